What follows belongs to an exercise in optimizing a design on an open flow for small area; a production flow would make more cautious choices.
At most, simulation tests tie the RTL to the original design; equivalence was not proved.
Runs are listed by start time; runs that overlapped did not see each other's results, and the first one shown may already differ from the original design.
The series may have gaps, and a smaller design here may also do less where the tests do not look.
No functional check of the RTL was part of runs 2 to 4, 10, 25 and 27.
No activity file was given, so power comes from the tool's default toggle rates. The clock port is modelled as an ideal driver; clocking choices that lean on that would not hold on a real chip.

[design/flow/config.mk]
export PLATFORM = sky130hd
export DESIGN_NAME = cam_core
export DESIGN_NICKNAME = cam_core
export VERILOG_FILES = /design/flow/design.v
export SDC_FILE = /design/flow/constraint.sdc
export NUM_CORES = 4
export LEC_CHECK = 0
export CAP_MARGIN = 20
export CORE_MARGIN = 2
export CORE_UTILIZATION = 40
export SLEW_MARGIN = 20
[design/flow/constraint.sdc]
create_clock -name core_clock -period 5.0 [get_ports {clk}]
set_input_delay 1.0000 -clock core_clock [delete_from_list [all_inputs] [get_ports {clk}]]
set_output_delay 1.0000 -clock core_clock [all_outputs]
set_load 0.01 [all_outputs]
[design/flow/design.v]
`default_nettype none
package cam_pkg;
  localparam int NUM_VARS = 4;
  localparam int VAR_WIDTH = 8;
  typedef logic [VAR_WIDTH-1:0] var_t;
  typedef var_t [NUM_VARS-1:0] vars_t;
  localparam int LEAF_WIDTH = 16;
  typedef logic signed [LEAF_WIDTH-1:0] leaf_t;
  localparam int TREE_ID_WIDTH = 4;
  typedef logic [TREE_ID_WIDTH-1:0] tree_id_t;
  localparam int CLASS_ID_WIDTH = 2;
  typedef logic [CLASS_ID_WIDTH-1:0] class_id_t;
  typedef enum logic [1:0] {
    MODE_INFER     = 2'd0,
    MODE_WRITE     = 2'd1,
    MODE_DONT_CARE = 2'd2,
    MODE_IDLE      = 2'd3
  } mode_t;
endpackage
`default_nettype wire
`timescale 1ns/1ns
`default_nettype none
module cam_ingress #(
  parameter int NUM_CLAUSES = 16
) (
  input  logic                                  clk,
  input  logic                                  rst_3,
  input  logic [1:0]                            i_mode,
  input  logic [$clog2(NUM_CLAUSES)-1:0]        i_clause,
  input  logic [$clog2(cam_pkg::NUM_VARS)-1:0]  i_variable,
  input  logic                                  i_threshold_kind,
  input  cam_pkg::vars_t                        i_vars,
  input  cam_pkg::leaf_t                        i_leaf,
  input  cam_pkg::tree_id_t                     i_tree_id,
  input  cam_pkg::class_id_t                    i_class_id,
  input  logic                                  advance,
  output logic                                  cmd_write,
  output logic                                  cmd_infer,
  output logic [$clog2(NUM_CLAUSES)-1:0]        cmd_clause,
  output logic                                  cmd_tkind,
  output cam_pkg::vars_t                        cmd_vars,
  output cam_pkg::leaf_t                        cmd_leaf,
  output cam_pkg::tree_id_t                     cmd_tree_id,
  output cam_pkg::class_id_t                    cmd_class_id,
  output logic [cam_pkg::NUM_VARS-1:0]          dont_care
);
  logic accept;
  assign accept = advance && (i_mode != cam_pkg::MODE_IDLE);
  always_ff @(posedge clk)
  begin
    if (rst_3)
    begin
      cmd_write <= 1'b0;
      cmd_infer <= 1'b0;
      dont_care <= '0;
    end
    else
    begin
      if (advance)
      begin
        cmd_write <= (i_mode == cam_pkg::MODE_WRITE);
        cmd_infer <= (i_mode == cam_pkg::MODE_INFER);
      end
      if (accept && (i_mode == cam_pkg::MODE_DONT_CARE))
      begin
        dont_care[i_variable] <= 1'b1;
      end
    end
  end
  always_ff @(posedge clk)
  begin
    if (advance)
    begin
      cmd_clause   <= i_clause;
      cmd_tkind    <= i_threshold_kind;
      cmd_vars     <= i_vars;
      cmd_leaf     <= i_leaf;
      cmd_tree_id  <= i_tree_id;
      cmd_class_id <= i_class_id;
    end
  end
endmodule
`default_nettype wire
`timescale 1ns/1ns
`default_nettype none
module clause_bank #(
  parameter int CLAUSES_PER_BANK = 4,
  parameter int BANK_INDEX       = 0,
  parameter int NUM_CLAUSES      = 16
) (
  input  logic                                          clk,
  input  logic                                          rst_3,
  input  logic                                          advance,
  input  logic                                          cmd_write,
  input  logic                                          cmd_infer,
  input  logic [$clog2(NUM_CLAUSES)-1:0]                cmd_clause,
  input  logic                                          cmd_tkind,
  input  logic [cam_pkg::NUM_VARS*cam_pkg::VAR_WIDTH-1:0] cmd_vars,
  input  cam_pkg::leaf_t                                cmd_leaf,
  input  cam_pkg::tree_id_t                             cmd_tree_id,
  input  cam_pkg::class_id_t                            cmd_class_id,
  input  logic [cam_pkg::NUM_VARS-1:0]                  dont_care,
  output logic [CLAUSES_PER_BANK-1:0]                   match_lines,
  output logic [CLAUSES_PER_BANK*cam_pkg::LEAF_WIDTH-1:0]     leaves,
  output logic [CLAUSES_PER_BANK*cam_pkg::TREE_ID_WIDTH-1:0]  tree_ids,
  output logic [CLAUSES_PER_BANK*cam_pkg::CLASS_ID_WIDTH-1:0] class_ids
);
  localparam int CLAUSE_BITS = $clog2(NUM_CLAUSES);
  localparam int BASE        = BANK_INDEX * CLAUSES_PER_BANK;
  logic [cam_pkg::NUM_VARS*cam_pkg::VAR_WIDTH-1:0] lower_rows  [CLAUSES_PER_BANK];
  logic [cam_pkg::NUM_VARS*cam_pkg::VAR_WIDTH-1:0] higher_rows [CLAUSES_PER_BANK];
  cam_pkg::leaf_t       leaf_mem    [CLAUSES_PER_BANK];
  cam_pkg::tree_id_t    tree_mem    [CLAUSES_PER_BANK];
  cam_pkg::class_id_t   class_mem   [CLAUSES_PER_BANK];
  logic [CLAUSES_PER_BANK-1:0]  enabled;
  logic [CLAUSES_PER_BANK-1:0]  hit;
  always_ff @(posedge clk)
  begin
    for (int k = 0; k < CLAUSES_PER_BANK; k++)
    begin
      if (advance && cmd_write && (cmd_clause == CLAUSE_BITS'(BASE + k)))
      begin
        if (!cmd_tkind)
        begin
          lower_rows[k] <= cmd_vars;
          tree_mem[k]   <= cmd_tree_id;
          class_mem[k]  <= cmd_class_id;
        end
        else
        begin
          higher_rows[k] <= cmd_vars;
          leaf_mem[k]    <= cmd_leaf;
        end
      end
    end
  end
  always_ff @(posedge clk)
  begin
    if (rst_3)
    begin
      enabled <= '0;
    end
    else
    begin
      for (int k = 0; k < CLAUSES_PER_BANK; k++)
      begin
        if (advance && cmd_write && cmd_tkind &&
            (cmd_clause == CLAUSE_BITS'(BASE + k)))
        begin
          enabled[k] <= 1'b1;
        end
      end
    end
  end
  for (genvar k = 0; k < CLAUSES_PER_BANK; k++)
  begin : g_cmp
    logic [cam_pkg::NUM_VARS-1:0] in_range;
    for (genvar j = 0; j < cam_pkg::NUM_VARS; j++)
    begin : g_var
      assign in_range[j] =
        (cmd_vars[j*cam_pkg::VAR_WIDTH +: cam_pkg::VAR_WIDTH] >=
         lower_rows[k][j*cam_pkg::VAR_WIDTH +: cam_pkg::VAR_WIDTH]) &&
        (cmd_vars[j*cam_pkg::VAR_WIDTH +: cam_pkg::VAR_WIDTH] <
         higher_rows[k][j*cam_pkg::VAR_WIDTH +: cam_pkg::VAR_WIDTH]);
    end
    assign hit[k] = &(in_range | dont_care) && enabled[k];
  end
  always_ff @(posedge clk)
  begin
    if (rst_3)
    begin
      match_lines <= '0;
    end
    else if (advance)
    begin
      match_lines <= cmd_infer ? hit : '0;
    end
  end
  always_comb
  begin
    for (int k = 0; k < CLAUSES_PER_BANK; k++)
    begin
      leaves[k*cam_pkg::LEAF_WIDTH +: cam_pkg::LEAF_WIDTH]         = leaf_mem[k];
      tree_ids[k*cam_pkg::TREE_ID_WIDTH +: cam_pkg::TREE_ID_WIDTH]   = tree_mem[k];
      class_ids[k*cam_pkg::CLASS_ID_WIDTH +: cam_pkg::CLASS_ID_WIDTH] = class_mem[k];
    end
  end
endmodule
`default_nettype wire
`timescale 1ns/1ns
`default_nettype none
module match_collector #(
  parameter  int NUM_CLAUSES       = 16,
  parameter  int NUM_BANKS         = 4,
  parameter  int BRANCHES_PER_SLOT = 2,
  localparam int NUM_SLOTS         = NUM_CLAUSES / BRANCHES_PER_SLOT
) (
  input  logic                                    clk,
  input  logic                                    rst_3,
  input  logic                                    cmd_infer,
  output logic                                    advance,
  input  logic [NUM_CLAUSES-1:0]                  all_lines,
  input  logic [NUM_CLAUSES*cam_pkg::LEAF_WIDTH-1:0]     all_leaves,
  input  logic [NUM_CLAUSES*cam_pkg::TREE_ID_WIDTH-1:0]  all_trees,
  input  logic [NUM_CLAUSES*cam_pkg::CLASS_ID_WIDTH-1:0] all_classes,
  input  logic                                    i_out_ready,
  output logic                                    o_valid,
  output logic [NUM_SLOTS*cam_pkg::LEAF_WIDTH-1:0]       o_leaves,
  output logic [NUM_SLOTS*cam_pkg::TREE_ID_WIDTH-1:0]    o_tree_ids,
  output logic [NUM_SLOTS*cam_pkg::CLASS_ID_WIDTH-1:0]   o_class_ids
);
  logic                   s2_valid;
  assign advance = !o_valid || i_out_ready;
  always_ff @(posedge clk)
  begin
    if (rst_3)
    begin
      s2_valid <= 1'b0;
      o_valid  <= 1'b0;
    end
    else if (advance)
    begin
      s2_valid <= cmd_infer;
      o_valid  <= s2_valid;
    end
  end
  always_ff @(posedge clk)
  begin
    if (advance && s2_valid)
    begin
      o_leaves    <= '0;
      o_tree_ids  <= '0;
      o_class_ids <= '0;
      for (int c = 0; c < NUM_CLAUSES; c++)
      begin
        if (all_lines[c])
        begin
          o_leaves[(c / BRANCHES_PER_SLOT)*cam_pkg::LEAF_WIDTH +: cam_pkg::LEAF_WIDTH] <=
            all_leaves[c*cam_pkg::LEAF_WIDTH +: cam_pkg::LEAF_WIDTH];
          o_tree_ids[(c / BRANCHES_PER_SLOT)*cam_pkg::TREE_ID_WIDTH +: cam_pkg::TREE_ID_WIDTH] <=
            all_trees[c*cam_pkg::TREE_ID_WIDTH +: cam_pkg::TREE_ID_WIDTH];
          o_class_ids[(c / BRANCHES_PER_SLOT)*cam_pkg::CLASS_ID_WIDTH +: cam_pkg::CLASS_ID_WIDTH] <=
            all_classes[c*cam_pkg::CLASS_ID_WIDTH +: cam_pkg::CLASS_ID_WIDTH];
        end
      end
    end
  end
endmodule
`default_nettype wire
`timescale 1ns/1ns
`default_nettype none
module cam_core (
  input  logic                clk,
  input  logic                rst_3,
  input  logic [1:0]          i_mode,
  input  logic [3:0]          i_clause,
  input  logic [1:0]          i_variable,
  input  logic                i_threshold_kind,
  input  logic [31:0]         i_vars,
  input  logic [15:0]         i_leaf,
  input  logic [3:0]          i_tree_id,
  input  logic [1:0]          i_class_id,
  output logic                o_ready,
  input  logic                i_out_ready,
  output logic                o_valid,
  output logic [127:0]        o_leaves,
  output logic [31:0]         o_tree_ids,
  output logic [15:0]         o_class_ids
);
  localparam int NUM_CLAUSES       = 16;
  localparam int NUM_BANKS         = 4;
  localparam int BRANCHES_PER_SLOT = 2;
  localparam int CLAUSES_PER_BANK  = NUM_CLAUSES / NUM_BANKS;
  logic                               advance;
  logic                               cmd_write;
  logic                               cmd_infer;
  logic [$clog2(NUM_CLAUSES)-1:0]     cmd_clause;
  logic                               cmd_tkind;
  cam_pkg::vars_t                     cmd_vars;
  cam_pkg::leaf_t                     cmd_leaf;
  cam_pkg::tree_id_t                  cmd_tree_id;
  cam_pkg::class_id_t                 cmd_class_id;
  logic [cam_pkg::NUM_VARS-1:0]       dont_care;
  logic [NUM_CLAUSES-1:0]                 all_lines;
  logic [NUM_CLAUSES*cam_pkg::LEAF_WIDTH-1:0]     all_leaves;
  logic [NUM_CLAUSES*cam_pkg::TREE_ID_WIDTH-1:0]  all_trees;
  logic [NUM_CLAUSES*cam_pkg::CLASS_ID_WIDTH-1:0] all_classes;
  assign o_ready = advance;
  cam_ingress #(
    .NUM_CLAUSES      (NUM_CLAUSES)
  ) u_ingress (
    .clk              (clk),
    .rst_3            (rst_3),
    .i_mode           (i_mode),
    .i_clause         (i_clause),
    .i_variable       (i_variable),
    .i_threshold_kind (i_threshold_kind),
    .i_vars           (i_vars),
    .i_leaf           (i_leaf),
    .i_tree_id        (i_tree_id),
    .i_class_id       (i_class_id),
    .advance          (advance),
    .cmd_write        (cmd_write),
    .cmd_infer        (cmd_infer),
    .cmd_clause       (cmd_clause),
    .cmd_tkind        (cmd_tkind),
    .cmd_vars         (cmd_vars),
    .cmd_leaf         (cmd_leaf),
    .cmd_tree_id      (cmd_tree_id),
    .cmd_class_id     (cmd_class_id),
    .dont_care        (dont_care)
  );
  for (genvar b = 0; b < NUM_BANKS; b++)
  begin : g_bank
    clause_bank #(
      .CLAUSES_PER_BANK (CLAUSES_PER_BANK),
      .BANK_INDEX       (b),
      .NUM_CLAUSES      (NUM_CLAUSES)
    ) u_bank (
      .clk              (clk),
      .rst_3            (rst_3),
      .advance          (advance),
      .cmd_write        (cmd_write),
      .cmd_infer        (cmd_infer),
      .cmd_clause       (cmd_clause),
      .cmd_tkind        (cmd_tkind),
      .cmd_vars         (cmd_vars),
      .cmd_leaf         (cmd_leaf),
      .cmd_tree_id      (cmd_tree_id),
      .cmd_class_id     (cmd_class_id),
      .dont_care        (dont_care),
      .match_lines      (all_lines  [b*CLAUSES_PER_BANK +: CLAUSES_PER_BANK]),
      .leaves           (all_leaves [b*CLAUSES_PER_BANK*cam_pkg::LEAF_WIDTH +:
                                     CLAUSES_PER_BANK*cam_pkg::LEAF_WIDTH]),
      .tree_ids         (all_trees  [b*CLAUSES_PER_BANK*cam_pkg::TREE_ID_WIDTH +:
                                     CLAUSES_PER_BANK*cam_pkg::TREE_ID_WIDTH]),
      .class_ids        (all_classes[b*CLAUSES_PER_BANK*cam_pkg::CLASS_ID_WIDTH +:
                                     CLAUSES_PER_BANK*cam_pkg::CLASS_ID_WIDTH])
    );
  end
  match_collector #(
    .NUM_CLAUSES       (NUM_CLAUSES),
    .NUM_BANKS         (NUM_BANKS),
    .BRANCHES_PER_SLOT (BRANCHES_PER_SLOT)
  ) u_collector (
    .clk               (clk),
    .rst_3             (rst_3),
    .cmd_infer         (cmd_infer),
    .advance           (advance),
    .all_lines         (all_lines),
    .all_leaves        (all_leaves),
    .all_trees         (all_trees),
    .all_classes       (all_classes),
    .i_out_ready       (i_out_ready),
    .o_valid           (o_valid),
    .o_leaves          (o_leaves),
    .o_tree_ids        (o_tree_ids),
    .o_class_ids       (o_class_ids)
  );
endmodule
`default_nettype wire
[design/flow/run.sh]
#!/bin/bash
# synth_recipe.tcl (not shown) runs the flow's synth.tcl, then flattens the netlist and writes it again
# the make line also repeats each setting of config.mk as NAME=value (left out here)
make -C /OpenROAD-flow-scripts/flow DESIGN_CONFIG=/design/flow/config.mk WORK_HOME=/design/flow/orfs CLKGATE_MAP_FILE= SYNTH_SCRIPT=/design/flow/synth_recipe.tcl finish
==> summary.txt, run 1 <==
Floorplan
  – Num rows: 158
  – Die H: 437 um
  – Chip Width: 437 um
  – Number of top-level design ports: 244
  – Core Box Area: 0.186 mm^2
  – Initial Util: 0.404
  – Die area: 0.191 mm^2

Global route
  – Largest net degree at the start of global routing: 65
  – Vias in the first global route: 43427
  – Global route total overflow: 0
  – Total global-route track usage: 0.204
  – Wire length of the first global-routing pass: 286 mm
  – Antenna violations before repair: 15

Yosys
  – Mean instance size in the synthesized netlist: 14.2 um^2
  – Primary flip-flop cell chosen by synthesis mapping: sky130_fd_sc_hd__edfxtp_1
  – Sequential share of the synthesized area: 0.656
  – Count of flip-flops with a built-in enable after synthesis: 1611
  – Cells taking the most area after synthesis: sky130_fd_sc_hd__edfxtp_1 (64%), sky130_fd_sc_hd__ha_1 (16%), sky130_fd_sc_hd__inv_1 (4.6%), sky130_fd_sc_hd__a22o_1 (2.0%), sky130_fd_sc_hd__a21oi_1 (1.8%)
  – Synth Cell Area: 0.0750 mm^2
  – Asr flop ratio synth: 0
  – Mapped Cells: 5273
  – Yosys reg bits: 1651
  – Proportion of netlist area held by the largest area contributor: 0.645
  – Synthesized netlist net count: 6299
  – Number of synthesis warnings: 26
  – Biggest area consumer among synthesized cells: sky130_fd_sc_hd__edfxtp_1
  – Number of library cell types mapped by synthesis: 59

Worst setup path
  – Critical path cell sequence: clkdlybuf4s50_1 > nor2b_4 > inv_4 > clkdlybuf4s50_1
  – Worst setup path category: in2out
  – Arrival time reported for the critical path endpoint: 2570 ps
  – Highest-delay cell along the critical path: sky130_fd_sc_hd__clkdlybuf4s50_1
  – Worst-path maximum fanout: 13
  – CP required: 4000 ps
  – Kind of start point of the critical path: primary input
  – Maximum single-stage delay on the critical path: 730 ps
  – Critical Path Most Common Cell: sky130_fd_sc_hd__clkdlybuf4s50_1
  – Crit path capture type: primary output

Hold path
  – Worst Hold Class: reg2reg

Timing
  – Post-route clock period utilization: 0.715
  – Worst Max-Slew Pin Slew: 1120 ps
  – Peak clock frequency supported by timing: 0.280 GHz
  – Setup tns final: 0 ps
  – Max-slew headroom at the worst pin: 0.249
  – Min cycle time layout: 3570 ps
  – Worst setup margin: 1430 ps
  – Final-layout worst hold slack: 466 ps
  – Final hold violations: 0
  – Unrepaired setup endpoints after global routing: false
  – Clock skew after layout: 49.9 ps
  – Max-slew violation total from the final report: 0
  – Final number of setup-violating endpoints: 0

Detailed routing
  – Number of routed nets with antenna violations: 0
  – WL/cell: 23.2 um
  – Residual DRC count: 0
  – Routed vias: 44067
  – 1st-pass router iterations: 6
  – Initial detailed-routing violation count: 3747
  – Final Routed Wirelength: 196 mm
  – Avg Vias per Cell: 5.23

Pwr
  – Part of the power in registers: 0.526
  – Switch Pwr: 6.64 mW
  – Proportion of power drawn by combinational gates: 0.057
  – Switching power as a share of total power: 0.226
  – Leakage Power: 35.3 nW
  – Peak supply drop: 0.283 mV
  – Relative contribution of the clock network to total power: 0.417
  – Internal Dissipation: 22.7 mW
  – Power density relative to cell area: 335 mW/mm^2

Final layout
  – Net count, final: 6822
  – Area Overhead vs Synth: 17.0%
  – Final standard cell area without fillers: 0.0877 mm^2
  – Fillers: 16107
  – Filler-free cell count of the finished design: 8430
  – Fraction of layout cells with a size suffix above 1: 0.0771

Clocking
  – Number of buffers inserted during clock tree synthesis: 171
  – Clock tree from TritonCTS: built
  – Resized cells post-CTS: 0
  – Hold_buf cts: 0
  – Worst-path clk slew: 60 ps
  – Post-CTS Setup Repair Bufs: 0
  – Clock network latency to the later pin of the worst-skew pair: 810 ps
  – Bufs on Longest Clock Path: 3
  – Number of clock sinks: 1651
  – H-Tree Depth: 4
  – Library cell used as clock root buffer: sky130_fd_sc_hd__clkbuf_16

Placed design
  – Post-Place Worst Slack: 1100 ps
  – Detailed placement HPWL: 126 mm
  – Routability cong.: 0.805
  – Area after DPL: 0.0823 mm^2
  – Placed Instances: 8103
  – Number of port buffers: 243

Status
  – Run status: complete, no violations

Job
  – Max-cap violations: 0
==> cell families (layout without fill, tap and decap cells) <==
logic type,Yosys count,after routing,share of synthesized area
AO/OA/AOI/OAI,1059,1059,0.0940
adder cells (fa/ha/maj),960,960,0.160
buffers and inverters,981,1649,0.0496
flip-flops,1651,1651,0.656
other,0,9,0
AND/OR/NAND/NOR,622,622,0.0407
==> path summary, 6_finish.rpt <==
check | start | endpoint | slack, ps | depth (start not counted)
worst max-delay path | i_out_ready | o_ready | 1430 | 4
worst min-delay path | g_bank[1].u_bank.enabled[0] | g_bank[1].u_bank.enabled[0] | 470 | 2
worst max register to register | u_ingress.cmd_vars[16] | g_bank[1].u_bank.match_lines[3] | 1460 | 8
worst min register to register | g_bank[1].u_bank.enabled[0] | g_bank[1].u_bank.enabled[0] | 470 | 2
==> cells in the final DEF, fill, tap and decap left out, drive strengths merged, types with 72 or more instances in the layout <==
cell / netlist / final
edfxtp: 1611 / 1611
nand2: 166 / 166
nor2b: 72 / 72
inv: 913 / 920
clkdlybuf4s50: 0 / 242
a21oi: 263 / 263
nor2: 158 / 158
nand3: 74 / 74
ha: 960 / 960
buf: 15 / 174
a21o: 100 / 100
o21ai: 224 / 224
clkbuf: 51 / 243
a22o: 172 / 172
==> flip-flops by register name (all words and copies together), names as in the netlist, 2 cells and up <==
signal                     count
g_bank.u_bank.class_mem       32
g_bank.u_bank.enabled         16
g_bank.u_bank.higher_rows    512
g_bank.u_bank.leaf_mem       256
g_bank.u_bank.lower_rows     512
g_bank.u_bank.match_lines     16
g_bank.u_bank.tree_mem        64
u_collector.o_class_ids       16
u_collector.o_leaves         128
u_collector.o_tree_ids        32
u_ingress.cmd_class_id         2
u_ingress.cmd_clause           4
u_ingress.cmd_leaf            16
u_ingress.cmd_tree_id          4
u_ingress.cmd_vars            32
u_ingress.dont_care            4
==> power groups by stage <==
stage          logic (mW)  clock network (mW)  registers (mW)
2_1_floorplan       0.686                   0            15.8
3_3_place_gp         1.61                   0            15.8
3_5_place_dp         1.67                   0            15.8
4_1_cts              1.68                12.5            15.5
5_1_grt              1.86                13.0            15.5
6_report             1.67                12.2            15.5
==> final cells by class <==
class	instances	area, um^2	share of cell area
Antenna cell	9	22.5	0.000257
Clock buffer	243	4730	0.0539
Clock inverter	75	638	0.00727
Inverter	915	3440	0.0392
Multi-Input combinational cell	2641	22400	0.255
Sequential cell	1651	49200	0.561
Tap cell	2480	3100	0.0354
Timing Repair Buffer	416	4240	0.0483
==> worst max-delay path: cells and delay by family <==
kind / cells / cell delay (ps)
AND/OR/NAND/NOR: 1 / 80
buffers and inverters: 3 / 1480
==> synthesized netlist by cell type, drive strengths merged, types with 51 or more instances <==
cell and n:
o21ai 224, ha 960, nand2 166, inv 913
nor2 158, a21oi 263, a21o 100, nand3 74
clkbuf 51, nor2b 72, edfxtp 1611, a22o 172
a211oi 62
==> through the flow <==
step	total power [mW]	util
final	29.4	0.472
after global routing	30.4	0.472
after CTS	29.6	0.472
after detailed placement	17.4	0.443
after global placement	17.4	0.443
after floorplan	16.5	-
==> layer usage <==
metal	global-route usage	share of wire	vias to the layer above
met5	0	0	-
met4	0.0715	0.035	0
met3	0.0358	0.063	350
met2	0.332	0.47	1250
met1	0.275	0.44	21914
li1	-	-	20553
==> run 2: changes to the inputs <==
==> design/flow/design.v (replaced) <==
`default_nettype none
package cam_pkg;
  localparam int NUM_VARS = 4;
  localparam int VAR_WIDTH = 8;
  typedef logic [VAR_WIDTH-1:0] var_t;
  typedef var_t [NUM_VARS-1:0] vars_t;
  localparam int LEAF_WIDTH = 16;
  typedef logic signed [LEAF_WIDTH-1:0] leaf_t;
  localparam int TREE_ID_WIDTH = 4;
  typedef logic [TREE_ID_WIDTH-1:0] tree_id_t;
  localparam int CLASS_ID_WIDTH = 2;
  typedef logic [CLASS_ID_WIDTH-1:0] class_id_t;
  typedef enum logic [1:0] {
    MODE_INFER     = 2'd0,
    MODE_WRITE     = 2'd1,
    MODE_DONT_CARE = 2'd2,
    MODE_IDLE      = 2'd3
  } mode_t;
endpackage
`default_nettype wire
`timescale 1ns/1ns
`default_nettype none
module cam_core (
  input  logic                clk,
  input  logic                rst_3,
  input  logic [1:0]          i_mode,
  input  logic [3:0]          i_clause,
  input  logic [1:0]          i_variable,
  input  logic                i_threshold_kind,
  input  logic [31:0]         i_vars,
  input  logic [15:0]         i_leaf,
  input  logic [3:0]          i_tree_id,
  input  logic [1:0]          i_class_id,
  output logic                o_ready,
  input  logic                i_out_ready,
  output logic                o_valid,
  output logic [127:0]        o_leaves,
  output logic [31:0]         o_tree_ids,
  output logic [15:0]         o_class_ids
);
  localparam int NC = 16;
  localparam int NV = 4;
  localparam int NS = 8;
  logic advance;
  assign advance = !o_valid || i_out_ready;
  assign o_ready = advance;
  logic m_infer, m_write, m_dc;
  assign m_infer = (i_mode == 2'd0);
  assign m_write = (i_mode == 2'd1);
  assign m_dc    = (i_mode == 2'd2);
  logic [31:0] lower_rows  [NC];
  logic [31:0] higher_rows [NC];
  logic [15:0] leaf_mem    [NC];
  logic [3:0]  tree_mem    [NC];
  logic [1:0]  class_mem   [NC];
  logic [NC-1:0] live;
  logic [NV-1:0] dont_care;
  always_ff @(posedge clk)
  begin
    for (int c = 0; c < NC; c++)
    begin
      if (advance && m_write && (i_clause == 4'(c)))
      begin
        if (!i_threshold_kind)
          lower_rows[c] <= ~i_vars;   
        else
          higher_rows[c] <= i_vars;
      end
    end
  end
  always_ff @(posedge clk)
  begin
    if (rst_3)
    begin
      live      <= '0;
      dont_care <= '0;
    end
    else if (advance)
    begin
      for (int c = 0; c < NC; c++)
        if (m_write && i_threshold_kind && (i_clause == 4'(c)))
          live[c] <= 1'b1;
      for (int j = 0; j < NV; j++)
        if (m_dc && (i_variable == 2'(j)))
          dont_care[j] <= 1'b1;
    end
  end
  logic [NC-1:0] hit;
  always_comb
  begin
    for (int c = 0; c < NC; c++)
    begin
      logic all_in;
      all_in = live[c];
      for (int j = 0; j < NV; j++)
      begin
        logic ge, gt;
        logic [7:0] q, lo, hi;
        q  = i_vars[8*j +: 8];
        lo = ~lower_rows[c][8*j +: 8];
        hi = higher_rows[c][8*j +: 8];
        ge = 1'b1;
        gt = 1'b0;
        for (int b = 0; b < 8; b++)
        begin
          ge = (q[b] & ~lo[b]) | (q[b] & ge) | (~lo[b] & ge);
          gt = (hi[b] & ~q[b]) | (hi[b] & gt) | (~q[b] & gt);
        end
        all_in = all_in & (dont_care[j] | (ge & gt));
      end
      hit[c] = all_in;
    end
  end
  logic [2*NS-1:0] sel_now;
  always_comb
  begin
    for (int s = 0; s < NS; s++)
    begin
      sel_now[2*s+1] = hit[2*s+1];
      sel_now[2*s]   = hit[2*s] & ~hit[2*s+1];
    end
  end
  logic        s1_infer, s1_write, s2_infer, s2_write;
  logic [15:0] s1_data,  s2_data;
  logic [3:0]  s1_clause, s2_clause;
  logic        s1_tkind,  s2_tkind;
  logic [2*NS-1:0] out_sel;
  always_ff @(posedge clk)
  begin
    if (rst_3)
    begin
      s1_infer <= 1'b0;
      s1_write <= 1'b0;
      s2_infer <= 1'b0;
      s2_write <= 1'b0;
      o_valid  <= 1'b0;
    end
    else if (advance)
    begin
      s1_infer <= m_infer;
      s1_write <= m_write;
      s2_infer <= s1_infer;
      s2_write <= s1_write;
      o_valid  <= s2_infer;
    end
  end
  always_ff @(posedge clk)
  begin
    if (advance)
    begin
      if (m_infer)
        s1_data <= sel_now;
      else if (i_threshold_kind)
        s1_data <= i_leaf;
      else
        s1_data <= {i_leaf[15:6], i_class_id, i_tree_id};
      s1_clause <= i_clause;
      s1_tkind  <= i_threshold_kind;
      s2_data   <= s1_data;
      s2_clause <= s1_clause;
      s2_tkind  <= s1_tkind;
      out_sel   <= s2_data;
    end
  end
  always_ff @(posedge clk)
  begin
    for (int c = 0; c < NC; c++)
    begin
      if (advance && s2_write && (s2_clause == 4'(c)))
      begin
        if (!s2_tkind)
        begin
          tree_mem[c]  <= s2_data[3:0];
          class_mem[c] <= s2_data[5:4];
        end
        else
        begin
          leaf_mem[c]  <= s2_data;
        end
      end
    end
  end
  always_comb
  begin
    for (int s = 0; s < NS; s++)
    begin
      o_leaves[16*s +: 16]  = ({16{out_sel[2*s+1]}} & leaf_mem[2*s+1]) |
                              ({16{out_sel[2*s]}}   & leaf_mem[2*s]);
      o_tree_ids[4*s +: 4]  = ({4{out_sel[2*s+1]}}  & tree_mem[2*s+1]) |
                              ({4{out_sel[2*s]}}    & tree_mem[2*s]);
      o_class_ids[2*s +: 2] = ({2{out_sel[2*s+1]}}  & class_mem[2*s+1]) |
                              ({2{out_sel[2*s]}}    & class_mem[2*s]);
    end
  end
endmodule
`default_nettype wire
==> run 2 against run 1 <==
  * Still clean
  * Register-to-register slack improved by 80 ps
  * Power is 9.2% lower
  * Wire length fell by 14%
  * Critical path type unchanged
  * Critical endpoint unchanged
==> summary.txt, run 2 <==
Timing
  – Worst Max-Slew Pin Slew: 1080 ps
  – Max-slew violation total from the final report: 0
  – Post-route clock period utilization: 0.759
  – Max-slew headroom at the worst pin: 0.280
  – Final number of setup-violating endpoints: 0
  – Final-layout worst hold slack: 394 ps
  – Unrepaired setup endpoints after global routing: false
  – Setup tns final: 0 ps
  – Peak clock frequency supported by timing: 0.263 GHz
  – Min cycle time layout: 3800 ps
  – Clock skew after layout: 32.0 ps
  – Final hold violations: 0

Detailed routing
  – Initial detailed-routing violation count: 3920
  – Avg Vias per Cell: 5.83
  – Residual DRC count: 0
  – Routed vias: 37445
  – 1st-pass router iterations: 9
  – WL/cell: 26.3 um
  – Number of routed nets with antenna violations: 0
  – Final Routed Wirelength: 169 mm

Yosys
  – Xor/xnor cell area share of the yosys netlist: 0
  – Area share of and/or/nand/nor cells after synthesis: 0.0671
  – Proportion of netlist area held by the largest area contributor: 0.724
  – Dominant combinational cell family by area after synthesis: compound AO/OA/AOI/OAI gates
  – Count of flip-flops with a built-in enable after synthesis: 1434
  – Number of synthesis warnings: 6
  – Asr flop ratio synth: 0
  – Mean instance size in the synthesized netlist: 14.9 um^2
  – Mapped Cells: 3986
  – Cells taking the most area after synthesis: sky130_fd_sc_hd__edfxtp_1 (72%), sky130_fd_sc_hd__maj3_1 (3.7%), sky130_fd_sc_hd__a22o_1 (2.9%), sky130_fd_sc_hd__nor2_1 (1.7%), sky130_fd_sc_hd__o21ai_0 (1.3%)
  – Fraction of synthesized area in multiplexers: 0.00290
  – Synthesized netlist net count: 4052
  – Biggest area consumer among synthesized cells: sky130_fd_sc_hd__edfxtp_1
  – Adder-cell share of the synthesized area: 0.0409
  – Area fraction in compound gates after synthesis: 0.137
  – Most common cell in the synthesized netlist: sky130_fd_sc_hd__edfxtp_1
  – Number of library cell types mapped by synthesis: 81
  – Synth Cell Area: 0.0595 mm^2
  – Yosys reg bits: 1459
  – Primary flip-flop cell chosen by synthesis mapping: sky130_fd_sc_hd__edfxtp_1
  – Sequential share of the synthesized area: 0.732
  – Commonest cells in the netlist: sky130_fd_sc_hd__edfxtp_1 (1434), sky130_fd_sc_hd__nor2_1 (274), sky130_fd_sc_hd__maj3_1 (217)

Worst setup path
  – Worst setup path category: in2out
  – Kind of start point of the critical path: primary input
  – Highest-delay cell along the critical path: sky130_fd_sc_hd__clkdlybuf4s50_1
  – Maximum single-stage delay on the critical path: 610 ps
  – Count of buffer and inverter cells on the critical path: 5
  – Critical path cell sequence: clkdlybuf4s50_1 > nor2b_1 > buf_4 > inv_2 > buf_4 > clkdlybuf4s50_1
  – Cell class contributing the biggest share of worst-path delay: buffers and inverters
  – Arrival time reported for the critical path endpoint: 2800 ps
  – Worst-path maximum fanout: 16
  – CP required: 4000 ps
  – Crit path capture type: primary output

Clocking
  – Number of clock sinks: 1459
  – Resized cells post-CTS: 0
  – Post-CTS Setup Repair Bufs: 0
  – Number of buffers inserted during clock tree synthesis: 153
  – Bufs on Longest Clock Path: 3
  – H-Tree Depth: 4
  – Clock network latency to the later pin of the worst-skew pair: 790 ps
  – Clock tree from TritonCTS: built
  – Hold_buf cts: 0
  – Worst-path clk slew: 60 ps
  – Library cell used as clock root buffer: sky130_fd_sc_hd__clkbuf_16

Status
  – Run status: complete, no violations

Global route
  – Total global-route track usage: 0.219
  – Largest net degree at the start of global routing: 59
  – Antenna violations before repair: 6
  – Wire length of the first global-routing pass: 245 mm
  – Vias in the first global route: 35143
  – Global route total overflow: 0

Floorplan
  – Core Box Area: 0.148 mm^2
  – Die H: 390 um
  – Number of top-level design ports: 244
  – Die area: 0.152 mm^2
  – Initial Util: 0.403
  – Num rows: 141
  – Chip Width: 390 um

Hold path
  – Worst Hold Class: reg2reg

Final layout
  – Fillers: 12434
  – Most common cell after layout, fill and taps aside: sky130_fd_sc_hd__edfxtp_1
  – Top Registers: higher_rows x512, lower_rows x512, leaf_mem x256
  – Leading cell types in the layout, fill and taps excluded: sky130_fd_sc_hd__edfxtp_1 (1434), sky130_fd_sc_hd__nor2_1 (241), sky130_fd_sc_hd__maj3_1 (217)
  – Net count, final: 4426
  – Area Overhead vs Synth: 18.1%
  – Fraction of layout cells with a size suffix above 1: 0.124

Pwr
  – Leakage Power: 22.6 nW
  – Peak supply drop: 0.284 mV
  – Power density relative to cell area: 379 mW/mm^2

Job
  – Max-cap violations: 0

Placed design
  – Number of port buffers: 243
  – Detailed placement HPWL: 109 mm
  – Routability cong.: 0.853
## run 2: logic make-up after synthesis
| family | Yosys count |
|---|---|
| AOI/OAI and AO/OA | 1124 |
| DFF | 1459 |
| and+or+nand+nor | 838 |
| adders and majority gates | 240 |
| buffers and inverters | 309 |
| muxes | 16 |
## run 2: worst paths after layout
path,cells after the start,slack [ps],from,end
setup / recovery,6,1200,i_out_ready,o_ready
hold reg to reg,0,390,s1_clause[3],s2_clause[3]
hold / removal,0,390,s1_clause[3],s2_clause[3]
setup reg to reg,9,1540,dont_care[0],s1_data[12]
## run 2: metal layers
| metal | routed length (um) | vias up | track usage |
|---|---|---|---|
| met3 | 13300 | 218 | 0.0421 |
| met4 | 4090 | 8 | 0.0616 |
| met1 | 73300 | 18976 | 0.310 |
| met2 | 78100 | 1539 | 0.344 |
| met5 | 46 | - | 0 |
| li1 | - | 16704 | - |
## run 2: area by class of cell
class	instances	area, um^2	area share
Sequential cell	1459	43600	0.620
Multi-Input combinational cell	2218	15000	0.214
Timing Repair Buffer	451	4100	0.0584
Clock buffer	197	4100	0.0583
Tap cell	1930	2410	0.0344
Clock inverter	87	779	0.0111
Inverter	77	292	0.00415
Antenna cell	2	5.00	0.0000712
## run 2: worst reg2reg max path, cell delays in order (launching register included)
cell,delay [ps]
sky130_fd_sc_hd__dfxtp_2,790
sky130_fd_sc_hd__buf_4,320
sky130_fd_sc_hd__o32a_1,150
sky130_fd_sc_hd__o31ai_1,70
sky130_fd_sc_hd__nor4_1,320
sky130_fd_sc_hd__nand3_1,130
sky130_fd_sc_hd__a211o_1,280
sky130_fd_sc_hd__a2111oi_0,750
sky130_fd_sc_hd__and4_4,350
sky130_fd_sc_hd__a211oi_2,40
## run 2: where the power goes
part	switching, mW	internal, mW
logic	1.10	0.680
clock network	4.78	6.34
registers	0.185	13.6
## run 2: metrics by stage
stage          setup WS [ps]  cell area [um^2]  power, mW  utilization  std cells
2_1_floorplan            337             59500       14.8            -       3986
3_3_place_gp             531             65400       15.8        0.443       6135
3_5_place_dp             491             65400       15.8        0.443       6135
4_1_cts                 1190             70300       26.9        0.476       6419
5_1_grt                 1030             70300       27.4        0.476       6419
6_report                1200             70300       26.7        0.476       6421
==> run 3: changes to the inputs <==
--- a/design/flow/design.v
+++ b/design/flow/design.v
@@ -20,6 +20,59 @@
 `default_nettype wire
 `timescale 1ns/1ns
 `default_nettype none
+module cam_maj2 (
+  input  logic [1:0] a,
+  input  logic [1:0] b,
+  input  logic       c,
+  output logic       y
+);
+  logic t;
+  assign t = (a[0] & b[0]) | (a[0] & c) | (b[0] & c);
+  assign y = (a[1] & b[1]) | (a[1] & t) | (b[1] & t);
+endmodule
+module cam_maj2_c1 (
+  input  logic [1:0] a,
+  input  logic [1:0] b,
+  output logic       y
+);
+  logic t;
+  assign t = a[0] | b[0];
+  assign y = (a[1] & b[1]) | (a[1] & t) | (b[1] & t);
+endmodule
+module cam_maj2_c0 (
+  input  logic [1:0] a,
+  input  logic [1:0] b,
+  output logic       y
+);
+  logic t;
+  assign t = a[0] & b[0];
+  assign y = (a[1] & b[1]) | (a[1] & t) | (b[1] & t);
+endmodule
+module cam_chain8 #(
+  parameter bit CIN = 1'b0
+) (
+  input  logic [7:0] a,
+  input  logic [7:0] b,
+  output logic       y
+);
+  logic [3:0] c;
+  if (CIN)
+  begin : g_c1
+    cam_maj2_c1 u_lsb (.a(a[1:0]), .b(b[1:0]), .y(c[0]));
+  end
+  else
+  begin : g_c0
+    cam_maj2_c0 u_lsb (.a(a[1:0]), .b(b[1:0]), .y(c[0]));
+  end
+  for (genvar k = 1; k < 4; k++)
+  begin : g_step
+    cam_maj2 u_step (.a(a[2*k +: 2]), .b(b[2*k +: 2]), .c(c[k-1]), .y(c[k]));
+  end
+  assign y = c[3];
+endmodule
+`default_nettype wire
+`timescale 1ns/1ns
+`default_nettype none
 module cam_core (
   input  logic                clk,
   input  logic                rst_3,
@@ -86,30 +139,19 @@
     end
   end
   logic [NC-1:0] hit;
-  always_comb
-  begin
-    for (int c = 0; c < NC; c++)
-    begin
-      logic all_in;
-      all_in = live[c];
-      for (int j = 0; j < NV; j++)
-      begin
-        logic ge, gt;
-        logic [7:0] q, lo, hi;
-        q  = i_vars[8*j +: 8];
-        lo = ~lower_rows[c][8*j +: 8];
-        hi = higher_rows[c][8*j +: 8];
-        ge = 1'b1;
-        gt = 1'b0;
-        for (int b = 0; b < 8; b++)
-        begin
-          ge = (q[b] & ~lo[b]) | (q[b] & ge) | (~lo[b] & ge);
-          gt = (hi[b] & ~q[b]) | (hi[b] & gt) | (~q[b] & gt);
-        end
-        all_in = all_in & (dont_care[j] | (ge & gt));
-      end
-      hit[c] = all_in;
-    end
+  logic [31:0]   q_n;
+  logic [NC*NV-1:0] in_range;
+  assign q_n = ~i_vars;
+  for (genvar c = 0; c < NC; c++)
+  begin : g_clause
+    for (genvar j = 0; j < NV; j++)
+    begin : g_var
+      logic ge, gt;
+      cam_chain8 #(.CIN(1'b1)) u_ge (.a(i_vars[8*j +: 8]), .b(lower_rows[c][8*j +: 8]), .y(ge));
+      cam_chain8 #(.CIN(1'b0)) u_gt (.a(higher_rows[c][8*j +: 8]), .b(q_n[8*j +: 8]), .y(gt));
+      assign in_range[NV*c+j] = dont_care[j] | (ge & gt);
+    end
+    assign hit[c] = live[c] & (&in_range[NV*c +: NV]);
   end
   logic [2*NS-1:0] sel_now;
   always_comb
--- a/design/flow/config.mk
+++ b/design/flow/config.mk
@@ -9,3 +9,4 @@
 export CORE_MARGIN = 2
 export CORE_UTILIZATION = 40
 export SLEW_MARGIN = 20
+export SYNTH_HIERARCHICAL = 1
==> run 3 against run 2 <==
  * Combinational power shrank 6%
  * Worst setup slack lost 53 ps
  * Count of clock-buffer cells in the layout grew 7
  * First-iteration DRC count shrank 7.0%
  * Final cell count grew 0.56%
  * Wire length shrank 11%
  * Sequential share of layout area grew 2.5 points
  * Flip-flop and latch count is the same
  * Clock skew shrank 9.7 ps
  * Still clean
  * Critical endpoint unchanged
  * Via count shrank 2.2%
  * Register-to-register slack gained 340 ps
==> summary.txt, run 3 <==
Status
  – Run status: complete, no violations

Yosys
  – Yosys reg bits: 1459
  – Synth Cell Area: 0.0567 mm^2
  – Mean instance size in the synthesized netlist: 14.4 um^2
  – Commonest cells in the netlist: sky130_fd_sc_hd__edfxtp_1 (1434), sky130_fd_sc_hd__a21oi_1 (534), sky130_fd_sc_hd__nand2_1 (476)
  – Sequential share of the synthesized area: 0.768
  – Number of library cell types mapped by synthesis: 48
  – Synthesized netlist net count: 3999
  – Biggest area consumer among synthesized cells: sky130_fd_sc_hd__edfxtp_1
  – Asr flop ratio synth: 0
  – Most common cell in the synthesized netlist: sky130_fd_sc_hd__edfxtp_1
  – Cells taking the most area after synthesis: sky130_fd_sc_hd__edfxtp_1 (76%), sky130_fd_sc_hd__a21oi_1 (4.7%), sky130_fd_sc_hd__o22ai_1 (4.2%), sky130_fd_sc_hd__o21ai_1 (3.4%), sky130_fd_sc_hd__nand2_1 (3.2%)
  – Primary flip-flop cell chosen by synthesis mapping: sky130_fd_sc_hd__edfxtp_1
  – Proportion of netlist area held by the largest area contributor: 0.759
  – Number of synthesis warnings: 17
  – Mapped Cells: 3933
  – Count of flip-flops with a built-in enable after synthesis: 1434

Timing
  – Final number of setup-violating endpoints: 0
  – Setup tns final: 0 ps
  – Unrepaired setup endpoints after global routing: false
  – Worst Max-Slew Pin Slew: 1080 ps
  – Final-layout worst hold slack: 414 ps
  – Max-slew violation total from the final report: 0
  – Clock skew after layout: 22.3 ps
  – Peak clock frequency supported by timing: 0.260 GHz
  – Max-slew headroom at the worst pin: 0.280
  – Post-route clock period utilization: 0.770
  – Final hold violations: 0
  – Min cycle time layout: 3850 ps

Final layout
  – Top Registers: higher_rows x512, lower_rows x512, leaf_mem x256
  – Fillers: 12052
  – Most common cell after layout, fill and taps aside: sky130_fd_sc_hd__edfxtp_1
  – Leading cell types in the layout, fill and taps excluded: sky130_fd_sc_hd__edfxtp_1 (1434), sky130_fd_sc_hd__a21oi_1 (534), sky130_fd_sc_hd__nand2_1 (476)
  – Area Overhead vs Synth: 19.1%
  – Final core utilization: 0.479
  – Fraction of layout cells with a size suffix above 1: 0.0968
  – Net count, final: 4511
  – Final standard cell area without fillers: 0.0676 mm^2

Global route
  – Routing usage on met2: 0.341
  – Global route total overflow: 0
  – Wire length of the first global-routing pass: 222 mm
  – Global routing met1 resource utilization: 0.267
  – Largest net degree at the start of global routing: 49
  – Global-route layer with the greatest usage: met2
  – Antenna violations before repair: 6
  – Vias in the first global route: 35154
  – Routing usage on met3: 0.0414
  – Total global-route track usage: 0.203

Placed design
  – Routability cong.: 0.833
  – Area after DPL: 0.0628 mm^2
  – Number of port buffers: 243
  – Detailed placement HPWL: 96.5 mm

Hold path
  – Startpoint of the tightest hold check path: s1_data[4]
  – Worst Hold Class: reg2reg

Clocking
  – Resized cells post-CTS: 0
  – Clock tree from TritonCTS: built
  – Post-CTS Setup Repair Bufs: 0
  – Number of clock sinks: 1459
  – H-Tree Depth: 4
  – Worst-path clk slew: 60 ps
  – Hold_buf cts: 0
  – Library cell used as clock root buffer: sky130_fd_sc_hd__clkbuf_16
  – Bufs on Longest Clock Path: 3
  – Clock network latency to the later pin of the worst-skew pair: 800 ps
  – Number of buffers inserted during clock tree synthesis: 153

Worst setup path
  – Critical path cell sequence: clkdlybuf4s50_1 > nor2b_4 > inv_2 > clkdlybuf4s50_1
  – Cell class contributing the biggest share of worst-path delay: buffers and inverters
  – Critical Path Most Common Cell: sky130_fd_sc_hd__clkdlybuf4s50_1
  – Launch point of the worst path: i_out_ready
  – Maximum single-stage delay on the critical path: 590 ps
  – Setup slack, reg-to-reg: 1880 ps
  – Highest-delay cell along the critical path: sky130_fd_sc_hd__clkdlybuf4s50_1
  – Worst setup path category: in2out
  – Crit path capture type: primary output
  – Count of buffer and inverter cells on the critical path: 3
  – Worst-path maximum fanout: 15
  – Reg-to-reg startpoint: higher_rows[11][24]
  – Arrival time reported for the critical path endpoint: 2850 ps
  – CP required: 4000 ps
  – Kind of start point of the critical path: primary input

Floorplan
  – Die area: 0.145 mm^2
  – Die H: 381 um
  – Initial Util: 0.402
  – Chip Width: 381 um
  – Core Box Area: 0.141 mm^2
  – Num rows: 138
  – Number of top-level design ports: 244

Pwr
  – Leakage Power: 21.8 nW
  – Power density relative to cell area: 387 mW/mm^2
  – Peak supply drop: 0.267 mV
  – Post-route total power: 26.2 mW

Detailed routing
  – Number of routed nets with antenna violations: 0
  – WL/cell: 23.3 um
  – 1st-pass router iterations: 5
  – Avg Vias per Cell: 5.67
  – Residual DRC count: 0
  – Final Routed Wirelength: 150 mm
  – Initial detailed-routing violation count: 3647
  – Routed vias: 36623

Job
  – Max-cap violations: 0
## run 3: path summary, 6_finish.rpt
kind | end | cells past startpoint
worst max-delay path | o_ready | 4
worst min-delay path | s2_data[4] | 0
worst max register to register | s1_data[10] | 12
worst min register to register | s2_data[4] | 0
## run 3: area by class of cell
class,instances,area (um^2),area share
Antenna cell,1,2.50,0.0000370
Clock buffer,204,4030,0.0597
Clock inverter,72,687,0.0102
Inverter,34,128,0.00189
Multi-Input combinational cell,2387,13000,0.193
Sequential cell,1459,43600,0.645
Tap cell,1890,2360,0.0350
Timing Repair Buffer,410,3770,0.0557
## run 3: power breakdown
group,switching [mW],internal (mW)
combinational,1.06,0.609
clock,4.73,5.99
sequential,0.173,13.6
total,5.97,20.2
## run 3: logic make-up after synthesis
kind of cell | synth area share
compound gates | 0.175
buf+inv | 0.00646
flops | 0.768
mux | 0.000530
simple gates | 0.0503
## run 3: modules after synthesis (local to each module, per instance), excerpt
| module | flops+latches | copies in the design |
|---|---|---|
| cam_maj2_c0 | 0 | 64 |
| cam_core | 1459 | 1 |
| cam_maj2 | 0 | 384 |
| cam_maj2_c1 | 0 | 64 |
## run 3: per-stage QoR
| stage | setup WS (ps) | std cells |
|---|---|---|
| floorplan | 1080 | 3933 |
| global placement | 371 | 6179 |
| detailed placement | 340 | 6180 |
| CTS | 1170 | 6456 |
| global route | 929 | 6456 |
| finish | 1150 | 6457 |
## run 3: routing by layer
| layer | part of all wire | vias up | routed length, um |
|---|---|---|---|
| met3 | 0.069 | 211 | 10400 |
| met4 | 0.023 | 10 | 3450 |
| met2 | 0.49 | 1253 | 74000 |
| li1 | - | 16895 | - |
| met5 | 0.00046 | - | 69 |
| met1 | 0.42 | 18254 | 62400 |
==> run 4: changes to the inputs <==
--- a/design/flow/config.mk
+++ b/design/flow/config.mk
@@ -7,6 +7,9 @@
 export LEC_CHECK = 0
 export CAP_MARGIN = 20
 export CORE_MARGIN = 2
-export CORE_UTILIZATION = 40
+export CORE_UTILIZATION = 65
+export CTS_BUF_LIST = sky130_fd_sc_hd__clkbuf_16
+export CTS_CLUSTER_DIAMETER = 100
+export CTS_CLUSTER_SIZE = 30
 export SLEW_MARGIN = 20
 export SYNTH_HIERARCHICAL = 1
==> run 4 against run 3 <==
  * Worst setup slack got worse by 440 ps
  * Flip-flop and latch count did not move
  * Global-route usage rose by 11 points
  * Area after synthesis did not move
  * Non-clock buffer count rose by 20
  * Highest routed layer unchanged
==> summary.txt, run 4 <==
Status
  – Run status: complete, no violations

Floorplan
  – Core Box Area: 0.0866 mm^2
  – Die H: 299 um
  – Initial Util: 0.655
  – Num rows: 108
  – Chip Width: 299 um
  – Number of top-level design ports: 244
  – Die area: 0.0896 mm^2

Yosys
  – Primary flip-flop cell chosen by synthesis mapping: sky130_fd_sc_hd__edfxtp_1
  – Cells taking the most area after synthesis: sky130_fd_sc_hd__edfxtp_1 (76%), sky130_fd_sc_hd__a21oi_1 (4.7%), sky130_fd_sc_hd__o22ai_1 (4.2%), sky130_fd_sc_hd__o21ai_1 (3.4%), sky130_fd_sc_hd__nand2_1 (3.2%)
  – Commonest cells in the netlist: sky130_fd_sc_hd__edfxtp_1 (1434), sky130_fd_sc_hd__a21oi_1 (534), sky130_fd_sc_hd__nand2_1 (476)
  – Mean instance size in the synthesized netlist: 14.4 um^2
  – Number of library cell types mapped by synthesis: 48
  – Synth Cell Area: 0.0567 mm^2
  – Number of synthesis warnings: 17
  – Biggest area consumer among synthesized cells: sky130_fd_sc_hd__edfxtp_1
  – Proportion of netlist area held by the largest area contributor: 0.759
  – Mapped Cells: 3933
  – Sequential share of the synthesized area: 0.768
  – Yosys reg bits: 1459
  – Asr flop ratio synth: 0
  – Most common cell in the synthesized netlist: sky130_fd_sc_hd__edfxtp_1
  – Count of flip-flops with a built-in enable after synthesis: 1434
  – Synthesized netlist net count: 3999

Detailed routing
  – Avg Vias per Cell: 6.62
  – Met2 wire length: 69.2 mm
  – Top routing layer in use: met5
  – Residual DRC count: 0
  – Initial detailed-routing violation count: 4287
  – Number of routed nets with antenna violations: 0
  – Routed vias: 36791
  – WL/cell: 25.4 um
  – Wire length the detailed router placed on met1: 55.6 mm
  – Final Routed Wirelength: 141 mm
  – Length of routed met3 wiring: 12.8 mm
  – 1st-pass router iterations: 6

Worst setup path
  – Logic depth of the worst register-to-register path: 12
  – Critical path cell sequence: clkdlybuf4s50_1 > inv_1 > buf_4 > a31oi_1 > nor2_1 > o22ai_1 > o21ai_1 > a21oi_1 > o21ai_1 > o22ai_1 > o21ai_1 > a21oi_1 > nor4_1 > nand2_1 > a32o_1
  – CP endpoint: s1_data[10]
  – Highest-delay cell along the critical path: sky130_fd_sc_hd__nor4_1
  – Crit path capture type: flop
  – Launch point of the worst path: i_vars[0]
  – Reg-to-reg startpoint: higher_rows[15][16]
  – Kind of start point of the critical path: primary input
  – Worst-path maximum fanout: 17
  – Setup slack, reg-to-reg: 1860 ps
  – Worst setup path category: in2reg
  – CP required: 5440 ps
  – Reg-to-reg critical path endpoint: s1_data[14]
  – Critical Path Most Common Cell: sky130_fd_sc_hd__o21ai_1
  – Maximum single-stage delay on the critical path: 620 ps
  – Arrival time reported for the critical path endpoint: 4730 ps

Final layout
  – Net count, final: 4432
  – Most common cell after layout, fill and taps aside: sky130_fd_sc_hd__edfxtp_1
  – Leading cell types in the layout, fill and taps excluded: sky130_fd_sc_hd__edfxtp_1 (1434), sky130_fd_sc_hd__a21oi_1 (534), sky130_fd_sc_hd__nand2_1 (476)
  – Top Registers: higher_rows x512, lower_rows x512, leaf_mem x256
  – Area Overhead vs Synth: 12.4%
  – Fraction of layout cells with a size suffix above 1: 0.0716

Clocking
  – Library cell used as clock root buffer: sky130_fd_sc_hd__clkbuf_16
  – Clock network latency to the later pin of the worst-skew pair: 670 ps
  – Resized cells post-CTS: 0
  – Worst-path clk slew: 120 ps
  – Hold_buf cts: 0
  – Post-CTS Setup Repair Bufs: 0
  – Bufs on Longest Clock Path: 3
  – H-Tree Depth: 2
  – Number of buffers inserted during clock tree synthesis: 54
  – Number of clock sinks: 1459
  – Clock tree from TritonCTS: built

Timing
  – Max-slew headroom at the worst pin: 0.301
  – Peak clock frequency supported by timing: 0.233 GHz
  – Post-route clock period utilization: 0.858
  – Clock skew after layout: 24.0 ps
  – Worst Max-Slew Pin Slew: 1050 ps
  – Final hold violations: 0
  – Setup tns final: 0 ps
  – Final number of setup-violating endpoints: 0
  – Max-slew violation total from the final report: 0
  – Unrepaired setup endpoints after global routing: false
  – Min cycle time layout: 4290 ps
  – Final-layout worst hold slack: 433 ps

Placed design
  – Detailed placement HPWL: 90.0 mm
  – Number of port buffers: 243
  – Routability cong.: 0.848

Global route
  – Global route total overflow: 0
  – Total global-route track usage: 0.312
  – Wire length of the first global-routing pass: 209 mm
  – Antenna violations before repair: 8
  – Largest net degree at the start of global routing: 55
  – Vias in the first global route: 34266

Hold path
  – Worst Hold Class: reg2reg
  – Startpoint of the tightest hold check path: s1_data[13]

Pwr
  – Peak supply drop: 0.318 mV
  – Power density relative to cell area: 329 mW/mm^2
  – Leakage Power: 20.5 nW
  – Post-route total power: 20.9 mW

Job
  – Max-cap violations: 0
-- run 4: cell counts after synthesis --
No cell type changed its count.
-- run 4: modules after synthesis (local to each module, per instance), excerpt --
module	cells	area, um^2	flops+latches
cam_maj2	4	20.0	0
cam_maj2_c0	3	15.0	0
cam_maj2_c1	3	16.3	0
cam_core	2013	47000	1459
-- run 4: kinds of logic after synthesis --
logic type | share of synthesized area
AO/OA/AOI/OAI | 0.175
flip-flops | 0.768
AND/OR/NAND/NOR | 0.0503
buffers and inverters | 0.00646
multiplexers | 0.000530
-- run 4: layer usage --
metal / up-vias / GRT usage
li1: 16641 / -
met1: 18245 / 0.441
met2: 1679 / 0.520
met3: 216 / 0.0451
met4: 10 / 0.0806
met5: - / 0
-- run 4: critical path: cells and delay by family --
kind,cells,cell delay (ps)
simple gates,3,990
compound gates,9,1500
buf+inv,3,1240
-- run 4: worst min-delay path by stage --
| stage | depth (start not counted) | slack, ps | endpoint |
|---|---|---|---|
| floorplan | 0 | 400 | s2_clause[0] |
| detailed placement | 0 | 410 | s2_data[13] |
| global placement | 0 | 400 | s2_clause[2] |
| global route | 0 | 440 | s2_data[13] |
| finish | 0 | 430 | s2_data[13] |
| CTS | 0 | 430 | s2_data[14] |
-- run 4: final cells by class --
| class | count | area (um^2) |
|---|---|---|
| timing repair buffer | 430 | 4000 |
| inverter | 34 | 128 |
| antenna | 4 | 10.0 |
| sequential | 1459 | 43600 |
| clock inverter | 35 | 144 |
| fill | 5433 | 22900 |
| tap | 1155 | 1450 |
| clock buffer | 57 | 1430 |
| multi-input combinational | 2387 | 13000 |
-- run 4: stage by stage --
stage / util / cells / worst slack (ps) / instance area (um^2)
2_1_floorplan: - / 3933 / 1080 / 56700
3_3_place_gp: 0.718 / 5465 / 255 / 62200
3_5_place_dp: 0.718 / 5465 / 130 / 62200
4_1_cts: 0.736 / 5557 / 868 / 63700
5_1_grt: 0.736 / 5557 / 425 / 63700
6_report: 0.736 / 5561 / 712 / 63700
-- run 4: where the power goes --
| group | leakage, nW | total, mW | switching, mW | internal, mW |
|---|---|---|---|---|
| sequential | 13.2 | 13.7 | 0.185 | 13.6 |
| clock | 0.890 | 5.53 | 3.44 | 2.09 |
| combinational | 6.38 | 1.67 | 1.05 | 0.627 |
==> run 5: changes to the inputs <==
--- a/design/flow/design.v
+++ b/design/flow/design.v
@@ -166,7 +166,7 @@
   logic [15:0] s1_data,  s2_data;
   logic [3:0]  s1_clause, s2_clause;
   logic        s1_tkind,  s2_tkind;
-  logic [2*NS-1:0] out_sel;
+  logic [2*NS-1:0] out_sel_n;
   always_ff @(posedge clk)
   begin
     if (rst_3)
@@ -191,17 +191,17 @@
     if (advance)
     begin
       if (m_infer)
-        s1_data <= sel_now;
+        s1_data <= ~sel_now;
       else if (i_threshold_kind)
-        s1_data <= i_leaf;
+        s1_data <= ~i_leaf;
       else
-        s1_data <= {i_leaf[15:6], i_class_id, i_tree_id};
+        s1_data <= ~{i_leaf[15:6], i_class_id, i_tree_id};
       s1_clause <= i_clause;
       s1_tkind  <= i_threshold_kind;
       s2_data   <= s1_data;
       s2_clause <= s1_clause;
       s2_tkind  <= s1_tkind;
-      out_sel   <= s2_data;
+      out_sel_n <= s2_data;
     end
   end
   always_ff @(posedge clk)
@@ -226,12 +226,12 @@
   begin
     for (int s = 0; s < NS; s++)
     begin
-      o_leaves[16*s +: 16]  = ({16{out_sel[2*s+1]}} & leaf_mem[2*s+1]) |
-                              ({16{out_sel[2*s]}}   & leaf_mem[2*s]);
-      o_tree_ids[4*s +: 4]  = ({4{out_sel[2*s+1]}}  & tree_mem[2*s+1]) |
-                              ({4{out_sel[2*s]}}    & tree_mem[2*s]);
-      o_class_ids[2*s +: 2] = ({2{out_sel[2*s+1]}}  & class_mem[2*s+1]) |
-                              ({2{out_sel[2*s]}}    & class_mem[2*s]);
+      o_leaves[16*s +: 16]  = ~(({16{out_sel_n[2*s+1]}} | leaf_mem[2*s+1]) &
+                                ({16{out_sel_n[2*s]}}   | leaf_mem[2*s]));
+      o_tree_ids[4*s +: 4]  = ~(({4{out_sel_n[2*s+1]}}  | tree_mem[2*s+1]) &
+                                ({4{out_sel_n[2*s]}}    | tree_mem[2*s]));
+      o_class_ids[2*s +: 2] = ~(({2{out_sel_n[2*s+1]}}  | class_mem[2*s+1]) &
+                                ({2{out_sel_n[2*s]}}    | class_mem[2*s]));
     end
   end
 endmodule
==> run 5 against run 4 <==
  * Still clean on timing, DRC and antenna
  * Clock skew is 4.6 ps higher
  * Die area is 0.71% lower
  * Clock power about the same
  * Synthesized cell count is essentially flat
  * Worst hold slack got worse by 2.5 ps
  * Global-route usage shrank 0.35 points
==> summary.txt, run 5 <==
Floorplan
  – Die area: 0.0890 mm^2
  – Chip Width: 298 um
  – Die H: 298 um
  – Core Box Area: 0.0855 mm^2
  – Number of top-level design ports: 244
  – Initial Util: 0.658
  – Num rows: 107

Clocking
  – Number of clock sinks: 1459
  – Post-CTS Setup Repair Bufs: 0
  – Library cell used as clock root buffer: sky130_fd_sc_hd__clkbuf_16
  – Bufs on Longest Clock Path: 3
  – Worst-path clk slew: 110 ps
  – Number of buffers inserted during clock tree synthesis: 54
  – Clock tree from TritonCTS: built
  – Hold_buf cts: 0
  – Clock network latency to the later pin of the worst-skew pair: 670 ps
  – Resized cells post-CTS: 0
  – H-Tree Depth: 2

Timing
  – Clock skew after layout: 28.6 ps
  – Setup tns final: 0 ps
  – Final-layout worst hold slack: 430 ps
  – Worst setup margin: 1030 ps
  – Final number of setup-violating endpoints: 0
  – Worst Max-Slew Pin Slew: 983 ps
  – Peak clock frequency supported by timing: 0.252 GHz
  – Min cycle time layout: 3970 ps
  – Final hold violations: 0
  – Max-slew headroom at the worst pin: 0.342
  – Post-route clock period utilization: 0.795
  – Unrepaired setup endpoints after global routing: false
  – Max-slew violation total from the final report: 0

Detailed routing
  – Residual DRC count: 0
  – Final Routed Wirelength: 139 mm
  – WL/cell: 25.1 um
  – 1st-pass router iterations: 6
  – Avg Vias per Cell: 6.57
  – Routed vias: 36375
  – Initial detailed-routing violation count: 3977
  – Number of routed nets with antenna violations: 0

Yosys
  – Proportion of netlist area held by the largest area contributor: 0.765
  – Commonest cells in the netlist: sky130_fd_sc_hd__edfxtp_1 (1434), sky130_fd_sc_hd__o22ai_1 (560), sky130_fd_sc_hd__a21oi_1 (534)
  – Synth Cell Area: 0.0563 mm^2
  – Primary flip-flop cell chosen by synthesis mapping: sky130_fd_sc_hd__edfxtp_1
  – Sequential share of the synthesized area: 0.774
  – Count of flip-flops with a built-in enable after synthesis: 1434
  – Biggest area consumer among synthesized cells: sky130_fd_sc_hd__edfxtp_1
  – Most common cell in the synthesized netlist: sky130_fd_sc_hd__edfxtp_1
  – Number of library cell types mapped by synthesis: 44
  – Synthesized netlist net count: 3997
  – Mapped Cells: 3931
  – Asr flop ratio synth: 0
  – Number of synthesis warnings: 17
  – Mean instance size in the synthesized netlist: 14.3 um^2
  – Cells taking the most area after synthesis: sky130_fd_sc_hd__edfxtp_1 (76%), sky130_fd_sc_hd__o22ai_1 (6.2%), sky130_fd_sc_hd__a21oi_1 (4.7%), sky130_fd_sc_hd__o21ai_1 (3.4%), sky130_fd_sc_hd__nand2_1 (3.1%)
  – Yosys reg bits: 1459

Pwr
  – Peak supply drop: 0.313 mV
  – Switch Pwr: 4.57 mW
  – Relative contribution of the clock network to total power: 0.266
  – Part of the power in registers: 0.659
  – Internal Dissipation: 16.2 mW
  – Proportion of power drawn by combinational gates: 0.075
  – Leakage Power: 19.9 nW
  – Switching power as a share of total power: 0.220
  – Power density relative to cell area: 329 mW/mm^2

Placed design
  – Routability cong.: 0.846
  – Number of port buffers: 243
  – Area after DPL: 0.0616 mm^2
  – Post-Place Worst Slack: 372 ps
  – Detailed placement HPWL: 92.9 mm

Worst setup path
  – CP required: 5440 ps
  – Arrival time reported for the critical path endpoint: 4420 ps
  – Kind of start point of the critical path: primary input
  – Crit path capture type: flop
  – Setup slack, reg-to-reg: 1910 ps
  – Worst-path maximum fanout: 18
  – Worst setup path category: in2reg

Final layout
  – Top Registers: higher_rows x512, lower_rows x512, leaf_mem x256
  – Footprint of the multi-input gates: 0.0126 mm^2
  – Net count, final: 4425
  – Leading cell types in the layout, fill and taps excluded: sky130_fd_sc_hd__edfxtp_1 (1434), sky130_fd_sc_hd__o22ai_1 (560), sky130_fd_sc_hd__a21oi_1 (534)
  – Area Overhead vs Synth: 12.2%
  – Final standard cell area without fillers: 0.0632 mm^2
  – Fraction of layout cells with a size suffix above 1: 0.0714
  – Sequential Area: 0.0436 mm^2
  – Most common cell after layout, fill and taps aside: sky130_fd_sc_hd__edfxtp_1
  – Fillers: 5335

Status
  – Run status: complete, no violations

Global route
  – Total global-route track usage: 0.308
  – Wire length of the first global-routing pass: 206 mm
  – Vias in the first global route: 33741
  – Antenna violations before repair: 8
  – Global route total overflow: 0
  – Largest net degree at the start of global routing: 55

Hold path
  – Worst Hold Class: reg2reg

Job
  – Max-cap violations: 0
## run 5: changes by cell type in the layout (fill, tap and decap cells not counted), sizes merged, moves of 4 or more
| cell | before | now |
|---|---|---|
| o22ai | 384 | 560 |
| a32o | 5 | 0 |
| a22o | 176 | 0 |
| inv | 68 | 58 |
| nand2 | 476 | 472 |
| nor3b | 3 | 7 |
| o21a | 0 | 5 |
| a32oi | 0 | 5 |
| buf | 205 | 200 |
| o21ai | 453 | 448 |
## run 5: cell type report
class / instances / share of cell area
diodes: 6 / 0.000238
clock buffers: 57 / 0.0226
clock inverters: 25 / 0.00198
inverters: 34 / 0.00202
multi-input cells: 2386 / 0.200
flip-flops and latches: 1459 / 0.689
well taps: 1144 / 0.0227
repair buffers: 424 / 0.0616
## run 5: path summary, 6_finish.rpt
check	cells past startpoint	start	to
setup / recovery	16	i_vars[0]	s1_data[13]
hold / removal	0	s1_clause[2]	s2_clause[2]
setup reg to reg	13	lower_rows[13][8]	s1_data[13]
hold reg to reg	0	s1_clause[2]	s2_clause[2]
## run 5: Yosys stat by module (local to each module, per instance), excerpt
module / flops+latches / cells inside
cam_core: 1459 / 2011
cam_maj2: 0 / 4
cam_maj2_c1: 0 / 3
cam_maj2_c0: 0 / 3
## run 5: kinds of logic (layout without fill, tap and decap cells)
family          Yosys count  in the layout  share of synthesized area
compound gates         1688           1688                      0.168
buf+inv                  86            540                    0.00656
flops                  1459           1459                      0.774
mux                       6              6                    0.00107
other cells               0              6                          0
simple gates            692            692                     0.0510
## run 5: stage by stage
step	utilization	std cells	power [mW]
3_5_place_dp	0.720	5447	15.5
4_1_cts	0.738	5529	20.8
2_1_floorplan	-	3931	14.6
6_report	0.739	5535	20.8
5_1_grt	0.738	5529	21.4
3_3_place_gp	0.720	5447	15.5
## run 5: metal layers
layer  part of all wire  global-route usage  vias up  wire length (um)
met4              0.033              0.0919        6              4550
met2               0.50               0.523     1636             69700
met3              0.082              0.0448      236             11300
met1               0.38               0.420    17879             53100
li1                   -                   -    16618                 -
met5            0.00034                   0        -                47
## run 5: power groups by stage
stage	combinational [mW]	sequential, mW	clock [mW]
after floorplan	0.738	13.9	0
after global placement	1.52	14.0	0
after detailed placement	1.56	14.0	0
after CTS	1.56	13.7	5.58
after global routing	1.69	13.7	5.96
final	1.57	13.7	5.53
## run 5: critical path, cell delays in order
cell,delay [ps]
sky130_fd_sc_hd__clkdlybuf4s50_1,420
sky130_fd_sc_hd__inv_1,360
sky130_fd_sc_hd__buf_4,310
sky130_fd_sc_hd__a21oi_1,90
sky130_fd_sc_hd__nor2_1,200
sky130_fd_sc_hd__o22ai_1,110
sky130_fd_sc_hd__o21ai_1,180
sky130_fd_sc_hd__a21oi_1,80
sky130_fd_sc_hd__o21ai_1,220
sky130_fd_sc_hd__o22ai_1,120
sky130_fd_sc_hd__o21ai_1,130
sky130_fd_sc_hd__a21oi_1,150
sky130_fd_sc_hd__nor4_1,570
sky130_fd_sc_hd__buf_4,200
sky130_fd_sc_hd__nand2_1,80
sky130_fd_sc_hd__o21a_1,170
==> run 6: changes to the inputs <==
==> design/flow/flow/run.sh (new file) <==
#!/bin/bash
# Standard synthesis, then the standard layout with a few layout-only
# settings passed to the ORFS make targets:
#  - port buffers use a small buffer cell,
#  - clock tree: larger sink clusters, no dummy loads,
#  - power/area recovery on paths with slack after global routing.
set -euo pipefail
bash standard.sh synth > synth.log 2>&1
bash standard.sh \
  BUFFER_PORTS_ARGS="-buffer_cell sky130_fd_sc_hd__buf_2" \
  CTS_ARGS="-sink_clustering_enable -repair_clock_nets -sink_clustering_size 30 -sink_clustering_max_diameter 100 -buf_list sky130_fd_sc_hd__clkbuf_16 -dont_use_dummy_load" \
  RECOVER_POWER=100 \
  finish > layout.log 2>&1
==> design/flow/standard.sh (new file) <==
#!/bin/bash
# synth_recipe.tcl (not shown) runs the flow's synth.tcl, then flattens the netlist and writes it again
# the make line also repeats each setting of config.mk as NAME=value (left out here)
make -C /OpenROAD-flow-scripts/flow DESIGN_CONFIG=/design/flow/config.mk WORK_HOME=/design/flow/orfs CLKGATE_MAP_FILE= SYNTH_SCRIPT=/design/flow/synth_recipe.tcl "${@:-finish}"
removed: design/flow/run.sh
==> run 6 against run 5 <==
  * The layout now fails its checks (capacitance limit, slew limit)
  * Clock power shrank 4.5%
  * Worst hold slack gained 1.0 ps
  * Count of clock-buffer cells in the layout shrank 3
  * Area after synthesis is the same
  * Critical path type unchanged
  * Critical endpoint is now lower_rows[4][8]
  * Largest cell class unchanged
==> summary.txt, run 6 <==
Status
  – Run status: failed layout checks
  – Reasons for failing layout checks: capacitance limit, slew limit

Clocking
  – Post-CTS Setup Repair Bufs: 0
  – Library cell used as clock root buffer: sky130_fd_sc_hd__clkbuf_16
  – Number of buffers inserted during clock tree synthesis: 54
  – Worst-path clk slew: 110 ps
  – Resized cells post-CTS: 0
  – Number of clock sinks: 1459
  – Clock network latency to the later pin of the worst-skew pair: 670 ps
  – H-Tree Depth: 2
  – Clock tree from TritonCTS: built
  – Bufs on Longest Clock Path: 3
  – Hold_buf cts: 0

Worst setup path
  – Logic depth of the worst register-to-register path: 5
  – Reg-to-reg critical path endpoint: lower_rows[4][8]
  – Setup slack, reg-to-reg: 860 ps
  – Worst setup path category: in2reg
  – CP required: 5320 ps
  – Critical path cell sequence: clkbuf_1 > nand2b_1 > nor3_1 > nand2_1 > nor2_1 > clkbuf_1
  – Kind of start point of the critical path: primary input
  – Maximum single-stage delay on the critical path: 2140 ps
  – Arrival time reported for the critical path endpoint: 4750 ps
  – Reg-to-reg startpoint: o_valid
  – Crit path capture type: flop
  – Critical Path Most Common Cell: sky130_fd_sc_hd__clkbuf_1
  – Highest-delay cell along the critical path: sky130_fd_sc_hd__nor2_1
  – Worst-path maximum fanout: 18

Global route
  – Total global-route track usage: 0.312
  – Largest net degree at the start of global routing: 50
  – Vias in the first global route: 34178
  – Wire length of the first global-routing pass: 208 mm
  – Antenna violations before repair: 11
  – Global route total overflow: 0

Pwr
  – Power density relative to cell area: 335 mW/mm^2
  – Peak supply drop: 0.452 mV
  – Leakage Power: 18.6 nW
  – Post-route total power: 20.4 mW

Yosys
  – Primary flip-flop cell chosen by synthesis mapping: sky130_fd_sc_hd__edfxtp_1
  – Synth Cell Area: 0.0563 mm^2
  – Asr flop ratio synth: 0
  – Sequential share of the synthesized area: 0.774
  – Number of library cell types mapped by synthesis: 44
  – Mapped Cells: 3931
  – Proportion of netlist area held by the largest area contributor: 0.765
  – Most common cell in the synthesized netlist: sky130_fd_sc_hd__edfxtp_1
  – Synthesized netlist net count: 3997
  – Commonest cells in the netlist: sky130_fd_sc_hd__edfxtp_1 (1434), sky130_fd_sc_hd__o22ai_1 (560), sky130_fd_sc_hd__a21oi_1 (534)
  – Count of flip-flops with a built-in enable after synthesis: 1434
  – Biggest area consumer among synthesized cells: sky130_fd_sc_hd__edfxtp_1
  – Mean instance size in the synthesized netlist: 14.3 um^2
  – Number of synthesis warnings: 17
  – Yosys reg bits: 1459
  – Cells taking the most area after synthesis: sky130_fd_sc_hd__edfxtp_1 (76%), sky130_fd_sc_hd__o22ai_1 (6.2%), sky130_fd_sc_hd__a21oi_1 (4.7%), sky130_fd_sc_hd__o21ai_1 (3.4%), sky130_fd_sc_hd__nand2_1 (3.1%)

Timing
  – Worst Max-Slew Pin Slew: 2740 ps
  – Setup tns final: 0 ps
  – Max-slew violation total from the final report: 1197
  – Unrepaired setup endpoints after global routing: false
  – Post-route clock period utilization: 0.886
  – Max-slew headroom at the worst pin: -0.833
  – Peak clock frequency supported by timing: 0.226 GHz
  – Final hold violations: 0
  – Clock skew after layout: 46.2 ps
  – Final number of setup-violating endpoints: 0
  – Min cycle time layout: 4430 ps

Floorplan
  – Num rows: 107
  – Core Box Area: 0.0855 mm^2
  – Chip Width: 298 um
  – Number of top-level design ports: 244
  – Initial Util: 0.658
  – Die H: 298 um
  – Die area: 0.0890 mm^2

Placed design
  – Number of port buffers: 243
  – Routability cong.: 0.835
  – Placed Instances: 5436
  – Detailed placement HPWL: 92.1 mm

Detailed routing
  – Routed vias: 36676
  – WL/cell: 25.6 um
  – Final Routed Wirelength: 141 mm
  – Residual DRC count: 0
  – Initial detailed-routing violation count: 3933
  – Number of routed nets with antenna violations: 0
  – Avg Vias per Cell: 6.67
  – 1st-pass router iterations: 6

Final layout
  – Area Overhead vs Synth: 8.00%
  – Fraction of layout cells with a size suffix above 1: 0.0380
  – Fillers: 5839
  – Filler-free cell count of the finished design: 5495
  – Net count, final: 4414
  – Leading cell types in the layout, fill and taps excluded: sky130_fd_sc_hd__edfxtp_1 (1434), sky130_fd_sc_hd__o22ai_1 (560), sky130_fd_sc_hd__a21oi_1 (534)
  – Top Registers: higher_rows x512, lower_rows x512, leaf_mem x256
  – Most common cell after layout, fill and taps aside: sky130_fd_sc_hd__edfxtp_1
  – Final core utilization: 0.711

Job
  – Max-cap violations: 42

Hold path
  – Worst Hold Class: reg2reg
  – Cells on Worst Hold Path: 0
  – Startpoint of the tightest hold check path: s1_clause[2]
  – Worst-case hold path end point: s2_clause[2]
## run 6: per-module statistics from Yosys (local to each module, per instance), a selection
module	cells	area, um^2	times used	flip-flops and latches
cam_core	2011	46600	1	1459
cam_maj2_c1	3	16.3	64	0
cam_maj2_c0	3	15.0	64	0
cam_maj2	4	20.0	384	0
## run 6: cell type report
class | count | area (um^2) | area share
Antenna cell | 5 | 12.5 | 0.000206
Timing Repair Buffer | 413 | 1950 | 0.0321
Clock buffer | 54 | 1350 | 0.0222
Tap cell | 1144 | 1430 | 0.0235
Sequential cell | 1459 | 43600 | 0.716
Inverter | 34 | 128 | 0.00210
Multi-Input combinational cell | 2386 | 12400 | 0.203
## run 6: cells by family after synthesis
logic type,share of synthesized area
AO/OA/AOI/OAI,0.168
buffers and inverters,0.00656
flip-flops,0.774
multiplexers,0.00107
AND/OR/NAND/NOR,0.0510
## run 6: worst max path at each step
stage | start | end | cells past startpoint
6_report | i_mode[1] | lower_rows[4][8] | 6
5_1_grt | i_vars[24] | s1_data[7] | 15
4_1_cts | i_vars[3] | s1_data[7] | 14
3_5_place_dp | i_vars[3] | s1_data[7] | 14
3_3_place_gp | i_vars[3] | s1_data[7] | 14
2_1_floorplan | i_out_ready | leaf_mem[11][0] | 4
## run 6: report_power, final
part,leakage [nW],switching (mW),internal [mW]
clock network,0.665,3.34,1.95
registers,13.1,0.165,13.6
logic,4.82,1.01,0.392
total,18.6,4.51,15.9
## run 6: critical path, delay by kind of cell
| kind | cells | cell delay (ps) |
|---|---|---|
| simple gates | 4 | 3180 |
| buf+inv | 2 | 560 |
## run 6: metal layers
layer	up-vias	part of all wire	GRT usage
met2	1656	0.51	0.537
met5	-	0.00076	0
met4	16	0.026	0.0827
li1	16577	-	-
met3	228	0.091	0.0462
met1	18199	0.38	0.422
## run 6: per-stage QoR
| step | hold WS [ps] | cell area, um^2 | setup slack (ps) |
|---|---|---|---|
| 6_report | 432 | 60800 | 569 |
| 5_1_grt | 437 | 60800 | 508 |
| 4_1_cts | 431 | 61700 | 1320 |
| 3_5_place_dp | 405 | 60400 | 622 |
| 3_3_place_gp | 401 | 60400 | 697 |
| 2_1_floorplan | 400 | 56300 | 1070 |
==> run 7: changes to the inputs <==
==> design/flow/flow/run.sh (replaced) <==
#!/bin/bash
# Standard synthesis, then the standard layout with a few layout-only
# settings passed to the ORFS make targets:
#  - port buffers use a small buffer cell,
#  - clock tree: larger sink clusters, no dummy loads,

set -euo pipefail
bash standard.sh synth > synth.log 2>&1
bash standard.sh \
  BUFFER_PORTS_ARGS="-buffer_cell sky130_fd_sc_hd__buf_1" \
  CTS_ARGS="-sink_clustering_enable -repair_clock_nets -sink_clustering_size 30 -sink_clustering_max_diameter 100 -buf_list sky130_fd_sc_hd__clkbuf_16 -dont_use_dummy_load" \
  finish > layout.log 2>&1
==> run 7 against run 6 <==
  * The run now finishes clean
  * Flip-flop and latch count did not move
  * Clock power about the same
  * Critical endpoint is now s1_data[13]
  * Sequential share of layout area is 0.74 points lower
  * Non-clock buffer count shrank 7
  * Critical path type unchanged
==> summary.txt, run 7 <==
Worst setup path
  – Maximum single-stage delay on the critical path: 540 ps
  – Reg-to-reg startpoint: higher_rows[11][8]
  – Setup slack, reg-to-reg: 1950 ps
  – Worst setup path category: in2reg
  – Worst-path maximum fanout: 20
  – CP required: 5420 ps
  – Arrival time reported for the critical path endpoint: 4180 ps
  – Kind of start point of the critical path: primary input
  – Reg-to-reg critical path endpoint: s1_data[11]
  – Logic depth of the worst register-to-register path: 12
  – Highest-delay cell along the critical path: sky130_fd_sc_hd__inv_1
  – Critical path cell sequence: clkbuf_2 > inv_1 > buf_4 > o22ai_1 > o21ai_1 > o22ai_1 > o21ai_1 > o22ai_1 > o21ai_1 > a21oi_1 > nor4_1 > buf_4 > nand2_1 > o21a_1
  – Crit path capture type: flop

Final layout
  – Fillers: 5572
  – Final core utilization: 0.718
  – Fraction of layout cells with a size suffix above 1: 0.0698
  – Area Overhead vs Synth: 9.13%
  – Leading cell types in the layout, fill and taps excluded: sky130_fd_sc_hd__edfxtp_1 (1434), sky130_fd_sc_hd__o22ai_1 (560), sky130_fd_sc_hd__a21oi_1 (534)
  – Net count, final: 4407
  – Top Registers: higher_rows x512, lower_rows x512, leaf_mem x256
  – Most common cell after layout, fill and taps aside: sky130_fd_sc_hd__edfxtp_1

Pwr
  – Post-route total power: 20.4 mW
  – Proportion of power drawn by combinational gates: 0.069
  – Switching power as a share of total power: 0.221
  – Peak supply drop: 0.310 mV
  – Power density relative to cell area: 332 mW/mm^2
  – Part of the power in registers: 0.672
  – Switch Pwr: 4.50 mW
  – Leakage Power: 19.1 nW
  – Relative contribution of the clock network to total power: 0.259
  – Internal Dissipation: 15.9 mW

Floorplan
  – Die area: 0.0890 mm^2
  – Number of top-level design ports: 244
  – Core Box Area: 0.0855 mm^2
  – Initial Util: 0.658
  – Num rows: 107
  – Die H: 298 um
  – Chip Width: 298 um

Job
  – Max-cap violations: 0

Clocking
  – Clock tree from TritonCTS: built
  – Worst-path clk slew: 110 ps
  – Resized cells post-CTS: 0
  – Post-CTS Setup Repair Bufs: 0
  – Number of clock sinks: 1459
  – Library cell used as clock root buffer: sky130_fd_sc_hd__clkbuf_16
  – Clock network latency to the later pin of the worst-skew pair: 670 ps
  – H-Tree Depth: 2
  – Hold_buf cts: 0
  – Number of buffers inserted during clock tree synthesis: 54
  – Bufs on Longest Clock Path: 3

Detailed routing
  – Top routing layer in use: met5
  – Routed vias: 36209
  – Final Routed Wirelength: 138 mm
  – Met2 wire length: 69.7 mm
  – WL/cell: 25.1 um
  – Avg Vias per Cell: 6.60
  – Residual DRC count: 0
  – Initial detailed-routing violation count: 4005
  – 1st-pass router iterations: 5
  – Number of routed nets with antenna violations: 0
  – Length of routed met3 wiring: 11.1 mm
  – Wire length the detailed router placed on met1: 52.6 mm

Yosys
  – Most common cell in the synthesized netlist: sky130_fd_sc_hd__edfxtp_1
  – Synthesized netlist net count: 3997
  – Proportion of netlist area held by the largest area contributor: 0.765
  – Sequential share of the synthesized area: 0.774
  – Yosys reg bits: 1459
  – Number of library cell types mapped by synthesis: 44
  – Biggest area consumer among synthesized cells: sky130_fd_sc_hd__edfxtp_1
  – Asr flop ratio synth: 0
  – Primary flip-flop cell chosen by synthesis mapping: sky130_fd_sc_hd__edfxtp_1
  – Cells taking the most area after synthesis: sky130_fd_sc_hd__edfxtp_1 (76%), sky130_fd_sc_hd__o22ai_1 (6.2%), sky130_fd_sc_hd__a21oi_1 (4.7%), sky130_fd_sc_hd__o21ai_1 (3.4%), sky130_fd_sc_hd__nand2_1 (3.1%)
  – Synth Cell Area: 0.0563 mm^2
  – Commonest cells in the netlist: sky130_fd_sc_hd__edfxtp_1 (1434), sky130_fd_sc_hd__o22ai_1 (560), sky130_fd_sc_hd__a21oi_1 (534)
  – Number of synthesis warnings: 17
  – Count of flip-flops with a built-in enable after synthesis: 1434
  – Mapped Cells: 3931
  – Mean instance size in the synthesized netlist: 14.3 um^2

Timing
  – Final hold violations: 0
  – Setup tns final: 0 ps
  – Post-route clock period utilization: 0.753
  – Worst Max-Slew Pin Slew: 1050 ps
  – Max-slew violation total from the final report: 0
  – Peak clock frequency supported by timing: 0.266 GHz
  – Final number of setup-violating endpoints: 0
  – Unrepaired setup endpoints after global routing: false
  – Min cycle time layout: 3760 ps
  – Final-layout worst hold slack: 432 ps
  – Clock skew after layout: 23.2 ps
  – Max-slew headroom at the worst pin: 0.299

Hold path
  – Cells on Worst Hold Path: 0
  – Worst Hold Class: reg2reg
  – Worst-case hold path end point: s2_data[8]
  – Startpoint of the tightest hold check path: s1_data[8]

Placed design
  – Detailed placement HPWL: 89.7 mm
  – Routability cong.: 0.822
  – Number of port buffers: 243

Global route
  – Antenna violations before repair: 2
  – Largest net degree at the start of global routing: 49
  – Total global-route track usage: 0.307
  – Global route total overflow: 0
  – Vias in the first global route: 33943
  – Wire length of the first global-routing pass: 205 mm

Status
  – Run status: complete, no violations
[run 7: cell count changes in the layout (fill, tap and decap cells not counted), sizes merged]
cell	delta
buf	+284
diode	-3
clkbuf	-291
[run 7: layout make-up]
cell class,instances,area [um^2],share of cell area
flip-flops and latches,1459,43600,0.709
multi-input cells,2386,12600,0.205
repair buffers,406,2350,0.0383
well taps,1144,1430,0.0233
clock buffers,54,1350,0.0220
inverters,34,128,0.00208
diodes,2,5.00,0.0000815
[run 7: how the worst max path moves through the flow]
| stage | slack (ps) | end | depth (start not counted) | startpoint |
|---|---|---|---|---|
| floorplan | 1070 | leaf_mem[11][0] | 4 | i_out_ready |
| finish | 1240 | s1_data[13] | 14 | i_vars[3] |
| global route | 1160 | s1_data[13] | 14 | i_vars[3] |
| global placement | 780 | s1_data[13] | 14 | i_vars[3] |
| detailed placement | 750 | s1_data[13] | 14 | i_vars[3] |
| CTS | 1430 | s1_data[13] | 14 | i_vars[3] |
[run 7: per-layer routing]
| metal | up-vias | track usage |
|---|---|---|
| met5 | - | 0 |
| met4 | 4 | 0.0925 |
| met1 | 18000 | 0.412 |
| met3 | 207 | 0.0449 |
| met2 | 1473 | 0.528 |
| li1 | 16525 | - |
[run 7: critical path, delay by kind of cell]
family          cells  cell delay [ps]
buf+inv             4             1200
compound gates      8             1320
simple gates        2              620
[run 7: power by group through the flow]
stage	Clock (mW)	Sequential, mW	Combinational [mW]
after global routing	5.70	13.7	1.54
after detailed placement	0	14.0	1.41
after floorplan	0	13.9	0.738
after CTS	5.33	13.7	1.41
after global placement	0	14.0	1.37
final	5.29	13.7	1.42
[run 7: cells by family after synthesis]
logic type | Yosys count | synth area share
buf+inv | 86 | 0.00656
flops | 1459 | 0.774
mux | 6 | 0.00107
simple gates | 692 | 0.0510
compound gates | 1688 | 0.168
[run 7: through the flow]
stage	cell area, um^2	cells	setup slack [ps]
after CTS	61400	5483	1430
final	61400	5485	1240
after global placement	60100	5429	781
after floorplan	56300	3931	1070
after detailed placement	60100	5429	747
after global routing	61400	5483	1160
[run 7: Yosys stat by module, one instance, submodules excluded, excerpt]
module / area, um^2 / flip-flops and latches / cells inside / copies in the design
cam_maj2_c0: 15.0 / 0 / 3 / 64
cam_maj2_c1: 16.3 / 0 / 3 / 64
cam_core: 46600 / 1459 / 2011 / 1
cam_maj2: 20.0 / 0 / 4 / 384
==> run 8: changes to the inputs <==
--- a/design/flow/flow/run.sh
+++ b/design/flow/flow/run.sh
@@ -7,6 +7,6 @@
 set -euo pipefail
 bash standard.sh synth > synth.log 2>&1
 bash standard.sh \
-  BUFFER_PORTS_ARGS="-buffer_cell sky130_fd_sc_hd__buf_1" \
+  BUFFER_PORTS_ARGS="-buffer_cell sky130_fd_sc_hd__buf_2" \
   CTS_ARGS="-sink_clustering_enable -repair_clock_nets -sink_clustering_size 30 -sink_clustering_max_diameter 100 -buf_list sky130_fd_sc_hd__clkbuf_16 -dont_use_dummy_load" \
   finish > layout.log 2>&1
==> run 8 against run 7 <==
  * Critical endpoint is now s1_data[4]
  * Synthesized cell count unchanged
  * Power increased by 0.21%
  * Highest routed layer unchanged
  * Via count increased by 1.2%
==> summary.txt, run 8 <==
Status
  – Run status: complete, no violations

Clocking
  – Number of buffers inserted during clock tree synthesis: 54
  – Bufs on Longest Clock Path: 3
  – Library cell used as clock root buffer: sky130_fd_sc_hd__clkbuf_16
  – Number of clock sinks: 1459
  – Clock tree from TritonCTS: built
  – Resized cells post-CTS: 0
  – Post-CTS Setup Repair Bufs: 0
  – Hold_buf cts: 0
  – Worst-path clk slew: 110 ps
  – Clock network latency to the later pin of the worst-skew pair: 660 ps
  – H-Tree Depth: 2

Pwr
  – Internal Dissipation: 15.9 mW
  – Proportion of power drawn by combinational gates: 0.071
  – Peak supply drop: 0.451 mV
  – Relative contribution of the clock network to total power: 0.258
  – Switching power as a share of total power: 0.220
  – Power density relative to cell area: 331 mW/mm^2
  – Post-route total power: 20.4 mW
  – Leakage Power: 19.8 nW
  – Part of the power in registers: 0.670
  – Switch Pwr: 4.51 mW

Yosys
  – Mean instance size in the synthesized netlist: 14.3 um^2
  – Area fraction in compound gates after synthesis: 0.168
  – Sequential share of the synthesized area: 0.774
  – Number of library cell types mapped by synthesis: 44
  – Commonest cells in the netlist: sky130_fd_sc_hd__edfxtp_1 (1434), sky130_fd_sc_hd__o22ai_1 (560), sky130_fd_sc_hd__a21oi_1 (534)
  – Area share of and/or/nand/nor cells after synthesis: 0.0510
  – Yosys reg bits: 1459
  – Count of flip-flops with a built-in enable after synthesis: 1434
  – Number of synthesis warnings: 17
  – Proportion of netlist area held by the largest area contributor: 0.765
  – Synth Cell Area: 0.0563 mm^2
  – Most common cell in the synthesized netlist: sky130_fd_sc_hd__edfxtp_1
  – Fraction of synthesized area in multiplexers: 0.00107
  – Dominant combinational cell family by area after synthesis: compound AO/OA/AOI/OAI gates
  – Mapped Cells: 3931
  – Asr flop ratio synth: 0
  – Cells taking the most area after synthesis: sky130_fd_sc_hd__edfxtp_1 (76%), sky130_fd_sc_hd__o22ai_1 (6.2%), sky130_fd_sc_hd__a21oi_1 (4.7%), sky130_fd_sc_hd__o21ai_1 (3.4%), sky130_fd_sc_hd__nand2_1 (3.1%)
  – Xor/xnor cell area share of the yosys netlist: 0
  – Primary flip-flop cell chosen by synthesis mapping: sky130_fd_sc_hd__edfxtp_1
  – Synthesized netlist net count: 3997
  – Biggest area consumer among synthesized cells: sky130_fd_sc_hd__edfxtp_1
  – Adder-cell share of the synthesized area: 0

Timing
  – Final-layout worst hold slack: 426 ps
  – Worst Max-Slew Pin Slew: 1130 ps
  – Max-slew violation total from the final report: 0
  – Min cycle time layout: 3790 ps
  – Setup tns final: 0 ps
  – Worst setup margin: 1210 ps
  – Unrepaired setup endpoints after global routing: false
  – Peak clock frequency supported by timing: 0.264 GHz
  – Final number of setup-violating endpoints: 0
  – Final hold violations: 0
  – Post-route clock period utilization: 0.757
  – Max-slew headroom at the worst pin: 0.242
  – Clock skew after layout: 44.8 ps

Placed design
  – Routability cong.: 0.835
  – Number of port buffers: 243
  – Post-Place Worst Slack: 622 ps
  – Detailed placement HPWL: 92.1 mm

Detailed routing
  – Final Routed Wirelength: 141 mm
  – Initial detailed-routing violation count: 4046
  – Number of routed nets with antenna violations: 0
  – 1st-pass router iterations: 5
  – Avg Vias per Cell: 6.67
  – Routed vias: 36650
  – WL/cell: 25.6 um
  – Residual DRC count: 0

Worst setup path
  – Reg-to-reg critical path endpoint: s1_data[11]
  – Crit path capture type: flop
  – CP endpoint: s1_data[4]
  – Logic depth of the worst register-to-register path: 12
  – Arrival time reported for the critical path endpoint: 4190 ps
  – Reg-to-reg startpoint: higher_rows[11][8]
  – Worst setup path category: in2reg
  – Kind of start point of the critical path: primary input
  – CP required: 5410 ps
  – Launch point of the worst path: i_vars[3]
  – Setup slack, reg-to-reg: 1900 ps
  – Worst-path maximum fanout: 28

Floorplan
  – Die H: 298 um
  – Number of top-level design ports: 244
  – Die area: 0.0890 mm^2
  – Initial Util: 0.658
  – Core Box Area: 0.0855 mm^2
  – Chip Width: 298 um
  – Num rows: 107

Final layout
  – Leading cell types in the layout, fill and taps excluded: sky130_fd_sc_hd__edfxtp_1 (1434), sky130_fd_sc_hd__o22ai_1 (560), sky130_fd_sc_hd__a21oi_1 (534)
  – Fillers: 5551
  – Fraction of layout cells with a size suffix above 1: 0.120
  – Net count, final: 4414
  – Top Registers: higher_rows x512, lower_rows x512, leaf_mem x256
  – Sequential Area: 0.0436 mm^2
  – Most common cell after layout, fill and taps aside: sky130_fd_sc_hd__edfxtp_1
  – Final core utilization: 0.722
  – Area Overhead vs Synth: 9.71%
  – Footprint of the multi-input gates: 0.0126 mm^2

Global route
  – Largest net degree at the start of global routing: 50
  – Global route total overflow: 0
  – Total global-route track usage: 0.312
  – Vias in the first global route: 34178
  – Wire length of the first global-routing pass: 208 mm
  – Antenna violations before repair: 13

Job
  – Max-cap violations: 0

Hold path
  – Startpoint of the tightest hold check path: s1_data[6]
  – Worst Hold Class: reg2reg
run 8: cell counts after synthesis:
Identical to the previous run, type by type.
run 8: kinds of logic after synthesis:
| logic type | Yosys count |
|---|---|
| muxes | 6 |
| DFF | 1459 |
| buffers and inverters | 86 |
| and+or+nand+nor | 692 |
| AOI/OAI and AO/OA | 1688 |
run 8: power by group through the flow:
| stage | clock network [mW] | logic, mW | registers, mW |
|---|---|---|---|
| after detailed placement | 0 | 1.45 | 14.0 |
| final | 5.28 | 1.46 | 13.7 |
| after global routing | 5.70 | 1.58 | 13.7 |
| after CTS | 5.32 | 1.45 | 13.7 |
| after floorplan | 0 | 0.738 | 13.9 |
| after global placement | 0 | 1.41 | 14.0 |
run 8: per-stage QoR:
step | cell area [um^2] | instances
after floorplan | 56300 | 3931
after global placement | 60400 | 5436
after detailed placement | 60400 | 5436
after CTS | 61700 | 5490
after global routing | 61800 | 5491
final | 61800 | 5498
run 8: per-module statistics from Yosys (local to each module, per instance), excerpt:
module,cells,flops+latches
cam_maj2,4,0
cam_maj2_c1,3,0
cam_maj2_c0,3,0
cam_core,2011,1459
run 8: how the worst min path moves through the flow:
stage | cells past startpoint | end | slack (ps)
3_3_place_gp | 0 | s2_tkind | 400
3_5_place_dp | 0 | s2_clause[2] | 400
6_report | 0 | s2_data[6] | 430
5_1_grt | 0 | s2_tkind | 440
4_1_cts | 0 | s2_clause[2] | 430
2_1_floorplan | 0 | s2_clause[0] | 400
run 8: final cells by class:
cell class              count  share of cell area
flip-flops and latches   1459               0.705
multi-input cells        2386               0.204
repair buffers            413              0.0432
well taps                1144              0.0232
clock buffers              54              0.0219
inverters                  34             0.00207
diodes                      8            0.000324
run 8: critical path, stage by stage:
cell and delay, ps:
sky130_fd_sc_hd__buf_2 280, sky130_fd_sc_hd__inv_1 580, sky130_fd_sc_hd__buf_4 320, sky130_fd_sc_hd__o22ai_1 110, sky130_fd_sc_hd__o21ai_1 340, sky130_fd_sc_hd__o22ai_1 150, sky130_fd_sc_hd__o21ai_1 260, sky130_fd_sc_hd__o22ai_1 130
sky130_fd_sc_hd__o21ai_1 180, sky130_fd_sc_hd__a21oi_1 180, sky130_fd_sc_hd__nor4_1 510, sky130_fd_sc_hd__a21oi_1 140
run 8: metal layers:
metal,GRT usage,vias up,wire length (um)
li1,-,16580,-
met1,0.422,18238,53000
met2,0.537,1589,71100
met3,0.0462,227,12700
met4,0.0827,16,3750
met5,0,-,103
==> run 9: changes to the inputs <==
--- a/design/flow/flow/run.sh
+++ b/design/flow/flow/run.sh
@@ -7,6 +7,6 @@
 set -euo pipefail
 bash standard.sh synth > synth.log 2>&1
 bash standard.sh \
-  BUFFER_PORTS_ARGS="-buffer_cell sky130_fd_sc_hd__buf_2" \
+  BUFFER_PORTS_ARGS="-buffer_cell sky130_fd_sc_hd__buf_1" \
   CTS_ARGS="-sink_clustering_enable -repair_clock_nets -sink_clustering_size 30 -sink_clustering_max_diameter 100 -buf_list sky130_fd_sc_hd__clkbuf_16 -dont_use_dummy_load" \
   finish > layout.log 2>&1
==> design/flow/config.mk (replaced) <==
export PLATFORM = sky130hd
export DESIGN_NAME = cam_core
export DESIGN_NICKNAME = cam_core
export VERILOG_FILES = /design/flow/design.v
export SDC_FILE = /design/flow/constraint.sdc
export NUM_CORES = 4
export LEC_CHECK = 0
export CAP_MARGIN = 0
export CORE_MARGIN = 2
export CORE_UTILIZATION = 75
export SLEW_MARGIN = 0
export SYNTH_HIERARCHICAL = 1
==> run 9 against run 8 <==
  * Still clean on timing, DRC and antenna
  * Maximum frequency fell by 3.2%
  * Via count rose by 2.4%
  * Critical path depth rose by 3
  * Power barely moved
  * Non-clock buffer count fell by 10
  * Sequential share of layout area rose by 0.65 points
  * Largest power group unchanged
==> summary.txt, run 9 <==
Yosys
  – Mapped Cells: 3931
  – Cells taking the most area after synthesis: sky130_fd_sc_hd__edfxtp_1 (76%), sky130_fd_sc_hd__o22ai_1 (6.2%), sky130_fd_sc_hd__a21oi_1 (4.7%), sky130_fd_sc_hd__o21ai_1 (3.4%), sky130_fd_sc_hd__nand2_1 (3.1%)
  – Primary flip-flop cell chosen by synthesis mapping: sky130_fd_sc_hd__edfxtp_1
  – Yosys reg bits: 1459
  – Synth Cell Area: 0.0563 mm^2
  – Commonest cells in the netlist: sky130_fd_sc_hd__edfxtp_1 (1434), sky130_fd_sc_hd__o22ai_1 (560), sky130_fd_sc_hd__a21oi_1 (534)
  – Most common cell in the synthesized netlist: sky130_fd_sc_hd__edfxtp_1
  – Asr flop ratio synth: 0
  – Number of synthesis warnings: 17
  – Mean instance size in the synthesized netlist: 14.3 um^2
  – Count of flip-flops with a built-in enable after synthesis: 1434
  – Biggest area consumer among synthesized cells: sky130_fd_sc_hd__edfxtp_1
  – Synthesized netlist net count: 3997
  – Proportion of netlist area held by the largest area contributor: 0.765
  – Sequential share of the synthesized area: 0.774
  – Number of library cell types mapped by synthesis: 44

Worst setup path
  – Kind of start point of the critical path: primary input
  – Crit path capture type: flop
  – Worst-path maximum fanout: 19
  – Worst setup path category: in2reg
  – CP required: 5480 ps
  – Launch point of the worst path: i_vars[16]
  – Reg-to-reg startpoint: higher_rows[11][8]
  – Reg-to-reg critical path endpoint: s1_data[11]
  – Arrival time reported for the critical path endpoint: 4390 ps
  – Logic depth of the worst register-to-register path: 12
  – Setup slack, reg-to-reg: 1850 ps
  – CP endpoint: s1_data[6]

Global route
  – Vias in the first global route: 35748
  – Largest net degree at the start of global routing: 51
  – Wire length of the first global-routing pass: 209 mm
  – Global route total overflow: 0
  – Antenna violations before repair: 13
  – Total global-route track usage: 0.363

Timing
  – Peak clock frequency supported by timing: 0.256 GHz
  – Final number of setup-violating endpoints: 0
  – Min cycle time layout: 3910 ps
  – Final-layout worst hold slack: 426 ps
  – Clock skew after layout: 41.4 ps
  – Unrepaired setup endpoints after global routing: false
  – Final hold violations: 0
  – Max-slew headroom at the worst pin: 0.184
  – Post-route clock period utilization: 0.782
  – Worst Max-Slew Pin Slew: 1220 ps
  – Max-slew violation total from the final report: 0
  – Setup tns final: 0 ps

Hold path
  – Worst Hold Class: reg2reg

Clocking
  – Clock network latency to the later pin of the worst-skew pair: 670 ps
  – H-Tree Depth: 2
  – Number of buffers inserted during clock tree synthesis: 54
  – Clock tree from TritonCTS: built
  – Number of clock sinks: 1459
  – Worst-path clk slew: 110 ps
  – Resized cells post-CTS: 0
  – Post-CTS Setup Repair Bufs: 0
  – Library cell used as clock root buffer: sky130_fd_sc_hd__clkbuf_16
  – Hold_buf cts: 0
  – Bufs on Longest Clock Path: 3

Final layout
  – Final standard cell area without fillers: 0.0612 mm^2
  – Fillers: 3751
  – Leading cell types in the layout, fill and taps excluded: sky130_fd_sc_hd__edfxtp_1 (1434), sky130_fd_sc_hd__o22ai_1 (560), sky130_fd_sc_hd__a21oi_1 (534)
  – Filler-free cell count of the finished design: 5312
  – Fraction of layout cells with a size suffix above 1: 0.0690
  – Net count, final: 4404
  – Top Registers: higher_rows x512, lower_rows x512, leaf_mem x256
  – Area Overhead vs Synth: 8.72%
  – Most common cell after layout, fill and taps aside: sky130_fd_sc_hd__edfxtp_1

Pwr
  – Leakage Power: 19.0 nW
  – Peak supply drop: 0.391 mV
  – Power density relative to cell area: 334 mW/mm^2
  – Post-route total power: 20.4 mW

Floorplan
  – Chip Width: 278 um
  – Initial Util: 0.758
  – Num rows: 100
  – Core Box Area: 0.0743 mm^2
  – Die area: 0.0773 mm^2
  – Number of top-level design ports: 244
  – Die H: 278 um

Status
  – Run status: complete, no violations

Detailed routing
  – 1st-pass router iterations: 6
  – Avg Vias per Cell: 7.06
  – Number of routed nets with antenna violations: 0
  – Routed vias: 37513
  – Initial detailed-routing violation count: 5294
  – Final Routed Wirelength: 142 mm
  – Residual DRC count: 0
  – WL/cell: 26.7 um

Placed design
  – Area after DPL: 0.0598 mm^2
  – Detailed placement HPWL: 89.9 mm
  – Number of port buffers: 243
  – Routability cong.: 0.867
  – Placed Instances: 5251

Job
  – Max-cap violations: 0
==> run 9: kinds of logic (layout without fill, tap and decap cells) <==
group | count (synthesis) | after routing | share of synthesized area
buffers and inverters | 86 | 491 | 0.00656
muxes | 6 | 6 | 0.00107
other | 0 | 7 | 0
AOI/OAI and AO/OA | 1688 | 1688 | 0.168
DFF | 1459 | 1459 | 0.774
and+or+nand+nor | 692 | 692 | 0.0510
==> run 9: layer usage <==
metal | vias to the layer above | routed length (um) | GRT usage
met5 | - | 96 | 0
met4 | 16 | 7170 | 0.166
met3 | 407 | 14800 | 0.0656
met2 | 2379 | 71500 | 0.622
met1 | 18153 | 48300 | 0.458
li1 | 16558 | - | -
==> run 9: through the flow <==
stage / setup slack, ps / utilization
floorplan: 1070 / -
global placement: 783 / 0.805
detailed placement: 631 / 0.805
CTS: 1310 / 0.823
global route: 1010 / 0.823
finish: 1090 / 0.824
==> run 9: per-module statistics from Yosys, one instance, submodules excluded, a selection <==
module / times used / area (um^2)
cam_maj2: 384 / 20.0
cam_core: 1 / 46600
cam_maj2_c0: 64 / 15.0
cam_maj2_c1: 64 / 16.3
==> run 9: layout make-up <==
type,count,area [um^2],area share
Clock buffer,54,1350,0.0221
Antenna cell,7,17.5,0.000286
Multi-Input combinational cell,2386,12600,0.206
Timing Repair Buffer,403,2330,0.0380
Tap cell,969,1210,0.0198
Inverter,34,128,0.00209
Sequential cell,1459,43600,0.712
==> run 9: report_power, final <==
part | switching (mW) | internal, mW | total (mW) | leakage, nW
combinational | 1.03 | 0.407 | 1.44 | 5.24
clock | 3.33 | 1.95 | 5.28 | 0.665
sequential | 0.160 | 13.5 | 13.7 | 13.1
total | 4.53 | 15.9 | 20.4 | 19.0
==> run 9: worst min path at each step <==
stage                            start            to  cells past startpoint
final                       s1_data[5]    s2_data[5]                      0
after floorplan           s1_clause[0]  s2_clause[0]                      0
after global placement    s1_clause[2]  s2_clause[2]                      0
after global routing        s1_data[3]    s2_data[3]                      0
after CTS                   s1_data[5]    s2_data[5]                      0
after detailed placement    s1_data[0]    s2_data[0]                      0
==> run 9: critical path, cell delays in order <==
cell	delay, ps
sky130_fd_sc_hd__clkbuf_2	90
sky130_fd_sc_hd__inv_1	420
sky130_fd_sc_hd__buf_4	350
sky130_fd_sc_hd__a31oi_1	120
sky130_fd_sc_hd__nor2_1	160
sky130_fd_sc_hd__o22ai_1	110
sky130_fd_sc_hd__o21ai_1	270
sky130_fd_sc_hd__a21oi_1	130
sky130_fd_sc_hd__o21ai_1	220
sky130_fd_sc_hd__a21oi_1	120
sky130_fd_sc_hd__o21ai_1	170
sky130_fd_sc_hd__a21oi_1	140
sky130_fd_sc_hd__nor4_1	650
sky130_fd_sc_hd__nand2_1	180
sky130_fd_sc_hd__a32oi_1	260
==> run 10: changes to the inputs <==
--- a/design/flow/design.v
+++ b/design/flow/design.v
@@ -117,7 +117,7 @@
         if (!i_threshold_kind)
           lower_rows[c] <= ~i_vars;   
         else
-          higher_rows[c] <= i_vars;
+          higher_rows[c] <= ~i_vars;  
       end
     end
   end
@@ -139,17 +139,15 @@
     end
   end
   logic [NC-1:0] hit;
-  logic [31:0]   q_n;
   logic [NC*NV-1:0] in_range;
-  assign q_n = ~i_vars;
   for (genvar c = 0; c < NC; c++)
   begin : g_clause
     for (genvar j = 0; j < NV; j++)
     begin : g_var
-      logic ge, gt;
+      logic ge, nlt;
       cam_chain8 #(.CIN(1'b1)) u_ge (.a(i_vars[8*j +: 8]), .b(lower_rows[c][8*j +: 8]), .y(ge));
-      cam_chain8 #(.CIN(1'b0)) u_gt (.a(higher_rows[c][8*j +: 8]), .b(q_n[8*j +: 8]), .y(gt));
-      assign in_range[NV*c+j] = dont_care[j] | (ge & gt);
+      cam_chain8 #(.CIN(1'b1)) u_nlt (.a(i_vars[8*j +: 8]), .b(higher_rows[c][8*j +: 8]), .y(nlt));
+      assign in_range[NV*c+j] = dont_care[j] | (ge & ~nlt);
     end
     assign hit[c] = live[c] & (&in_range[NV*c +: NV]);
   end
==> design/flow/config.mk (replaced) <==
export PLATFORM = sky130hd
export DESIGN_NAME = cam_core
export DESIGN_NICKNAME = cam_core
export VERILOG_FILES = /design/flow/design.v
export SDC_FILE = /design/flow/constraint.sdc
export NUM_CORES = 4
export LEC_CHECK = 0
export CAP_MARGIN = 20
export CORE_MARGIN = 2
export CORE_UTILIZATION = 65
export CTS_BUF_LIST = sky130_fd_sc_hd__clkbuf_16
export CTS_CLUSTER_DIAMETER = 100
export CTS_CLUSTER_SIZE = 30
export SLEW_MARGIN = 20
export SYNTH_HIERARCHICAL = 1
==> run 10 against run 9 <==
  * Still clean
  * Combinational power about the same
  * Clock power hardly changed
  * Core utilization down 11 points
  * Flip-flop and latch count did not move
  * Final cell count up 3.9%
  * Global-route usage decreased by 5.0 points
  * Worst setup slack improved by 10 ps
  * Worst hold slack better by 3.7 ps
  * Maximum frequency increased by 0.26%
  * First-iteration DRC count is 24% lower
  * Critical endpoint is now s1_data[3]
  * Highest routed layer unchanged
==> summary.txt, run 10 <==
Placed design
  – Routability cong.: 0.850
  – Number of port buffers: 243
  – Area after DPL: 0.0603 mm^2
  – Detailed placement HPWL: 88.9 mm

Global route
  – Antenna violations before repair: 8
  – Wire length of the first global-routing pass: 208 mm
  – Global route total overflow: 0
  – Largest net degree at the start of global routing: 66
  – Vias in the first global route: 33866
  – Total global-route track usage: 0.313

Final layout
  – Top Registers: higher_rows x512, lower_rows x512, leaf_mem x256
  – Area Overhead vs Synth: 9.18%
  – Most common cell after layout, fill and taps aside: sky130_fd_sc_hd__edfxtp_1
  – Net count, final: 4429
  – Fraction of layout cells with a size suffix above 1: 0.0667
  – Leading cell types in the layout, fill and taps excluded: sky130_fd_sc_hd__edfxtp_1 (1434), sky130_fd_sc_hd__o22ai_1 (565), sky130_fd_sc_hd__nand2_1 (527)
  – Final standard cell area without fillers: 0.0617 mm^2

Timing
  – Post-route clock period utilization: 0.780
  – Final-layout worst hold slack: 430 ps
  – Peak clock frequency supported by timing: 0.256 GHz
  – Clock skew after layout: 26.8 ps
  – Final hold violations: 0
  – Min cycle time layout: 3900 ps
  – Setup tns final: 0 ps
  – Unrepaired setup endpoints after global routing: false
  – Max-slew headroom at the worst pin: 0.284
  – Max-slew violation total from the final report: 0
  – Worst Max-Slew Pin Slew: 1070 ps
  – Final number of setup-violating endpoints: 0

Status
  – Run status: complete, no violations

Yosys
  – Count of flip-flops with a built-in enable after synthesis: 1434
  – Yosys reg bits: 1459
  – Mapped Cells: 3966
  – Biggest area consumer among synthesized cells: sky130_fd_sc_hd__edfxtp_1
  – Most common cell in the synthesized netlist: sky130_fd_sc_hd__edfxtp_1
  – Number of synthesis warnings: 17
  – Cells taking the most area after synthesis: sky130_fd_sc_hd__edfxtp_1 (76%), sky130_fd_sc_hd__o22ai_1 (6.3%), sky130_fd_sc_hd__a21oi_1 (4.0%), sky130_fd_sc_hd__nand2_1 (3.5%), sky130_fd_sc_hd__o21ai_1 (3.4%)
  – Number of library cell types mapped by synthesis: 42
  – Proportion of netlist area held by the largest area contributor: 0.762
  – Primary flip-flop cell chosen by synthesis mapping: sky130_fd_sc_hd__edfxtp_1
  – Synthesized netlist net count: 4032
  – Commonest cells in the netlist: sky130_fd_sc_hd__edfxtp_1 (1434), sky130_fd_sc_hd__o22ai_1 (565), sky130_fd_sc_hd__nand2_1 (527)
  – Sequential share of the synthesized area: 0.771
  – Synth Cell Area: 0.0565 mm^2
  – Mean instance size in the synthesized netlist: 14.2 um^2
  – Asr flop ratio synth: 0

Clocking
  – Clock network latency to the later pin of the worst-skew pair: 660 ps
  – H-Tree Depth: 2
  – Number of clock sinks: 1459
  – Post-CTS Setup Repair Bufs: 0
  – Bufs on Longest Clock Path: 3
  – Number of buffers inserted during clock tree synthesis: 54
  – Hold_buf cts: 0
  – Clock tree from TritonCTS: built
  – Worst-path clk slew: 110 ps
  – Resized cells post-CTS: 0
  – Library cell used as clock root buffer: sky130_fd_sc_hd__clkbuf_16

Worst setup path
  – Worst-path maximum fanout: 33
  – Arrival time reported for the critical path endpoint: 4260 ps
  – Count of buffer and inverter cells on the critical path: 3
  – Critical path cell sequence: clkbuf_2 > buf_12 > o21ai_0 > nand2_1 > o22ai_1 > o21ai_1 > o22ai_1 > o21ai_1 > o22ai_1 > o21ai_1 > nor2b_1 > o21ai_0 > nor4_1 > buf_4 > a21oi_1
  – CP required: 5360 ps
  – Worst setup path category: in2reg
  – Kind of start point of the critical path: primary input
  – Cell class contributing the biggest share of worst-path delay: compound AO/OA/AOI/OAI gates
  – Highest-delay cell along the critical path: sky130_fd_sc_hd__nor4_1
  – Crit path capture type: flop
  – Maximum single-stage delay on the critical path: 630 ps

Floorplan
  – Num rows: 108
  – Die H: 299 um
  – Die area: 0.0893 mm^2
  – Number of top-level design ports: 244
  – Core Box Area: 0.0865 mm^2
  – Initial Util: 0.653
  – Chip Width: 299 um

Detailed routing
  – Number of routed nets with antenna violations: 0
  – Routed vias: 36438
  – Initial detailed-routing violation count: 4031
  – Final Routed Wirelength: 141 mm
  – Residual DRC count: 0
  – Avg Vias per Cell: 6.60
  – WL/cell: 25.5 um
  – 1st-pass router iterations: 8

Pwr
  – Peak supply drop: 0.312 mV
  – Leakage Power: 19.2 nW
  – Power density relative to cell area: 332 mW/mm^2

Hold path
  – Worst Hold Class: reg2reg

Job
  – Max-cap violations: 0
==> run 10: path summary, 6_finish.rpt <==
| check | startpoint | end | slack [ps] | cells past startpoint |
|---|---|---|---|---|
| hold reg to reg | s1_tkind | s2_tkind | 430 | 0 |
| setup reg to reg | lower_rows[13][8] | s1_data[12] | 1790 | 11 |
| hold / removal | s1_tkind | s2_tkind | 430 | 0 |
| setup / recovery | i_vars[17] | s1_data[3] | 1100 | 15 |
==> run 10: final cells by class <==
cell class	instances	area, um^2
repair buffers	394	2360
inverters	72	270
clock buffers	54	1350
fillers	5728	24800
multi-input cells	2382	12700
diodes	3	7.51
flip-flops and latches	1459	43600
well taps	1155	1450
==> run 10: metrics by stage <==
stage	total power, mW	setup slack, ps	utilization	cells
after floorplan	14.6	1010	-	3966
after global placement	15.4	587	0.698	5462
after detailed placement	15.4	484	0.698	5462
after CTS	20.5	1160	0.713	5516
after global routing	21.0	889	0.713	5516
final	20.5	1100	0.713	5519
==> run 10: cell families after synthesis <==
family,share of synthesized area
buffers and inverters,0.00870
muxes,0.00215
DFF,0.771
AOI/OAI and AO/OA,0.168
and+or+nand+nor,0.0503
==> run 10: power breakdown <==
group / total (mW) / internal, mW / switching, mW
clock: 5.29 / 1.95 / 3.34
sequential: 13.7 / 13.5 / 0.150
combinational: 1.47 / 0.414 / 1.05
total: 20.5 / 15.9 / 4.55
==> run 10: worst register-to-register path, stage by stage (launching register included) <==
cell,delay (ps)
sky130_fd_sc_hd__edfxtp_1,420
sky130_fd_sc_hd__o31ai_1,280
sky130_fd_sc_hd__nand2_1,130
sky130_fd_sc_hd__o22ai_1,150
sky130_fd_sc_hd__o21ai_1,100
sky130_fd_sc_hd__a21oi_1,130
sky130_fd_sc_hd__o21ai_1,120
sky130_fd_sc_hd__a21oi_1,140
sky130_fd_sc_hd__o21ai_1,130
sky130_fd_sc_hd__a21oi_1,620
sky130_fd_sc_hd__nor4_1,270
sky130_fd_sc_hd__o41a_1,470
==> run 10: layer usage <==
| layer | track usage | vias to the layer above | wire [um] |
|---|---|---|---|
| li1 | - | 16596 | - |
| met1 | 0.437 | 18076 | 55300 |
| met2 | 0.513 | 1541 | 67800 |
| met3 | 0.0497 | 217 | 12800 |
| met4 | 0.100 | 8 | 4800 |
| met5 | 0 | - | 50 |
==> run 10: modules after synthesis (local to each module, per instance), a selection <==
module	flops+latches	cells	times used	cell area, um^2
cam_core	1459	2046	1	46700
cam_maj2	0	4	384	20.0
cam_maj2_c1	0	3	128	16.3
==> run 11: changes to the inputs <==
--- a/design/flow/design.v
+++ b/design/flow/design.v
@@ -20,6 +20,32 @@
 `default_nettype wire
 `timescale 1ns/1ns
 `default_nettype none
+module cam_hold_bit (
+  input  logic we,
+  input  logic nwe,
+  input  logic d,
+  input  logic q,
+  output logic y
+);
+  assign y = (we & d) | (nwe & q);
+endmodule
+module cam_hold #(
+  parameter int W = 1
+) (
+  input  logic         we,
+  input  logic         nwe,
+  input  logic [W-1:0] d,
+  input  logic [W-1:0] q,
+  output logic [W-1:0] y
+);
+  for (genvar i = 0; i < W; i++)
+  begin : g_bit
+    cam_hold_bit u_bit (.we(we), .nwe(nwe), .d(d[i]), .q(q[i]), .y(y[i]));
+  end
+endmodule
+`default_nettype wire
+`timescale 1ns/1ns
+`default_nettype none
 module cam_maj2 (
   input  logic [1:0] a,
   input  logic [1:0] b,
@@ -108,17 +134,30 @@
   logic [1:0]  class_mem   [NC];
   logic [NC-1:0] live;
   logic [NV-1:0] dont_care;
-  always_ff @(posedge clk)
-  begin
-    for (int c = 0; c < NC; c++)
-    begin
-      if (advance && m_write && (i_clause == 4'(c)))
-      begin
-        if (!i_threshold_kind)
-          lower_rows[c] <= ~i_vars;   
-        else
-          higher_rows[c] <= ~i_vars;  
-      end
+  logic [NC-1:0] we_lo, we_hi;
+  logic [31:0]   lower_next  [NC];
+  logic [31:0]   higher_next [NC];
+  always_comb
+  begin
+    for (int c = 0; c < NC; c++)
+    begin
+      we_lo[c] = advance && m_write && (i_clause == 4'(c)) && !i_threshold_kind;
+      we_hi[c] = advance && m_write && (i_clause == 4'(c)) &&  i_threshold_kind;
+    end
+  end
+  for (genvar c = 0; c < NC; c++)
+  begin : g_rows
+    cam_hold #(.W(32)) u_lo (.we(we_lo[c]), .nwe(!we_lo[c]), .d(~i_vars),
+                             .q(lower_rows[c]),  .y(lower_next[c]));
+    cam_hold #(.W(32)) u_hi (.we(we_hi[c]), .nwe(!we_hi[c]), .d(i_vars),
+                             .q(higher_rows[c]), .y(higher_next[c]));
+  end
+  always_ff @(posedge clk)
+  begin
+    for (int c = 0; c < NC; c++)
+    begin
+      lower_rows[c]  <= lower_next[c];
+      higher_rows[c] <= higher_next[c];
     end
   end
   always_ff @(posedge clk)
@@ -139,15 +178,17 @@
     end
   end
   logic [NC-1:0] hit;
+  logic [31:0]   q_n;
   logic [NC*NV-1:0] in_range;
+  assign q_n = ~i_vars;
   for (genvar c = 0; c < NC; c++)
   begin : g_clause
     for (genvar j = 0; j < NV; j++)
     begin : g_var
-      logic ge, nlt;
+      logic ge, gt;
       cam_chain8 #(.CIN(1'b1)) u_ge (.a(i_vars[8*j +: 8]), .b(lower_rows[c][8*j +: 8]), .y(ge));
-      cam_chain8 #(.CIN(1'b1)) u_nlt (.a(i_vars[8*j +: 8]), .b(higher_rows[c][8*j +: 8]), .y(nlt));
-      assign in_range[NV*c+j] = dont_care[j] | (ge & ~nlt);
+      cam_chain8 #(.CIN(1'b0)) u_gt (.a(higher_rows[c][8*j +: 8]), .b(q_n[8*j +: 8]), .y(gt));
+      assign in_range[NV*c+j] = dont_care[j] | (ge & gt);
     end
     assign hit[c] = live[c] & (&in_range[NV*c +: NV]);
   end
@@ -184,40 +225,56 @@
       o_valid  <= s2_infer;
     end
   end
-  always_ff @(posedge clk)
-  begin
-    if (advance)
-    begin
-      if (m_infer)
-        s1_data <= ~sel_now;
-      else if (i_threshold_kind)
-        s1_data <= ~i_leaf;
-      else
-        s1_data <= ~{i_leaf[15:6], i_class_id, i_tree_id};
-      s1_clause <= i_clause;
-      s1_tkind  <= i_threshold_kind;
-      s2_data   <= s1_data;
-      s2_clause <= s1_clause;
-      s2_tkind  <= s1_tkind;
-      out_sel_n <= s2_data;
-    end
-  end
-  always_ff @(posedge clk)
-  begin
-    for (int c = 0; c < NC; c++)
-    begin
-      if (advance && s2_write && (s2_clause == 4'(c)))
-      begin
-        if (!s2_tkind)
-        begin
-          tree_mem[c]  <= s2_data[3:0];
-          class_mem[c] <= s2_data[5:4];
-        end
-        else
-        begin
-          leaf_mem[c]  <= s2_data;
-        end
-      end
+  logic [15:0] s1_load;
+  always_comb
+  begin
+    if (m_infer)
+      s1_load = ~sel_now;
+    else if (i_threshold_kind)
+      s1_load = ~i_leaf;
+    else
+      s1_load = ~{i_leaf[15:6], i_class_id, i_tree_id};
+  end
+  localparam int PW = 16 + 4 + 1;
+  logic [3*PW+2*NS-1:0] pipe_q, pipe_d, pipe_next;
+  assign pipe_q = {s1_data, s1_clause, s1_tkind,
+                   s2_data, s2_clause, s2_tkind,
+                   out_sel_n};
+  assign pipe_d = {s1_load, i_clause, i_threshold_kind,
+                   s1_data, s1_clause, s1_tkind,
+                   s2_data};
+  cam_hold #(.W(3*PW+2*NS)) u_pipe (.we(advance), .nwe(!advance), .d(pipe_d),
+                                    .q(pipe_q), .y(pipe_next));
+  always_ff @(posedge clk)
+  begin
+    {s1_data, s1_clause, s1_tkind,
+     s2_data, s2_clause, s2_tkind,
+     out_sel_n} <= pipe_next;
+  end
+  logic [NC-1:0] we_ids, we_leaf;
+  logic [15:0]   leaf_next [NC];
+  logic [5:0]    ids_next  [NC];
+  always_comb
+  begin
+    for (int c = 0; c < NC; c++)
+    begin
+      we_ids[c]  = advance && s2_write && (s2_clause == 4'(c)) && !s2_tkind;
+      we_leaf[c] = advance && s2_write && (s2_clause == 4'(c)) &&  s2_tkind;
+    end
+  end
+  for (genvar c = 0; c < NC; c++)
+  begin : g_payload
+    cam_hold #(.W(16)) u_leaf (.we(we_leaf[c]), .nwe(!we_leaf[c]), .d(s2_data),
+                               .q(leaf_mem[c]), .y(leaf_next[c]));
+    cam_hold #(.W(6))  u_ids  (.we(we_ids[c]),  .nwe(!we_ids[c]),  .d(s2_data[5:0]),
+                               .q({class_mem[c], tree_mem[c]}), .y(ids_next[c]));
+  end
+  always_ff @(posedge clk)
+  begin
+    for (int c = 0; c < NC; c++)
+    begin
+      leaf_mem[c]                <= leaf_next[c];
+      {class_mem[c], tree_mem[c]} <= ids_next[c];
     end
   end
   always_comb
==> run 11 against run 10 <==
  * Flip-flop and latch count unchanged
  * Die area is 3.1% lower
  * Critical path depth fell by 1
  * Sequential share of layout area shrank 22 points
  * Largest cell class unchanged
==> summary.txt, run 11 <==
Status
  – Run status: complete, no violations

Timing
  – Post-route clock period utilization: 0.751
  – Max-slew headroom at the worst pin: 0.193
  – Worst setup margin: 1250 ps
  – Clock skew after layout: 64.9 ps
  – Unrepaired setup endpoints after global routing: false
  – Min cycle time layout: 3750 ps
  – Max-slew violation total from the final report: 0
  – Worst Max-Slew Pin Slew: 1210 ps
  – Peak clock frequency supported by timing: 0.266 GHz
  – Final number of setup-violating endpoints: 0
  – Setup tns final: 0 ps
  – Final hold violations: 0

Clocking
  – Resized cells post-CTS: 0
  – Number of clock sinks: 1459
  – Hold_buf cts: 0
  – Post-CTS Setup Repair Bufs: 0
  – Bufs on Longest Clock Path: 3
  – Number of buffers inserted during clock tree synthesis: 54
  – Clock tree from TritonCTS: built
  – Clock network latency to the later pin of the worst-skew pair: 690 ps
  – Library cell used as clock root buffer: sky130_fd_sc_hd__clkbuf_16
  – H-Tree Depth: 2
  – Worst-path clk slew: 120 ps

Detailed routing
  – Initial detailed-routing violation count: 6082
  – Avg Vias per Cell: 7.26
  – Routed vias: 50501
  – Number of routed nets with antenna violations: 0
  – 1st-pass router iterations: 6
  – Residual DRC count: 0
  – Final Routed Wirelength: 187 mm
  – WL/cell: 26.9 um

Floorplan
  – Core Box Area: 0.0836 mm^2
  – Die area: 0.0866 mm^2
  – Num rows: 106
  – Number of top-level design ports: 244
  – Initial Util: 0.655
  – Chip Width: 294 um
  – Die H: 294 um

Final layout
  – Top Registers: higher_rows x512, lower_rows x512, leaf_mem x256
  – Area Overhead vs Synth: 9.18%
  – Final standard cell area without fillers: 0.0598 mm^2
  – Net count, final: 5939
  – Leading cell types in the layout, fill and taps excluded: sky130_fd_sc_hd__dfxtp_1 (1456), sky130_fd_sc_hd__a22o_1 (1434), sky130_fd_sc_hd__o22ai_1 (560)
  – Most common cell after layout, fill and taps aside: sky130_fd_sc_hd__dfxtp_1
  – Fraction of layout cells with a size suffix above 1: 0.0506
  – Final core utilization: 0.715
  – Fillers: 6490

Worst setup path
  – CP required: 5600 ps
  – Critical path cell sequence: clkbuf_2 > inv_1 > a21oi_1 > nor2_1 > a21oi_1 > o21ai_1 > a21oi_1 > o21ai_1 > o22ai_1 > o21ai_1 > a21oi_1 > nor4_1 > a31oi_1 > a22o_1
  – Kind of start point of the critical path: primary input
  – Arrival time reported for the critical path endpoint: 4350 ps
  – Maximum single-stage delay on the critical path: 700 ps
  – Crit path capture type: flop
  – Worst setup path category: in2reg
  – Critical Path Most Common Cell: sky130_fd_sc_hd__a21oi_1
  – Highest-delay cell along the critical path: sky130_fd_sc_hd__nor4_1
  – Worst-path maximum fanout: 20

Pwr
  – Peak supply drop: 0.413 mV
  – Leakage Power: 23.4 nW
  – Post-route total power: 23.2 mW
  – Power density relative to cell area: 388 mW/mm^2

Placed design
  – Area after DPL: 0.0584 mm^2
  – Post-Place Worst Slack: 791 ps
  – Number of port buffers: 243
  – Routability cong.: 0.952
  – Detailed placement HPWL: 116 mm

Global route
  – Largest net degree at the start of global routing: 54
  – Antenna violations before repair: 11
  – Wire length of the first global-routing pass: 277 mm
  – Total global-route track usage: 0.413
  – Vias in the first global route: 45321
  – Global route total overflow: 0

Yosys
  – Mapped Cells: 5442
  – Number of synthesis warnings: 21
  – Synth Cell Area: 0.0547 mm^2
  – Synthesized netlist net count: 5508
  – Mean instance size in the synthesized netlist: 10.1 um^2

Hold path
  – Worst Hold Class: reg2reg

Job
  – Max-cap violations: 0
run 11: worst max-delay path, delay by kind of cell:
kind	cells	cell delay [ps]
compound gates	10	1820
simple gates	2	890
buf+inv	2	620
run 11: power breakdown:
part,total [mW],internal [mW],switching (mW)
clock network,5.45,1.95,3.50
logic,3.69,1.70,1.99
registers,14.1,13.0,1.08
total,23.2,16.7,6.57
run 11: metal layers:
metal  part of all wire  routed length, um  up-vias  global-route usage
met5             0.0011                215        -             0.00964
met4              0.061              11400       16               0.234
met3               0.12              23200      504              0.0997
met2               0.42              78200     3028               0.601
met1               0.40              74000    24393               0.561
li1                   -                  -    22560                   -
run 11: worst paths after layout:
check / start / end / slack (ps) / cells after the start
max: i_vars[0] / s1_data[5] / 1250 / 14
min: s1_infer / s1_infer / 460 / 2
max reg2reg: o_valid / lower_rows[5][13] / 1860 / 8
min reg2reg: s1_infer / s1_infer / 460 / 2
run 11: layout make-up:
| cell class | instances | area [um^2] | share of cell area |
|---|---|---|---|
| antenna | 5 | 12.5 | 0.000209 |
| clock buffer | 54 | 1350 | 0.0226 |
| inverter | 83 | 314 | 0.00525 |
| multi-input combinational | 3839 | 24900 | 0.417 |
| sequential | 1459 | 29200 | 0.489 |
| tap | 1080 | 1350 | 0.0226 |
| timing repair buffer | 436 | 2580 | 0.0432 |
run 11: through the flow:
stage,hold WS [ps],cells
floorplan,429,5442
global placement,440,6896
detailed placement,450,6896
CTS,465,6950
global route,483,6952
finish,465,6956
==> run 12: changes to the inputs <==
==> design/flow/run.sh (new file) <==
#!/bin/bash
# synth_recipe.tcl (not shown) runs the flow's synth.tcl, then flattens the netlist and writes it again
# the make line also repeats each setting of config.mk as NAME=value (left out here)
make -C /OpenROAD-flow-scripts/flow DESIGN_CONFIG=/design/flow/config.mk WORK_HOME=/design/flow/orfs CLKGATE_MAP_FILE= SYNTH_SCRIPT=/design/flow/synth_recipe.tcl finish
removed: design/flow/flow/run.sh
removed: design/flow/standard.sh
==> run 12 against run 11 <==
  * Critical endpoint is now s1_data[11]
  * Sequential share of layout area shrank 1.4 points
  * Maximum frequency about the same
  * Flip-flop and latch count unchanged
  * Critical path type unchanged
  * Clock power up 3%
  * Global-route usage up 0.43 points
==> summary.txt, run 12 <==
Status
  – Run status: complete, no violations

Worst setup path
  – Kind of start point of the critical path: primary input
  – Maximum single-stage delay on the critical path: 790 ps
  – Arrival time reported for the critical path endpoint: 4350 ps
  – Critical Path Most Common Cell: sky130_fd_sc_hd__o21ai_1
  – CP required: 5590 ps
  – Crit path capture type: flop
  – Highest-delay cell along the critical path: sky130_fd_sc_hd__nor4_1
  – Worst-path maximum fanout: 19
  – Worst setup path category: in2reg
  – Critical path cell sequence: buf_2 > inv_1 > a31oi_1 > nor2_1 > a21oi_1 > o21ai_1 > o22ai_1 > o21ai_1 > o22ai_1 > o21ai_1 > a21oi_1 > nor4_1 > nand2_1 > o21a_1 > a22o_1

Detailed routing
  – Final Routed Wirelength: 188 mm
  – Routed vias: 50480
  – Residual DRC count: 0
  – Avg Vias per Cell: 7.22
  – Initial detailed-routing violation count: 5958
  – WL/cell: 26.9 um
  – 1st-pass router iterations: 9
  – Number of routed nets with antenna violations: 0

Global route
  – Total global-route track usage: 0.417
  – Global route total overflow: 0
  – Largest net degree at the start of global routing: 60
  – Vias in the first global route: 45736
  – Wire length of the first global-routing pass: 280 mm
  – Antenna violations before repair: 17

Clocking
  – Worst-path clk slew: 110 ps
  – Number of clock sinks: 1459
  – Hold_buf cts: 0
  – Post-CTS Setup Repair Bufs: 0
  – Library cell used as clock root buffer: sky130_fd_sc_hd__clkbuf_16
  – H-Tree Depth: 2
  – Clock network latency to the later pin of the worst-skew pair: 700 ps
  – Clock tree from TritonCTS: built
  – Resized cells post-CTS: 0
  – Bufs on Longest Clock Path: 3
  – Number of buffers inserted during clock tree synthesis: 54

Final layout
  – Footprint of the multi-input gates: 0.0250 mm^2
  – Filler-free cell count of the finished design: 6993
  – Net count, final: 5971
  – Leading cell types in the layout, fill and taps excluded: sky130_fd_sc_hd__dfxtp_1 (1458), sky130_fd_sc_hd__a22o_1 (1434), sky130_fd_sc_hd__o22ai_1 (560)
  – Fraction of layout cells with a size suffix above 1: 0.0560
  – Most common cell after layout, fill and taps aside: sky130_fd_sc_hd__dfxtp_1
  – Area Overhead vs Synth: 12.3%
  – Sequential Area: 0.0292 mm^2
  – Top Registers: higher_rows x512, lower_rows x512, leaf_mem x256
  – Fillers: 6217

Floorplan
  – Die H: 294 um
  – Number of top-level design ports: 244
  – Initial Util: 0.655
  – Chip Width: 294 um
  – Num rows: 106
  – Die area: 0.0866 mm^2
  – Core Box Area: 0.0836 mm^2

Timing
  – Final hold violations: 0
  – Max-slew headroom at the worst pin: 0.184
  – Setup tns final: 0 ps
  – Peak clock frequency supported by timing: 0.266 GHz
  – Min cycle time layout: 3760 ps
  – Worst Max-Slew Pin Slew: 1220 ps
  – Unrepaired setup endpoints after global routing: false
  – Worst setup margin: 1240 ps
  – Max-slew violation total from the final report: 0
  – Clock skew after layout: 29.6 ps
  – Final number of setup-violating endpoints: 0
  – Post-route clock period utilization: 0.751

Yosys
  – Number of synthesis warnings: 21
  – Mean instance size in the synthesized netlist: 10.1 um^2
  – Synth Cell Area: 0.0547 mm^2
  – Synthesized netlist net count: 5508
  – Mapped Cells: 5442

Hold path
  – Worst Hold Class: reg2reg

Pwr
  – Power density relative to cell area: 385 mW/mm^2
  – Peak supply drop: 0.365 mV
  – Leakage Power: 24.2 nW

Placed design
  – Number of port buffers: 243
  – Placed Instances: 6928
  – Detailed placement HPWL: 121 mm
  – Routability cong.: 0.912
  – Post-Place Worst Slack: 734 ps

Job
  – Max-cap violations: 0
==> run 12: cell count changes in the layout (fill, tap and decap cells not counted), moves of 3 or more <==
cell	before	now
sky130_fd_sc_hd__clkbuf_16	54	57
sky130_fd_sc_hd__clkdlybuf4s50_1	0	211
sky130_fd_sc_hd__buf_4	178	206
sky130_fd_sc_hd__buf_2	0	32
sky130_fd_sc_hd__buf_12	14	19
sky130_fd_sc_hd__buf_1	211	0
sky130_fd_sc_hd__clkbuf_2	32	0
==> run 12: worst paths after layout <==
path	startpoint	to	slack, ps	cells after the start
min reg2reg	s2_infer	s2_infer	460	2
max reg2reg	higher_rows[11][17]	s1_data[11]	1710	13
min	s2_infer	s2_infer	460	2
max	i_vars[0]	s1_data[11]	1240	15
==> run 12: stage by stage <==
step	total power [mW]	hold WS, ps	util	cell area, um^2
4_1_cts	23.5	463	0.736	61500
3_5_place_dp	18.1	447	0.718	60000
2_1_floorplan	16.5	429	-	54700
3_3_place_gp	18.0	440	0.718	60000
6_report	23.6	465	0.736	61500
5_1_grt	24.5	483	0.736	61500
==> run 12: cell type report <==
cell class              instances  share of cell area
clock inverters                 1            0.000265
multi-input cells            3839               0.406
well taps                    1080              0.0220
clock buffers                  57              0.0232
repair buffers                468              0.0683
inverters                      83             0.00511
flip-flops and latches       1459               0.475
diodes                          6            0.000244
==> run 12: where the power goes <==
part	switching [mW]	internal, mW
Clock	3.55	2.06
Sequential	1.09	13.0
Combinational	2.00	1.95
Total	6.64	17.0
==> run 12: critical path: cells and delay by family <==
kind                   cells  cell delay (ps)
and+or+nand+nor            3             1130
AOI/OAI and AO/OA         10             1640
buffers and inverters      2              560
==> run 12: routing by layer <==
| metal | part of all wire | GRT usage | vias up | routed length (um) |
|---|---|---|---|---|
| met1 | 0.39 | 0.552 | 24324 | 73400 |
| met5 | 0.0017 | 0.0136 | - | 320 |
| met3 | 0.12 | 0.115 | 524 | 23400 |
| met2 | 0.43 | 0.625 | 2981 | 80500 |
| met4 | 0.058 | 0.213 | 20 | 10900 |
| li1 | - | - | 22631 | - |
==> run 13: changes to the inputs <==
==> design/flow/flow/run.sh (new file) <==
#!/bin/bash
# Standard synthesis, then the standard layout with a few layout-only
# settings passed to the ORFS make targets:
#  - port buffers use a small buffer cell,
#  - clock tree: larger sink clusters, no dummy loads,

set -euo pipefail
bash standard.sh synth > synth.log 2>&1
bash standard.sh \
  BUFFER_PORTS_ARGS="-buffer_cell sky130_fd_sc_hd__buf_1" \
  CTS_ARGS="-sink_clustering_enable -repair_clock_nets -sink_clustering_size 24 -sink_clustering_max_diameter 100 -buf_list sky130_fd_sc_hd__clkbuf_16 -dont_use_dummy_load" \
  finish > layout.log 2>&1
==> design/flow/standard.sh (new file) <==
#!/bin/bash
# synth_recipe.tcl (not shown) runs the flow's synth.tcl, then flattens the netlist and writes it again
# the make line also repeats each setting of config.mk as NAME=value (left out here)
make -C /OpenROAD-flow-scripts/flow DESIGN_CONFIG=/design/flow/config.mk WORK_HOME=/design/flow/orfs CLKGATE_MAP_FILE= SYNTH_SCRIPT=/design/flow/synth_recipe.tcl "${@:-finish}"
--- a/design/flow/config.mk
+++ b/design/flow/config.mk
@@ -8,8 +8,6 @@
 export CAP_MARGIN = 20
 export CORE_MARGIN = 2
 export CORE_UTILIZATION = 65
-export CTS_BUF_LIST = sky130_fd_sc_hd__clkbuf_16
-export CTS_CLUSTER_DIAMETER = 100
-export CTS_CLUSTER_SIZE = 30
+export GPL_TIMING_DRIVEN = 0
 export SLEW_MARGIN = 20
 export SYNTH_HIERARCHICAL = 1
removed: design/flow/run.sh
==> run 13 against run 12 <==
  * Worst hold slack gained 12 ps
  * Wire length shrank 2.2%
  * Power grew 1.4%
  * First-iteration DRC count shrank 2.5%
  * Critical endpoint is now s1_data[9]
  * Sequential power is essentially flat
  * Still clean on timing, DRC and antenna
==> summary.txt, run 13 <==
Final layout
  – Leading cell types in the layout, fill and taps excluded: sky130_fd_sc_hd__dfxtp_1 (1453), sky130_fd_sc_hd__a22o_1 (1434), sky130_fd_sc_hd__o22ai_1 (560)
  – Fraction of layout cells with a size suffix above 1: 0.0588
  – Area Overhead vs Synth: 11.8%
  – Net count, final: 5919
  – Top Registers: higher_rows x512, lower_rows x512, leaf_mem x256
  – Filler-free cell count of the finished design: 6934
  – Most common cell after layout, fill and taps aside: sky130_fd_sc_hd__dfxtp_1
  – Final standard cell area without fillers: 0.0612 mm^2
  – Fillers: 6129
  – Final core utilization: 0.732

Yosys
  – Synth Cell Area: 0.0547 mm^2
  – Mapped Cells: 5442
  – Number of synthesis warnings: 21
  – Mean instance size in the synthesized netlist: 10.1 um^2
  – Synthesized netlist net count: 5508

Placed design
  – Number of port buffers: 242
  – Routability cong.: 0.878
  – Detailed placement HPWL: 119 mm
  – Area after DPL: 0.0594 mm^2
  – Post-Place Worst Slack: 275 ps
  – Placed Instances: 6860

Detailed routing
  – Avg Vias per Cell: 7.28
  – Residual DRC count: 0
  – 1st-pass router iterations: 8
  – Routed vias: 50512
  – Initial detailed-routing violation count: 5807
  – WL/cell: 26.6 um
  – Number of routed nets with antenna violations: 0
  – Final Routed Wirelength: 184 mm

Global route
  – Largest net degree at the start of global routing: 68
  – Total global-route track usage: 0.406
  – Antenna violations before repair: 19
  – Wire length of the first global-routing pass: 274 mm
  – Global route total overflow: 0
  – Vias in the first global route: 45590

Clocking
  – Clock tree from TritonCTS: built
  – Bufs on Longest Clock Path: 3
  – Post-CTS Setup Repair Bufs: 0
  – H-Tree Depth: 3
  – Clock network latency to the later pin of the worst-skew pair: 650 ps
  – Hold_buf cts: 0
  – Library cell used as clock root buffer: sky130_fd_sc_hd__clkbuf_16
  – Resized cells post-CTS: 0
  – Number of buffers inserted during clock tree synthesis: 70
  – Worst-path clk slew: 90 ps
  – Number of clock sinks: 1459

Pwr
  – Proportion of power drawn by combinational gates: 0.158
  – Switching power as a share of total power: 0.279
  – Switch Pwr: 6.68 mW
  – Post-route total power: 24.0 mW
  – Part of the power in registers: 0.585
  – Leakage Power: 23.7 nW
  – Peak supply drop: 0.333 mV
  – Power density relative to cell area: 392 mW/mm^2
  – Internal Dissipation: 17.3 mW
  – Relative contribution of the clock network to total power: 0.256

Job
  – Max-cap violations: 0

Floorplan
  – Core Box Area: 0.0836 mm^2
  – Number of top-level design ports: 244
  – Die area: 0.0866 mm^2
  – Num rows: 106
  – Initial Util: 0.655
  – Chip Width: 294 um
  – Die H: 294 um

Worst setup path
  – Kind of start point of the critical path: primary input
  – Critical path cell sequence: buf_2 > inv_2 > a31oi_1 > nor2_1 > a21oi_1 > o21ai_1 > a21oi_1 > o21ai_1 > a21oi_1 > o21ai_1 > a21oi_1 > nor4_1 > nand2_1 > o21a_1 > a22o_1
  – Critical Path Most Common Cell: sky130_fd_sc_hd__a21oi_1
  – Crit path capture type: flop
  – Worst-path maximum fanout: 32
  – Highest-delay cell along the critical path: sky130_fd_sc_hd__nor4_1
  – Worst setup path category: in2reg
  – Setup slack, reg-to-reg: 1320 ps
  – Maximum single-stage delay on the critical path: 940 ps
  – Arrival time reported for the critical path endpoint: 4940 ps
  – CP required: 5520 ps
  – Cell class contributing the biggest share of worst-path delay: compound AO/OA/AOI/OAI gates
  – Count of buffer and inverter cells on the critical path: 2

Status
  – Run status: complete, no violations

Timing
  – Worst setup margin: 585 ps
  – Setup tns final: 0 ps
  – Unrepaired setup endpoints after global routing: false
  – Post-route clock period utilization: 0.883
  – Max-slew violation total from the final report: 0
  – Min cycle time layout: 4420 ps
  – Final-layout worst hold slack: 477 ps
  – Max-slew headroom at the worst pin: 0.167
  – Clock skew after layout: 31.5 ps
  – Worst Max-Slew Pin Slew: 1250 ps
  – Final number of setup-violating endpoints: 0
  – Peak clock frequency supported by timing: 0.226 GHz
  – Final hold violations: 0

Hold path
  – Worst Hold Class: reg2reg
run 13: cell types whose count changed in the layout (fill, tap and decap cells not counted), sizes merged:
cell	before	now
clkdlybuf4s50	211	0
clkbuf	57	99
diode	6	3
buf	257	371
clkinv	1	0
run 13: layer usage:
metal  part of all wire  global-route usage  vias to the layer above
li1                   -                   -                    22560
met5            0.00052                   0                        -
met4              0.055               0.208                       16
met3               0.11              0.0795                      492
met2               0.43               0.612                     2822
met1               0.40               0.556                    24622
run 13: power by group through the flow:
stage               clock [mW]  sequential [mW]  combinational, mW
finish                    6.14             14.0               3.80
global route              6.55             14.2               4.13
CTS                       6.16             14.0               3.73
detailed placement           0             14.2               3.71
global placement             0             14.2               3.38
floorplan                    0             14.0               2.55
run 13: path summary, 6_finish.rpt:
path                                       start  cells after the start                end
worst max-delay path                  i_vars[17]                     15         s1_data[9]
worst min-delay path            leaf_mem[14][14]                      1   leaf_mem[14][14]
worst max register to register           o_valid                     10  lower_rows[12][9]
worst min register to register  leaf_mem[14][14]                      1   leaf_mem[14][14]
run 13: final cells by class:
| type | instances | area (um^2) | area share |
|---|---|---|---|
| Clock buffer | 70 | 1750 | 0.0286 |
| Inverter | 83 | 314 | 0.00513 |
| Sequential cell | 1459 | 29200 | 0.477 |
| Buffer | 61 | 275 | 0.00450 |
| Multi-Input combinational cell | 3839 | 25100 | 0.410 |
| Timing Repair Buffer | 339 | 3220 | 0.0526 |
| Tap cell | 1080 | 1350 | 0.0221 |
| Antenna cell | 3 | 7.51 | 0.000123 |
==> run 14: changes to the inputs <==
--- a/design/flow/config.mk
+++ b/design/flow/config.mk
@@ -7,7 +7,7 @@
 export LEC_CHECK = 0
 export CAP_MARGIN = 20
 export CORE_MARGIN = 2
-export CORE_UTILIZATION = 65
+export CORE_UTILIZATION = 75
 export GPL_TIMING_DRIVEN = 0
 export SLEW_MARGIN = 20
 export SYNTH_HIERARCHICAL = 1
==> run 14 against run 13 <==
  * Global-route usage increased by 6.3 points
  * Worst hold slack got worse by 1.8 ps
  * Sequential share of layout area up 0.52 points
  * Clock skew is essentially flat
  * Register-to-register slack worse by 260 ps
  * Via count grew 3.1%
  * Sequential power about the same
  * Critical path type unchanged
  * Largest cell class unchanged
==> summary.txt, run 14 <==
Status
  – Run status: complete, no violations

Hold path
  – Worst Hold Class: reg2reg
  – Startpoint of the tightest hold check path: lower_rows[8][2]

Worst setup path
  – CP required: 5540 ps
  – Reg-to-reg startpoint: o_valid
  – Critical path cell sequence: buf_2 > buf_12 > inv_2 > a31oi_1 > nor2_1 > a21oi_1 > o21ai_1 > a21oi_1 > o21ai_1 > a21oi_1 > o21ai_1 > a21oi_1 > nor4_1 > nand2_1 > o21a_1 > a22o_1
  – Launch point of the worst path: i_vars[17]
  – Maximum single-stage delay on the critical path: 640 ps
  – Critical Path Most Common Cell: sky130_fd_sc_hd__a21oi_1
  – Highest-delay cell along the critical path: sky130_fd_sc_hd__inv_2
  – Kind of start point of the critical path: primary input
  – Arrival time reported for the critical path endpoint: 4740 ps
  – Worst-path maximum fanout: 32
  – Crit path capture type: flop
  – Worst setup path category: in2reg

Clocking
  – Number of buffers inserted during clock tree synthesis: 70
  – Clock tree from TritonCTS: built
  – H-Tree Depth: 3
  – Resized cells post-CTS: 0
  – Post-CTS Setup Repair Bufs: 0
  – Library cell used as clock root buffer: sky130_fd_sc_hd__clkbuf_16
  – Worst-path clk slew: 90 ps
  – Hold_buf cts: 0
  – Number of clock sinks: 1459
  – Bufs on Longest Clock Path: 3
  – Clock network latency to the later pin of the worst-skew pair: 650 ps

Timing
  – Worst setup margin: 807 ps
  – Peak clock frequency supported by timing: 0.239 GHz
  – Min cycle time layout: 4190 ps
  – Clock skew after layout: 31.3 ps
  – Max-slew headroom at the worst pin: 0.197
  – Final hold violations: 0
  – Unrepaired setup endpoints after global routing: false
  – Final number of setup-violating endpoints: 0
  – Worst Max-Slew Pin Slew: 1200 ps
  – Final-layout worst hold slack: 475 ps
  – Max-slew violation total from the final report: 0
  – Post-route clock period utilization: 0.839

Detailed routing
  – WL/cell: 27.1 um
  – Final Routed Wirelength: 184 mm
  – Initial detailed-routing violation count: 7663
  – Avg Vias per Cell: 7.66
  – Residual DRC count: 0
  – Number of routed nets with antenna violations: 0
  – 1st-pass router iterations: 7
  – Routed vias: 52074

Floorplan
  – Number of top-level design ports: 244
  – Die area: 0.0752 mm^2
  – Num rows: 99
  – Die H: 274 um
  – Initial Util: 0.754
  – Core Box Area: 0.0726 mm^2
  – Chip Width: 274 um

Final layout
  – Fillers: 4274
  – Net count, final: 5900
  – Fraction of layout cells with a size suffix above 1: 0.0561
  – Sequential Area: 0.0292 mm^2
  – Final core utilization: 0.834
  – Footprint of the multi-input gates: 0.0251 mm^2
  – Most common cell after layout, fill and taps aside: sky130_fd_sc_hd__dfxtp_1
  – Top Registers: higher_rows x512, lower_rows x512, leaf_mem x256
  – Leading cell types in the layout, fill and taps excluded: sky130_fd_sc_hd__dfxtp_1 (1452), sky130_fd_sc_hd__a22o_1 (1434), sky130_fd_sc_hd__o22ai_1 (560)
  – Area Overhead vs Synth: 10.6%

Global route
  – Total global-route track usage: 0.469
  – Antenna violations before repair: 19
  – Global route total overflow: 0
  – Vias in the first global route: 48329
  – Largest net degree at the start of global routing: 68
  – Wire length of the first global-routing pass: 277 mm

Placed design
  – Number of port buffers: 242
  – Detailed placement HPWL: 115 mm
  – Routability cong.: 0.916
  – Post-Place Worst Slack: 409 ps

Yosys
  – Mean instance size in the synthesized netlist: 10.1 um^2
  – Synth Cell Area: 0.0547 mm^2
  – Synthesized netlist net count: 5508
  – Number of synthesis warnings: 21
  – Mapped Cells: 5442

Pwr
  – Power density relative to cell area: 397 mW/mm^2
  – Leakage Power: 23.5 nW
  – Post-route total power: 24.1 mW
  – Peak supply drop: 0.408 mV

Job
  – Max-cap violations: 0
## run 14: path summary, 6_finish.rpt
check / slack (ps) / cells after the start / end
setup / recovery: 810 / 16 / s1_data[7]
hold / removal: 480 / 1 / lower_rows[8][2]
setup reg to reg: 1060 / 9 / lower_rows[0][16]
hold reg to reg: 480 / 1 / lower_rows[8][2]
## run 14: power by group
part / internal [mW] / switching (mW) / leakage, nW / total, mW
Combinational: 1.76 / 2.09 / 10.6 / 3.85
Clock: 2.52 / 3.61 / 0.863 / 6.13
Sequential: 13.0 / 1.07 / 12.0 / 14.1
## run 14: cell type report
class | count | area share
Sequential cell | 1459 | 0.483
Inverter | 83 | 0.00519
Clock buffer | 70 | 0.0289
Tap cell | 959 | 0.0198
Buffer | 61 | 0.00455
Multi-Input combinational cell | 3839 | 0.414
Antenna cell | 10 | 0.000413
Timing Repair Buffer | 320 | 0.0445
## run 14: metal layers
metal | vias to the layer above | share of wire | GRT usage
met5 | - | 0.00059 | 0
met4 | 16 | 0.076 | 0.307
met3 | 808 | 0.14 | 0.129
met2 | 3722 | 0.43 | 0.712
met1 | 25025 | 0.36 | 0.588
li1 | 22503 | - | -
## run 14: worst max-delay path: cells and delay by family
family	cells	cell delay [ps]
AOI/OAI and AO/OA	10	1700
buffers and inverters	3	1160
and+or+nand+nor	3	820
## run 14: stage by stage
| step | TNS, ps | area, um^2 | std cells |
|---|---|---|---|
| final | 0 | 60500 | 6801 |
| after global placement | -144710 | 56900 | 6643 |
| after floorplan | 0 | 54700 | 5442 |
| after global routing | 0 | 60500 | 6793 |
| after detailed placement | 0 | 58700 | 6720 |
| after CTS | 0 | 60500 | 6790 |
==> run 15: changes to the inputs <==
==> design/flow/flow/run.sh (replaced) <==
#!/bin/bash
# Standard synthesis, then the standard layout with a few layout-only
# settings passed to the ORFS make targets:
#  - port buffers use a small buffer cell,
#  - clock tree: larger sink clusters, no dummy loads,

set -euo pipefail
bash standard.sh synth > synth.log 2>&1
bash standard.sh \
  BUFFER_PORTS_ARGS="-buffer_cell sky130_fd_sc_hd__buf_1" \
  CTS_ARGS="-sink_clustering_enable -repair_clock_nets -sink_clustering_size 16 -sink_clustering_max_diameter 50 -buf_list sky130_fd_sc_hd__clkbuf_8 -dont_use_dummy_load" \
  finish > layout.log 2>&1
--- a/design/flow/config.mk
+++ b/design/flow/config.mk
@@ -7,7 +7,6 @@
 export LEC_CHECK = 0
 export CAP_MARGIN = 20
 export CORE_MARGIN = 2
-export CORE_UTILIZATION = 75
-export GPL_TIMING_DRIVEN = 0
+export CORE_UTILIZATION = 65
 export SLEW_MARGIN = 20
 export SYNTH_HIERARCHICAL = 1
==> run 15 against run 14 <==
  * Clock power is essentially flat
  * Die area grew 15%
  * Register-to-register slack gained 800 ps
  * Combinational power shrank 4%
  * Via count shrank 2.4%
  * Area after synthesis is the same
  * Worst setup slack gained 680 ps
  * First-iteration DRC count shrank 16%
  * Sequential share of layout area grew 0.23 points
  * Wire length grew 2.0%
  * Critical path type unchanged
  * Largest power group unchanged
  * Highest routed layer unchanged
==> summary.txt, run 15 <==
Timing
  – Final hold violations: 0
  – Worst Max-Slew Pin Slew: 1250 ps
  – Unrepaired setup endpoints after global routing: false
  – Final number of setup-violating endpoints: 0
  – Peak clock frequency supported by timing: 0.285 GHz
  – Setup tns final: 0 ps
  – Post-route clock period utilization: 0.702
  – Min cycle time layout: 3510 ps
  – Max-slew violation total from the final report: 0
  – Max-slew headroom at the worst pin: 0.167
  – Clock skew after layout: 72.7 ps
  – Worst setup margin: 1490 ps

Detailed routing
  – Initial detailed-routing violation count: 6427
  – Routed vias: 50814
  – 1st-pass router iterations: 8
  – Residual DRC count: 0
  – Final Routed Wirelength: 188 mm
  – Avg Vias per Cell: 7.22
  – Number of routed nets with antenna violations: 0
  – WL/cell: 26.7 um

Placed design
  – Post-Place Worst Slack: 791 ps
  – Detailed placement HPWL: 116 mm
  – Area after DPL: 0.0584 mm^2
  – Routability cong.: 0.952
  – Number of port buffers: 243

Worst setup path
  – Reg-to-reg critical path endpoint: lower_rows[5][8]
  – Worst setup path category: in2reg
  – Arrival time reported for the critical path endpoint: 4190 ps
  – Worst-path maximum fanout: 20
  – CP required: 5680 ps
  – Crit path capture type: flop
  – Reg-to-reg startpoint: o_valid
  – Logic depth of the worst register-to-register path: 8
  – Setup slack, reg-to-reg: 1860 ps
  – Kind of start point of the critical path: primary input

Job
  – Max-cap violations: 0

Yosys
  – Synth Cell Area: 0.0547 mm^2
  – Synthesized netlist net count: 5508
  – Mapped Cells: 5442
  – Mean instance size in the synthesized netlist: 10.1 um^2
  – Number of synthesis warnings: 21

Hold path
  – Cells on Worst Hold Path: 2
  – Startpoint of the tightest hold check path: s2_infer
  – Worst-case hold path end point: s2_infer
  – Worst Hold Class: reg2reg

Pwr
  – Internal Dissipation: 17.1 mW
  – Power density relative to cell area: 397 mW/mm^2
  – Proportion of power drawn by combinational gates: 0.154
  – Switch Pwr: 6.82 mW
  – Switching power as a share of total power: 0.285
  – Leakage Power: 23.7 nW
  – Relative contribution of the clock network to total power: 0.257
  – Peak supply drop: 0.295 mV
  – Part of the power in registers: 0.589

Floorplan
  – Number of top-level design ports: 244
  – Core Box Area: 0.0836 mm^2
  – Initial Util: 0.655
  – Die H: 294 um
  – Num rows: 106
  – Die area: 0.0866 mm^2
  – Chip Width: 294 um

Final layout
  – Final standard cell area without fillers: 0.0602 mm^2
  – Leading cell types in the layout, fill and taps excluded: sky130_fd_sc_hd__dfxtp_1 (1456), sky130_fd_sc_hd__a22o_1 (1434), sky130_fd_sc_hd__o22ai_1 (560)
  – Fillers: 6436
  – Sequential Area: 0.0292 mm^2
  – Top Registers: higher_rows x512, lower_rows x512, leaf_mem x256
  – Most common cell after layout, fill and taps aside: sky130_fd_sc_hd__dfxtp_1
  – Net count, final: 6018
  – Footprint of the multi-input gates: 0.0249 mm^2
  – Area Overhead vs Synth: 10.1%
  – Fraction of layout cells with a size suffix above 1: 0.0632

Status
  – Run status: complete, no violations

Clocking
  – Clock tree from TritonCTS: built
  – Clock network latency to the later pin of the worst-skew pair: 840 ps
  – Post-CTS Setup Repair Bufs: 0
  – Library cell used as clock root buffer: sky130_fd_sc_hd__clkbuf_8
  – Number of buffers inserted during clock tree synthesis: 134
  – H-Tree Depth: 4
  – Resized cells post-CTS: 0
  – Number of clock sinks: 1459
  – Hold_buf cts: 0
  – Worst-path clk slew: 90 ps
  – Bufs on Longest Clock Path: 3

Global route
  – Vias in the first global route: 45924
  – Wire length of the first global-routing pass: 280 mm
  – Largest net degree at the start of global routing: 54
  – Antenna violations before repair: 10
  – Global route total overflow: 0
  – Total global-route track usage: 0.418
run 15: layer usage:
| metal | wire length [um] | GRT usage | vias up |
|---|---|---|---|
| li1 | - | - | 22715 |
| met1 | 74200 | 0.566 | 24432 |
| met2 | 78000 | 0.604 | 3105 |
| met3 | 23600 | 0.104 | 544 |
| met4 | 11800 | 0.249 | 18 |
| met5 | 259 | 0.0136 | - |
run 15: final cells by class:
type,count,area share
inverters,83,0.00521
multi-input cells,3839,0.414
diodes,4,0.000166
well taps,1080,0.0224
repair buffers,435,0.0426
clock buffers,134,0.0306
flip-flops and latches,1459,0.485
run 15: metrics by stage:
step                utilization  total power, mW  cells  hold slack (ps)
global placement          0.699             17.7   6896              440
global route              0.721             24.8   7034              480
detailed placement        0.699             17.9   6896              450
CTS                       0.721             23.8   7030              461
finish                    0.721             23.9   7034              461
floorplan                     -             16.5   5442              429
run 15: power groups by stage:
stage,clock network (mW),logic [mW],registers [mW]
global route,6.60,4.00,14.2
global placement,0,3.48,14.2
finish,6.14,3.69,14.1
detailed placement,0,3.60,14.3
CTS,6.17,3.62,14.0
floorplan,0,2.55,14.0
run 15: how the worst max path moves through the flow:
stage / cells after the start / to / startpoint / slack (ps)
2_1_floorplan: 14 / s1_data[15] / i_vars[0] / 1340
3_3_place_gp: 14 / s1_data[5] / i_vars[0] / 890
3_5_place_dp: 14 / s1_data[5] / i_vars[0] / 790
4_1_cts: 14 / s1_data[5] / i_vars[0] / 1630
5_1_grt: 15 / s1_data[4] / i_vars[0] / 1280
6_report: 14 / s1_data[5] / i_vars[0] / 1490
run 15: worst max-delay path, cell delays in order:
cell                       delay, ps
sky130_fd_sc_hd__clkbuf_2         90
sky130_fd_sc_hd__inv_1           530
sky130_fd_sc_hd__a21oi_1         150
sky130_fd_sc_hd__nor2_1          180
sky130_fd_sc_hd__a21oi_1          80
sky130_fd_sc_hd__o21ai_1         200
sky130_fd_sc_hd__a21oi_1          80
sky130_fd_sc_hd__o21ai_1         400
sky130_fd_sc_hd__o22ai_1         150
sky130_fd_sc_hd__o21ai_1         180
sky130_fd_sc_hd__a21oi_1          90
sky130_fd_sc_hd__nor4_1          600
sky130_fd_sc_hd__a31oi_1         190
sky130_fd_sc_hd__a22o_1          250
==> run 16: changes to the inputs <==
==> design/flow/flow/run.sh (replaced) <==
#!/bin/bash
# Standard synthesis, then the standard layout with a few layout-only
# settings passed to the ORFS make targets:
#  - port buffers use a small buffer cell,
#  - clock tree: larger sink clusters, no dummy loads,

set -euo pipefail
bash standard.sh synth > synth.log 2>&1
bash standard.sh \
  BUFFER_PORTS_ARGS="-buffer_cell sky130_fd_sc_hd__buf_1" \
  CTS_ARGS="-sink_clustering_enable -repair_clock_nets -sink_clustering_size 30 -sink_clustering_max_diameter 50 -buf_list sky130_fd_sc_hd__clkbuf_16 -dont_use_dummy_load" \
  finish > layout.log 2>&1
==> run 16 against run 15 <==
  * Count of clock-buffer cells in the layout decreased by 3
  * Combinational power about the same
  * Sequential share of layout area down 1.1 points
  * Critical path type unchanged
  * Largest cell class unchanged
  * Power grew 11%
  * Clock power grew 41%
  * Clock skew down 9.8 ps
  * Area after synthesis did not move
  * Largest power group unchanged
  * Still clean on timing, DRC and antenna
==> summary.txt, run 16 <==
Yosys
  – Mapped Cells: 5442
  – Synthesized netlist net count: 5508
  – Number of synthesis warnings: 21
  – Synth Cell Area: 0.0547 mm^2
  – Mean instance size in the synthesized netlist: 10.1 um^2

Worst setup path
  – Critical path cell sequence: clkbuf_2 > inv_1 > a21oi_1 > nor2_1 > a21oi_1 > o21ai_1 > a21oi_1 > o21ai_1 > o22ai_1 > o21ai_1 > a21oi_1 > nor4_1 > a31oi_1 > a22o_1
  – Highest-delay cell along the critical path: sky130_fd_sc_hd__nor4_1
  – Count of buffer and inverter cells on the critical path: 2
  – Maximum single-stage delay on the critical path: 710 ps
  – Worst-path maximum fanout: 20
  – Cell class contributing the biggest share of worst-path delay: compound AO/OA/AOI/OAI gates
  – Crit path capture type: flop
  – Critical Path Most Common Cell: sky130_fd_sc_hd__a21oi_1
  – Arrival time reported for the critical path endpoint: 4370 ps
  – Worst setup path category: in2reg
  – CP required: 5590 ps
  – Kind of start point of the critical path: primary input

Placed design
  – Placed Instances: 6896
  – Number of port buffers: 243
  – Detailed placement HPWL: 116 mm
  – Post-Place Worst Slack: 791 ps
  – Routability cong.: 0.952

Detailed routing
  – 1st-pass router iterations: 8
  – Number of routed nets with antenna violations: 0
  – Avg Vias per Cell: 7.25
  – Residual DRC count: 0
  – WL/cell: 27.0 um
  – Initial detailed-routing violation count: 6072
  – Final Routed Wirelength: 189 mm
  – Routed vias: 50965

Status
  – Run status: complete, no violations

Floorplan
  – Number of top-level design ports: 244
  – Die area: 0.0866 mm^2
  – Num rows: 106
  – Chip Width: 294 um
  – Initial Util: 0.655
  – Core Box Area: 0.0836 mm^2
  – Die H: 294 um

Global route
  – Antenna violations before repair: 10
  – Global route total overflow: 0
  – Wire length of the first global-routing pass: 282 mm
  – Total global-route track usage: 0.422
  – Largest net degree at the start of global routing: 54
  – Vias in the first global route: 46392

Clocking
  – Worst-path clk slew: 60 ps
  – H-Tree Depth: 4
  – Library cell used as clock root buffer: sky130_fd_sc_hd__clkbuf_16
  – Resized cells post-CTS: 0
  – Clock network latency to the later pin of the worst-skew pair: 750 ps
  – Post-CTS Setup Repair Bufs: 0
  – Number of buffers inserted during clock tree synthesis: 131
  – Number of clock sinks: 1459
  – Hold_buf cts: 0
  – Clock tree from TritonCTS: built
  – Bufs on Longest Clock Path: 3

Job
  – Max-cap violations: 0

Timing
  – Clock skew after layout: 62.9 ps
  – Unrepaired setup endpoints after global routing: false
  – Final number of setup-violating endpoints: 0
  – Final hold violations: 0
  – Peak clock frequency supported by timing: 0.265 GHz
  – Worst Max-Slew Pin Slew: 1230 ps
  – Min cycle time layout: 3770 ps
  – Post-route clock period utilization: 0.755
  – Final-layout worst hold slack: 458 ps
  – Worst setup margin: 1230 ps
  – Max-slew headroom at the worst pin: 0.178
  – Max-slew violation total from the final report: 0
  – Setup tns final: 0 ps

Hold path
  – Worst Hold Class: reg2reg

Pwr
  – Power density relative to cell area: 429 mW/mm^2
  – Peak supply drop: 0.367 mV
  – Leakage Power: 24.3 nW

Final layout
  – Fraction of layout cells with a size suffix above 1: 0.0627
  – Leading cell types in the layout, fill and taps excluded: sky130_fd_sc_hd__dfxtp_1 (1456), sky130_fd_sc_hd__a22o_1 (1434), sky130_fd_sc_hd__o22ai_1 (560)
  – Most common cell after layout, fill and taps aside: sky130_fd_sc_hd__dfxtp_1
  – Top Registers: higher_rows x512, lower_rows x512, leaf_mem x256
  – Filler-free cell count of the finished design: 7029
  – Net count, final: 6015
  – Area Overhead vs Synth: 12.7%
-- run 16: worst register-to-register path: stages, from the launching register on --
cell,delay [ps]
sky130_fd_sc_hd__dfxtp_1,360
sky130_fd_sc_hd__nand2b_2,170
sky130_fd_sc_hd__inv_4,140
sky130_fd_sc_hd__nor4b_4,840
sky130_fd_sc_hd__nand2_1,120
sky130_fd_sc_hd__buf_4,320
sky130_fd_sc_hd__inv_1,580
sky130_fd_sc_hd__buf_4,390
sky130_fd_sc_hd__a22o_1,210
-- run 16: per-stage QoR --
step	total power, mW	utilization	area, um^2
6_report	26.5	0.738	61700
5_1_grt	27.4	0.738	61700
4_1_cts	26.4	0.738	61700
3_5_place_dp	17.9	0.699	58400
3_3_place_gp	17.7	0.699	58400
2_1_floorplan	16.5	-	54700
-- run 16: final cells by class --
type / count / area (um^2)
Fill cell: 6246 / 21900
Multi-Input combinational cell: 3839 / 24900
Inverter: 83 / 314
Timing Repair Buffer: 435 / 2570
Clock buffer: 131 / 3280
Tap cell: 1080 / 1350
Antenna cell: 2 / 5.00
Sequential cell: 1459 / 29200
-- run 16: metal layers --
layer / track usage / vias to the layer above / wire, um
met5: 0 / - / 98
met4: 0.264 / 16 / 12600
met3: 0.116 / 559 / 24200
met2: 0.609 / 3127 / 78800
met1: 0.559 / 24530 / 73800
li1: - / 22733 / -
-- run 16: worst paths after layout --
kind	startpoint	end	slack (ps)	cells past startpoint
setup / recovery	i_vars[0]	s1_data[5]	1230	14
hold / removal	s2_infer	s2_infer	460	2
setup reg to reg	o_valid	lower_rows[5][8]	1810	8
hold reg to reg	s2_infer	s2_infer	460	2
-- run 16: report_power, final --
group	internal [mW]	leakage [nW]	total, mW	switching, mW
Sequential	13.0	12.0	14.1	1.09
Clock	4.60	1.61	8.67	4.07
Combinational	1.70	10.7	3.70	2.00
==> run 17: changes to the inputs <==
==> design/flow/flow/run.sh (replaced) <==
#!/bin/bash
# Standard synthesis, then the standard layout with a few layout-only
# settings passed to the ORFS make targets:
#  - port buffers use a small buffer cell,
#  - clock tree: larger sink clusters, no dummy loads,

set -euo pipefail
bash standard.sh synth > synth.log 2>&1
bash standard.sh \
  BUFFER_PORTS_ARGS="-buffer_cell sky130_fd_sc_hd__buf_1" \
  CTS_ARGS="-sink_clustering_enable -repair_clock_nets -sink_clustering_size 30 -sink_clustering_max_diameter 100 -buf_list \"sky130_fd_sc_hd__clkbuf_8 sky130_fd_sc_hd__clkbuf_16\" -dont_use_dummy_load" \
  finish > layout.log 2>&1
==> run 17 against run 16 <==
  * The run now fails in 4_1_cts
  * Synthesized cell count unchanged
  * Area after synthesis unchanged
==> summary.txt, run 17 <==
Placed design
  – Number of port buffers: 243
  – Routability cong.: 0.952
  – Post-Place Worst Slack: 791 ps
  – Placed Instances: 6896
  – Detailed placement HPWL: 116 mm

Status
  – Run status: did not finish
  – Stage at which the flow ended: 4_1_cts
  – Tool Error: [ERROR STA-0564] clock_tree_synthesis positional arguments not supported.

Floorplan
  – Die H: 294 um
  – Number of top-level design ports: 244
  – Num rows: 106
  – Chip Width: 294 um
  – Initial Util: 0.655

Yosys
  – Mapped Cells: 5442
  – Mean instance size in the synthesized netlist: 10.1 um^2
  – Number of synthesis warnings: 21
  – Synthesized netlist net count: 5508
  – Synth Cell Area: 0.0547 mm^2
-- run 17: worst min path at each step --
stage,from,slack [ps],to,cells past startpoint
2_1_floorplan,live[10],430,live[10],2
3_5_place_dp,s2_infer,450,s2_infer,2
3_3_place_gp,live[10],440,live[10],2
-- run 17: power groups by stage --
stage | Combinational [mW] | Clock [mW] | Sequential [mW]
floorplan | 2.55 | 0 | 14.0
global placement | 3.48 | 0 | 14.2
detailed placement | 3.60 | 0 | 14.3
-- run 17: stage by stage --
stage	area [um^2]	utilization
global placement	58400	0.699
floorplan	54700	-
detailed placement	58400	0.699
==> run 18: changes to the inputs <==
==> design/flow/flow/run.sh (replaced) <==
#!/bin/bash
# Standard synthesis, then the standard layout with a few layout-only
# settings passed to the ORFS make targets:
#  - port buffers use a small buffer cell,
#  - clock tree: larger sink clusters, no dummy loads,

set -euo pipefail
bash standard.sh synth > synth.log 2>&1
bash standard.sh \
  BUFFER_PORTS_ARGS="-buffer_cell sky130_fd_sc_hd__buf_1" \
  CTS_ARGS="-sink_clustering_enable -repair_clock_nets -sink_clustering_size 26 -sink_clustering_max_diameter 100 -buf_list sky130_fd_sc_hd__clkbuf_16 -dont_use_dummy_load" \
  finish > layout.log 2>&1
--- a/design/flow/config.mk
+++ b/design/flow/config.mk
@@ -8,5 +8,6 @@
 export CAP_MARGIN = 20
 export CORE_MARGIN = 2
 export CORE_UTILIZATION = 65
+export PLACE_DENSITY = 0.8
 export SLEW_MARGIN = 20
 export SYNTH_HIERARCHICAL = 1
==> run 18 against run 17 <==
  * Now clean on timing, DRC and antenna
  * Synthesized cell count did not move
  * Area after synthesis did not move
==> summary.txt, run 18 <==
Status
  – Run status: complete, no violations

Detailed routing
  – Length of routed met3 wiring: 24.5 mm
  – Number of routed nets with antenna violations: 0
  – Avg Vias per Cell: 7.36
  – Met2 wire length: 78.9 mm
  – Wire length the detailed router placed on met1: 72.6 mm
  – Residual DRC count: 0
  – Routed vias: 51373
  – Final Routed Wirelength: 188 mm
  – WL/cell: 26.9 um
  – Top routing layer in use: met5
  – 1st-pass router iterations: 9
  – Initial detailed-routing violation count: 6193

Global route
  – Antenna violations before repair: 11
  – Vias in the first global route: 46210
  – Wire length of the first global-routing pass: 278 mm
  – Global route total overflow: 0
  – Largest net degree at the start of global routing: 51
  – Total global-route track usage: 0.414

Clocking
  – Clock tree from TritonCTS: built
  – H-Tree Depth: 3
  – Library cell used as clock root buffer: sky130_fd_sc_hd__clkbuf_16
  – Number of buffers inserted during clock tree synthesis: 66
  – Number of clock sinks: 1459
  – Bufs on Longest Clock Path: 3
  – Clock network latency to the later pin of the worst-skew pair: 660 ps
  – Worst-path clk slew: 100 ps
  – Hold_buf cts: 0
  – Resized cells post-CTS: 0
  – Post-CTS Setup Repair Bufs: 0

Timing
  – Max-slew headroom at the worst pin: 0.206
  – Final-layout worst hold slack: 476 ps
  – Unrepaired setup endpoints after global routing: false
  – Worst Max-Slew Pin Slew: 1190 ps
  – Max-slew violation total from the final report: 0
  – Peak clock frequency supported by timing: 0.266 GHz
  – Min cycle time layout: 3750 ps
  – Setup tns final: 0 ps
  – Clock skew after layout: 64.5 ps
  – Final number of setup-violating endpoints: 0
  – Final hold violations: 0
  – Post-route clock period utilization: 0.751

Final layout
  – Most common cell after layout, fill and taps aside: sky130_fd_sc_hd__dfxtp_1
  – Final core utilization: 0.720
  – Fillers: 6298
  – Fraction of layout cells with a size suffix above 1: 0.0548
  – Final standard cell area without fillers: 0.0601 mm^2
  – Leading cell types in the layout, fill and taps excluded: sky130_fd_sc_hd__dfxtp_1 (1458), sky130_fd_sc_hd__a22o_1 (1434), sky130_fd_sc_hd__o22ai_1 (560)
  – Net count, final: 5964
  – Area Overhead vs Synth: 9.86%
  – Top Registers: higher_rows x512, lower_rows x512, leaf_mem x256

Floorplan
  – Initial Util: 0.655
  – Chip Width: 294 um
  – Die H: 294 um
  – Die area: 0.0866 mm^2
  – Core Box Area: 0.0836 mm^2
  – Number of top-level design ports: 244
  – Num rows: 106

Worst setup path
  – CP required: 5570 ps
  – Worst-path maximum fanout: 22
  – Worst setup path category: in2reg
  – Kind of start point of the critical path: primary input
  – Logic depth of the worst register-to-register path: 13
  – Crit path capture type: flop
  – Arrival time reported for the critical path endpoint: 4320 ps

Pwr
  – Power density relative to cell area: 396 mW/mm^2
  – Leakage Power: 23.6 nW
  – Post-route total power: 23.8 mW
  – Peak supply drop: 0.359 mV

Placed design
  – Detailed placement HPWL: 116 mm
  – Area after DPL: 0.0585 mm^2
  – Routability cong.: 0.921
  – Number of port buffers: 243

Yosys
  – Synth Cell Area: 0.0547 mm^2
  – Mapped Cells: 5442
  – Number of synthesis warnings: 21
  – Synthesized netlist net count: 5508
  – Mean instance size in the synthesized netlist: 10.1 um^2

Hold path
  – Cells on Worst Hold Path: 2
  – Worst Hold Class: reg2reg

Job
  – Max-cap violations: 0
-- run 18: cell type report --
| cell class | instances | area, um^2 | area share |
|---|---|---|---|
| Sequential cell | 1459 | 29200 | 0.486 |
| Multi-Input combinational cell | 3839 | 25000 | 0.415 |
| Timing Repair Buffer | 449 | 2650 | 0.0440 |
| Clock buffer | 66 | 1650 | 0.0275 |
| Tap cell | 1080 | 1350 | 0.0225 |
| Inverter | 83 | 314 | 0.00522 |
| Antenna cell | 3 | 7.51 | 0.000125 |
-- run 18: layer usage --
metal  up-vias  global-route usage
met5         -                   0
met4        16               0.235
met3       590               0.105
met2      3303               0.607
met1     24820               0.555
li1      22644                   -
-- run 18: worst max-delay path, cell delays in order --
cell                       delay, ps
sky130_fd_sc_hd__clkbuf_2         90
sky130_fd_sc_hd__inv_1           240
sky130_fd_sc_hd__buf_4           340
sky130_fd_sc_hd__a31oi_1         130
sky130_fd_sc_hd__nor2_1          180
sky130_fd_sc_hd__a21oi_1         100
sky130_fd_sc_hd__o21ai_1         230
sky130_fd_sc_hd__o22ai_1         110
sky130_fd_sc_hd__o21ai_1         200
sky130_fd_sc_hd__o22ai_1         110
sky130_fd_sc_hd__o21ai_1         160
sky130_fd_sc_hd__a21oi_1         130
sky130_fd_sc_hd__nor4_1          690
sky130_fd_sc_hd__nand2_1         170
sky130_fd_sc_hd__o21a_1          210
sky130_fd_sc_hd__a22o_1          200
-- run 18: power by group --
part	internal [mW]	total, mW	switching [mW]
clock	2.39	6.02	3.63
combinational	1.71	3.71	2.00
sequential	13.0	14.1	1.08
total	17.1	23.8	6.72
-- run 18: path summary, 6_finish.rpt --
path                            from     endpoint  slack (ps)
setup / recovery          i_vars[24]  s1_data[11]        1250
setup reg to reg  higher_rows[11][1]  s1_data[11]        1820
hold reg to reg             s1_infer     s1_infer         480
hold / removal              s1_infer     s1_infer         480
-- run 18: metrics by stage --
stage,instances,worst slack [ps]
6_report,6979,1250
5_1_grt,6976,1100
4_1_cts,6976,1470
3_5_place_dp,6910,811
3_3_place_gp,6910,903
2_1_floorplan,5442,1340
==> run 19: changes to the inputs <==
--- a/design/flow/config.mk
+++ b/design/flow/config.mk
@@ -8,6 +8,5 @@
 export CAP_MARGIN = 20
 export CORE_MARGIN = 2
 export CORE_UTILIZATION = 65
-export PLACE_DENSITY = 0.8
 export SLEW_MARGIN = 20
 export SYNTH_HIERARCHICAL = 1
==> run 19 against run 18 <==
  * Count of clock-buffer cells in the layout unchanged
  * Register-to-register slack better by 50 ps
  * Maximum frequency up 3.2%
  * Design area about the same
  * Largest cell class unchanged
  * Clock skew down 14 ps
  * Die area unchanged
  * Flip-flop and latch count unchanged
  * First-iteration DRC count down 0.24%
==> summary.txt, run 19 <==
Pwr
  – Peak supply drop: 0.378 mV
  – Leakage Power: 23.5 nW
  – Post-route total power: 23.7 mW
  – Power density relative to cell area: 395 mW/mm^2

Detailed routing
  – Routed vias: 50533
  – WL/cell: 26.8 um
  – Final Routed Wirelength: 187 mm
  – Avg Vias per Cell: 7.25
  – Number of routed nets with antenna violations: 0
  – Initial detailed-routing violation count: 6178
  – 1st-pass router iterations: 9
  – Residual DRC count: 0

Clocking
  – H-Tree Depth: 3
  – Number of clock sinks: 1459
  – Post-CTS Setup Repair Bufs: 0
  – Number of buffers inserted during clock tree synthesis: 66
  – Library cell used as clock root buffer: sky130_fd_sc_hd__clkbuf_16
  – Clock tree from TritonCTS: built
  – Bufs on Longest Clock Path: 3
  – Clock network latency to the later pin of the worst-skew pair: 640 ps
  – Hold_buf cts: 0
  – Resized cells post-CTS: 0
  – Worst-path clk slew: 110 ps

Timing
  – Final hold violations: 0
  – Clock skew after layout: 50.3 ps
  – Peak clock frequency supported by timing: 0.275 GHz
  – Worst setup margin: 1360 ps
  – Max-slew violation total from the final report: 0
  – Final number of setup-violating endpoints: 0
  – Unrepaired setup endpoints after global routing: false
  – Min cycle time layout: 3640 ps
  – Post-route clock period utilization: 0.727
  – Setup tns final: 0 ps
  – Max-slew headroom at the worst pin: 0.189
  – Worst Max-Slew Pin Slew: 1220 ps
  – Final-layout worst hold slack: 464 ps

Job
  – Max-cap violations: 0

Global route
  – Largest net degree at the start of global routing: 54
  – Total global-route track usage: 0.414
  – Antenna violations before repair: 11
  – Wire length of the first global-routing pass: 278 mm
  – Vias in the first global route: 45269
  – Global route total overflow: 0

Final layout
  – Leading cell types in the layout, fill and taps excluded: sky130_fd_sc_hd__dfxtp_1 (1456), sky130_fd_sc_hd__a22o_1 (1434), sky130_fd_sc_hd__o22ai_1 (560)
  – Top Registers: higher_rows x512, lower_rows x512, leaf_mem x256
  – Area Overhead vs Synth: 9.75%
  – Fillers: 6475
  – Fraction of layout cells with a size suffix above 1: 0.0525
  – Most common cell after layout, fill and taps aside: sky130_fd_sc_hd__dfxtp_1
  – Final standard cell area without fillers: 0.0601 mm^2
  – Net count, final: 5951

Worst setup path
  – Maximum single-stage delay on the critical path: 590 ps
  – Arrival time reported for the critical path endpoint: 4180 ps
  – Worst-path maximum fanout: 20
  – CP Depth: 14
  – Highest-delay cell along the critical path: sky130_fd_sc_hd__nor4_1
  – Worst setup path category: in2reg
  – Count of buffer and inverter cells on the critical path: 2
  – Kind of start point of the critical path: primary input
  – Critical path cell sequence: clkbuf_2 > inv_1 > a21oi_1 > nor2_1 > a21oi_1 > o21ai_1 > a21oi_1 > o21ai_1 > o22ai_1 > o21ai_1 > a21oi_1 > nor4_1 > a31oi_1 > a22o_1
  – Crit path capture type: flop
  – Critical Path Most Common Cell: sky130_fd_sc_hd__a21oi_1
  – Cell class contributing the biggest share of worst-path delay: compound AO/OA/AOI/OAI gates
  – Logic depth of the worst register-to-register path: 8
  – CP required: 5540 ps

Yosys
  – Synth Cell Area: 0.0547 mm^2
  – Synthesized netlist net count: 5508
  – Number of synthesis warnings: 21
  – Mapped Cells: 5442
  – Mean instance size in the synthesized netlist: 10.1 um^2

Placed design
  – Post-Place Worst Slack: 791 ps
  – Area after DPL: 0.0584 mm^2
  – Routability cong.: 0.952
  – Number of port buffers: 243
  – Detailed placement HPWL: 116 mm

Hold path
  – Worst Hold Class: reg2reg
  – Cells on Worst Hold Path: 2

Status
  – Run status: complete, no violations

Floorplan
  – Num rows: 106
  – Die area: 0.0866 mm^2
  – Chip Width: 294 um
  – Die H: 294 um
  – Initial Util: 0.655
  – Number of top-level design ports: 244
  – Core Box Area: 0.0836 mm^2
run 19: stage by stage:
stage	util	instances
floorplan	-	5442
finish	0.719	6968
CTS	0.719	6962
detailed placement	0.699	6896
global route	0.719	6965
global placement	0.699	6896
run 19: worst register-to-register path, cell delays in order (launching register included):
cell and delay [ps]:
sky130_fd_sc_hd__dfxtp_1 370, sky130_fd_sc_hd__nand2b_2 160, sky130_fd_sc_hd__inv_4 130, sky130_fd_sc_hd__nor4b_4 810
sky130_fd_sc_hd__nand2_1 120, sky130_fd_sc_hd__buf_4 310, sky130_fd_sc_hd__inv_1 590, sky130_fd_sc_hd__buf_4 380
sky130_fd_sc_hd__a22o_1 200
run 19: report_power, final:
part	internal (mW)	switching (mW)	leakage, nW	total (mW)
logic	1.70	1.99	10.7	3.69
registers	13.0	1.08	12.0	14.1
clock network	2.39	3.58	0.813	5.97
total	17.1	6.66	23.5	23.7
run 19: routing by layer:
metal,wire (um),part of all wire,GRT usage,vias up
li1,-,-,-,22592
met1,74100,0.40,0.564,24474
met2,78800,0.42,0.606,2984
met3,23200,0.12,0.102,467
met4,10700,0.057,0.222,16
met5,242,0.0013,0.0136,-
run 19: final timing paths:
path / from / endpoint / slack [ps]
setup reg to reg: o_valid / lower_rows[5][30] / 1870
hold / removal: s2_infer / s2_infer / 460
hold reg to reg: s2_infer / s2_infer / 460
setup / recovery: i_vars[0] / s1_data[5] / 1360
run 19: cell type report:
cell class                 count  area, um^2  area share
antenna                        5        12.5    0.000208
clock buffer                  66        1650      0.0275
inverter                      83         314     0.00523
multi-input combinational   3839       24900       0.415
sequential                  1459       29200       0.486
tap                         1080        1350      0.0225
timing repair buffer         436        2600      0.0432
==> run 20: changes to the inputs <==
--- a/design/flow/config.mk
+++ b/design/flow/config.mk
@@ -8,5 +8,6 @@
 export CAP_MARGIN = 20
 export CORE_MARGIN = 2
 export CORE_UTILIZATION = 65
+export GPL_ROUTABILITY_DRIVEN = 0
 export SLEW_MARGIN = 20
 export SYNTH_HIERARCHICAL = 1
==> run 20 against run 19 <==
  * Sequential share of layout area unchanged
  * Worst hold slack did not move
  * Via count unchanged
  * Critical path type unchanged
  * Largest cell class unchanged
  * Highest routed layer unchanged
==> summary.txt, run 20 <==
Pwr
  – Post-route total power: 23.7 mW
  – Peak supply drop: 0.378 mV
  – Leakage Power: 23.5 nW
  – Power density relative to cell area: 395 mW/mm^2

Global route
  – Wire length of the first global-routing pass: 278 mm
  – Antenna violations before repair: 11
  – Vias in the first global route: 45269
  – Total global-route track usage: 0.414
  – Largest net degree at the start of global routing: 54
  – Global route total overflow: 0

Clocking
  – Bufs on Longest Clock Path: 3
  – Resized cells post-CTS: 0
  – Worst-path clk slew: 110 ps
  – Clock tree from TritonCTS: built
  – H-Tree Depth: 3
  – Clock network latency to the later pin of the worst-skew pair: 640 ps
  – Number of clock sinks: 1459
  – Library cell used as clock root buffer: sky130_fd_sc_hd__clkbuf_16
  – Post-CTS Setup Repair Bufs: 0
  – Number of buffers inserted during clock tree synthesis: 66
  – Hold_buf cts: 0

Placed design
  – Placed Instances: 6896
  – Detailed placement HPWL: 116 mm
  – Number of port buffers: 243
  – Area after DPL: 0.0584 mm^2
  – Post-Place Worst Slack: 791 ps

Final layout
  – Net count, final: 5951
  – Final standard cell area without fillers: 0.0601 mm^2
  – Sequential Area: 0.0292 mm^2
  – Final core utilization: 0.719
  – Top Registers: higher_rows x512, lower_rows x512, leaf_mem x256
  – Area Overhead vs Synth: 9.75%
  – Filler-free cell count of the finished design: 6968
  – Fraction of layout cells with a size suffix above 1: 0.0525
  – Most common cell after layout, fill and taps aside: sky130_fd_sc_hd__dfxtp_1
  – Footprint of the multi-input gates: 0.0249 mm^2
  – Leading cell types in the layout, fill and taps excluded: sky130_fd_sc_hd__dfxtp_1 (1456), sky130_fd_sc_hd__a22o_1 (1434), sky130_fd_sc_hd__o22ai_1 (560)
  – Fillers: 6475

Job
  – Max-cap violations: 0

Yosys
  – Number of synthesis warnings: 21
  – Synth Cell Area: 0.0547 mm^2
  – Synthesized netlist net count: 5508
  – Mapped Cells: 5442
  – Mean instance size in the synthesized netlist: 10.1 um^2

Detailed routing
  – Final Routed Wirelength: 187 mm
  – Avg Vias per Cell: 7.25
  – Routed vias: 50533
  – WL/cell: 26.8 um
  – 1st-pass router iterations: 9
  – Number of routed nets with antenna violations: 0
  – Residual DRC count: 0
  – Initial detailed-routing violation count: 6178

Timing
  – Final hold violations: 0
  – Max-slew headroom at the worst pin: 0.189
  – Clock skew after layout: 50.3 ps
  – Worst setup margin: 1360 ps
  – Final-layout worst hold slack: 464 ps
  – Unrepaired setup endpoints after global routing: false
  – Max-slew violation total from the final report: 0
  – Setup tns final: 0 ps
  – Final number of setup-violating endpoints: 0
  – Post-route clock period utilization: 0.727
  – Peak clock frequency supported by timing: 0.275 GHz
  – Worst Max-Slew Pin Slew: 1220 ps
  – Min cycle time layout: 3640 ps

Floorplan
  – Core Box Area: 0.0836 mm^2
  – Die area: 0.0866 mm^2
  – Die H: 294 um
  – Num rows: 106
  – Initial Util: 0.655
  – Number of top-level design ports: 244
  – Chip Width: 294 um

Worst setup path
  – Highest-delay cell along the critical path: sky130_fd_sc_hd__nor4_1
  – Worst setup path category: in2reg
  – Setup slack, reg-to-reg: 1870 ps
  – Kind of start point of the critical path: primary input
  – Crit path capture type: flop
  – Reg-to-reg critical path endpoint: lower_rows[5][30]
  – Worst-path maximum fanout: 20
  – Critical Path Most Common Cell: sky130_fd_sc_hd__a21oi_1
  – Logic depth of the worst register-to-register path: 8
  – Reg-to-reg startpoint: o_valid
  – Critical path cell sequence: clkbuf_2 > inv_1 > a21oi_1 > nor2_1 > a21oi_1 > o21ai_1 > a21oi_1 > o21ai_1 > o22ai_1 > o21ai_1 > a21oi_1 > nor4_1 > a31oi_1 > a22o_1
  – Maximum single-stage delay on the critical path: 590 ps
  – CP required: 5540 ps
  – Arrival time reported for the critical path endpoint: 4180 ps

Hold path
  – Worst Hold Class: reg2reg
  – Cells on Worst Hold Path: 2
  – Worst-case hold path end point: s2_infer
  – Startpoint of the tightest hold check path: s2_infer

Status
  – Run status: complete, no violations
==> run 20: how the worst max path moves through the flow <==
stage | startpoint | end | slack, ps
2_1_floorplan | i_vars[0] | s1_data[15] | 1340
3_3_place_gp | i_vars[0] | s1_data[5] | 890
3_5_place_dp | i_vars[0] | s1_data[5] | 790
4_1_cts | i_vars[0] | s1_data[5] | 1460
5_1_grt | i_vars[0] | s1_data[4] | 1160
6_report | i_vars[0] | s1_data[5] | 1360
==> run 20: layout make-up <==
| cell class | count | area share |
|---|---|---|
| Antenna cell | 5 | 0.000208 |
| Clock buffer | 66 | 0.0275 |
| Inverter | 83 | 0.00523 |
| Multi-Input combinational cell | 3839 | 0.415 |
| Sequential cell | 1459 | 0.486 |
| Tap cell | 1080 | 0.0225 |
| Timing Repair Buffer | 436 | 0.0432 |
==> run 20: power by group <==
part	total [mW]	internal (mW)	switching, mW
Combinational	3.69	1.70	1.99
Clock	5.97	2.39	3.58
Sequential	14.1	13.0	1.08
Total	23.7	17.1	6.66
==> run 20: worst max-delay path: cells and delay by family <==
| kind | cells | cell delay, ps |
|---|---|---|
| and+or+nand+nor | 2 | 770 |
| AOI/OAI and AO/OA | 10 | 1780 |
| buffers and inverters | 2 | 610 |
==> run 20: routing by layer <==
| metal | global-route usage | wire (um) | vias up |
|---|---|---|---|
| met4 | 0.222 | 10700 | 16 |
| li1 | - | - | 22592 |
| met5 | 0.0136 | 242 | - |
| met1 | 0.564 | 74100 | 24474 |
| met3 | 0.102 | 23200 | 467 |
| met2 | 0.606 | 78800 | 2984 |
==> run 21: changes to the inputs <==
==> design/flow/flow/run.sh (replaced) <==
#!/bin/bash
# Standard synthesis, then the standard layout with a few layout-only
# settings passed to the ORFS make targets:
#  - port buffers use a small buffer cell,
#  - clock tree: larger sink clusters, no dummy loads,

set -euo pipefail
bash standard.sh synth > synth.log 2>&1
bash standard.sh \
  BUFFER_PORTS_ARGS="-buffer_cell sky130_fd_sc_hd__buf_1" \
  CTS_ARGS="-sink_clustering_enable -repair_clock_nets -sink_clustering_size 28 -sink_clustering_max_diameter 100 -buf_list sky130_fd_sc_hd__clkbuf_16 -dont_use_dummy_load" \
  finish > layout.log 2>&1
--- a/design/flow/config.mk
+++ b/design/flow/config.mk
@@ -8,6 +8,5 @@
 export CAP_MARGIN = 20
 export CORE_MARGIN = 2
 export CORE_UTILIZATION = 65
-export GPL_ROUTABILITY_DRIVEN = 0
 export SLEW_MARGIN = 20
 export SYNTH_HIERARCHICAL = 1
==> run 21 against run 20 <==
  * Via count is 0.14% lower
  * Sequential share of layout area is 0.18 points higher
  * Combinational power barely moved
  * Maximum frequency is 1.9% higher
  * Clock power shrank 5.7%
  * Final cell count fell by 0.16%
  * Clock skew up 35 ps
  * First-iteration DRC count down 5.5%
  * Critical endpoint unchanged
  * Largest cell class unchanged
  * Largest power group unchanged
==> summary.txt, run 21 <==
Timing
  – Final number of setup-violating endpoints: 0
  – Clock skew after layout: 85.6 ps
  – Max-slew headroom at the worst pin: 0.196
  – Peak clock frequency supported by timing: 0.280 GHz
  – Setup tns final: 0 ps
  – Min cycle time layout: 3570 ps
  – Worst Max-Slew Pin Slew: 1210 ps
  – Post-route clock period utilization: 0.714
  – Final hold violations: 0
  – Unrepaired setup endpoints after global routing: false
  – Max-slew violation total from the final report: 0

Placed design
  – Routability cong.: 0.952
  – Placed Instances: 6896
  – Detailed placement HPWL: 116 mm
  – Number of port buffers: 243

Yosys
  – Mean instance size in the synthesized netlist: 10.1 um^2
  – Synthesized netlist net count: 5508
  – Mapped Cells: 5442
  – Synth Cell Area: 0.0547 mm^2
  – Number of synthesis warnings: 21

Clocking
  – Number of clock sinks: 1459
  – Post-CTS Setup Repair Bufs: 0
  – Bufs on Longest Clock Path: 3
  – H-Tree Depth: 2
  – Hold_buf cts: 0
  – Clock tree from TritonCTS: built
  – Resized cells post-CTS: 0
  – Worst-path clk slew: 120 ps
  – Library cell used as clock root buffer: sky130_fd_sc_hd__clkbuf_16
  – Clock network latency to the later pin of the worst-skew pair: 700 ps
  – Number of buffers inserted during clock tree synthesis: 58

Detailed routing
  – Number of routed nets with antenna violations: 0
  – Final Routed Wirelength: 187 mm
  – Initial detailed-routing violation count: 5841
  – Residual DRC count: 0
  – 1st-pass router iterations: 9
  – Routed vias: 50460
  – Avg Vias per Cell: 7.25
  – WL/cell: 26.9 um

Global route
  – Total global-route track usage: 0.413
  – Global route total overflow: 0
  – Antenna violations before repair: 10
  – Vias in the first global route: 45283
  – Largest net degree at the start of global routing: 54
  – Wire length of the first global-routing pass: 277 mm

Status
  – Run status: complete, no violations

Worst setup path
  – Setup slack, reg-to-reg: 1840 ps
  – Reg-to-reg critical path endpoint: lower_rows[5][12]
  – Arrival time reported for the critical path endpoint: 4170 ps
  – Reg-to-reg startpoint: o_valid
  – Logic depth of the worst register-to-register path: 8
  – Worst setup path category: in2reg
  – CP required: 5600 ps
  – Kind of start point of the critical path: primary input
  – Crit path capture type: flop
  – Worst-path maximum fanout: 20

Final layout
  – Area Overhead vs Synth: 9.35%
  – Net count, final: 5943
  – Fillers: 6504
  – Fraction of layout cells with a size suffix above 1: 0.0512
  – Footprint of the multi-input gates: 0.0249 mm^2
  – Sequential Area: 0.0292 mm^2
  – Filler-free cell count of the finished design: 6957
  – Most common cell after layout, fill and taps aside: sky130_fd_sc_hd__dfxtp_1
  – Leading cell types in the layout, fill and taps excluded: sky130_fd_sc_hd__dfxtp_1 (1456), sky130_fd_sc_hd__a22o_1 (1434), sky130_fd_sc_hd__o22ai_1 (560)
  – Top Registers: higher_rows x512, lower_rows x512, leaf_mem x256

Pwr
  – Peak supply drop: 0.336 mV
  – Leakage Power: 23.4 nW
  – Power density relative to cell area: 391 mW/mm^2

Job
  – Max-cap violations: 0

Floorplan
  – Num rows: 106
  – Die area: 0.0866 mm^2
  – Core Box Area: 0.0836 mm^2
  – Initial Util: 0.655
  – Number of top-level design ports: 244
  – Die H: 294 um
  – Chip Width: 294 um

Hold path
  – Worst-case hold path end point: s1_infer
  – Startpoint of the tightest hold check path: s1_infer
  – Cells on Worst Hold Path: 2
  – Worst Hold Class: reg2reg
-- run 21: cell types whose count changed in the layout (fill, tap and decap cells not counted), sizes merged --
cell,delta
diode,-3
inv,+1
clkbuf,-8
clkinv,-1
-- run 21: layer usage --
metal / track usage / wire length [um] / vias up
met4: 0.225 / 11100 / 20
met1: 0.562 / 73500 / 24318
li1: - / - / 22573
met5: 0.0119 / 262 / -
met3: 0.106 / 24200 / 485
met2: 0.600 / 78100 / 3064
-- run 21: where the power goes --
| group | internal [mW] | leakage, nW | switching, mW |
|---|---|---|---|
| clock | 2.08 | 0.715 | 3.55 |
| sequential | 13.0 | 12.0 | 1.08 |
| combinational | 1.70 | 10.7 | 1.99 |
| total | 16.8 | 23.4 | 6.63 |
-- run 21: final cells by class --
cell class / instances / area share
tap: 1080 / 0.0226
sequential: 1459 / 0.488
multi-input combinational: 3839 / 0.417
clock buffer: 58 / 0.0242
timing repair buffer: 436 / 0.0432
antenna: 2 / 0.0000836
inverter: 83 / 0.00525
-- run 21: through the flow --
step | total power [mW] | instance area (um^2) | setup WS [ps] | hold WS, ps | util
4_1_cts | 23.3 | 59800 | 1520 | 463 | 0.716
3_3_place_gp | 17.7 | 58400 | 895 | 440 | 0.699
2_1_floorplan | 16.5 | 54700 | 1340 | 429 | -
5_1_grt | 24.3 | 59900 | 1220 | 482 | 0.716
3_5_place_dp | 17.9 | 58400 | 791 | 450 | 0.699
6_report | 23.4 | 59900 | 1430 | 464 | 0.716
-- run 21: worst max path at each step --
stage / from / end / slack (ps)
after global placement: i_vars[0] / s1_data[5] / 890
after detailed placement: i_vars[0] / s1_data[5] / 790
after CTS: i_vars[0] / s1_data[5] / 1520
after global routing: i_vars[0] / s1_data[4] / 1220
final: i_vars[0] / s1_data[5] / 1430
after floorplan: i_vars[0] / s1_data[15] / 1340
-- run 21: worst max-delay path, cell delays in order --
cell	delay, ps
sky130_fd_sc_hd__clkbuf_2	90
sky130_fd_sc_hd__inv_1	530
sky130_fd_sc_hd__a21oi_1	150
sky130_fd_sc_hd__nor2_1	180
sky130_fd_sc_hd__a21oi_1	80
sky130_fd_sc_hd__o21ai_1	200
sky130_fd_sc_hd__a21oi_1	80
sky130_fd_sc_hd__o21ai_1	410
sky130_fd_sc_hd__o22ai_1	150
sky130_fd_sc_hd__o21ai_1	180
sky130_fd_sc_hd__a21oi_1	90
sky130_fd_sc_hd__nor4_1	590
sky130_fd_sc_hd__a31oi_1	180
sky130_fd_sc_hd__a22o_1	250
==> run 22: changes to the inputs <==
==> design/flow/flow/run.sh (replaced) <==
#!/bin/bash
# Standard synthesis, then the standard layout with a few layout-only
# settings passed to the ORFS make targets:
#  - port buffers use a small buffer cell,
#  - clock tree: larger sink clusters, no dummy loads,

set -euo pipefail
bash standard.sh synth > synth.log 2>&1
bash standard.sh \
  BUFFER_PORTS_ARGS="-buffer_cell sky130_fd_sc_hd__buf_1" \
  CTS_ARGS="-sink_clustering_enable -repair_clock_nets -sink_clustering_size 27 -sink_clustering_max_diameter 80 -buf_list sky130_fd_sc_hd__clkbuf_16 -dont_use_dummy_load" \
  finish > layout.log 2>&1
==> run 22 against run 21 <==
  * Still clean
  * Area after synthesis unchanged
  * Maximum frequency decreased by 1.1%
  * Sequential power about the same
  * Clock power increased by 1%
  * Power increased by 0.25%
  * Critical path depth unchanged
  * Critical path type unchanged
  * Critical endpoint unchanged
==> summary.txt, run 22 <==
Status
  – Run status: complete, no violations

Detailed routing
  – Residual DRC count: 0
  – 1st-pass router iterations: 6
  – Final Routed Wirelength: 187 mm
  – WL/cell: 26.8 um
  – Routed vias: 50415
  – Number of routed nets with antenna violations: 0
  – Initial detailed-routing violation count: 6171
  – Avg Vias per Cell: 7.24

Timing
  – Max-slew violation total from the final report: 0
  – Max-slew headroom at the worst pin: 0.189
  – Clock skew after layout: 36.2 ps
  – Final number of setup-violating endpoints: 0
  – Worst Max-Slew Pin Slew: 1220 ps
  – Min cycle time layout: 3610 ps
  – Setup tns final: 0 ps
  – Post-route clock period utilization: 0.722
  – Unrepaired setup endpoints after global routing: false
  – Peak clock frequency supported by timing: 0.277 GHz
  – Final hold violations: 0
  – Final-layout worst hold slack: 464 ps

Placed design
  – Detailed placement HPWL: 116 mm
  – Number of port buffers: 243
  – Routability cong.: 0.952

Worst setup path
  – Crit path capture type: flop
  – Launch point of the worst path: i_vars[0]
  – Worst setup path category: in2reg
  – Worst-path maximum fanout: 20
  – Kind of start point of the critical path: primary input
  – Arrival time reported for the critical path endpoint: 4200 ps
  – Reg-to-reg startpoint: o_valid
  – CP required: 5590 ps

Clocking
  – Clock network latency to the later pin of the worst-skew pair: 700 ps
  – Library cell used as clock root buffer: sky130_fd_sc_hd__clkbuf_16
  – H-Tree Depth: 2
  – Number of buffers inserted during clock tree synthesis: 60
  – Clock tree from TritonCTS: built
  – Resized cells post-CTS: 0
  – Number of clock sinks: 1459
  – Hold_buf cts: 0
  – Post-CTS Setup Repair Bufs: 0
  – Bufs on Longest Clock Path: 3
  – Worst-path clk slew: 100 ps

Pwr
  – Part of the power in registers: 0.600
  – Internal Dissipation: 16.8 mW
  – Switch Pwr: 6.62 mW
  – Relative contribution of the clock network to total power: 0.243
  – Proportion of power drawn by combinational gates: 0.157
  – Switching power as a share of total power: 0.282
  – Leakage Power: 23.5 nW
  – Peak supply drop: 0.333 mV
  – Power density relative to cell area: 392 mW/mm^2

Global route
  – Global route total overflow: 0
  – Total global-route track usage: 0.413
  – Vias in the first global route: 45428
  – Largest net degree at the start of global routing: 54
  – Antenna violations before repair: 8
  – Wire length of the first global-routing pass: 278 mm

Final layout
  – Top Registers: higher_rows x512, lower_rows x512, leaf_mem x256
  – Area Overhead vs Synth: 9.45%
  – Most common cell after layout, fill and taps aside: sky130_fd_sc_hd__dfxtp_1
  – Fraction of layout cells with a size suffix above 1: 0.0516
  – Fillers: 6469
  – Net count, final: 5945
  – Leading cell types in the layout, fill and taps excluded: sky130_fd_sc_hd__dfxtp_1 (1456), sky130_fd_sc_hd__a22o_1 (1434), sky130_fd_sc_hd__o22ai_1 (560)

Job
  – Max-cap violations: 0

Yosys
  – Synthesized netlist net count: 5508
  – Number of synthesis warnings: 21
  – Mean instance size in the synthesized netlist: 10.1 um^2
  – Synth Cell Area: 0.0547 mm^2
  – Mapped Cells: 5442

Floorplan
  – Die area: 0.0866 mm^2
  – Core Box Area: 0.0836 mm^2
  – Chip Width: 294 um
  – Initial Util: 0.655
  – Number of top-level design ports: 244
  – Die H: 294 um
  – Num rows: 106

Hold path
  – Worst Hold Class: reg2reg
  – Startpoint of the tightest hold check path: s1_infer
run 22: final timing paths:
kind / cells after the start / slack, ps / endpoint
setup / recovery: 14 / 1390 / s1_data[5]
hold / removal: 2 / 460 / s1_infer
setup reg to reg: 8 / 1820 / lower_rows[5][12]
hold reg to reg: 2 / 460 / s1_infer
run 22: worst max-delay path: stages:
cell and delay [ps]:
sky130_fd_sc_hd__clkbuf_2 90, sky130_fd_sc_hd__inv_1 520, sky130_fd_sc_hd__a21oi_1 160, sky130_fd_sc_hd__nor2_1 180, sky130_fd_sc_hd__a21oi_1 80, sky130_fd_sc_hd__o21ai_1 200, sky130_fd_sc_hd__a21oi_1 80, sky130_fd_sc_hd__o21ai_1 420
sky130_fd_sc_hd__o22ai_1 150, sky130_fd_sc_hd__o21ai_1 180, sky130_fd_sc_hd__a21oi_1 100, sky130_fd_sc_hd__nor4_1 600, sky130_fd_sc_hd__a31oi_1 180, sky130_fd_sc_hd__a22o_1 250
run 22: layout make-up:
class / count / area, um^2 / share of cell area
Multi-Input combinational cell: 3839 / 24900 / 0.416
Clock buffer: 60 / 1500 / 0.0251
Tap cell: 1080 / 1350 / 0.0226
Inverter: 83 / 314 / 0.00524
Antenna cell: 3 / 7.51 / 0.000125
Sequential cell: 1459 / 29200 / 0.488
Timing Repair Buffer: 436 / 2580 / 0.0431
run 22: power groups by stage:
stage / registers, mW / clock network [mW] / logic [mW]
final: 14.1 / 5.70 / 3.69
after global routing: 14.2 / 6.08 / 4.00
after CTS: 14.0 / 5.70 / 3.62
after detailed placement: 14.3 / 0 / 3.60
after global placement: 14.2 / 0 / 3.48
after floorplan: 14.0 / 0 / 2.55
run 22: through the flow:
step / cells / cell area, um^2 / power [mW] / util / worst slack, ps
after floorplan: 5442 / 54700 / 16.5 / - / 1340
after global placement: 6896 / 58400 / 17.7 / 0.699 / 895
after detailed placement: 6896 / 58400 / 17.9 / 0.699 / 791
after CTS: 6956 / 59900 / 23.4 / 0.717 / 1500
after global routing: 6958 / 59900 / 24.3 / 0.717 / 1140
final: 6960 / 59900 / 23.5 / 0.717 / 1390
run 22: metal layers:
layer,vias up,share of wire,track usage
met5,-,0.0013,0.0136
met2,2968,0.42,0.604
met3,466,0.13,0.103
met1,24378,0.39,0.558
li1,22589,-,-
met4,14,0.060,0.229
==> run 23: changes to the inputs <==
==> design/flow/flow/run.sh (replaced) <==
#!/bin/bash
# Standard synthesis, then the standard layout with a few layout-only
# settings passed to the ORFS make targets:
#  - port buffers use a small buffer cell,
#  - clock tree: larger sink clusters, no dummy loads,

set -euo pipefail
bash standard.sh synth > synth.log 2>&1
bash standard.sh \
  BUFFER_PORTS_ARGS="-buffer_cell sky130_fd_sc_hd__buf_1" \
  CTS_ARGS="-sink_clustering_enable -repair_clock_nets -sink_clustering_size 14 -sink_clustering_max_diameter 100 -buf_list sky130_fd_sc_hd__clkbuf_8 -dont_use_dummy_load" \
  finish > layout.log 2>&1
==> run 23 against run 22 <==
  * Worst setup slack gained 98 ps
  * Area after synthesis is the same
  * Synthesized cell count is the same
  * Critical path type unchanged
  * Critical endpoint unchanged
  * Largest cell class unchanged
  * Highest routed layer unchanged
==> summary.txt, run 23 <==
Yosys
  – Mean instance size in the synthesized netlist: 10.1 um^2
  – Number of synthesis warnings: 21
  – Synth Cell Area: 0.0547 mm^2
  – Synthesized netlist net count: 5508
  – Mapped Cells: 5442

Clocking
  – Number of clock sinks: 1459
  – Hold_buf cts: 0
  – Clock network latency to the later pin of the worst-skew pair: 800 ps
  – Bufs on Longest Clock Path: 3
  – Number of buffers inserted during clock tree synthesis: 114
  – Worst-path clk slew: 100 ps
  – Clock tree from TritonCTS: built
  – Post-CTS Setup Repair Bufs: 0
  – H-Tree Depth: 3
  – Library cell used as clock root buffer: sky130_fd_sc_hd__clkbuf_8
  – Resized cells post-CTS: 0

Global route
  – Total global-route track usage: 0.417
  – Wire length of the first global-routing pass: 279 mm
  – Largest net degree at the start of global routing: 54
  – Antenna violations before repair: 12
  – Global route total overflow: 0
  – Vias in the first global route: 45771

Worst setup path
  – Critical path cell sequence: clkbuf_2 > inv_1 > a21oi_1 > nor2_1 > a21oi_1 > o21ai_1 > a21oi_1 > o21ai_1 > o22ai_1 > o21ai_1 > a21oi_1 > nor4_1 > a31oi_1 > a22o_1
  – Arrival time reported for the critical path endpoint: 4220 ps
  – Kind of start point of the critical path: primary input
  – Highest-delay cell along the critical path: sky130_fd_sc_hd__nor4_1
  – Critical Path Most Common Cell: sky130_fd_sc_hd__a21oi_1
  – Maximum single-stage delay on the critical path: 600 ps
  – Worst-path maximum fanout: 20
  – Crit path capture type: flop
  – CP required: 5710 ps
  – Worst setup path category: in2reg

Floorplan
  – Chip Width: 294 um
  – Num rows: 106
  – Die H: 294 um
  – Die area: 0.0866 mm^2
  – Number of top-level design ports: 244
  – Core Box Area: 0.0836 mm^2
  – Initial Util: 0.655

Hold path
  – Worst Hold Class: reg2reg

Final layout
  – Fraction of layout cells with a size suffix above 1: 0.0600
  – Most common cell after layout, fill and taps aside: sky130_fd_sc_hd__dfxtp_1
  – Fillers: 6468
  – Leading cell types in the layout, fill and taps excluded: sky130_fd_sc_hd__dfxtp_1 (1456), sky130_fd_sc_hd__a22o_1 (1434), sky130_fd_sc_hd__o22ai_1 (560)
  – Net count, final: 5998
  – Area Overhead vs Synth: 9.55%
  – Top Registers: higher_rows x512, lower_rows x512, leaf_mem x256
  – Filler-free cell count of the finished design: 7014

Pwr
  – Internal Dissipation: 16.7 mW
  – Switching power as a share of total power: 0.288
  – Relative contribution of the clock network to total power: 0.244
  – Power density relative to cell area: 392 mW/mm^2
  – Proportion of power drawn by combinational gates: 0.157
  – Part of the power in registers: 0.599
  – Leakage Power: 23.5 nW
  – Peak supply drop: 0.310 mV
  – Switch Pwr: 6.76 mW
  – Post-route total power: 23.5 mW

Placed design
  – Placed Instances: 6896
  – Routability cong.: 0.952
  – Detailed placement HPWL: 116 mm
  – Number of port buffers: 243
  – Post-Place Worst Slack: 791 ps

Detailed routing
  – Number of routed nets with antenna violations: 0
  – Initial detailed-routing violation count: 6207
  – 1st-pass router iterations: 6
  – WL/cell: 26.8 um
  – Residual DRC count: 0
  – Final Routed Wirelength: 188 mm
  – Avg Vias per Cell: 7.23
  – Routed vias: 50745

Job
  – Max-cap violations: 0

Timing
  – Worst setup margin: 1490 ps
  – Post-route clock period utilization: 0.703
  – Worst Max-Slew Pin Slew: 1230 ps
  – Peak clock frequency supported by timing: 0.285 GHz
  – Final hold violations: 0
  – Min cycle time layout: 3510 ps
  – Clock skew after layout: 77.2 ps
  – Unrepaired setup endpoints after global routing: false
  – Final number of setup-violating endpoints: 0
  – Max-slew headroom at the worst pin: 0.179
  – Max-slew violation total from the final report: 0
  – Setup tns final: 0 ps

Status
  – Run status: complete, no violations
[run 23: path summary, 6_finish.rpt]
check	start	endpoint	slack [ps]	cells after the start
worst max-delay path	i_vars[0]	s1_data[5]	1490	14
worst min-delay path	s2_infer	s2_infer	460	2
worst max register to register	o_valid	lower_rows[5][13]	1850	8
worst min register to register	s2_infer	s2_infer	460	2
[run 23: per-layer routing]
metal,vias up,share of wire,GRT usage
li1,22678,-,-
met1,24487,0.40,0.562
met2,3066,0.42,0.605
met4,18,0.061,0.239
met5,-,0.00061,0.00113
met3,496,0.13,0.109
[run 23: power by group through the flow]
stage | Combinational (mW) | Clock, mW | Sequential, mW
after floorplan | 2.55 | 0 | 14.0
after detailed placement | 3.60 | 0 | 14.3
final | 3.69 | 5.72 | 14.1
after CTS | 3.62 | 5.73 | 14.0
after global routing | 4.00 | 6.15 | 14.2
after global placement | 3.48 | 0 | 14.2
[run 23: metrics by stage]
step	hold slack (ps)	area, um^2	util
after global placement	440	58400	0.699
after detailed placement	450	58400	0.699
after global routing	480	60000	0.718
after CTS	462	60000	0.718
after floorplan	429	54700	-
final	463	60000	0.718
[run 23: area by class of cell]
cell class / count / area [um^2] / share of cell area
multi-input cells: 3839 / 24900 / 0.416
inverters: 83 / 314 / 0.00524
repair buffers: 435 / 2570 / 0.0428
flip-flops and latches: 1459 / 29200 / 0.487
well taps: 1080 / 1350 / 0.0225
clock buffers: 114 / 1570 / 0.0262
diodes: 4 / 10.0 / 0.000167
[run 23: worst max-delay path, delay by kind of cell]
kind                   cells  cell delay, ps
buffers and inverters      2             630
AO/OA/AOI/OAI             10            1790
AND/OR/NAND/NOR            2             780
==> run 24: changes to the inputs <==
==> design/flow/flow/run.sh (replaced) <==
#!/bin/bash
# Standard synthesis, then the standard layout with a few layout-only
# settings passed to the ORFS make targets:
#  - port buffers use a small buffer cell,
#  - clock tree: larger sink clusters, no dummy loads,

set -euo pipefail
bash standard.sh synth > synth.log 2>&1
bash standard.sh \
  BUFFER_PORTS_ARGS="-buffer_cell sky130_fd_sc_hd__buf_1" \
  CTS_ARGS="-sink_clustering_enable -repair_clock_nets -sink_clustering_size 16 -sink_clustering_max_diameter 100 -buf_list sky130_fd_sc_hd__clkbuf_8 -dont_use_dummy_load" \
  finish > layout.log 2>&1
==> run 24 against run 23 <==
  * Largest power group unchanged
  * Maximum frequency decreased by 1.4%
  * Still clean
  * Flip-flop and latch count unchanged
  * Synthesized cell count unchanged
  * Via count about the same
  * Clock skew decreased by 15 ps
  * Clock power decreased by 5.2%
==> summary.txt, run 24 <==
Floorplan
  – Die area: 0.0866 mm^2
  – Core Box Area: 0.0836 mm^2
  – Chip Width: 294 um
  – Number of top-level design ports: 244
  – Die H: 294 um
  – Initial Util: 0.655
  – Num rows: 106

Global route
  – Wire length of the first global-routing pass: 278 mm
  – Antenna violations before repair: 12
  – Total global-route track usage: 0.415
  – Vias in the first global route: 45622
  – Global route total overflow: 0
  – Largest net degree at the start of global routing: 54

Worst setup path
  – Worst-path maximum fanout: 20
  – Setup slack, reg-to-reg: 1900 ps
  – Crit path capture type: flop
  – Arrival time reported for the critical path endpoint: 4200 ps
  – CP required: 5640 ps
  – Worst setup path category: in2reg
  – Kind of start point of the critical path: primary input

Yosys
  – Mean instance size in the synthesized netlist: 10.1 um^2
  – Number of synthesis warnings: 21
  – Mapped Cells: 5442
  – Synthesized netlist net count: 5508
  – Synth Cell Area: 0.0547 mm^2

Detailed routing
  – 1st-pass router iterations: 6
  – Initial detailed-routing violation count: 6352
  – Final Routed Wirelength: 188 mm
  – Residual DRC count: 0
  – Avg Vias per Cell: 7.25
  – WL/cell: 26.8 um
  – Number of routed nets with antenna violations: 0
  – Routed vias: 50781

Clocking
  – Library cell used as clock root buffer: sky130_fd_sc_hd__clkbuf_8
  – Hold_buf cts: 0
  – Number of clock sinks: 1459
  – Bufs on Longest Clock Path: 3
  – Worst-path clk slew: 110 ps
  – Number of buffers inserted during clock tree synthesis: 101
  – Clock tree from TritonCTS: built
  – H-Tree Depth: 3
  – Resized cells post-CTS: 0
  – Clock network latency to the later pin of the worst-skew pair: 780 ps
  – Post-CTS Setup Repair Bufs: 0

Pwr
  – Peak supply drop: 0.262 mV
  – Power density relative to cell area: 388 mW/mm^2
  – Leakage Power: 23.4 nW

Timing
  – Worst Max-Slew Pin Slew: 1190 ps
  – Min cycle time layout: 3570 ps
  – Clock skew after layout: 62.2 ps
  – Peak clock frequency supported by timing: 0.281 GHz
  – Unrepaired setup endpoints after global routing: false
  – Max-slew violation total from the final report: 0
  – Final number of setup-violating endpoints: 0
  – Max-slew headroom at the worst pin: 0.202
  – Post-route clock period utilization: 0.713
  – Final-layout worst hold slack: 464 ps
  – Final hold violations: 0
  – Setup tns final: 0 ps

Final layout
  – Net count, final: 5986
  – Most common cell after layout, fill and taps aside: sky130_fd_sc_hd__dfxtp_1
  – Top Registers: higher_rows x512, lower_rows x512, leaf_mem x256
  – Area Overhead vs Synth: 9.25%
  – Filler-free cell count of the finished design: 7002
  – Fillers: 6492
  – Leading cell types in the layout, fill and taps excluded: sky130_fd_sc_hd__dfxtp_1 (1456), sky130_fd_sc_hd__a22o_1 (1434), sky130_fd_sc_hd__o22ai_1 (560)
  – Fraction of layout cells with a size suffix above 1: 0.0581

Placed design
  – Number of port buffers: 243
  – Placed Instances: 6896
  – Detailed placement HPWL: 116 mm
  – Routability cong.: 0.952

Job
  – Max-cap violations: 0

Hold path
  – Worst Hold Class: reg2reg

Status
  – Run status: complete, no violations
==> run 24: layer usage <==
metal  up-vias  GRT usage  part of all wire
met5         -    0.00964            0.0013
met4        20      0.233             0.062
met3       550      0.111              0.13
met2      3132      0.602              0.42
met1     24438      0.560              0.39
li1      22641          -                 -
==> run 24: metrics by stage <==
step | utilization | instance area, um^2 | power (mW) | setup WS, ps
after floorplan | - | 54700 | 16.5 | 1340
after global placement | 0.699 | 58400 | 17.7 | 895
after detailed placement | 0.699 | 58400 | 17.9 | 791
after CTS | 0.715 | 59800 | 23.1 | 1580
after global routing | 0.716 | 59800 | 24.1 | 1260
final | 0.716 | 59800 | 23.2 | 1430
==> run 24: final cells by class <==
class                   count  area (um^2)  area share
well taps                1080         1350      0.0226
flip-flops and latches   1459        29200       0.488
repair buffers            436         2580      0.0432
clock buffers             101         1390      0.0232
multi-input cells        3839        24900       0.417
inverters                  83          314     0.00525
diodes                      4         10.0    0.000167
==> run 24: worst paths after layout <==
path,startpoint,to,cells after the start
min,s1_infer,s1_infer,2
min reg2reg,s1_infer,s1_infer,2
max reg2reg,o_valid,higher_rows[15][6],8
max,i_vars[0],s1_data[5],14
==> run 24: worst max-delay path, cell delays in order <==
cell and delay, ps:
sky130_fd_sc_hd__clkbuf_2 90, sky130_fd_sc_hd__inv_1 520, sky130_fd_sc_hd__a21oi_1 160, sky130_fd_sc_hd__nor2_1 180
sky130_fd_sc_hd__a21oi_1 80, sky130_fd_sc_hd__o21ai_1 200, sky130_fd_sc_hd__a21oi_1 80, sky130_fd_sc_hd__o21ai_1 390
sky130_fd_sc_hd__o22ai_1 150, sky130_fd_sc_hd__o21ai_1 180, sky130_fd_sc_hd__a21oi_1 90, sky130_fd_sc_hd__nor4_1 610
sky130_fd_sc_hd__a31oi_1 190, sky130_fd_sc_hd__a22o_1 250
==> run 24: power breakdown <==
part / switching, mW / total (mW) / internal [mW]
sequential: 1.08 / 14.1 / 13.0
combinational: 1.99 / 3.69 / 1.70
clock: 3.61 / 5.42 / 1.81
==> run 25: changes to the inputs <==
--- a/design/flow/design.v
+++ b/design/flow/design.v
@@ -44,6 +44,23 @@
   end
 endmodule
 `default_nettype wire
+`default_nettype none
+module cam_hold_row16 (
+  input  logic        sel,
+  input  logic        kind,
+  input  logic [15:0] d,
+  input  logic [15:0] q,
+  output logic [15:0] y
+);
+  logic we, nwe;
+  assign we  = sel & kind;
+  assign nwe = !(sel & kind);
+  for (genvar i = 0; i < 16; i++)
+  begin : g_bit
+    cam_hold_bit u_bit (.we(we), .nwe(nwe), .d(d[i]), .q(q[i]), .y(y[i]));
+  end
+endmodule
+`default_nettype wire
 `timescale 1ns/1ns
 `default_nettype none
 module cam_maj2 (
@@ -134,23 +151,26 @@
   logic [1:0]  class_mem   [NC];
   logic [NC-1:0] live;
   logic [NV-1:0] dont_care;
-  logic [NC-1:0] we_lo, we_hi;
+  logic [NC-1:0] row_sel;
+  logic          kind_lo, kind_hi;
   logic [31:0]   lower_next  [NC];
   logic [31:0]   higher_next [NC];
+  assign kind_lo = !i_threshold_kind;
+  assign kind_hi =  i_threshold_kind;
   always_comb
   begin
     for (int c = 0; c < NC; c++)
-    begin
-      we_lo[c] = advance && m_write && (i_clause == 4'(c)) && !i_threshold_kind;
-      we_hi[c] = advance && m_write && (i_clause == 4'(c)) &&  i_threshold_kind;
-    end
+      row_sel[c] = advance && m_write && (i_clause == 4'(c));
   end
   for (genvar c = 0; c < NC; c++)
   begin : g_rows
-    cam_hold #(.W(32)) u_lo (.we(we_lo[c]), .nwe(!we_lo[c]), .d(~i_vars),
-                             .q(lower_rows[c]),  .y(lower_next[c]));
-    cam_hold #(.W(32)) u_hi (.we(we_hi[c]), .nwe(!we_hi[c]), .d(i_vars),
-                             .q(higher_rows[c]), .y(higher_next[c]));
+    for (genvar h = 0; h < 2; h++)
+    begin : g_half
+      cam_hold_row16 u_lo (.sel(row_sel[c]), .kind(kind_lo), .d(~i_vars[16*h +: 16]),
+                           .q(lower_rows[c][16*h +: 16]),  .y(lower_next[c][16*h +: 16]));
+      cam_hold_row16 u_hi (.sel(row_sel[c]), .kind(kind_hi), .d(i_vars[16*h +: 16]),
+                           .q(higher_rows[c][16*h +: 16]), .y(higher_next[c][16*h +: 16]));
+    end
   end
   always_ff @(posedge clk)
   begin
==> design/flow/flow/run.sh (replaced) <==
#!/bin/bash
# Standard synthesis, then the standard layout with a few layout-only
# settings passed to the ORFS make targets:
#  - port buffers use a small buffer cell,
#  - clock tree: larger sink clusters, no dummy loads,

set -euo pipefail
bash standard.sh synth > synth.log 2>&1
bash standard.sh \
  BUFFER_PORTS_ARGS="-buffer_cell sky130_fd_sc_hd__buf_1" \
  CTS_ARGS="-sink_clustering_enable -repair_clock_nets -sink_clustering_size 26 -sink_clustering_max_diameter 100 -buf_list sky130_fd_sc_hd__clkbuf_16 -dont_use_dummy_load" \
  finish > layout.log 2>&1
==> run 25 against run 24 <==
  * Critical endpoint is now s1_data[11]
  * Worst setup slack lost 190 ps
  * Highest routed layer unchanged
  * Core utilization grew 0.21 points
  * Critical path type unchanged
  * Sequential power about the same
  * Largest power group unchanged
==> summary.txt, run 25 <==
Timing
  – Worst setup margin: 1240 ps
  – Max-slew violation total from the final report: 0
  – Final number of setup-violating endpoints: 0
  – Min cycle time layout: 3760 ps
  – Final-layout worst hold slack: 456 ps
  – Setup tns final: 0 ps
  – Unrepaired setup endpoints after global routing: false
  – Final hold violations: 0
  – Worst Max-Slew Pin Slew: 1170 ps
  – Post-route clock period utilization: 0.752
  – Clock skew after layout: 49.9 ps
  – Max-slew headroom at the worst pin: 0.216
  – Peak clock frequency supported by timing: 0.266 GHz

Worst setup path
  – Critical path cell sequence: clkbuf_2 > inv_2 > a31oi_1 > nor2_1 > a21oi_1 > o21ai_1 > o22ai_1 > o21ai_1 > o22ai_1 > o21ai_1 > a21oi_1 > nor4_1 > nand2_1 > o21a_1 > a22o_1
  – Worst setup path category: in2reg
  – CP Depth: 15
  – Maximum single-stage delay on the critical path: 740 ps
  – Crit path capture type: flop
  – Kind of start point of the critical path: primary input
  – Highest-delay cell along the critical path: sky130_fd_sc_hd__nor4_1
  – Cell class contributing the biggest share of worst-path delay: compound AO/OA/AOI/OAI gates
  – Arrival time reported for the critical path endpoint: 4290 ps
  – Critical Path Most Common Cell: sky130_fd_sc_hd__o21ai_1
  – CP required: 5530 ps
  – Logic depth of the worst register-to-register path: 13
  – Worst-path maximum fanout: 19
  – Count of buffer and inverter cells on the critical path: 2

Final layout
  – Final core utilization: 0.718
  – Leading cell types in the layout, fill and taps excluded: sky130_fd_sc_hd__dfxtp_1 (1457), sky130_fd_sc_hd__a22o_1 (1434), sky130_fd_sc_hd__o22ai_1 (560)
  – Most common cell after layout, fill and taps aside: sky130_fd_sc_hd__dfxtp_1
  – Fillers: 6473
  – Net count, final: 5990
  – Filler-free cell count of the finished design: 7059
  – Area Overhead vs Synth: 9.02%
  – Fraction of layout cells with a size suffix above 1: 0.0488
  – Top Registers: higher_rows x512, lower_rows x512, leaf_mem x256

Detailed routing
  – WL/cell: 24.5 um
  – Final Routed Wirelength: 173 mm
  – Initial detailed-routing violation count: 5098
  – Residual DRC count: 0
  – 1st-pass router iterations: 6
  – Avg Vias per Cell: 7.08
  – Number of routed nets with antenna violations: 0
  – Routed vias: 49995

Floorplan
  – Die area: 0.0873 mm^2
  – Die H: 295 um
  – Core Box Area: 0.0838 mm^2
  – Number of top-level design ports: 244
  – Initial Util: 0.658
  – Num rows: 106
  – Chip Width: 295 um

Clocking
  – Bufs on Longest Clock Path: 3
  – Worst-path clk slew: 100 ps
  – Clock network latency to the later pin of the worst-skew pair: 650 ps
  – H-Tree Depth: 3
  – Post-CTS Setup Repair Bufs: 0
  – Clock tree from TritonCTS: built
  – Number of clock sinks: 1459
  – Library cell used as clock root buffer: sky130_fd_sc_hd__clkbuf_16
  – Number of buffers inserted during clock tree synthesis: 66
  – Resized cells post-CTS: 0
  – Hold_buf cts: 0

Yosys
  – Synth Cell Area: 0.0552 mm^2
  – Number of synthesis warnings: 21
  – Synthesized netlist net count: 5585
  – Mapped Cells: 5519
  – Mean instance size in the synthesized netlist: 10.0 um^2

Hold path
  – Worst Hold Class: reg2reg
  – Cells on Worst Hold Path: 2

Placed design
  – Placed Instances: 6990
  – Post-Place Worst Slack: 759 ps
  – Routability cong.: 0.858
  – Detailed placement HPWL: 110 mm
  – Number of port buffers: 243

Status
  – Run status: complete, no violations

Global route
  – Global route total overflow: 0
  – Total global-route track usage: 0.378
  – Antenna violations before repair: 9
  – Wire length of the first global-routing pass: 262 mm
  – Vias in the first global route: 45092
  – Largest net degree at the start of global routing: 70

Pwr
  – Power density relative to cell area: 395 mW/mm^2
  – Peak supply drop: 0.346 mV
  – Leakage Power: 23.2 nW

Job
  – Max-cap violations: 0
==> run 25: worst register-to-register path, stage by stage (launching register included) <==
cell and delay [ps]:
sky130_fd_sc_hd__dfxtp_1 370, sky130_fd_sc_hd__a31oi_1 90, sky130_fd_sc_hd__nor2_1 140, sky130_fd_sc_hd__o22ai_1 100, sky130_fd_sc_hd__o21ai_1 180, sky130_fd_sc_hd__o22ai_1 100, sky130_fd_sc_hd__o21ai_1 180, sky130_fd_sc_hd__o22ai_1 110
sky130_fd_sc_hd__o21ai_1 180, sky130_fd_sc_hd__a21oi_1 170, sky130_fd_sc_hd__nor4_1 730, sky130_fd_sc_hd__nand2_1 180, sky130_fd_sc_hd__o21a_1 210, sky130_fd_sc_hd__a22o_1 220
==> run 25: through the flow <==
stage	instance area [um^2]	total power, mW
5_1_grt	60200	24.7
2_1_floorplan	55200	16.5
3_3_place_gp	58500	17.7
3_5_place_dp	58500	17.9
4_1_cts	60200	23.7
6_report	60200	23.7
==> run 25: worst paths after layout <==
kind                                          start     endpoint  slack, ps
worst max-delay path                      i_vars[8]  s1_data[11]       1240
worst min-delay path                       s1_infer     s1_infer        460
worst max register to register  higher_rows[11][24]  s1_data[11]       1920
worst min register to register             s1_infer     s1_infer        460
==> run 25: area by class of cell <==
cell class                      count  area [um^2]  area share
Timing Repair Buffer              392         2140      0.0355
Tap cell                         1134         1420      0.0236
Inverter                           52          198     0.00329
Sequential cell                  1459        29200       0.485
Antenna cell                        3         7.51    0.000125
Clock buffer                       66         1650      0.0274
Multi-Input combinational cell   3953        25600       0.425
==> run 25: layer usage <==
layer	global-route usage	up-vias	part of all wire
met2	0.568	2571	0.43
met4	0.153	14	0.042
met5	0	-	0.00050
li1	-	22816	-
met1	0.537	24215	0.42
met3	0.0715	379	0.11
==> run 25: report_power, final <==
| group | leakage, nW | switching, mW | internal (mW) |
|---|---|---|---|
| Sequential | 12.0 | 1.12 | 13.0 |
| Combinational | 10.3 | 1.96 | 1.70 |
| Clock | 0.813 | 3.59 | 2.39 |
==> run 26: changes to the inputs <==
--- a/design/flow/design.v
+++ b/design/flow/design.v
@@ -44,23 +44,6 @@
   end
 endmodule
 `default_nettype wire
-`default_nettype none
-module cam_hold_row16 (
-  input  logic        sel,
-  input  logic        kind,
-  input  logic [15:0] d,
-  input  logic [15:0] q,
-  output logic [15:0] y
-);
-  logic we, nwe;
-  assign we  = sel & kind;
-  assign nwe = !(sel & kind);
-  for (genvar i = 0; i < 16; i++)
-  begin : g_bit
-    cam_hold_bit u_bit (.we(we), .nwe(nwe), .d(d[i]), .q(q[i]), .y(y[i]));
-  end
-endmodule
-`default_nettype wire
 `timescale 1ns/1ns
 `default_nettype none
 module cam_maj2 (
@@ -151,26 +134,23 @@
   logic [1:0]  class_mem   [NC];
   logic [NC-1:0] live;
   logic [NV-1:0] dont_care;
-  logic [NC-1:0] row_sel;
-  logic          kind_lo, kind_hi;
+  logic [NC-1:0] we_lo, we_hi;
   logic [31:0]   lower_next  [NC];
   logic [31:0]   higher_next [NC];
-  assign kind_lo = !i_threshold_kind;
-  assign kind_hi =  i_threshold_kind;
   always_comb
   begin
     for (int c = 0; c < NC; c++)
-      row_sel[c] = advance && m_write && (i_clause == 4'(c));
+    begin
+      we_lo[c] = advance && m_write && (i_clause == 4'(c)) && !i_threshold_kind;
+      we_hi[c] = advance && m_write && (i_clause == 4'(c)) &&  i_threshold_kind;
+    end
   end
   for (genvar c = 0; c < NC; c++)
   begin : g_rows
-    for (genvar h = 0; h < 2; h++)
-    begin : g_half
-      cam_hold_row16 u_lo (.sel(row_sel[c]), .kind(kind_lo), .d(~i_vars[16*h +: 16]),
-                           .q(lower_rows[c][16*h +: 16]),  .y(lower_next[c][16*h +: 16]));
-      cam_hold_row16 u_hi (.sel(row_sel[c]), .kind(kind_hi), .d(i_vars[16*h +: 16]),
-                           .q(higher_rows[c][16*h +: 16]), .y(higher_next[c][16*h +: 16]));
-    end
+    cam_hold #(.W(32)) u_lo (.we(we_lo[c]), .nwe(!we_lo[c]), .d(~i_vars),
+                             .q(lower_rows[c]),  .y(lower_next[c]));
+    cam_hold #(.W(32)) u_hi (.we(we_hi[c]), .nwe(!we_hi[c]), .d(i_vars),
+                             .q(higher_rows[c]), .y(higher_next[c]));
   end
   always_ff @(posedge clk)
   begin
==> design/flow/flow/run.sh (replaced) <==
#!/bin/bash
# Standard synthesis, then the standard layout with a few layout-only
# settings passed to the ORFS make targets:
#  - port buffers use a small buffer cell,
#  - clock tree: larger sink clusters, no dummy loads,

set -euo pipefail
bash standard.sh synth > synth.log 2>&1
bash standard.sh \
  BUFFER_PORTS_ARGS="-buffer_cell sky130_fd_sc_hd__buf_1" \
  CTS_ARGS="-sink_clustering_enable -sink_clustering_size 16 -sink_clustering_max_diameter 100 -buf_list sky130_fd_sc_hd__clkbuf_8 -dont_use_dummy_load" \
  finish > layout.log 2>&1
==> run 26 against run 25 <==
  * Count of clock-buffer cells in the layout rose by 35
  * Via count up 1.6%
  * Still clean
  * Largest cell class unchanged
  * Clock power decreased by 9.2%
  * Design area is 0.60% lower
  * Register-to-register slack got worse by 20 ps
  * Critical endpoint is now s1_data[5]
  * Highest routed layer unchanged
==> summary.txt, run 26 <==
Timing
  – Worst Max-Slew Pin Slew: 1190 ps
  – Setup tns final: 0 ps
  – Clock skew after layout: 62.2 ps
  – Final number of setup-violating endpoints: 0
  – Peak clock frequency supported by timing: 0.281 GHz
  – Final-layout worst hold slack: 464 ps
  – Max-slew violation total from the final report: 0
  – Min cycle time layout: 3570 ps
  – Unrepaired setup endpoints after global routing: false
  – Final hold violations: 0
  – Post-route clock period utilization: 0.713
  – Max-slew headroom at the worst pin: 0.202

Clocking
  – Number of buffers inserted during clock tree synthesis: 101
  – Hold_buf cts: 0
  – Resized cells post-CTS: 0
  – H-Tree Depth: 3
  – Clock tree from TritonCTS: built
  – Bufs on Longest Clock Path: 3
  – Number of clock sinks: 1459
  – Worst-path clk slew: 110 ps
  – Clock network latency to the later pin of the worst-skew pair: 780 ps
  – Library cell used as clock root buffer: sky130_fd_sc_hd__clkbuf_8
  – Post-CTS Setup Repair Bufs: 0

Floorplan
  – Number of top-level design ports: 244
  – Die area: 0.0866 mm^2
  – Initial Util: 0.655
  – Die H: 294 um
  – Num rows: 106
  – Core Box Area: 0.0836 mm^2
  – Chip Width: 294 um

Pwr
  – Switching power as a share of total power: 0.288
  – Power density relative to cell area: 388 mW/mm^2
  – Proportion of power drawn by combinational gates: 0.159
  – Switch Pwr: 6.68 mW
  – Relative contribution of the clock network to total power: 0.234
  – Peak supply drop: 0.262 mV
  – Leakage Power: 23.4 nW
  – Internal Dissipation: 16.5 mW
  – Part of the power in registers: 0.607
  – Post-route total power: 23.2 mW

Placed design
  – Routability cong.: 0.952
  – Number of port buffers: 243
  – Placed Instances: 6896
  – Detailed placement HPWL: 116 mm

Worst setup path
  – CP required: 5640 ps
  – Reg-to-reg startpoint: o_valid
  – Kind of start point of the critical path: primary input
  – Setup slack, reg-to-reg: 1900 ps
  – Worst-path maximum fanout: 20
  – Worst setup path category: in2reg
  – Reg-to-reg critical path endpoint: higher_rows[15][6]
  – Logic depth of the worst register-to-register path: 8
  – Crit path capture type: flop
  – Arrival time reported for the critical path endpoint: 4200 ps

Hold path
  – Startpoint of the tightest hold check path: s1_infer
  – Cells on Worst Hold Path: 2
  – Worst-case hold path end point: s1_infer
  – Worst Hold Class: reg2reg

Detailed routing
  – 1st-pass router iterations: 6
  – Initial detailed-routing violation count: 6352
  – Avg Vias per Cell: 7.25
  – Number of routed nets with antenna violations: 0
  – WL/cell: 26.8 um
  – Residual DRC count: 0
  – Final Routed Wirelength: 188 mm
  – Routed vias: 50781

Status
  – Run status: complete, no violations

Final layout
  – Leading cell types in the layout, fill and taps excluded: sky130_fd_sc_hd__dfxtp_1 (1456), sky130_fd_sc_hd__a22o_1 (1434), sky130_fd_sc_hd__o22ai_1 (560)
  – Footprint of the multi-input gates: 0.0249 mm^2
  – Filler-free cell count of the finished design: 7002
  – Area Overhead vs Synth: 9.25%
  – Sequential Area: 0.0292 mm^2
  – Net count, final: 5986
  – Fillers: 6492
  – Fraction of layout cells with a size suffix above 1: 0.0581
  – Most common cell after layout, fill and taps aside: sky130_fd_sc_hd__dfxtp_1
  – Top Registers: higher_rows x512, lower_rows x512, leaf_mem x256

Yosys
  – Synthesized netlist net count: 5508
  – Mapped Cells: 5442
  – Synth Cell Area: 0.0547 mm^2
  – Number of synthesis warnings: 21
  – Mean instance size in the synthesized netlist: 10.1 um^2

Job
  – Max-cap violations: 0

Global route
  – Total global-route track usage: 0.415
  – Global route total overflow: 0
  – Antenna violations before repair: 12
  – Vias in the first global route: 45622
  – Largest net degree at the start of global routing: 54
  – Wire length of the first global-routing pass: 278 mm
-- run 26: changes by cell type in the layout (fill, tap and decap cells not counted), moves of 3 or more --
cell | before | now
sky130_fd_sc_hd__buf_12 | 5 | 14
sky130_fd_sc_hd__clkbuf_8 | 0 | 101
sky130_fd_sc_hd__clkbuf_16 | 66 | 0
sky130_fd_sc_hd__nor2_2 | 3 | 0
sky130_fd_sc_hd__and2_1 | 66 | 3
sky130_fd_sc_hd__buf_4 | 144 | 178
sky130_fd_sc_hd__inv_2 | 17 | 2
sky130_fd_sc_hd__nand2_1 | 552 | 519
sky130_fd_sc_hd__and3b_1 | 1 | 4
sky130_fd_sc_hd__nor2_1 | 142 | 132
sky130_fd_sc_hd__nor3_2 | 3 | 0
sky130_fd_sc_hd__inv_1 | 34 | 79
-- run 26: worst max-delay path by stage --
stage | startpoint | endpoint | slack, ps | cells past startpoint
after CTS | i_vars[0] | s1_data[5] | 1580 | 14
after detailed placement | i_vars[0] | s1_data[5] | 790 | 14
after floorplan | i_vars[0] | s1_data[15] | 1340 | 14
after global placement | i_vars[0] | s1_data[5] | 890 | 14
after global routing | i_vars[0] | s1_data[4] | 1260 | 15
final | i_vars[0] | s1_data[5] | 1430 | 14
-- run 26: per-stage QoR --
step / utilization / cell area (um^2) / setup WS (ps)
3_3_place_gp: 0.699 / 58400 / 895
5_1_grt: 0.716 / 59800 / 1260
2_1_floorplan: - / 54700 / 1340
3_5_place_dp: 0.699 / 58400 / 791
6_report: 0.716 / 59800 / 1430
4_1_cts: 0.715 / 59800 / 1580
-- run 26: routing by layer --
layer / routed length, um / GRT usage / part of all wire
met5: 244 / 0.00964 / 0.0013
met4: 11700 / 0.233 / 0.062
met3: 23700 / 0.111 / 0.13
met2: 78100 / 0.602 / 0.42
met1: 73800 / 0.560 / 0.39
-- run 26: cell type report --
type | instances | area share
flip-flops and latches | 1459 | 0.488
multi-input cells | 3839 | 0.417
repair buffers | 436 | 0.0432
clock buffers | 101 | 0.0232
well taps | 1080 | 0.0226
inverters | 83 | 0.00525
diodes | 4 | 0.000167
-- run 26: critical path: stages --
cell and delay (ps):
sky130_fd_sc_hd__clkbuf_2 90, sky130_fd_sc_hd__inv_1 520, sky130_fd_sc_hd__a21oi_1 160, sky130_fd_sc_hd__nor2_1 180, sky130_fd_sc_hd__a21oi_1 80, sky130_fd_sc_hd__o21ai_1 200
sky130_fd_sc_hd__a21oi_1 80, sky130_fd_sc_hd__o21ai_1 390, sky130_fd_sc_hd__o22ai_1 150, sky130_fd_sc_hd__o21ai_1 180, sky130_fd_sc_hd__a21oi_1 90, sky130_fd_sc_hd__nor4_1 610
sky130_fd_sc_hd__a31oi_1 190, sky130_fd_sc_hd__a22o_1 250
-- run 26: power groups by stage --
stage / logic, mW / clock network (mW) / registers [mW]
2_1_floorplan: 2.55 / 0 / 14.0
3_3_place_gp: 3.48 / 0 / 14.2
3_5_place_dp: 3.60 / 0 / 14.3
4_1_cts: 3.62 / 5.45 / 14.0
5_1_grt: 4.00 / 5.84 / 14.2
6_report: 3.69 / 5.42 / 14.1
==> run 27: changes to the inputs <==
--- a/design/flow/design.v
+++ b/design/flow/design.v
@@ -147,7 +147,7 @@
   end
   for (genvar c = 0; c < NC; c++)
   begin : g_rows
-    cam_hold #(.W(32)) u_lo (.we(we_lo[c]), .nwe(!we_lo[c]), .d(~i_vars),
+    cam_hold #(.W(32)) u_lo (.we(we_lo[c]), .nwe(!we_lo[c]), .d(i_vars),
                              .q(lower_rows[c]),  .y(lower_next[c]));
     cam_hold #(.W(32)) u_hi (.we(we_hi[c]), .nwe(!we_hi[c]), .d(i_vars),
                              .q(higher_rows[c]), .y(higher_next[c]));
@@ -185,10 +185,10 @@
   begin : g_clause
     for (genvar j = 0; j < NV; j++)
     begin : g_var
-      logic ge, gt;
-      cam_chain8 #(.CIN(1'b1)) u_ge (.a(i_vars[8*j +: 8]), .b(lower_rows[c][8*j +: 8]), .y(ge));
+      logic lt, gt;
+      cam_chain8 #(.CIN(1'b0)) u_lt (.a(lower_rows[c][8*j +: 8]), .b(q_n[8*j +: 8]), .y(lt));
       cam_chain8 #(.CIN(1'b0)) u_gt (.a(higher_rows[c][8*j +: 8]), .b(q_n[8*j +: 8]), .y(gt));
-      assign in_range[NV*c+j] = dont_care[j] | (ge & gt);
+      assign in_range[NV*c+j] = dont_care[j] | (~lt & gt);
     end
     assign hit[c] = live[c] & (&in_range[NV*c +: NV]);
   end
--- a/design/flow/flow/run.sh
+++ b/design/flow/flow/run.sh
@@ -8,5 +8,5 @@
 bash standard.sh synth > synth.log 2>&1
 bash standard.sh \
   BUFFER_PORTS_ARGS="-buffer_cell sky130_fd_sc_hd__buf_1" \
-  CTS_ARGS="-sink_clustering_enable -sink_clustering_size 16 -sink_clustering_max_diameter 100 -buf_list sky130_fd_sc_hd__clkbuf_8 -dont_use_dummy_load" \
+  CTS_ARGS="-sink_clustering_enable -repair_clock_nets -sink_clustering_size 16 -sink_clustering_max_diameter 100 -buf_list sky130_fd_sc_hd__clkbuf_8 -dont_use_dummy_load" \
   finish > layout.log 2>&1
==> run 27 against run 26 <==
  * Still clean
  * Sequential power about the same
  * Non-clock buffer count increased by 14
  * Design area increased by 0.61%
  * Final cell count increased by 1.5%
  * Wire length decreased by 3.4%
  * Combinational power decreased by 2%
  * Area after synthesis increased by 0.33%
  * Global-route usage decreased by 1.7 points
  * Critical endpoint is now s1_data[9]
==> summary.txt, run 27 <==
Status
  – Run status: complete, no violations

Worst setup path
  – CP required: 5660 ps
  – Reg-to-reg critical path endpoint: s1_data[7]
  – Worst-path maximum fanout: 24
  – Critical path cell sequence: clkbuf_2 > inv_1 > buf_12 > a31oi_1 > nor2_1 > o22ai_1 > o21ai_1 > o22ai_1 > o21ai_1 > o22ai_1 > o21ai_1 > a21oi_1 > nor4_1 > mux2i_1 > a22o_1
  – Crit path capture type: flop
  – Logic depth of the worst register-to-register path: 13
  – Kind of start point of the critical path: primary input
  – Highest-delay cell along the critical path: sky130_fd_sc_hd__nor4_1
  – Worst setup path category: in2reg
  – Maximum single-stage delay on the critical path: 800 ps
  – Reg-to-reg startpoint: higher_rows[7][8]
  – Setup slack, reg-to-reg: 1670 ps
  – Arrival time reported for the critical path endpoint: 4410 ps
  – Cell class contributing the biggest share of worst-path delay: compound AO/OA/AOI/OAI gates
  – Count of buffer and inverter cells on the critical path: 3

Hold path
  – Cells on Worst Hold Path: 2
  – Worst Hold Class: reg2reg
  – Startpoint of the tightest hold check path: s2_infer
  – Worst-case hold path end point: s2_infer

Global route
  – Global route total overflow: 0
  – Antenna violations before repair: 9
  – Total global-route track usage: 0.398
  – Largest net degree at the start of global routing: 65
  – Vias in the first global route: 45672
  – Wire length of the first global-routing pass: 270 mm

Floorplan
  – Core Box Area: 0.0837 mm^2
  – Num rows: 106
  – Chip Width: 295 um
  – Initial Util: 0.656
  – Die H: 295 um
  – Die area: 0.0868 mm^2
  – Number of top-level design ports: 244

Placed design
  – Number of port buffers: 243
  – Routability cong.: 0.950
  – Post-Place Worst Slack: 749 ps
  – Detailed placement HPWL: 113 mm

Detailed routing
  – Initial detailed-routing violation count: 5705
  – Residual DRC count: 0
  – Routed vias: 50701
  – Length of routed met3 wiring: 20.5 mm
  – Met2 wire length: 79.4 mm
  – Avg Vias per Cell: 7.13
  – WL/cell: 25.5 um
  – 1st-pass router iterations: 9
  – Top routing layer in use: met5
  – Number of routed nets with antenna violations: 0
  – Final Routed Wirelength: 181 mm
  – Wire length the detailed router placed on met1: 71.1 mm

Clocking
  – Number of clock sinks: 1459
  – Bufs on Longest Clock Path: 3
  – Hold_buf cts: 0
  – Worst-path clk slew: 100 ps
  – Number of buffers inserted during clock tree synthesis: 101
  – Clock tree from TritonCTS: built
  – Post-CTS Setup Repair Bufs: 0
  – Library cell used as clock root buffer: sky130_fd_sc_hd__clkbuf_8
  – H-Tree Depth: 3
  – Clock network latency to the later pin of the worst-skew pair: 760 ps
  – Resized cells post-CTS: 0

Timing
  – Max-slew violation total from the final report: 0
  – Max-slew headroom at the worst pin: 0.197
  – Worst Max-Slew Pin Slew: 1200 ps
  – Final number of setup-violating endpoints: 0
  – Min cycle time layout: 3740 ps
  – Clock skew after layout: 56.0 ps
  – Unrepaired setup endpoints after global routing: false
  – Post-route clock period utilization: 0.748
  – Final hold violations: 0
  – Peak clock frequency supported by timing: 0.267 GHz
  – Worst setup margin: 1260 ps
  – Setup tns final: 0 ps

Final layout
  – Net count, final: 6035
  – Fillers: 6432
  – Area Overhead vs Synth: 9.56%
  – Fraction of layout cells with a size suffix above 1: 0.0623
  – Top Registers: higher_rows x512, lower_rows x512, leaf_mem x256
  – Most common cell after layout, fill and taps aside: sky130_fd_sc_hd__dfxtp_1
  – Leading cell types in the layout, fill and taps excluded: sky130_fd_sc_hd__dfxtp_1 (1459), sky130_fd_sc_hd__a22o_1 (1434), sky130_fd_sc_hd__a21oi_1 (574)

Pwr
  – Peak supply drop: 0.274 mV
  – Power density relative to cell area: 385 mW/mm^2
  – Leakage Power: 23.5 nW

Yosys
  – Number of synthesis warnings: 21
  – Mean instance size in the synthesized netlist: 10.0 um^2
  – Synth Cell Area: 0.0549 mm^2
  – Mapped Cells: 5476
  – Synthesized netlist net count: 5542

Job
  – Max-cap violations: 0
run 27: changes by cell type in the layout (fill, tap and decap cells not counted), moves of 8 or more:
cell / delta
sky130_fd_sc_hd__a21oi_1: +41
sky130_fd_sc_hd__a31oi_1: +61
sky130_fd_sc_hd__o31ai_1: -64
sky130_fd_sc_hd__o21ai_0: -57
sky130_fd_sc_hd__nor2b_1: +26
sky130_fd_sc_hd__inv_2: +14
sky130_fd_sc_hd__buf_4: +12
sky130_fd_sc_hd__o211ai_1: +8
sky130_fd_sc_hd__nor2_1: +58
sky130_fd_sc_hd__nand2_1: -72
sky130_fd_sc_hd__inv_1: +25
run 27: worst max path at each step:
stage | cells after the start | to | slack, ps | from
finish | 15 | s1_data[9] | 1260 | i_vars[17]
global route | 16 | s1_data[7] | 1220 | i_vars[16]
CTS | 16 | s1_data[9] | 1560 | i_vars[9]
detailed placement | 16 | s1_data[9] | 750 | i_vars[9]
global placement | 15 | s1_data[1] | 820 | i_vars[16]
floorplan | 13 | s1_data[0] | 910 | i_vars[16]
run 27: through the flow:
stage / total power [mW] / hold WS (ps) / util / cells / cell area, um^2
6_report: 23.2 / 457 / 0.719 / 7106 / 60200
4_1_cts: 23.1 / 459 / 0.719 / 7101 / 60200
2_1_floorplan: 16.6 / 430 / - / 5476 / 54900
3_3_place_gp: 17.7 / 440 / 0.702 / 7000 / 58800
5_1_grt: 24.1 / 488 / 0.719 / 7103 / 60200
3_5_place_dp: 17.9 / 445 / 0.702 / 7000 / 58800
run 27: per-layer routing:
layer / track usage / vias to the layer above
met5: 0 / -
met4: 0.204 / 8
met3: 0.0887 / 509
met2: 0.618 / 2853
met1: 0.522 / 24534
li1: - / 22797
run 27: layout make-up:
cell class	count	area [um^2]	area share
antenna	5	12.5	0.000208
clock buffer	101	1390	0.0231
inverter	121	462	0.00767
multi-input combinational	3836	25000	0.415
sequential	1459	29200	0.485
tap	1134	1420	0.0236
timing repair buffer	450	2720	0.0452
run 27: report_power, final:
group / leakage [nW] / total [mW] / internal [mW] / switching (mW)
Clock: 0.726 / 5.41 / 1.81 / 3.60
Sequential: 12.0 / 14.2 / 13.0 / 1.18
Combinational: 10.8 / 3.60 / 1.69 / 1.91
Total: 23.5 / 23.2 / 16.5 / 6.69
run 27: worst min-delay path, stage by stage (launching register included):
cell	delay (ps)
sky130_fd_sc_hd__dfxtp_1	320
sky130_fd_sc_hd__nand2_1	50
sky130_fd_sc_hd__a21oi_1	50

## what the ideal ports hide
In the flow no input, the clock included, has a driving cell. The finished layouts below were timed again as built, in two steps.
Step 1 assumes that a clkbuf_16 drives the clock port and a buf_2 every other input.
Step 2 times the ports against the registers' clock, not the clock port: input delays grow and output delays shrink by t, the midpoint of the rising clock arrivals with the driver on.
Slacks: ideal ports / drivers / drivers and shift; pairs: ideal ports / drivers.
run	t, ns	setup WS [ns]	worst hold slack (ns)	worst setup path after step 2	worst register clock-pin slew, ns
run 1	0.870	1.425 / 1.380 / 1.055	0.466 / 0.466 / 0.466	input to register	0.07 / 0.07
run 2	0.854	1.203 / 1.174 / 0.456	0.394 / 0.394 / 0.394	input to register	0.06 / 0.06
run 3	0.861	1.150 / 1.127 / 0.385	0.414 / 0.414 / 0.414	input to register	0.06 / 0.06
run 4	0.730	0.712 / 0.758 / 0.027	0.433 / 0.433 / 0.433	input to register	0.12 / 0.12
run 5	0.734	1.025 / 1.074 / 0.340	0.430 / 0.430 / 0.430	input to register	0.12 / 0.12
run 6	0.714	0.569 / 0.545 / -0.169	0.432 / 0.432 / 0.432	input to register	0.12 / 0.12
run 7	0.724	1.235 / 1.286 / 0.563	0.432 / 0.432 / 0.432	input to register	0.12 / 0.12
run 8	0.713	1.213 / 1.267 / 0.554	0.426 / 0.426 / 0.426	input to register	0.12 / 0.12
run 9	0.720	1.089 / 1.138 / 0.418	0.426 / 0.426 / 0.426	input to register	0.12 / 0.12
run 10	0.719	1.099 / 1.153 / 0.434	0.430 / 0.430 / 0.430	input to register	0.12 / 0.12
run 11	0.732	1.246 / 1.299 / 0.568	0.465 / 0.465 / 0.465	input to register	0.12 / 0.12
run 12	0.758	1.244 / 1.254 / 0.495	0.465 / 0.465 / 0.465	input to register	0.12 / 0.12
run 13	0.708	0.585 / 0.584 / -0.124	0.477 / 0.477 / 0.477	input to register	0.10 / 0.10
run 14	0.714	0.807 / 0.826 / 0.112	0.475 / 0.475 / 0.475	input to register	0.10 / 0.10
run 15	0.876	1.491 / 1.507 / 0.631	0.461 / 0.461 / 0.461	input to register	0.10 / 0.10
run 16	0.794	1.227 / 1.283 / 0.489	0.458 / 0.458 / 0.458	input to register	0.09 / 0.09
run 18	0.702	1.247 / 1.293 / 0.591	0.476 / 0.476 / 0.476	input to register	0.11 / 0.11
run 19	0.702	1.363 / 1.417 / 0.715	0.464 / 0.464 / 0.464	input to register	0.11 / 0.11
run 20	0.702	1.363 / 1.417 / 0.715	0.464 / 0.464 / 0.464	input to register	0.11 / 0.11
run 21	0.739	1.429 / 1.476 / 0.737	0.464 / 0.464 / 0.464	input to register	0.12 / 0.12
run 22	0.753	1.388 / 1.441 / 0.688	0.464 / 0.464 / 0.464	input to register	0.11 / 0.11
run 23	0.843	1.487 / 1.538 / 0.696	0.463 / 0.463 / 0.463	input to register	0.10 / 0.10
run 24	0.822	1.435 / 1.479 / 0.657	0.464 / 0.464 / 0.464	input to register	0.12 / 0.12
run 25	0.688	1.241 / 1.287 / 0.599	0.456 / 0.456 / 0.456	input to register	0.10 / 0.10
run 26	0.822	1.435 / 1.479 / 0.657	0.464 / 0.464 / 0.464	input to register	0.12 / 0.12
run 27	0.813	1.258 / 1.310 / 0.497	0.457 / 0.457 / 0.457	input to register	0.11 / 0.11
For run 15, which loses most, drivers alone change the setup slack by +0.016 ns; drivers and shift together by -0.860 ns.
